From an optimization exercise on the open Yosys and OpenROAD flow, aimed at small area, a short achievable clock period and few clock cycles; shortcuts taken in it are not production practice. RTL that was checked went through simulation tests only; none was proved equivalent to the original. Order is by start time. A run may have started before the one above it ended, and the first run may already hold edits. The series may have gaps, and a smaller design here may also do less where the tests do not look. For runs 5, 8 to 10 and 13, only the layout was checked, not whether the RTL still works.

## flow/run.sh

```bash
#!/bin/bash
# synth_recipe.tcl (not shown) runs the flow's synth.tcl, then flattens the netlist and writes it again
# the make line also repeats each setting of config.mk as NAME=value (left out here)
make -C /OpenROAD-flow-scripts/flow DESIGN_CONFIG=/design/flow/config.mk WORK_HOME=/design/flow/orfs CLKGATE_MAP_FILE= SYNTH_SCRIPT=/design/flow/synth_recipe.tcl finish
```

## flow/config.mk

```make
export PLATFORM = sky130hd
export DESIGN_NAME = tl_ul_bios
export DESIGN_NICKNAME = tl_ul_bios
export VERILOG_FILES = /design/flow/design.v
export SDC_FILE = /design/flow/constraint.sdc
export NUM_CORES = 4
export LEC_CHECK = 0
export CAP_MARGIN = 20
export CORE_MARGIN = 2
export CORE_UTILIZATION = 40
export SLEW_MARGIN = 20
```

## flow/constraint.sdc

```tcl
create_clock -name core_clock -period 5.5 [get_ports {clk}]
set_input_delay 1.1000 -clock core_clock [delete_from_list [all_inputs] [get_ports {clk}]]
set_output_delay 1.1000 -clock core_clock [all_outputs]
set_load 0.01 [all_outputs]
```

## flow/design.v

```verilog
`timescale 1ns/1ps
package tl_bios_pkg;
    localparam int XLEN   = 32;          
    localparam int STRB_W = XLEN / 8;    
    localparam int SID_W  = 2;           
    localparam int ADDR_W = 32;
    localparam int BIOS_BYTES = 128;
    localparam int MEM_IDX_W  = $clog2(BIOS_BYTES);   
    localparam logic [8*BIOS_BYTES-1:0] BIOS_IMAGE = {
        256'h3cc3a55ace8a4602fdb97531e0ac6824df9b5713f0e1d2c3b4a5968778695a4b,
        256'h3c2d1e0f1032547698badcfeefcdab8967452301ffeeddccbbaa998877665544,
        256'h332211000a0d796461657220534f494200c3f2eb10cd0007bb0eb40974c008ac,
        256'haa5590feeb0012e87c40be10cd0003b8fcfb7c00bcc08ed88ec031f000e05bea
    };
    localparam logic [2:0] OP_GET      = 3'd4;
    localparam logic [2:0] OP_PUT_FULL = 3'd0;
    localparam logic [2:0] OP_ACK      = 3'd0;
    localparam logic [2:0] OP_ACK_DATA = 3'd1;
    localparam logic [2:0] SIZE_BYTE = 3'd0;
    localparam logic [2:0] SIZE_HALF = 3'd1;
    localparam logic [2:0] SIZE_WORD = 3'd2;
endpackage
`timescale 1ns/1ps
import tl_bios_pkg::*;
module tl_req_decode (
    input  logic                                 clk,
    input  logic                                 reset,
    input  logic                                 a_valid,
    output logic                                 a_ready,
    input  logic [2:0]                           a_opcode,
    input  logic [2:0]                           a_size,
    input  logic [tl_bios_pkg::SID_W-1:0]        a_source,
    input  logic [tl_bios_pkg::ADDR_W-1:0]       a_address,
    input  logic [tl_bios_pkg::STRB_W-1:0]       a_mask,
    input  logic [tl_bios_pkg::XLEN-1:0]         a_data,
    output logic                                 acc_start,
    output logic                                 acc_write,
    output logic [tl_bios_pkg::MEM_IDX_W-3:0]    acc_word_idx,
    output logic [1:0]                           acc_lane,
    output logic [2:0]                           acc_size,
    output logic [tl_bios_pkg::STRB_W-1:0]       acc_mask,
    output logic [tl_bios_pkg::XLEN-1:0]         acc_wdata,
    output logic                                 deny_start,
    output logic [tl_bios_pkg::SID_W-1:0]        req_source,
    output logic [2:0]                           req_size,
    output logic                                 req_write,
    input  logic                                 resp_taken
);
    logic              accept;
    logic              busy;       
    logic              pending;    
    logic              deny;
    logic              deny_q;
    logic              bad_op, bad_size, misaligned, past_end, bad_mask;
    logic [ADDR_W:0]   end_addr;   
    function automatic logic [STRB_W-1:0] lane_mask(input logic [1:0] lane,
                                                     input logic [2:0] size);
        logic [STRB_W-1:0] m;
        case (size)
            SIZE_BYTE: m = 4'b0001;
            SIZE_HALF: m = 4'b0011;
            SIZE_WORD: m = 4'b1111;
            default:   m = 4'b0000;
        endcase
        lane_mask = m << lane;
    endfunction
    assign accept = a_valid & a_ready;
    assign bad_op   = (a_opcode != OP_GET) && (a_opcode != OP_PUT_FULL);
    assign bad_size = (a_size > SIZE_WORD);
    assign end_addr = {1'b0, a_address} + ({{ADDR_W{1'b0}}, 1'b1} << a_size);
    assign past_end = (end_addr > (ADDR_W+1)'(BIOS_BYTES));
    always_comb begin
        case (a_size)
            SIZE_HALF: misaligned = a_address[0];
            SIZE_WORD: misaligned = |a_address[1:0];
            default:   misaligned = 1'b0;
        endcase
    end
    assign bad_mask = (a_opcode == OP_PUT_FULL) &&
                      (a_mask != lane_mask(a_address[1:0], a_size));
    assign deny = bad_op | bad_size | misaligned | past_end | bad_mask;
    always_ff @(posedge clk or posedge reset) begin
        if (reset) begin
            busy       <= 1'b0;
            a_ready    <= 1'b0;
            pending    <= 1'b0;
            deny_q     <= 1'b0;
            acc_start  <= 1'b0;
            deny_start <= 1'b0;
        end else begin
            acc_start  <= pending & ~deny_q;
            deny_start <= pending & deny_q;
            pending    <= accept;
            if (accept) begin
                busy    <= 1'b1;
                a_ready <= 1'b0;
                deny_q  <= deny;
            end else if (resp_taken) begin
                busy    <= 1'b0;
                a_ready <= 1'b1;
            end else begin
                a_ready <= ~busy;    
            end
        end
    end
    always_ff @(posedge clk) begin
        if (accept) begin
            acc_write    <= (a_opcode == OP_PUT_FULL);
            acc_word_idx <= a_address[MEM_IDX_W-1:2];
            acc_lane     <= a_address[1:0];
            acc_size     <= a_size;
            acc_mask     <= a_mask;
            acc_wdata    <= a_data;
            req_source   <= a_source;
        end
    end
    assign req_size  = acc_size;
    assign req_write = acc_write;
endmodule
`timescale 1ns/1ps
import tl_bios_pkg::*;
module bios_mem_access (
    input  logic                                 clk,
    input  logic                                 reset,
    input  logic                                 acc_start,
    input  logic                                 acc_write,
    input  logic [tl_bios_pkg::MEM_IDX_W-3:0]    acc_word_idx,
    input  logic [1:0]                           acc_lane,
    input  logic [2:0]                           acc_size,
    input  logic [tl_bios_pkg::STRB_W-1:0]       acc_mask,
    input  logic [tl_bios_pkg::XLEN-1:0]         acc_wdata,
    output logic                                 acc_done,
    output logic [tl_bios_pkg::XLEN-1:0]         rdata
);
    logic [8*BIOS_BYTES-1:0] mem;
    logic                  active;
    logic                  phase_wb;     
    logic [1:0]            part;         
    logic                  step;
    logic                  last;
    logic [MEM_IDX_W-1:0]  byte_addr;
    logic [XLEN-1:0]       word_q;       
    logic [XLEN-1:0]       fetch_word;
    logic [XLEN-1:0]       wdata_sh;
    logic [XLEN-1:0]       merged;
    logic [XLEN-1:0]       rd_shift;
    logic [XLEN-1:0]       rd_word;
    assign step      = acc_start | active;
    assign last      = (part == 2'd3);
    assign byte_addr = {acc_word_idx, part};
    always_comb begin
        fetch_word = word_q;
        fetch_word[8*part +: 8] = mem[8*byte_addr +: 8];
    end
    assign wdata_sh = acc_wdata << (8 * acc_lane);
    always_comb begin
        for (int i = 0; i < STRB_W; i++) begin
            merged[8*i +: 8] = acc_mask[i] ? wdata_sh[8*i +: 8] : word_q[8*i +: 8];
        end
    end
    assign rd_shift = fetch_word >> (8 * acc_lane);
    always_comb begin
        case (acc_size)
            SIZE_BYTE: rd_word = {24'b0, rd_shift[7:0]};
            SIZE_HALF: rd_word = {16'b0, rd_shift[15:0]};
            default:   rd_word = rd_shift;
        endcase
    end
    always_ff @(posedge clk or posedge reset) begin
        if (reset) begin
            active   <= 1'b0;
            phase_wb <= 1'b0;
            part     <= 2'd0;
            acc_done <= 1'b0;
        end else begin
            acc_done <= 1'b0;
            if (step) begin
                part <= part + 2'd1;     
                if (!last) begin
                    active <= 1'b1;
                end else if (!phase_wb && acc_write) begin
                    phase_wb <= 1'b1;
                    active   <= 1'b1;
                end else begin
                    phase_wb <= 1'b0;
                    active   <= 1'b0;
                    acc_done <= 1'b1;
                end
            end
        end
    end
    always_ff @(posedge clk) begin
        if (step && !phase_wb) begin
            word_q <= fetch_word;
        end
        if (step && last) begin
            rdata <= acc_write ? '0 : rd_word;   
        end
    end
    always_ff @(posedge clk or posedge reset) begin
        if (reset) begin
            mem <= BIOS_IMAGE;
        end else if (step && phase_wb) begin
            mem[8*byte_addr +: 8] <= merged[8*part +: 8];
        end
    end
endmodule
`timescale 1ns/1ps
import tl_bios_pkg::*;
module tl_resp_drive (
    input  logic                              clk,
    input  logic                              reset,
    input  logic                              acc_done,
    input  logic [tl_bios_pkg::XLEN-1:0]      rdata,
    input  logic                              deny_start,
    input  logic [tl_bios_pkg::SID_W-1:0]     req_source,
    input  logic [2:0]                        req_size,
    input  logic                              req_write,
    output logic                              resp_taken,
    output logic                              d_valid,
    input  logic                              d_ready,
    output logic [2:0]                        d_opcode,
    output logic [2:0]                        d_size,
    output logic [tl_bios_pkg::SID_W-1:0]     d_source,
    output logic [tl_bios_pkg::XLEN-1:0]      d_data,
    output logic                              d_denied
);
    logic resp_load;    
    logic xfer;         
    assign resp_load = acc_done | deny_start;
    assign xfer      = d_valid & d_ready;
    always_ff @(posedge clk or posedge reset) begin
        if (reset) begin
            d_valid    <= 1'b0;
            d_denied   <= 1'b0;
            resp_taken <= 1'b0;
        end else begin
            resp_taken <= 1'b0;
            if (resp_load) begin
                d_valid  <= 1'b1;
                d_denied <= deny_start;
            end else if (xfer) begin
                d_valid    <= 1'b0;
                d_denied   <= 1'b0;
                resp_taken <= 1'b1;      
            end
        end
    end
    always_ff @(posedge clk) begin
        if (resp_load) begin
            d_opcode <= req_write ? OP_ACK : OP_ACK_DATA;
            d_size   <= req_size;
            d_source <= req_source;
            d_data   <= deny_start ? '0 : rdata;
        end
    end
endmodule
`timescale 1ns/1ps
import tl_bios_pkg::*;
module tl_ul_bios (
    input  logic                              clk,
    input  logic                              reset,
    input  logic                              a_valid,
    output logic                              a_ready,
    input  logic [2:0]                        a_opcode,
    input  logic [2:0]                        a_size,
    input  logic [tl_bios_pkg::SID_W-1:0]     a_source,
    input  logic [tl_bios_pkg::ADDR_W-1:0]    a_address,
    input  logic [tl_bios_pkg::STRB_W-1:0]    a_mask,
    input  logic [tl_bios_pkg::XLEN-1:0]      a_data,
    output logic                              d_valid,
    input  logic                              d_ready,
    output logic [2:0]                        d_opcode,
    output logic [2:0]                        d_size,
    output logic [tl_bios_pkg::SID_W-1:0]     d_source,
    output logic [tl_bios_pkg::XLEN-1:0]      d_data,
    output logic                              d_denied
);
    logic                  acc_start;
    logic                  acc_write;
    logic [MEM_IDX_W-3:0]  acc_word_idx;
    logic [1:0]            acc_lane;
    logic [2:0]            acc_size;
    logic [STRB_W-1:0]     acc_mask;
    logic [XLEN-1:0]       acc_wdata;
    logic                  deny_start;
    logic [SID_W-1:0]      req_source;
    logic [2:0]            req_size;
    logic                  req_write;
    logic                  acc_done;
    logic [XLEN-1:0]       rdata;
    logic                  resp_taken;
    tl_req_decode u_decode (
        .clk          (clk),
        .reset        (reset),
        .a_valid      (a_valid),
        .a_ready      (a_ready),
        .a_opcode     (a_opcode),
        .a_size       (a_size),
        .a_source     (a_source),
        .a_address    (a_address),
        .a_mask       (a_mask),
        .a_data       (a_data),
        .acc_start    (acc_start),
        .acc_write    (acc_write),
        .acc_word_idx (acc_word_idx),
        .acc_lane     (acc_lane),
        .acc_size     (acc_size),
        .acc_mask     (acc_mask),
        .acc_wdata    (acc_wdata),
        .deny_start   (deny_start),
        .req_source   (req_source),
        .req_size     (req_size),
        .req_write    (req_write),
        .resp_taken   (resp_taken)
    );
    bios_mem_access u_mem (
        .clk          (clk),
        .reset        (reset),
        .acc_start    (acc_start),
        .acc_write    (acc_write),
        .acc_word_idx (acc_word_idx),
        .acc_lane     (acc_lane),
        .acc_size     (acc_size),
        .acc_mask     (acc_mask),
        .acc_wdata    (acc_wdata),
        .acc_done     (acc_done),
        .rdata        (rdata)
    );
    tl_resp_drive u_resp (
        .clk          (clk),
        .reset        (reset),
        .acc_done     (acc_done),
        .rdata        (rdata),
        .deny_start   (deny_start),
        .req_source   (req_source),
        .req_size     (req_size),
        .req_write    (req_write),
        .resp_taken   (resp_taken),
        .d_valid      (d_valid),
        .d_ready      (d_ready),
        .d_opcode     (d_opcode),
        .d_size       (d_size),
        .d_source     (d_source),
        .d_data       (d_data),
        .d_denied     (d_denied)
    );
endmodule
```

==> metrics.md, run 1 <==
| Metric | Value |
|---|---|
| XOR/XNOR Fraction of Synth Area | `0.1755%` |
| CP endpoint kind | `register` |
| Detailed-route via count | `roughly 42000` |
| Setup Skew | `~0.025 ns` |
| Tcrit/Tclk final | `a little over four fifths` |
| Initial antenna violation count | `13` |
| Reg2reg end | `u_mem.rdata[1]` |
| Overall Global Routing Usage | `27.18%` |
| Compound-Gate Fraction of Synth Area | `13.89%` |
| Width of the die | `around 370 µm` |
| TritonCTS clock tree | `built` |
| DRC | `0` |
| DRT Pass-1 Iters | `6` |
| Io pins | `123` |
| Synth Flop Type | `dfrtp_1` |
| Max-cap violation count | `0` |
| Post-DR vias/cell | `roughly 6` |
| Hold Startpoint | `u_decode.req_source[1]` |
| Vias in the first global route | `just over 40000` |
| Initial Util | `40.43%` |
| Nets | `~5200` |
| Cell area after synthesis | `roughly 55000 µm²` |
| Synth top area share | `between 20 and 30%` |
| Syn Area/Cell | `around 11 µm²` |
| Unrepaired setup endpoints after global routing | `false` |
| Root Driver | `clkbuf_16` |
| Congestion Overflow GR | `0` |
| Final setup vio count | `0` |
| Detailed Place HPWL | `125.9 mm` |
| Routed Antenna Nets | `0` |
| Largest fanout on the critical path | `between 40 and 50` |
| Largest net degree at the start of global routing | `roughly 140` |
| Hold Path Depth | `0` |
| Routability Congestion | `just under 1` |
| Largest family of logic cells by synthesized area | `compound AO/OA/AOI/OAI gates` |
| Final Hold Viols | `0` |
| Reg2reg path depth | `9` |
| CTS Sinks | `1189` |
| Slew Limit Fails | `0` |
| Fmax | `215.0 MHz` |
| Seq/Total Area, Yosys | `56.65%` |
| Post-CTS resize count | `0` |
| Chip Height | `roughly 370 µm` |
| Port-buffer cells | `120` |
| Clk Latency, worst-skew pair | `0.79 ns` |
| Clk slew on worst S/H paths | `roughly 0.060 ns` |
| Total die area | `140200 µm²` |
| Fillers | `12610` |
| Finished Cell Area | `62200 µm²` |
| Worst R2R Setup Slack | `between 0.8 and 0.9 ns` |
| First-pass GRT wire length | `283.2 mm` |
| Worst setup path class | `reg -> reg` |
| Routed wire length | `approximately 190 mm` |
| FF-to-FF Start | `u_mem.part[0]` |
| Async set or reset register ratio after synthesis | `between 80 and 90%` |
| Post-synth top cells | `1245 x nand2_1, 1051 x o21ai_0, 565 x dfrtp_1, 473 x dfstp_2, 340 x clkbuf_1` |
| Placed cell area | `around 58000 µm²` |
| Fin crit period | `4.652 ns` |
| Simple-gate portion of the synthesized area | `~13%` |
| Unique cell type count in the Yosys netlist | `86` |
| Pre-CTS setup slack | `roughly 0.55 ns` |
| Warnings from Yosys | `3` |
| Min-Delay Endpoint | `u_resp.d_source[1]` |
| Critical path arrival | `approximately 5 ns` |
| Critical Path RT | `6.00 ns` |
| Synth top area cells | `dfrtp_1 26%, dfstp_2 23%, o21ai_0 9.6%, mux4_2 9.6%, nand2_1 8.5%` |
| Total CTS buffers | `~130` |
| Seq cells post-synth | `approximately 1200` |
| Most frequent cell after synthesis | `nand2_1` |
| EDFF count, synth | `151` |
| Placeable Area | `135800 µm²` |
| Yosys top cell by area | `dfrtp_1` |
| Share of layout cells above drive strength 1 | `21.91%` |
| Bufs on Longest Clock Path | `3` |
| Final worst slack | `between 0.8 and 0.9 ns` |
| Layout area overhead | `13.30%` |
| Cells after Synth | `slightly above 5000` |
| Status | `no timing/DRC/antenna violations` |
| H-tree Lvls | `4` |
| Post-CTS setup buffer count | `0` |
| Startpoint types | `register` |
| Mux share of post-synthesis cell area | `between 10% and 20%` |
| Wire per inst | `27.40 µm` |
| Row count | `around 140` |
| Initial DRC count | `about 4800` |
| Worst-Margin Slew | `~1.2 ns` |
| Hold buffers post-CTS | `0` |
| Slew headroom | `between 20% and 30%` |
| Worst Hold Class | `reg -> reg` |
| Adder-cell share of the synthesized area | `less than 1%` |
## kinds of logic after synthesis
| kind of cell | count (synthesis) |
|---|---|
| mux | 357 |
| other cells | 1 |
| buf+inv | 497 |
| flops | 1189 |
| simple gates | 1672 |
| compound gates | 1372 |
| xor+xnor | 11 |
| fa+ha+maj | 16 |
## worst max-delay path, stage by stage, from the launching register on
cell      delay, ns
dfrtp_4        0.71
buf_12         0.40
buf_4          0.34
mux4_2         0.52
nand2_1        0.09
a31oi_1        0.30
o211ai_1       0.83
o21ai_0        0.50
a221oi_1       0.43
a211oi_1       0.13
## cell type report
cell class              instances  area, µm²  share of cell area [%]
flip-flops and latches       1189      31110                   50.01
well taps                    1781       2228                   3.582
inverters                      44      168.9                  0.2715
clock buffers                 208       3995                   6.422
clock inverters                39      450.4                  0.7241
multi-input cells            3430      21650                   34.81
diodes                          8      20.02                 0.03218
repair buffers                274       2582                   4.152
## per-layer routing
metal,track usage (%),vias up,part of all wire (%)
li1,-,17970,-
met1,35.91,21320,40
met2,41.04,2154,45
met3,7.525,526,9.9
met4,13.76,14,5.4
met5,0,-,0.042
## how the worst max path moves through the flow
stage | from | to | cells after the start
after global placement | a_size[1] | u_decode.deny_q | 14
final | u_mem.part[0] | u_mem.rdata[1] | 9
after CTS | u_mem.part[0] | u_mem.rdata[0] | 9
after global routing | u_mem.part[0] | u_mem.rdata[1] | 9
after detailed placement | a_size[1] | u_decode.deny_q | 10
after floorplan | reset | u_decode.a_ready | 1
## through the flow
stage	cells	TNS [ns]	util, %	hold slack [ns]
final	6973	0	45.80	0.4159
after global routing	6967	0	45.79	0.4254
after CTS	6965	0	45.78	0.4204
after detailed placement	6718	0	42.51	0.4065
after global placement	6718	0	42.51	0.4022
after floorplan	5116	-7996.52	-	0.4003
## state kept, by name, summed over array words and instances (netlist names), 2 cells and up
register	count
u_decode.acc_lane	2
u_decode.acc_mask	4
u_decode.acc_size	3
u_decode.acc_wdata	32
u_decode.acc_word_idx	5
u_decode.req_source	2
u_mem.mem	1024
u_mem.part	2
u_mem.rdata	32
u_mem.word_q	32
u_resp.d_data	32
u_resp.d_size	3
u_resp.d_source	2
## layout by cell type, fill, tap and decap left out, types with 26 or more instances in the layout
cell	count
a21oi_1	47
dfstp_2	473
clkbuf_1	41
nand2_1	1245
nor2b_1	61
mux2i_1	95
a22oi_1	38
clkdlybuf4s50_1	120
edfxtp_1	151
a221oi_1	26
clkbuf_8	30
buf_4	136
o21ai_0	1049
inv_1	39
nand3_1	98
mux4_2	232
clkbuf_16	137
nor3_1	32
nor2_1	101
dfrtp_1	563
Testbench counts, summed over its fixed seeds: cycles 156,180.
Power of run 1 is not shown: the default activity estimate is doubtful for this run.
==> inputs of run 2 (changes only) <==
==> flow/design.v (replaced) <==
`timescale 1ns/1ps
package tl_bios_pkg;
    localparam int XLEN   = 32;          
    localparam int STRB_W = XLEN / 8;    
    localparam int SID_W  = 2;           
    localparam int ADDR_W = 32;
    localparam int BIOS_BYTES = 128;
    localparam int MEM_IDX_W  = $clog2(BIOS_BYTES);   
    localparam logic [8*BIOS_BYTES-1:0] BIOS_IMAGE = {
        256'h3cc3a55ace8a4602fdb97531e0ac6824df9b5713f0e1d2c3b4a5968778695a4b,
        256'h3c2d1e0f1032547698badcfeefcdab8967452301ffeeddccbbaa998877665544,
        256'h332211000a0d796461657220534f494200c3f2eb10cd0007bb0eb40974c008ac,
        256'haa5590feeb0012e87c40be10cd0003b8fcfb7c00bcc08ed88ec031f000e05bea
    };
    localparam logic [2:0] OP_GET      = 3'd4;
    localparam logic [2:0] OP_PUT_FULL = 3'd0;
    localparam logic [2:0] OP_ACK      = 3'd0;
    localparam logic [2:0] OP_ACK_DATA = 3'd1;
    localparam logic [2:0] SIZE_BYTE = 3'd0;
    localparam logic [2:0] SIZE_HALF = 3'd1;
    localparam logic [2:0] SIZE_WORD = 3'd2;
endpackage
`timescale 1ns/1ps
import tl_bios_pkg::*;
module tl_ul_bios (
    input  logic                              clk,
    input  logic                              reset,
    input  logic                              a_valid,
    output logic                              a_ready,
    input  logic [2:0]                        a_opcode,
    input  logic [2:0]                        a_size,
    input  logic [tl_bios_pkg::SID_W-1:0]     a_source,
    input  logic [tl_bios_pkg::ADDR_W-1:0]    a_address,
    input  logic [tl_bios_pkg::STRB_W-1:0]    a_mask,
    input  logic [tl_bios_pkg::XLEN-1:0]      a_data,
    output logic                              d_valid,
    input  logic                              d_ready,
    output logic [2:0]                        d_opcode,
    output logic [2:0]                        d_size,
    output logic [tl_bios_pkg::SID_W-1:0]     d_source,
    output logic [tl_bios_pkg::XLEN-1:0]      d_data,
    output logic                              d_denied
);
    localparam int WORDS = BIOS_BYTES / 4;
    typedef struct packed {
        logic [4:0]      idx;       
        logic [1:0]      lane;      
        logic [2:0]      size;      
        logic [1:0]      source;    
        logic            ack_data;  
        logic            denied;
        logic            rd;        
        logic            half;      
        logic            word;      
        logic [3:0]      wbe;       
        logic [XLEN-1:0] wdata;     
    } req_t;
    logic        is_get, is_put;
    logic        bad_size, misaligned, past_end, bad_mask, deny;
    logic [3:0]  lanes;
    logic [1:0]  a_lane;
    req_t        a_req;
    assign a_lane = a_address[1:0];
    assign is_get = (a_opcode == OP_GET);
    assign is_put = (a_opcode == OP_PUT_FULL);
    assign bad_size = (a_size > SIZE_WORD);
    assign past_end = |a_address[ADDR_W-1:MEM_IDX_W];
    always_comb begin
        case (a_size)
            SIZE_HALF: misaligned = a_lane[0];
            SIZE_WORD: misaligned = |a_lane;
            default:   misaligned = 1'b0;
        endcase
    end
    always_comb begin
        case (a_size[1:0])
            2'd0:    lanes = 4'b0001 << a_lane;
            2'd1:    lanes = a_lane[1] ? 4'b1100 : 4'b0011;
            default: lanes = 4'b1111;
        endcase
    end
    assign bad_mask = is_put && (a_mask != lanes);
    assign deny     = (!is_get && !is_put) | bad_size | misaligned | past_end | bad_mask;
    always_comb begin
        a_req.idx      = a_address[MEM_IDX_W-1:2];
        a_req.lane     = a_lane;
        a_req.size     = a_size;
        a_req.source   = a_source;
        a_req.ack_data = !is_put;
        a_req.denied   = deny;
        a_req.rd       = is_get && !deny;
        a_req.half     = |a_size[1:0];
        a_req.word     = a_size[1];
        a_req.wbe      = (is_put && !deny) ? lanes : 4'b0000;
        a_req.wdata[7:0]   = a_data[7:0];
        a_req.wdata[15:8]  = a_lane[0] ? a_data[7:0] : a_data[15:8];
        a_req.wdata[23:16] = a_lane[1] ? a_data[7:0] : a_data[23:16];
        a_req.wdata[31:24] = a_lane[0] ? a_data[7:0] :
                             a_lane[1] ? a_data[15:8] : a_data[31:24];
    end
    req_t  s0, s1;
    logic  s0_v, s1_v;
    logic  s1_new;       
    logic  accept;
    logic  d_load;       
    logic  s1_free;      
    assign accept  = a_valid & a_ready;
    assign d_load  = ~d_valid | d_ready;
    assign s1_free = ~s1_v | d_load;
    always_ff @(posedge clk or posedge reset) begin
        if (reset) begin
            s0_v    <= 1'b0;
            s1_v    <= 1'b0;
            s1_new  <= 1'b0;
            a_ready <= 1'b0;
        end else begin
            if (s1_free) begin
                s1_v   <= s0_v | accept;
                s1_new <= s0_v | accept;
            end else begin
                s1_new <= 1'b0;
            end
            if (s0_v) begin
                s0_v    <= ~s1_free;
                a_ready <= s1_free;
            end else begin
                s0_v    <= accept & ~s1_free;
                a_ready <= ~(accept & ~s1_free);
            end
        end
    end
    always_ff @(posedge clk) begin
        if (!s0_v) begin
            s0 <= a_req;
        end
        if (s1_free) begin
            s1 <= s0_v ? s0 : a_req;
        end
    end
    logic [WORDS-1:0][XLEN-1:0] mem;
    logic [WORDS-1:0] sel;
    logic [XLEN-1:0]  wd_one, wd_zero;   
    logic [XLEN-1:0]  rword;
    assign wd_one  = s1.wdata | {XLEN{reset}};
    assign wd_zero = s1.wdata & ~{XLEN{reset}};
    for (genvar w = 0; w < WORDS; w++) begin : g_word
        assign sel[w] = (s1.idx == 5'(w));
        for (genvar b = 0; b < STRB_W; b++) begin : g_byte
            logic we;
            assign we = reset | (s1_new & sel[w] & s1.wbe[b]);
            for (genvar i = 0; i < 8; i++) begin : g_bit
                localparam logic IMG = BIOS_IMAGE[32*w + 8*b + i];
                always_ff @(posedge clk) begin
                    if (we) begin
                        mem[w][8*b + i] <= IMG ? wd_one[8*b + i] : wd_zero[8*b + i];
                    end
                end
            end
        end
    end
    always_comb begin
        rword = '0;
        for (int w = 0; w < WORDS; w++) begin
            rword = rword | (mem[w] & {XLEN{sel[w] & s1.rd}});
        end
    end
    logic [XLEN-1:0] rdata;
    always_comb begin
        case (s1.lane)
            2'd0:    rdata[7:0] = rword[7:0];
            2'd1:    rdata[7:0] = rword[15:8];
            2'd2:    rdata[7:0] = rword[23:16];
            default: rdata[7:0] = rword[31:24];
        endcase
        rdata[15:8]  = !s1.half ? 8'h00 : s1.lane[1] ? rword[31:24] : rword[15:8];
        rdata[31:16] = s1.word ? rword[31:16] : 16'h0000;
    end
    assign d_opcode[2:1] = 2'b00;
    always_ff @(posedge clk or posedge reset) begin
        if (reset) begin
            d_valid <= 1'b0;
        end else if (d_load) begin
            d_valid <= s1_v;
        end
    end
    always_ff @(posedge clk) begin
        if (d_load) begin
            d_opcode[0] <= s1.ack_data;
            d_size   <= s1.size;
            d_source <= s1.source;
            d_denied <= s1.denied;
            d_data   <= rdata;
        end
    end
endmodule
==> metrics.md, run 2 <==
| Metric | Value |
|---|---|
| Status | `no timing/DRC/antenna violations` |
| Seq/Total Area, Yosys | `75.55% (+19 points)` |
| Io pins | `123 (unchanged)` |
| Fillers | `9862 (-22%)` |
| Nets | `3172 (-39%)` |
| Synth top area cells | `edfxtp_1 73%, a22oi_1 3.7%, nand2_1 2.7%, dfxtp_1 2.3%, and3_1 2.1%` |
| Routability Congestion | `0.9690 (-0.53%)` |
| Slew Limit Fails | `0 (unchanged)` |
| Worst-path cell chain | `buf_4 > and4b_4 > and3_1 > a2111oi_2 > nand4_1 > nor4_1 > o32ai_1` |
| Critical path arrival | `5.08 ns (-0.07 ns)` |
| Total die area | `117500 µm² (-16%)` |
| Final Hold Viols | `0 (unchanged)` |
| Largest registers | `mem x1024, s0 x53, s1 x53` |
| Number of flip-flops in the largest register | `1024 (unchanged)` |
| Crit-path max cell delay | `1.09 ns (+0.26 ns)` |
| Fin crit period | `4.666 ns (+0.01448 ns)` |
| Initial Util | `40.27% (-0.15 points)` |
| Startpoint types | `register` |
| Cell area after synthesis | `45930 µm² (-16%)` |
| Hold buffers post-CTS | `0 (unchanged)` |
| Setup TNS | `0 ns (unchanged)` |
| DRT Pass-1 Iters | `6 (unchanged)` |
| Port-buffer cells | `120 (unchanged)` |
| Slew headroom | `13.18% (-8.9 points)` |
| Fmax | `214.3 MHz (-0.31%)` |
| Initial antenna violation count | `6 (-7)` |
| Placeable Area | `114000 µm² (-16%)` |
| Initial DRC count | `5235 (+8.1%)` |
| Layout area overhead | `14.51%` |
| Most frequent cells in the layout | `1116 x edfxtp_1, 330 x nand2_1, 227 x a22oi_1` |
| Synth Flop Type | `edfxtp_1` |
| Critical Path RT | `5.91 ns (-0.09 ns)` |
| DRC | `0 (unchanged)` |
| Hold Path Depth | `0 (unchanged)` |
| Root Driver | `clkbuf_16` |
| Min-Delay Endpoint | `d_source[1]` |
| Worst-Margin Slew | `1.289 ns (+0.1268 ns)` |
| Hold Startpoint | `s1[42]` |
| Async set or reset register ratio after synthesis | `0.4259% (-87 points)` |
| Vias in the first global route | `27990 (-32%)` |
| Family with the most delay on the worst path | `simple AND/OR/NAND/NOR gates` |
| Unique cell type count in the Yosys netlist | `89 (+3.5%)` |
| Reg2reg end | `d_data[3]` |
| Worst-path cell with the longest stage delay | `a2111oi_2` |
| Width of the die | `342.8 µm (-8.4%)` |
| Most frequent cell after synthesis | `edfxtp_1` |
| Total CTS buffers | `116 (-13%)` |
| Yosys top cell by area | `edfxtp_1` |
| Largest fanout on the critical path | `30 (-32%)` |
| Post-CTS setup buffer count | `0 (unchanged)` |
| Post-DR vias/cell | `6.329 (+5.1%)` |
| Reg2reg path depth | `7 (-2)` |
| Share of layout cells above drive strength 1 | `13.62% (-8.3 points)` |
| Clk Latency, worst-skew pair | `0.73 ns (-0.06 ns)` |
| Seq cells post-synth | `1174 (-1.3%)` |
| Worst setup path class | `reg -> reg` |
| Routed Antenna Nets | `0 (unchanged)` |
| First-pass GRT wire length | `226.3 mm (-20%)` |
| Row count | `124 (-8.1%)` |
| Worst R2R Setup Slack | `0.83 ns (about the same)` |
| Chip Height | `342.8 µm (-8.4%)` |
| Tcrit/Tclk final | `84.84% (+0.26 points)` |
| Bufs on Longest Clock Path | `3 (unchanged)` |
| Worst Hold Class | `reg -> reg` |
| Clk slew on worst S/H paths | `0.06 ns (about the same)` |
| Routed wire length | `165.9 mm (-13%)` |
| Congestion Overflow GR | `0 (unchanged)` |
| Detailed Place HPWL | `108.5 mm (-14%)` |
| Syn Area/Cell | `15.58 µm² (+45%)` |
| CTS Sinks | `1174 (-1.3%)` |
| Warnings from Yosys | `1 (-2)` |
| TritonCTS clock tree | `built` |
| Max-cap violation count | `0 (unchanged)` |
| Wire per inst | `35.30 µm (+29%)` |
| Overall Global Routing Usage | `27.85% (+0.67 points)` |
| Unrepaired setup endpoints after global routing | `false` |
| Post-synth top cells | `1116 x edfxtp_1, 330 x nand2_1, 227 x a22oi_1, 156 x and3_1, 93 x clkbuf_1` |
| Cells after Synth | `2948 (-42%)` |
| H-tree Lvls | `3 (-1)` |
| FF-to-FF Start | `s1[48]` |
| Buffers & Inverters on Critical Path | `1 (-1)` |
| Post-CTS resize count | `0 (unchanged)` |
| CP endpoint kind | `register` |
| Synth top area share | `72.97% (+47 points)` |
| Final setup vio count | `0 (unchanged)` |
| Biggest register | `mem` |
| Setup Skew | `0.03933 ns (+0.01390 ns)` |
| Commonest non-fill, non-tap cell in the layout | `edfxtp_1` |
| Largest net degree at the start of global routing | `97 (-30%)` |
| Detailed-route via count | `29740 (-29%)` |
| EDFF count, synth | `1116 (+640%)` |
[run 2: changes by cell type after synthesis, sizes merged, moves of 189 or more]
| cell | before | now |
|---|---|---|
| clkbuf | 340 | 94 |
| mux4 | 241 | 0 |
| nand2 | 1245 | 331 |
| dfstp | 473 | 0 |
| a22oi | 38 | 227 |
| edfxtp | 151 | 1116 |
| o21ai | 1072 | 43 |
| dfrtp | 565 | 5 |
[run 2: layer usage]
metal | GRT usage [%] | wire length [µm] | share of wire [%] | vias up
met5 | 0 | 37 | 0.022 | -
li1 | - | - | - | 11970
met3 | 9.829 | 23590 | 14 | 504
met2 | 40.82 | 71510 | 43 | 2489
met4 | 14.34 | 10210 | 6.2 | 6
met1 | 36.53 | 60530 | 36 | 14770
[run 2: final cells by class]
cell class / count / area (µm²) / area share [%]
flip-flops and latches: 1174 / 34700 / 65.98
multi-input cells: 1566 / 10280 / 19.55
clock buffers: 144 / 3082 / 5.860
repair buffers: 223 / 2007 / 3.816
well taps: 1512 / 1892 / 3.597
clock inverters: 68 / 583.1 / 1.109
inverters: 11 / 43.79 / 0.08327
diodes: 1 / 2.502 / 0.004758
[run 2: logic make-up (layout without fill, tap and decap cells)]
kind of cell	after synthesis	count (layout)	synth area share, %
other	1	3	0.008165
and+or+nand+nor	961	961	11.14
buffers and inverters	209	446	2.373
AOI/OAI and AO/OA	479	479	8.113
DFF	1174	1174	75.55
xor gates and xnor gates	4	4	0.07628
muxes	120	120	2.735
[run 2: stage by stage]
stage | utilization (%) | cell area (µm²) | hold WS [ns] | setup WS (ns) | std cells
floorplan | - | 45930 | 0.4003 | 2.330 | 2949
global placement | 42.85 | 48860 | 0.4037 | 1.096 | 4483
detailed placement | 42.87 | 48890 | 0.4052 | 1.404 | 4484
CTS | 46.08 | 52550 | 0.4185 | 1.386 | 4696
global route | 46.11 | 52590 | 0.4250 | 1.012 | 4698
finish | 46.12 | 52590 | 0.4169 | 0.8336 | 4699
[run 2: how the worst max path moves through the flow]
stage	startpoint	to	slack [ns]	cells past startpoint
after CTS	s1[52]	d_data[0]	1.39	9
after floorplan	d_ready	s1[0]	2.33	1
after global placement	s1[49]	d_data[12]	1.10	7
after global routing	s1[48]	d_data[3]	1.01	7
final	s1[48]	d_data[3]	0.83	7
after detailed placement	s1[52]	d_data[0]	1.40	9
Testbench counts for the RTL of run 2, summed over its fixed seeds: cycles 16,024.
Power of run 2 is not shown: the default activity estimate is doubtful for this run.
==> inputs of run 3 (changes only) <==
--- a/flow/design.v
+++ b/flow/design.v
@@ -89,8 +89,8 @@
         a_req.ack_data = !is_put;
         a_req.denied   = deny;
         a_req.rd       = is_get && !deny;
-        a_req.half     = |a_size[1:0];
-        a_req.word     = a_size[1];
+        a_req.half     = is_get && !deny && (|a_size[1:0]);
+        a_req.word     = is_get && !deny && a_size[1];
         a_req.wbe      = (is_put && !deny) ? lanes : 4'b0000;
         a_req.wdata[7:0]   = a_data[7:0];
         a_req.wdata[15:8]  = a_lane[0] ? a_data[7:0] : a_data[15:8];
@@ -98,7 +98,9 @@
         a_req.wdata[31:24] = a_lane[0] ? a_data[7:0] :
                              a_lane[1] ? a_data[15:8] : a_data[31:24];
     end
-    req_t  s0, s1;
+    req_t  s0, s1, s1_d;
+    logic [WORDS-1:0] s1_sel;    
+    logic [WORDS-1:0] s1_sel_d;
     logic  s0_v, s1_v;
     logic  s1_new;       
     logic  accept;
@@ -129,12 +131,19 @@
             end
         end
     end
+    always_comb begin
+        s1_d = s0_v ? s0 : a_req;
+        for (int w = 0; w < WORDS; w++) begin
+            s1_sel_d[w] = (s1_d.idx == 5'(w)) & (s1_d.rd | (|s1_d.wbe));
+        end
+    end
     always_ff @(posedge clk) begin
         if (!s0_v) begin
             s0 <= a_req;
         end
         if (s1_free) begin
-            s1 <= s0_v ? s0 : a_req;
+            s1     <= s1_d;
+            s1_sel <= s1_sel_d;
         end
     end
     logic [WORDS-1:0][XLEN-1:0] mem;
@@ -144,7 +153,7 @@
     assign wd_one  = s1.wdata | {XLEN{reset}};
     assign wd_zero = s1.wdata & ~{XLEN{reset}};
     for (genvar w = 0; w < WORDS; w++) begin : g_word
-        assign sel[w] = (s1.idx == 5'(w));
+        assign sel[w] = s1_sel[w];
         for (genvar b = 0; b < STRB_W; b++) begin : g_byte
             logic we;
             assign we = reset | (s1_new & sel[w] & s1.wbe[b]);
@@ -161,7 +170,7 @@
     always_comb begin
         rword = '0;
         for (int w = 0; w < WORDS; w++) begin
-            rword = rword | (mem[w] & {XLEN{sel[w] & s1.rd}});
+            rword = rword | (mem[w] & {XLEN{sel[w]}});
         end
     end
     logic [XLEN-1:0] rdata;
@@ -172,6 +181,7 @@
             2'd2:    rdata[7:0] = rword[23:16];
             default: rdata[7:0] = rword[31:24];
         endcase
+        rdata[7:0]   = s1.rd ? rdata[7:0] : 8'h00;
         rdata[15:8]  = !s1.half ? 8'h00 : s1.lane[1] ? rword[31:24] : rword[15:8];
         rdata[31:16] = s1.word ? rword[31:16] : 16'h0000;
     end
--- a/flow/config.mk
+++ b/flow/config.mk
@@ -5,7 +5,9 @@
 export SDC_FILE = /design/flow/constraint.sdc
 export NUM_CORES = 4
 export LEC_CHECK = 0
+export ABC_CLOCK_PERIOD_IN_PS = 2500
 export CAP_MARGIN = 20
 export CORE_MARGIN = 2
 export CORE_UTILIZATION = 40
+export SETUP_SLACK_MARGIN = 3.0
 export SLEW_MARGIN = 20
==> metrics.md, run 3 <==
| Metric | Value |
|---|---|
| EDFF count, synth | `1143 (+2.4%)` |
| Hold slack | `0.4236 ns (+0.006658 ns)` |
| Row count | `122 (-1.6%)` |
| Largest net degree at the start of global routing | `82 (-15%)` |
| Final Hold Viols | `0 (unchanged)` |
| Multi-input gate area | `9075 µm² (-12%)` |
| Vias in the first global route | `27580 (-1.5%)` |
| Syn Area/Cell | `16.59 µm² (+6.5%)` |
| Fin crit period | `2.619 ns (-2.048 ns)` |
| Setup TNS | `0 ns (unchanged)` |
| Slew Limit Fails | `0 (unchanged)` |
| Number of flip-flops in the largest register | `1024 (unchanged)` |
| Critical path arrival | `3.03 ns (-2.05 ns)` |
| Status | `no timing/DRC/antenna violations` |
| Compound-Gate Fraction of Synth Area | `10.18% (+2.1 points)` |
| Tcrit/Tclk final | `47.62% (-37 points)` |
| Nets | `3006 (-5.2%)` |
| Width of the die | `337.2 µm (-1.6%)` |
| Biggest register | `mem` |
| Most frequent cells in the layout | `1143 x edfxtp_1, 308 x nand2_1, 308 x a22oi_1` |
| Congestion Overflow GR | `0 (unchanged)` |
| Worst Hold Class | `reg -> reg` |
| FF-to-FF Start | `s1_sel[13]` |
| Fmax | `381.8 MHz (+78%)` |
| Crit-path max cell delay | `0.42 ns (-0.67 ns)` |
| Cell area after synthesis | `44410 µm² (-3.3%)` |
| Worst-path cell chain | `buf_4 > buf_8 > a22o_1 > a221oi_2 > nand4_1 > nand4b_1 > o22ai_4 > a221oi_2` |
| Commonest non-fill, non-tap cell in the layout | `edfxtp_1` |
| Final setup vio count | `0 (unchanged)` |
| TritonCTS clock tree | `built` |
| Detailed Place HPWL | `88.77 mm (-18%)` |
| Min-Delay Endpoint | `d_size[2]` |
| Yosys top cell by area | `edfxtp_1` |
| Mux share of post-synthesis cell area | `1.009% (-1.7 points)` |
| Post-DR vias/cell | `6.342 (+0.20%)` |
| Max-cap violation count | `0 (unchanged)` |
| Port-buffer cells | `120 (unchanged)` |
| Startpoint types | `register` |
| Initial antenna violation count | `5 (-1)` |
| Clk slew on worst S/H paths | `0.06 ns (about the same)` |
| Placeable Area | `110400 µm² (-3.2%)` |
| CTS Sinks | `1201 (+2.3%)` |
| Bufs on Longest Clock Path | `3 (unchanged)` |
| Overall Global Routing Usage | `26.89% (-0.96 points)` |
| Wire per inst | `34.82 µm (-1.4%)` |
| CP endpoint kind | `register` |
| Total CTS buffers | `115 (-0.86%)` |
| Slew headroom | `22.33% (+9.1 points)` |
| Share of layout cells above drive strength 1 | `19.97% (+6.3 points)` |
| Pre-CTS setup slack | `1.561 ns (+0.1566 ns)` |
| DRC | `0 (unchanged)` |
| Synth top area cells | `edfxtp_1 77%, a22oi_1 5.4%, nand2_1 2.6%, dfxtp_1 2.4%, a221oi_1 1.8%` |
| Initial Util | `40.24% (about the same)` |
| Simple-gate portion of the synthesized area | `7.002% (-4.1 points)` |
| Critical Path RT | `5.91 ns (about the same)` |
| Unique cell type count in the Yosys netlist | `50 (-44%)` |
| Routability Congestion | `0.9025 (-6.9%)` |
| Clk Latency, worst-skew pair | `0.71 ns (-0.02 ns)` |
| Synth Flop Type | `edfxtp_1` |
| Warnings from Yosys | `1 (unchanged)` |
| Worst-path cell with the longest stage delay | `edfxtp_1` |
| Routed Antenna Nets | `0 (unchanged)` |
| Largest family of logic cells by synthesized area | `compound AO/OA/AOI/OAI gates` |
| H-tree Lvls | `3 (unchanged)` |
| Register Area | `35510 µm² (+2.3%)` |
| Most frequent CP cell | `a221oi_2` |
| Hold Startpoint | `s1[45]` |
| Hold Path Depth | `0 (unchanged)` |
| Largest registers | `mem x1024, s0 x53, s1 x48` |
| XOR/XNOR Fraction of Synth Area | `0% (-0.076 points)` |
| Detailed-route via count | `28590 (-3.9%)` |
| Seq/Total Area, Yosys | `79.97% (+4.4 points)` |
| Setup Skew | `0.03114 ns (-0.008184 ns)` |
| Cells after Synth | `2676 (-9.2%)` |
| Worst-Margin Slew | `1.163 ns (-0.1260 ns)` |
| Fillers | `9128 (-7.4%)` |
| Final worst slack | `2.881 ns (+2.048 ns)` |
| Worst setup path class | `reg -> reg` |
| Io pins | `123 (unchanged)` |
| Largest fanout on the critical path | `16 (-47%)` |
| Ant. Diodes | `0 (-1)` |
| DRT Pass-1 Iters | `6 (unchanged)` |
| Chip Height | `337.2 µm (-1.6%)` |
| Total die area | `113700 µm² (-3.3%)` |
| Most frequent cell after synthesis | `edfxtp_1` |
| Worst R2R Setup Slack | `2.88 ns (+2.05 ns)` |
| Reg2reg path depth | `8 (+1)` |
| First-pass GRT wire length | `212.9 mm (-5.9%)` |
| Post-synth top cells | `1143 x edfxtp_1, 318 x a22oi_1, 308 x nand2_1, 156 x clkbuf_1, 93 x a221oi_1` |
| Buffers & Inverters on Critical Path | `2 (+1)` |
| Placed cell area | `47300 µm² (-3.2%)` |
| Routed wire length | `157.0 mm (-5.4%)` |
| Family with the most delay on the worst path | `compound AO/OA/AOI/OAI gates` |
| Unrepaired setup endpoints after global routing | `true` |
| Async set or reset register ratio after synthesis | `0.4163% (-0.0096 points)` |
| Root Driver | `clkbuf_16` |
| Seq cells post-synth | `1201 (+2.3%)` |
| Finished Cell Area | `53850 µm² (+2.4%)` |
| Initial DRC count | `4389 (-16%)` |
| Synth top area share | `77.30% (+4.3 points)` |
| Adder-cell share of the synthesized area | `0% (unchanged)` |
| Reg2reg end | `d_data[5]` |
| Layout area overhead | `21.27%` |
run 3: cell count changes in the layout (fill, tap and decap cells not counted), moves of 50 or more:
cell / previous run / this run
a22o_1: 15 / 90
a221oi_1: 3 / 56
and3_1: 156 / 0
mux2i_1: 79 / 29
a22oi_1: 227 / 308
clkdlybuf4s50_1: 119 / 42
run 3: cell type report:
class | count | area share, %
Sequential cell | 1201 | 65.95
Multi-Input combinational cell | 1269 | 16.85
Timing Repair Buffer | 324 | 6.520
Clock buffer | 146 | 5.885
Tap cell | 1488 | 3.457
Clock inverter | 65 | 1.208
Inverter | 15 | 0.1324
run 3: what timing repair did:
action	CTS	global route
pin swaps	47	47
setup buffers	86	34
gates resized for setup	294	156
gates cloned	8	5
hold buffers	0	0
setup endpoints to repair	313	67
run 3: cell families (layout without fill, tap and decap cells):
family,after synthesis,in the layout
simple gates,636,636
flops,1201,1201
compound gates,587,588
other cells,1,2
mux,43,43
buf+inv,208,550
run 3: metal layers:
metal | global-route usage, % | share of wire [%] | up-vias
met1 | 36.19 | 36 | 14430
met4 | 10.66 | 4.5 | 8
li1 | - | - | 11280
met5 | 0 | 0.029 | -
met3 | 8.346 | 15 | 405
met2 | 40.74 | 44 | 2472
run 3: how the worst max path moves through the flow:
| stage | from | endpoint | slack, ns | cells after the start |
|---|---|---|---|---|
| 5_1_grt | s1_sel[31] | d_data[3] | 2.85 | 9 |
| 3_5_place_dp | a_address[1] | s1_sel[15] | 1.56 | 8 |
| 6_report | s1_sel[13] | d_data[5] | 2.88 | 8 |
| 2_1_floorplan | d_ready | s1[0] | 1.51 | 1 |
| 3_3_place_gp | a_address[1] | s1_sel[15] | 1.52 | 8 |
| 4_1_cts | s1_sel[26] | d_data[5] | 2.89 | 7 |
run 3: stage by stage:
| stage | cells | utilization (%) |
|---|---|---|
| floorplan | 2677 | - |
| global placement | 4164 | 42.86 |
| detailed placement | 4164 | 42.86 |
| CTS | 4469 | 47.92 |
| global route | 4508 | 48.79 |
| finish | 4508 | 48.79 |
run 3: worst register-to-register path: cells and delay by family (launching register included):
family / cells / cell delay, ns
buffers and inverters: 2 / 0.34
AO/OA/AOI/OAI: 4 / 0.94
AND/OR/NAND/NOR: 2 / 0.64
flip-flops: 1 / 0.42
Testbench counts for the RTL of run 3, summed over its fixed seeds: cycles 16,024.
Power of run 3 is not shown: the default activity estimate is doubtful for this run.
==> inputs of run 4 (changes only) <==
--- a/flow/config.mk
+++ b/flow/config.mk
@@ -5,7 +5,6 @@
 export SDC_FILE = /design/flow/constraint.sdc
 export NUM_CORES = 4
 export LEC_CHECK = 0
-export ABC_CLOCK_PERIOD_IN_PS = 2500
 export CAP_MARGIN = 20
 export CORE_MARGIN = 2
 export CORE_UTILIZATION = 40
==> metrics.md, run 4 <==
| Metric | Value |
|---|---|
| Status | `no timing/DRC/antenna violations` |
| Initial DRC count | `4389 (unchanged)` |
| TritonCTS clock tree | `built` |
| Most frequent cells in the layout | `1143 x edfxtp_1, 308 x nand2_1, 308 x a22oi_1` |
| Tcrit/Tclk final | `47.62% (unchanged)` |
| Critical Path RT | `5.91 ns (about the same)` |
| Routed wire length | `157.0 mm (unchanged)` |
| Most frequent cell after synthesis | `edfxtp_1` |
| Fin crit period | `2.619 ns (unchanged)` |
| Width of the die | `337.2 µm (unchanged)` |
| Max-cap violation count | `0 (unchanged)` |
| Ant. Diodes | `0 (unchanged)` |
| Seq/Total Area, Yosys | `79.97% (unchanged)` |
| Largest fanout on the critical path | `16 (unchanged)` |
| Row count | `122 (unchanged)` |
| Final setup vio count | `0 (unchanged)` |
| Port-buffer cells | `120 (unchanged)` |
| Largest net degree at the start of global routing | `82 (unchanged)` |
| Seq cells post-synth | `1201 (unchanged)` |
| First-pass GRT wire length | `212.9 mm (unchanged)` |
| Chip Height | `337.2 µm (unchanged)` |
| GR Util met3 | `8.346% (unchanged)` |
| Detailed-route via count | `28590 (unchanged)` |
| Worst-path cell chain | `buf_4 > buf_8 > a22o_1 > a221oi_2 > nand4_1 > nand4b_1 > o22ai_4 > a221oi_2` |
| Synth Flop Type | `edfxtp_1` |
| Setup Skew | `0.03114 ns (unchanged)` |
| H-tree Lvls | `3 (unchanged)` |
| Cells after Synth | `2676 (unchanged)` |
| Nets | `3006 (unchanged)` |
| Fmax | `381.8 MHz (unchanged)` |
| Unique cell type count in the Yosys netlist | `50 (unchanged)` |
| Most frequent CP cell | `a221oi_2` |
| Worst Hold Class | `reg -> reg` |
| CP endpoint kind | `register` |
| Met2 Use GR | `40.74% (unchanged)` |
| Clk Latency, worst-skew pair | `0.71 ns (about the same)` |
| Post-synth top cells | `1143 x edfxtp_1, 318 x a22oi_1, 308 x nand2_1, 156 x clkbuf_1, 93 x a221oi_1` |
| Finished Cell Area | `53850 µm² (unchanged)` |
| Multi-input gate area | `9075 µm² (unchanged)` |
| Largest registers | `mem x1024, s0 x53, s1 x48` |
| Critical path arrival | `3.03 ns (about the same)` |
| CTS Sinks | `1201 (unchanged)` |
| Setup TNS | `0 ns (unchanged)` |
| Share of layout cells above drive strength 1 | `19.97% (unchanged)` |
| Synth top area share | `77.30% (unchanged)` |
| Crit. Startpoint | `s1_sel[13]` |
| GR met1 Demand/Resource | `36.19% (unchanged)` |
| Commonest non-fill, non-tap cell in the layout | `edfxtp_1` |
| Final Hold Viols | `0 (unchanged)` |
| Unrepaired setup endpoints after global routing | `true` |
| EDFF count, synth | `1143 (unchanged)` |
| Hold Startpoint | `s1[45]` |
| Clk slew on worst S/H paths | `0.06 ns (about the same)` |
| Syn Area/Cell | `16.59 µm² (unchanged)` |
| FF-to-FF Start | `s1_sel[13]` |
| Cell area after synthesis | `44410 µm² (unchanged)` |
| Wire per inst | `34.82 µm (unchanged)` |
| Synth top area cells | `edfxtp_1 77%, a22oi_1 5.4%, nand2_1 2.6%, dfxtp_1 2.4%, a221oi_1 1.8%` |
| Placed cell area | `47300 µm² (unchanged)` |
| Global route hottest layer | `met2` |
| Layout area overhead | `21.27% (unchanged)` |
| Yosys top cell by area | `edfxtp_1` |
| Root Driver | `clkbuf_16` |
| Io pins | `123 (unchanged)` |
| Slew Limit Fails | `0 (unchanged)` |
| Detailed Place HPWL | `88.77 mm (unchanged)` |
| Bufs on Longest Clock Path | `3 (unchanged)` |
| Total die area | `113700 µm² (unchanged)` |
| Vias in the first global route | `27580 (unchanged)` |
| Fillers | `9128 (unchanged)` |
| Congestion Overflow GR | `0 (unchanged)` |
| Placeable Area | `110400 µm² (unchanged)` |
| Initial antenna violation count | `5 (unchanged)` |
| DRT Pass-1 Iters | `6 (unchanged)` |
| Routability Congestion | `0.9025 (unchanged)` |
| Crit-path max cell delay | `0.42 ns (about the same)` |
| Total CTS buffers | `115 (unchanged)` |
| Async set or reset register ratio after synthesis | `0.4163% (unchanged)` |
| Warnings from Yosys | `1 (unchanged)` |
| DRC | `0 (unchanged)` |
| Biggest register | `mem` |
| Worst-Margin Slew | `1.163 ns (unchanged)` |
| Worst-path cell with the longest stage delay | `edfxtp_1` |
| Overall Global Routing Usage | `26.89% (unchanged)` |
| Worst setup path class | `reg -> reg` |
| Routed Antenna Nets | `0 (unchanged)` |
| Post-DR vias/cell | `6.342 (unchanged)` |
| Slew headroom | `22.33% (unchanged)` |
| Initial Util | `40.24% (unchanged)` |
| Register Area | `35510 µm² (unchanged)` |
| Startpoint types | `register` |
| Number of flip-flops in the largest register | `1024 (unchanged)` |
[run 4: layout make-up]
cell class	instances	area share (%)
sequential	1201	65.95
inverter	15	0.1324
clock inverter	65	1.208
timing repair buffer	324	6.520
tap	1488	3.457
clock buffer	146	5.885
multi-input combinational	1269	16.85
[run 4: routing by layer]
layer,share of wire (%),up-vias
li1,-,11280
met1,36,14430
met2,44,2472
met3,15,405
met4,4.5,8
met5,0.029,-
[run 4: critical path: cells and delay by family (launching register included)]
| family | cells | cell delay (ns) |
|---|---|---|
| AO/OA/AOI/OAI | 4 | 0.93 |
| AND/OR/NAND/NOR | 2 | 0.64 |
| flip-flops | 1 | 0.42 |
| buffers and inverters | 2 | 0.34 |
[run 4: what timing repair did]
item                                    in CTS  in global routing
endpoints found under the setup margin     313                 67
gates cloned                                 8                  5
resized for setup                          294                156
pin swaps                                   47                 47
hold buffers                                 0                  0
setup buffers                               86                 34
[run 4: through the flow]
stage,hold slack [ns],worst slack (ns),util (%),std cells
detailed placement,0.4149,1.561,42.86,4164
floorplan,0.4003,1.509,-,2677
finish,0.4236,2.881,48.79,4508
CTS,0.4241,2.888,47.92,4469
global placement,0.4033,1.519,42.86,4164
global route,0.4422,2.848,48.79,4508
[run 4: final timing paths]
check,end,slack (ns),depth (start not counted)
min in group asynchronous,s1_new,0.54,2
max,d_data[5],2.88,8
max reg2reg,d_data[5],2.88,8
min,d_size[2],0.42,0
min reg2reg,d_size[2],0.42,0
max in group asynchronous,s0_v,4.43,2
[run 4: logic make-up after synthesis]
kind of cell / after synthesis / synth area share, %
flip-flops: 1201 / 79.97
AO/OA/AOI/OAI: 587 / 10.18
AND/OR/NAND/NOR: 636 / 7.002
other: 1 / 0.008445
multiplexers: 43 / 1.009
buffers and inverters: 208 / 1.837
Power of run 4 is not shown: the default activity estimate is doubtful for this run.
==> inputs of run 5 (changes only) <==
--- a/flow/design.v
+++ b/flow/design.v
@@ -134,7 +134,7 @@
     always_comb begin
         s1_d = s0_v ? s0 : a_req;
         for (int w = 0; w < WORDS; w++) begin
-            s1_sel_d[w] = (s1_d.idx == 5'(w)) & (s1_d.rd | (|s1_d.wbe));
+            s1_sel_d[w] = (s1_d.idx == 5'(w));
         end
     end
     always_ff @(posedge clk) begin
@@ -142,7 +142,13 @@
             s0 <= a_req;
         end
         if (s1_free) begin
-            s1     <= s1_d;
+            s1 <= s1_d;
+        end
+    end
+    always_ff @(posedge clk or posedge reset) begin
+        if (reset) begin
+            s1_sel <= '0;
+        end else if (s1_free) begin
             s1_sel <= s1_sel_d;
         end
     end
@@ -193,8 +199,14 @@
             d_valid <= s1_v;
         end
     end
-    always_ff @(posedge clk) begin
-        if (d_load) begin
+    always_ff @(posedge clk or posedge reset) begin
+        if (reset) begin
+            d_opcode[0] <= 1'b0;
+            d_size      <= '0;
+            d_source    <= '0;
+            d_denied    <= 1'b0;
+            d_data      <= '0;
+        end else if (d_load) begin
             d_opcode[0] <= s1.ack_data;
             d_size   <= s1.size;
             d_source <= s1.source;
--- a/flow/config.mk
+++ b/flow/config.mk
@@ -8,5 +8,5 @@
 export CAP_MARGIN = 20
 export CORE_MARGIN = 2
 export CORE_UTILIZATION = 40
-export SETUP_SLACK_MARGIN = 3.0
+export SETUP_SLACK_MARGIN = 3.3
 export SLEW_MARGIN = 20
==> metrics.md, run 5 <==
| Metric | Value |
|---|---|
| Congestion Overflow GR | `0 (unchanged)` |
| Critical Path RT | `6.07 ns (+0.16 ns)` |
| Commonest non-fill, non-tap cell in the layout | `edfxtp_1` |
| Detailed-route via count | `29530 (+3.3%)` |
| Pre-CTS setup slack | `1.558 ns (-0.002830 ns)` |
| Nets | `3119 (+3.8%)` |
| Startpoint types | `register` |
| Async set or reset register ratio after synthesis | `6.328% (+5.9 points)` |
| Final worst slack | `2.906 ns (+0.02470 ns)` |
| Fmax | `385.5 MHz (+0.95%)` |
| Syn Area/Cell | `16.13 µm² (-2.8%)` |
| Synth top area cells | `edfxtp_1 72%, a22oi_1 6.3%, dfrtp_1 4.3%, nand2_1 3.1%, dfxtp_1 2.4%` |
| Most frequent cells in the layout | `1072 x edfxtp_1, 350 x nand2_1, 327 x a22oi_1` |
| Crit-path max cell delay | `0.56 ns (+0.14 ns)` |
| Reg2reg path depth | `8 (unchanged)` |
| Clk Latency, worst-skew pair | `0.71 ns (about the same)` |
| Routed Antenna Nets | `0 (unchanged)` |
| Fin crit period | `2.594 ns (-0.02470 ns)` |
| Overall Global Routing Usage | `28.16% (+1.3 points)` |
| Slew headroom | `18.33% (-4.0 points)` |
| Number of flip-flops in the largest register | `1024 (unchanged)` |
| Post-DR vias/cell | `6.377 (+0.56%)` |
| Unique cell type count in the Yosys netlist | `43 (-14%)` |
| Worst-path cell with the longest stage delay | `nor4_4` |
| Cell area after synthesis | `44640 µm² (+0.52%)` |
| Seq/Total Area, Yosys | `78.75% (-1.2 points)` |
| Seq cells post-synth | `1201 (unchanged)` |
| Share of layout cells above drive strength 1 | `24.19% (+4.2 points)` |
| Tcrit/Tclk final | `47.17% (-0.45 points)` |
| Largest net degree at the start of global routing | `107 (+30%)` |
| Max-cap violation count | `0 (unchanged)` |
| Critical path arrival | `3.16 ns (+0.13 ns)` |
| FF-to-FF Start | `s1_sel[30]` |
| Worst R2R Setup Slack | `2.91 ns (+0.02 ns)` |
| Max layer used | `met5` |
| Worst Hold Class | `in -> async` |
| Warnings from Yosys | `1 (unchanged)` |
| Final Hold Viols | `0 (unchanged)` |
| Clk slew on worst S/H paths | `0.06 ns (about the same)` |
| Family with the most delay on the worst path | `simple AND/OR/NAND/NOR gates` |
| Slew Limit Fails | `0 (unchanged)` |
| Bufs on Longest Clock Path | `3 (unchanged)` |
| Unrepaired setup endpoints after global routing | `true` |
| Chip Height | `338.1 µm (+0.26%)` |
| Routed wire length | `164.2 mm (+4.6%)` |
| Finished Cell Area | `55040 µm² (+2.2%)` |
| Placed cell area | `47280 µm² (about the same)` |
| Synth Flop Type | `edfxtp_1` |
| Total CTS buffers | `115 (unchanged)` |
| Initial DRC count | `4951 (+13%)` |
| Largest fanout on the critical path | `14 (-2)` |
| Layout Utilization | `49.74% (+0.94 points)` |
| Worst-path cell chain | `buf_12 > buf_4 > a22oi_1 > nand4_1 > nor4_4 > o22ai_4 > a21oi_2 > o21ai_1` |
| Setup TNS | `0 ns (unchanged)` |
| EDFF count, synth | `1072 (-6.2%)` |
| Largest registers | `mem x1024, s0 x53, s1 x48` |
| Initial antenna violation count | `6 (+1)` |
| CP endpoint kind | `register` |
| Met3 WL post-DR | `23.25 mm (-4.1%)` |
| Vias in the first global route | `27970 (+1.4%)` |
| Io pins | `123 (unchanged)` |
| Initial Util | `40.33% (+0.099 points)` |
| Yosys top cell by area | `edfxtp_1` |
| Post-synth top cells | `1072 x edfxtp_1, 376 x a22oi_1, 372 x nand2_1, 97 x clkbuf_1, 87 x nand4_1` |
| Worst-Margin Slew | `1.223 ns (+0.05986 ns)` |
| Most frequent cell after synthesis | `edfxtp_1` |
| Layout area overhead | `23.31%` |
| Width of the die | `338.1 µm (+0.26%)` |
| H-tree Lvls | `3 (unchanged)` |
| Wire per inst | `35.46 µm (+1.8%)` |
| Total die area | `114300 µm² (+0.52%)` |
| Root Driver | `clkbuf_16` |
| Routability Congestion | `0.9141 (+1.3%)` |
| Setup Skew | `0.04224 ns (+0.01110 ns)` |
| Row count | `122 (unchanged)` |
| Reg2reg end | `d_data[1]` |
| First-pass GRT wire length | `222.9 mm (+4.7%)` |
| DRT Pass-1 Iters | `8 (+2)` |
| Cells after Synth | `2767 (+3.4%)` |
| Status | `no timing/DRC/antenna violations` |
| Biggest register | `mem` |
| DRC | `0 (unchanged)` |
| WL met1 | `59.41 mm (+5.7%)` |
| Placeable Area | `110700 µm² (+0.28%)` |
| CTS Sinks | `1201 (unchanged)` |
| Metal2 WL | `73.45 mm (+5.8%)` |
| Synth top area share | `72.12% (-5.2 points)` |
| TritonCTS clock tree | `built` |
| Worst setup path class | `reg -> reg` |
| Port-buffer cells | `120 (unchanged)` |
| Final setup vio count | `0 (unchanged)` |
| Detailed Place HPWL | `92.35 mm (+4.0%)` |
| Buffers & Inverters on Critical Path | `2 (unchanged)` |
==> run 5: layout make-up <==
cell class / instances / area, µm²
diodes: 5 / 12.51
clock buffers: 157 / 3316
clock inverters: 59 / 583.1
fillers: 8879 / 55630
inverters: 12 / 65.06
multi-input cells: 1354 / 9761
flip-flops and latches: 1201 / 35260
well taps: 1488 / 1862
repair buffers: 355 / 4183
==> run 5: worst max path at each step <==
stage,from,depth (start not counted),end
2_1_floorplan,d_ready,7,s1_sel[21]
3_3_place_gp,d_ready,10,s1_sel[21]
3_5_place_dp,d_ready,10,s1_sel[22]
4_1_cts,s1_sel[5],6,d_data[5]
5_1_grt,s1_sel[30],8,d_data[1]
6_report,s1_sel[30],8,d_data[1]
==> run 5: worst register-to-register path: cells and delay by family (launching register included) <==
kind	cells	cell delay, ns
buf+inv	2	0.35
simple gates	2	0.89
compound gates	4	0.71
flops	1	0.50
==> run 5: kinds of logic (layout without fill, tap and decap cells) <==
logic type / after synthesis / count (layout) / synth area share, %
AND/OR/NAND/NOR: 654 / 654 / 6.926
flip-flops: 1201 / 1201 / 78.75
multiplexers: 42 / 42 / 0.9811
AO/OA/AOI/OAI: 656 / 656 / 11.10
other: 1 / 7 / 0.008401
buffers and inverters: 213 / 583 / 2.231
==> run 5: layer usage <==
metal | track usage (%) | vias to the layer above
li1 | - | 11570
met1 | 37.83 | 15000
met2 | 42.26 | 2559
met3 | 7.940 | 397
met4 | 13.56 | 10
met5 | 0 | -
==> run 5: through the flow <==
stage / instances / hold WS (ns)
after CTS: 4570 / 0.4463
final: 4631 / 0.4367
after global routing: 4628 / 0.4771
after global placement: 4221 / 0.4311
after floorplan: 2768 / 0.4197
after detailed placement: 4221 / 0.4342
==> run 5: timing repair <==
action | 4_1_cts | 5_1_grt
setup buffers | 119 | 54
gates cloned | 14 | 2
gates resized for setup | 397 | 112
pin swaps | 44 | 63
hold buffers | 0 | 0
setup endpoints to repair | 600 | 596
Power of run 5 is not shown: the default activity estimate is doubtful for this run.
==> inputs of run 6 (changes only) <==
--- a/flow/design.v
+++ b/flow/design.v
@@ -89,8 +89,8 @@
         a_req.ack_data = !is_put;
         a_req.denied   = deny;
         a_req.rd       = is_get && !deny;
-        a_req.half     = is_get && !deny && (|a_size[1:0]);
-        a_req.word     = is_get && !deny && a_size[1];
+        a_req.half     = (a_size[1:0] == 2'd1);
+        a_req.word     = a_size[1];
         a_req.wbe      = (is_put && !deny) ? lanes : 4'b0000;
         a_req.wdata[7:0]   = a_data[7:0];
         a_req.wdata[15:8]  = a_lane[0] ? a_data[7:0] : a_data[15:8];
@@ -99,8 +99,8 @@
                              a_lane[1] ? a_data[15:8] : a_data[31:24];
     end
     req_t  s0, s1, s1_d;
-    logic [WORDS-1:0] s1_sel;    
-    logic [WORDS-1:0] s1_sel_d;
+    req_t  s1_n;                 
+    logic [WORDS-1:0] sel_lo, sel_hi, sel_lo_d, sel_hi_d;
     logic  s0_v, s1_v;
     logic  s1_new;       
     logic  accept;
@@ -133,8 +133,10 @@
     end
     always_comb begin
         s1_d = s0_v ? s0 : a_req;
+        s1_n = s1_free ? s1_d : s1;
         for (int w = 0; w < WORDS; w++) begin
-            s1_sel_d[w] = (s1_d.idx == 5'(w));
+            sel_lo_d[w] = (s1_n.idx == 5'(w)) & s1_n.rd & (~s1_n.lane[1] | s1_n.word);
+            sel_hi_d[w] = (s1_n.idx == 5'(w)) & s1_n.rd & (s1_n.lane[1] | s1_n.word);
         end
     end
     always_ff @(posedge clk) begin
@@ -145,24 +147,23 @@
             s1 <= s1_d;
         end
     end
-    always_ff @(posedge clk or posedge reset) begin
-        if (reset) begin
-            s1_sel <= '0;
-        end else if (s1_free) begin
-            s1_sel <= s1_sel_d;
-        end
+    always_ff @(posedge clk) begin
+        sel_lo <= sel_lo_d;
+        sel_hi <= sel_hi_d;
     end
     logic [WORDS-1:0][XLEN-1:0] mem;
-    logic [WORDS-1:0] sel;
+    logic [WORDS-1:0] wsel;
+    logic [3:0]       wbe_now;           
     logic [XLEN-1:0]  wd_one, wd_zero;   
     logic [XLEN-1:0]  rword;
     assign wd_one  = s1.wdata | {XLEN{reset}};
     assign wd_zero = s1.wdata & ~{XLEN{reset}};
+    assign wbe_now = s1.wbe & {4{s1_new}};
     for (genvar w = 0; w < WORDS; w++) begin : g_word
-        assign sel[w] = s1_sel[w];
+        assign wsel[w] = (s1.idx == 5'(w));
         for (genvar b = 0; b < STRB_W; b++) begin : g_byte
             logic we;
-            assign we = reset | (s1_new & sel[w] & s1.wbe[b]);
+            assign we = reset | (wsel[w] & wbe_now[b]);
             for (genvar i = 0; i < 8; i++) begin : g_bit
                 localparam logic IMG = BIOS_IMAGE[32*w + 8*b + i];
                 always_ff @(posedge clk) begin
@@ -176,19 +177,16 @@
     always_comb begin
         rword = '0;
         for (int w = 0; w < WORDS; w++) begin
-            rword = rword | (mem[w] & {XLEN{sel[w]}});
+            rword[15:0]  = rword[15:0]  | (mem[w][15:0]  & {16{sel_lo[w]}});
+            rword[31:16] = rword[31:16] | (mem[w][31:16] & {16{sel_hi[w]}});
         end
     end
     logic [XLEN-1:0] rdata;
     always_comb begin
-        case (s1.lane)
-            2'd0:    rdata[7:0] = rword[7:0];
-            2'd1:    rdata[7:0] = rword[15:8];
-            2'd2:    rdata[7:0] = rword[23:16];
-            default: rdata[7:0] = rword[31:24];
-        endcase
-        rdata[7:0]   = s1.rd ? rdata[7:0] : 8'h00;
-        rdata[15:8]  = !s1.half ? 8'h00 : s1.lane[1] ? rword[31:24] : rword[15:8];
+        rdata[7:0]   = s1.lane[0] ? (rword[15:8] | rword[31:24]) :
+                                    (rword[7:0]  | (rword[23:16] & {8{~s1.word}}));
+        rdata[15:8]  = s1.word ? rword[15:8] :
+                       s1.half ? (rword[15:8] | rword[31:24]) : 8'h00;
         rdata[31:16] = s1.word ? rword[31:16] : 16'h0000;
     end
     assign d_opcode[2:1] = 2'b00;
--- a/flow/config.mk
+++ b/flow/config.mk
@@ -7,6 +7,8 @@
 export LEC_CHECK = 0
 export CAP_MARGIN = 20
 export CORE_MARGIN = 2
-export CORE_UTILIZATION = 40
+export CORE_UTILIZATION = 60
+export CTS_CLUSTER_DIAMETER = 100
+export CTS_CLUSTER_SIZE = 30
 export SETUP_SLACK_MARGIN = 3.3
 export SLEW_MARGIN = 20
==> metrics.md, run 6 <==
| Metric | Value |
|---|---|
| Placeable Area | `74450 µm² (-33%)` |
| Finished Cell Area | `52260 µm² (-5.0%)` |
| Total CTS buffers | `47 (-59%)` |
| Final Hold Viols | `0 (unchanged)` |
| Worst-path cell with the longest stage delay | `dfrtp_2` |
| Warnings from Yosys | `1 (unchanged)` |
| GR Util met3 | `11.53% (+3.6 points)` |
| Synth Flop Type | `edfxtp_1` |
| Initial Util | `60.69% (+20 points)` |
| Synth top area share | `71.05% (-1.1 points)` |
| Share of layout cells above drive strength 1 | `23.29% (-0.89 points)` |
| GR met1 Demand/Resource | `55.09% (+17 points)` |
| XOR/XNOR Fraction of Synth Area | `0% (unchanged)` |
| CTS Sinks | `1238 (+3.1%)` |
| TritonCTS clock tree | `built` |
| Largest net degree at the start of global routing | `140 (+31%)` |
| Crit path depth | `1 (-7)` |
| Cell area after synthesis | `45180 µm² (+1.2%)` |
| Slew Limit Fails | `0 (unchanged)` |
| Initial DRC count | `5282 (+6.7%)` |
| Reg2reg path depth | `6 (-2)` |
| Buffers & Inverters on Critical Path | `1 (-1)` |
| Routability Congestion | `0.9369 (+2.5%)` |
| Unique cell type count in the Yosys netlist | `52 (+21%)` |
| Detailed Place HPWL | `93.09 mm (+0.81%)` |
| Routed Antenna Nets | `0 (unchanged)` |
| Routed wire length | `154.6 mm (-5.8%)` |
| CP endpoint kind | `output pin` |
| H-tree Lvls | `2 (-1)` |
| Final setup vio count | `0 (unchanged)` |
| Total die area | `77510 µm² (-32%)` |
| Io pins | `123 (unchanged)` |
| Port-buffer cells | `120 (unchanged)` |
| Post-synth top cells | `1069 x edfxtp_1, 407 x a22oi_1, 191 x clkbuf_1, 135 x o21ai_0, 125 x dfxtp_1` |
| DP Cell Count | `3844 (-8.9%)` |
| Commonest non-fill, non-tap cell in the layout | `edfxtp_1` |
| Slew headroom | `30.77% (+12 points)` |
| Placed cell area | `48560 µm² (+2.7%)` |
| Seq/Total Area, Yosys | `79.03% (+0.27 points)` |
| Crit-path max cell delay | `0.54 ns (-0.02 ns)` |
| Status | `no timing/DRC/antenna violations` |
| Layout area overhead | `15.67%` |
| Synth top area cells | `edfxtp_1 71%, a22oi_1 6.8%, dfxtp_1 5.5%, dfrtp_1 2.4%, clkbuf_1 1.6%` |
| Initial antenna violation count | `4 (-2)` |
| Worst setup path class | `reg -> out` |
| Startpoint types | `register` |
| Seq cells post-synth | `1238 (+3.1%)` |
| Congestion Overflow GR | `0 (unchanged)` |
| Adder-cell share of the synthesized area | `0% (unchanged)` |
| DRT Pass-1 Iters | `6 (-2)` |
| Simple-gate portion of the synthesized area | `5.921% (-1.0 points)` |
| Compound-Gate Fraction of Synth Area | `11.97% (+0.87 points)` |
| Max-cap violation count | `0 (unchanged)` |
| Chip Height | `278.4 µm (-18%)` |
| Yosys top cell by area | `edfxtp_1` |
| Met2 Use GR | `59.69% (+17 points)` |
| Vias in the first global route | `27510 (-1.6%)` |
| Post-Layout Cell Count | `4049 (-13%)` |
| EDFF count, synth | `1069 (-0.28%)` |
| Tcrit/Tclk final | `44.99% (-2.2 points)` |
| Overall Global Routing Usage | `39.37% (+11 points)` |
| Mux share of post-synthesis cell area | `1.124% (+0.14 points)` |
| Nets | `3120 (+0.032%)` |
| Critical path arrival | `1.37 ns (-1.79 ns)` |
| Row count | `100 (-18%)` |
| Root Driver | `clkbuf_16` |
| Fillers | `4856 (-45%)` |
| Clk slew on worst S/H paths | `0.12 ns (+0.06 ns)` |
| Clk Latency, worst-skew pair | `0.66 ns (-0.05 ns)` |
| Async set or reset register ratio after synthesis | `3.554% (-2.8 points)` |
| Largest family of logic cells by synthesized area | `compound AO/OA/AOI/OAI gates` |
| Number of flip-flops in the largest register | `1024 (unchanged)` |
| DRC | `0 (unchanged)` |
| Bufs on Longest Clock Path | `3 (unchanged)` |
| Setup Skew | `0.03031 ns (-0.01193 ns)` |
| Hold Path Depth | `2` |
| Worst-Margin Slew | `1.036 ns (-0.1863 ns)` |
| Setup TNS | `0 ns (unchanged)` |
| Most frequent cell after synthesis | `edfxtp_1` |
| Biggest register | `mem` |
| Most frequent cells in the layout | `1069 x edfxtp_1, 401 x a22oi_1, 243 x buf_4` |
| Critical Path RT | `4.40 ns (-1.67 ns)` |
| Cells after Synth | `2774 (+0.25%)` |
| Fin crit period | `2.474 ns (-0.1198 ns)` |
| Family with the most delay on the worst path | `flip-flops` |
| Worst-path cell chain | `buf_6` |
| Detailed-route via count | `29280 (-0.87%)` |
| Unrepaired setup endpoints after global routing | `true` |
| Width of the die | `278.4 µm (-18%)` |
| Post-DR vias/cell | `7.230 (+13%)` |
| Wire per inst | `38.18 µm (+7.7%)` |
| Syn Area/Cell | `16.29 µm² (+0.96%)` |
| First-pass GRT wire length | `209.8 mm (-5.9%)` |
| Global route hottest layer | `met2` |
| Largest registers | `mem x1024, s0 x53, s1 x53` |
| Fmax | `404.1 MHz (+4.8%)` |
| Largest fanout on the critical path | `2 (-12)` |
| Worst Hold Class | `reg -> reg` |
run 6: cell count changes after synthesis, sizes merged, moves of 32 or more:
cell | before | now
nand2 | 372 | 123
clkbuf | 98 | 191
buf | 103 | 22
nor2 | 19 | 98
dfxtp | 53 | 125
o21ai | 76 | 143
o31ai | 0 | 50
dfrtp | 76 | 44
run 6: area by class of cell:
| type | instances | area (µm²) | area share, % |
|---|---|---|---|
| Multi-Input combinational cell | 1314 | 9976 | 19.09 |
| Timing Repair inverter | 2 | 17.52 | 0.03352 |
| Antenna cell | 2 | 5.005 | 0.009576 |
| Clock inverter | 4 | 46.29 | 0.08858 |
| Tap cell | 969 | 1212 | 2.320 |
| Sequential cell | 1238 | 35770 | 68.44 |
| Inverter | 11 | 73.82 | 0.1412 |
| Timing Repair Buffer | 426 | 3809 | 7.288 |
| Clock buffer | 83 | 1354 | 2.590 |
run 6: final timing paths:
kind,from,to,slack (ns)
max in group asynchronous,reset,s0_v,4.00
max,d_data[3],d_data[3],3.03
min reg2reg,s1[40],d_opcode[0],0.46
min,s1[40],d_opcode[0],0.46
min in group asynchronous,reset,d_data[20],0.55
max reg2reg,sel_lo[17],d_data[3],3.20
run 6: cells by family after synthesis:
kind of cell,after synthesis
other,1
AND/OR/NAND/NOR,509
flip-flops,1238
AO/OA/AOI/OAI,755
buffers and inverters,224
multiplexers,47
run 6: what timing repair did:
action                                  CTS  global route
cloned                                    5             2
resized for setup                       408           186
pin swaps                                48            54
hold buffers                              0             0
endpoints found under the setup margin  924           574
setup buffers                            62            47
run 6: metal layers:
layer  vias to the layer above  wire length, µm
li1                      11620                -
met1                     14880            56520
met2                      2393            69580
met3                       382            21880
met4                         2             6606
met5                         -               11
run 6: metrics by stage:
stage / hold slack (ns) / setup WS [ns] / utilization, %
after floorplan: 0.4218 / 2.947 / -
after global placement: 0.4403 / 1.487 / 65.16
after detailed placement: 0.4386 / 1.410 / 65.23
after CTS: 0.4661 / 3.054 / 68.79
after global routing: 0.4964 / 3.057 / 70.20
final: 0.4639 / 3.026 / 70.20
Testbench counts for the RTL of run 6, summed over its fixed seeds: cycles 16,024.
Power of run 6 is not shown: the default activity estimate is doubtful for this run.
==> inputs of run 7 (changes only) <==
--- a/flow/config.mk
+++ b/flow/config.mk
@@ -10,5 +10,5 @@
 export CORE_UTILIZATION = 60
 export CTS_CLUSTER_DIAMETER = 100
 export CTS_CLUSTER_SIZE = 30
-export SETUP_SLACK_MARGIN = 3.3
+export SETUP_SLACK_MARGIN = 3.1
 export SLEW_MARGIN = 20
==> metrics.md, run 7 <==
| Metric | Value |
|---|---|
| Status | `no timing/DRC/antenna violations` |
| Fmax | `414.8 MHz (+2.6%)` |
| Final setup vio count | `0 (unchanged)` |
| Register Area | `35720 µm² (-0.14%)` |
| Total die area | `77510 µm² (unchanged)` |
| First-pass GRT wire length | `205.1 mm (-2.2%)` |
| Bufs on Longest Clock Path | `3 (unchanged)` |
| TritonCTS clock tree | `built` |
| Width of the die | `278.4 µm (unchanged)` |
| Vias in the first global route | `27110 (-1.5%)` |
| Hold buffers post-CTS | `0 (unchanged)` |
| Overall Global Routing Usage | `38.46% (-0.91 points)` |
| Final Hold Viols | `0 (unchanged)` |
| Largest registers | `mem x1024, s0 x53, s1 x53` |
| Fin crit period | `2.411 ns (-0.06345 ns)` |
| Nets | `3059 (-2.0%)` |
| Worst Hold Class | `reg -> reg` |
| Slew Limit Fails | `0 (unchanged)` |
| Clk Latency, worst-skew pair | `0.67 ns (about the same)` |
| Routed Antenna Nets | `0 (unchanged)` |
| Seq/Total Area, Yosys | `79.03% (unchanged)` |
| Chip Height | `278.4 µm (unchanged)` |
| Setup Skew | `0.03490 ns (+0.004598 ns)` |
| Total CTS buffers | `47 (unchanged)` |
| Congestion Overflow GR | `0 (unchanged)` |
| Hold Path Depth | `2 (unchanged)` |
| Critical path arrival | `2.79 ns (+1.42 ns)` |
| Startpoint types | `register` |
| Cells after Synth | `2774 (unchanged)` |
| Worst-Margin Slew | `1.036 ns (-0.0000005662 ns)` |
| DRT Pass-1 Iters | `5 (-1)` |
| Critical Path RT | `5.88 ns (+1.48 ns)` |
| Commonest non-fill, non-tap cell in the layout | `edfxtp_1` |
| Synth Flop Type | `edfxtp_1` |
| Unique cell type count in the Yosys netlist | `52 (unchanged)` |
| Most frequent cells in the layout | `1069 x edfxtp_1, 407 x a22oi_1, 237 x buf_4` |
| Async set or reset register ratio after synthesis | `3.554% (unchanged)` |
| Initial Util | `60.69% (unchanged)` |
| Routability Congestion | `0.9067 (-3.2%)` |
| Seq cells post-synth | `1238 (unchanged)` |
| Fillers | `5009 (+3.2%)` |
| Io pins | `123 (unchanged)` |
| Wire per inst | `37.48 µm (-1.8%)` |
| Worst setup path class | `reg -> reg` |
| Setup TNS | `0 ns (unchanged)` |
| Largest fanout on the critical path | `16 (+14)` |
| Placeable Area | `74450 µm² (unchanged)` |
| Initial antenna violation count | `3 (-1)` |
| Syn Area/Cell | `16.29 µm² (unchanged)` |
| H-tree Lvls | `2 (unchanged)` |
| Most frequent cell after synthesis | `edfxtp_1` |
| Port-buffer cells | `120 (unchanged)` |
| Cell area after synthesis | `45180 µm² (unchanged)` |
| Detailed Place HPWL | `92.08 mm (-1.1%)` |
| Layout area overhead | `12.28%` |
| DRC | `0 (unchanged)` |
| Warnings from Yosys | `1 (unchanged)` |
| EDFF count, synth | `1069 (unchanged)` |
| Reg2reg path depth | `3 (-3)` |
| Detailed-route via count | `28640 (-2.2%)` |
| Clk slew on worst S/H paths | `0.12 ns (about the same)` |
| Post-synth top cells | `1069 x edfxtp_1, 407 x a22oi_1, 191 x clkbuf_1, 135 x o21ai_0, 125 x dfxtp_1` |
| Initial DRC count | `4984 (-5.6%)` |
| Synth top area cells | `edfxtp_1 71%, a22oi_1 6.8%, dfxtp_1 5.5%, dfrtp_1 2.4%, clkbuf_1 1.6%` |
| Root Driver | `clkbuf_16` |
| CTS Sinks | `1238 (unchanged)` |
| Routed wire length | `149.6 mm (-3.3%)` |
| Biggest register | `mem` |
| Unrepaired setup endpoints after global routing | `true` |
| CP endpoint kind | `register` |
| Tcrit/Tclk final | `43.83% (-1.2 points)` |
| Row count | `100 (unchanged)` |
| Multi-input gate area | `9360 µm² (-6.2%)` |
| Post-DR vias/cell | `7.176 (-0.76%)` |
| Max-cap violation count | `0 (unchanged)` |
| Slew headroom | `30.77% (unchanged)` |
| Largest net degree at the start of global routing | `142 (+1.4%)` |
| Yosys top cell by area | `edfxtp_1` |
| Number of flip-flops in the largest register | `1024 (unchanged)` |
| Synth top area share | `71.05% (unchanged)` |
| Share of layout cells above drive strength 1 | `17.70% (-5.6 points)` |
## run 7: what timing repair did
action | in CTS | in global routing
pin swaps | 20 | 14
resized for setup | 258 | 45
setup buffers | 28 | 7
setup endpoints to repair | 559 | 224
gates cloned | 3 | 0
## run 7: critical path: stages (launching register included)
cell and delay, ns:
dfxtp_1 0.77, nand2_2 0.54, o31ai_4 0.54, buf_4 0.27
## run 7: final timing paths
kind / start / endpoint / slack [ns]
min in group asynchronous: reset / d_data[11] / 0.48
min: s0[35] / s0[35] / 0.46
min reg2reg: s0[35] / s0[35] / 0.46
max reg2reg: s1[48] / mem[1004] / 3.09
max: s1[48] / mem[1004] / 3.09
max in group asynchronous: reset / s0_v / 4.12
## run 7: per-stage QoR
stage | area, µm² | hold slack, ns | cells | setup WS (ns) | util [%]
floorplan | 45340 | 0.4218 | 2775 | 2.957 | -
global placement | 48580 | 0.4421 | 3860 | 1.918 | 65.26
detailed placement | 48590 | 0.4438 | 3860 | 1.854 | 65.27
CTS | 50480 | 0.4629 | 3978 | 2.995 | 67.81
global route | 50720 | 0.4804 | 3986 | 3.070 | 68.13
finish | 50730 | 0.4576 | 3991 | 3.089 | 68.14
## run 7: cells by family after synthesis
logic type	after synthesis	share of synthesized area, %
flip-flops	1238	79.03
buffers and inverters	224	1.955
other	1	0.008300
multiplexers	47	1.124
AO/OA/AOI/OAI	755	11.97
AND/OR/NAND/NOR	509	5.921
## run 7: final cells by class
| class | count | area share [%] |
|---|---|---|
| sequential | 1238 | 70.41 |
| multi-input combinational | 1314 | 18.45 |
| timing repair buffer | 367 | 5.892 |
| clock buffer | 83 | 2.585 |
| tap | 969 | 2.390 |
| inverter | 11 | 0.1381 |
| clock inverter | 4 | 0.1110 |
| antenna | 5 | 0.02466 |
## run 7: routing by layer
layer,global-route usage (%),routed length (µm),vias to the layer above
li1,-,-,11500
met1,55.32,54900,14480
met2,56.94,65580,2305
met3,10.55,22160,357
met4,14.25,6912,2
met5,0,16,-
Power of run 7 is not shown: the default activity estimate is doubtful for this run.
==> inputs of run 8 (changes only) <==
--- a/flow/design.v
+++ b/flow/design.v
@@ -101,8 +101,9 @@
     req_t  s0, s1, s1_d;
     req_t  s1_n;                 
     logic [WORDS-1:0] sel_lo, sel_hi, sel_lo_d, sel_hi_d;
+    logic [WORDS-1:0] wsel, wsel_d;
+    logic  s1_new_d;
     logic  s0_v, s1_v;
-    logic  s1_new;       
     logic  accept;
     logic  d_load;       
     logic  s1_free;      
@@ -113,14 +114,10 @@
         if (reset) begin
             s0_v    <= 1'b0;
             s1_v    <= 1'b0;
-            s1_new  <= 1'b0;
             a_ready <= 1'b0;
         end else begin
             if (s1_free) begin
-                s1_v   <= s0_v | accept;
-                s1_new <= s0_v | accept;
-            end else begin
-                s1_new <= 1'b0;
+                s1_v <= s0_v | accept;
             end
             if (s0_v) begin
                 s0_v    <= ~s1_free;
@@ -134,7 +131,9 @@
     always_comb begin
         s1_d = s0_v ? s0 : a_req;
         s1_n = s1_free ? s1_d : s1;
+        s1_new_d = s1_free & (s0_v | accept);
         for (int w = 0; w < WORDS; w++) begin
+            wsel_d[w]   = (s1_d.idx == 5'(w)) & s1_new_d & (|s1_d.wbe);
             sel_lo_d[w] = (s1_n.idx == 5'(w)) & s1_n.rd & (~s1_n.lane[1] | s1_n.word);
             sel_hi_d[w] = (s1_n.idx == 5'(w)) & s1_n.rd & (s1_n.lane[1] | s1_n.word);
         end
@@ -148,22 +147,23 @@
         end
     end
     always_ff @(posedge clk) begin
+        wsel   <= wsel_d;
         sel_lo <= sel_lo_d;
         sel_hi <= sel_hi_d;
     end
     logic [WORDS-1:0][XLEN-1:0] mem;
-    logic [WORDS-1:0] wsel;
-    logic [3:0]       wbe_now;           
+    logic             mload;             
     logic [XLEN-1:0]  wd_one, wd_zero;   
     logic [XLEN-1:0]  rword;
-    assign wd_one  = s1.wdata | {XLEN{reset}};
-    assign wd_zero = s1.wdata & ~{XLEN{reset}};
-    assign wbe_now = s1.wbe & {4{s1_new}};
+    always_ff @(posedge clk) begin
+        mload <= reset;
+    end
+    assign wd_one  = s1.wdata | {XLEN{mload}};
+    assign wd_zero = s1.wdata & ~{XLEN{mload}};
     for (genvar w = 0; w < WORDS; w++) begin : g_word
-        assign wsel[w] = (s1.idx == 5'(w));
         for (genvar b = 0; b < STRB_W; b++) begin : g_byte
             logic we;
-            assign we = reset | (wsel[w] & wbe_now[b]);
+            assign we = mload | (wsel[w] & s1.wbe[b]);
             for (genvar i = 0; i < 8; i++) begin : g_bit
                 localparam logic IMG = BIOS_IMAGE[32*w + 8*b + i];
                 always_ff @(posedge clk) begin
==> metrics.md, run 8 <==
| Metric | Value |
|---|---|
| FF-to-FF Start | `sel_lo[17]` |
| Initial DRC count | `5167 (+3.7%)` |
| Worst-path cell chain | `buf_4 > a22oi_1 > nand4_1 > nor4_2 > o2111ai_2 > o21ai_0 > a31oi_1` |
| Layout area overhead | `10.48%` |
| Routed wire length | `154.6 mm (+3.4%)` |
| Detailed-route via count | `28650 (+0.028%)` |
| Root Driver | `clkbuf_16` |
| Seq cells post-synth | `1270 (+2.6%)` |
| Crit-path max cell delay | `0.52 ns (-0.25 ns)` |
| Hold buffers post-CTS | `0 (unchanged)` |
| Hold Path Depth | `2 (unchanged)` |
| Worst setup path class | `reg -> reg` |
| Warnings from Yosys | `1 (unchanged)` |
| Critical Path RT | `6.01 ns (+0.13 ns)` |
| First-pass GRT wire length | `210.4 mm (+2.6%)` |
| Largest registers | `mem x1024, s0 x53, s1 x53` |
| Slew headroom | `24.71% (-6.1 points)` |
| Vias in the first global route | `26860 (-0.93%)` |
| Cells after Synth | `2788 (+0.50%)` |
| Worst Hold Class | `reg -> reg` |
| Fillers | `5227 (+4.4%)` |
| Final setup vio count | `0 (unchanged)` |
| Initial antenna violation count | `4 (+1)` |
| Synth top area share | `69.85% (-1.2 points)` |
| Worst-Margin Slew | `1.129 ns (+0.09302 ns)` |
| Wire per inst | `39.52 µm (+5.5%)` |
| Reg2reg end | `d_data[5]` |
| Placeable Area | `75820 µm² (+1.8%)` |
| CP endpoint kind | `register` |
| Fmax | `411.5 MHz (-0.79%)` |
| Startpoint types | `register` |
| Width of the die | `280.8 µm (+0.84%)` |
| Status | `no timing/DRC/antenna violations` |
| Nets | `2976 (-2.7%)` |
| Syn Area/Cell | `16.48 µm² (+1.2%)` |
| Clk slew on worst S/H paths | `0.12 ns (about the same)` |
| Post-DR vias/cell | `7.321 (+2.0%)` |
| Row count | `101 (+1.0%)` |
| Clk Latency, worst-skew pair | `0.65 ns (-0.02 ns)` |
| Share of layout cells above drive strength 1 | `14.55% (-3.1 points)` |
| Io pins | `123 (unchanged)` |
| Final Hold Viols | `0 (unchanged)` |
| Slew Limit Fails | `0 (unchanged)` |
| Family with the most delay on the worst path | `compound AO/OA/AOI/OAI gates` |
| Overall Global Routing Usage | `39.29% (+0.82 points)` |
| H-tree Lvls | `2 (unchanged)` |
| Largest net degree at the start of global routing | `193 (+36%)` |
| CTS Sinks | `1270 (+2.6%)` |
| Total CTS buffers | `48 (+2.1%)` |
| Critical path arrival | `2.94 ns (+0.15 ns)` |
| Yosys top cell by area | `edfxtp_1` |
| Seq/Total Area, Yosys | `79.08% (about the same)` |
| Cell area after synthesis | `45950 µm² (+1.7%)` |
| Max-cap violation count | `0 (unchanged)` |
| Buffers & Inverters on Critical Path | `1 (unchanged)` |
| Port-buffer cells | `120 (unchanged)` |
| EDFF count, synth | `1069 (unchanged)` |
| Most frequent cells in the layout | `1069 x edfxtp_1, 386 x a22oi_1, 151 x dfxtp_1` |
| TritonCTS clock tree | `built` |
| Setup TNS | `0 ns (unchanged)` |
| Bufs on Longest Clock Path | `3 (unchanged)` |
| Initial Util | `60.61% (-0.082 points)` |
| Chip Height | `280.8 µm (+0.84%)` |
| Unrepaired setup endpoints after global routing | `true` |
| Post-synth top cells | `1069 x edfxtp_1, 387 x a22oi_1, 184 x clkbuf_1, 158 x dfxtp_1, 130 x a21o_1` |
| Reg2reg path depth | `7 (+4)` |
| Min-Delay Endpoint | `d_denied` |
| Async set or reset register ratio after synthesis | `3.386% (-0.17 points)` |
| Worst-path cell with the longest stage delay | `nor4_2` |
| Biggest register | `mem` |
| Tcrit/Tclk final | `44.18% (+0.35 points)` |
| Hold Startpoint | `s1[39]` |
| DRT Pass-1 Iters | `6 (+1)` |
| Largest fanout on the critical path | `11 (-5)` |
| Number of flip-flops in the largest register | `1024 (unchanged)` |
| Unique cell type count in the Yosys netlist | `55 (+5.8%)` |
| Setup Skew | `0.01385 ns (-0.02105 ns)` |
| Congestion Overflow GR | `0 (unchanged)` |
| Detailed Place HPWL | `95.36 mm (+3.6%)` |
| Total die area | `78820 µm² (+1.7%)` |
| Most frequent cell after synthesis | `edfxtp_1` |
| Synth Flop Type | `edfxtp_1` |
| Worst R2R Setup Slack | `3.07 ns (-0.02 ns)` |
| Synth top area cells | `edfxtp_1 70%, dfxtp_1 6.9%, a22oi_1 6.3%, dfrtp_1 2.3%, a21o_1 2.1%` |
| DRC | `0 (unchanged)` |
| Fin crit period | `2.430 ns (+0.01922 ns)` |
| Routed Antenna Nets | `0 (unchanged)` |
| Routability Congestion | `0.9470 (+4.4%)` |
| Commonest non-fill, non-tap cell in the layout | `edfxtp_1` |
[run 8: cell count changes after synthesis, moves of 20 or more]
| cell | delta |
|---|---|
| a21o_1 | +129 |
| nand2_1 | -23 |
| dfxtp_1 | +33 |
| o31ai_1 | -49 |
| o21ai_0 | -84 |
| a22oi_1 | -20 |
| nor3_1 | +36 |
[run 8: cell families after synthesis]
kind of cell	Yosys count	share of synthesized area (%)
AO/OA/AOI/OAI	758	12.34
multiplexers	43	1.005
buffers and inverters	218	1.900
AND/OR/NAND/NOR	498	5.669
other	1	0.008160
flip-flops	1270	79.08
[run 8: area by class of cell]
cell class | instances | area (µm²) | area share [%]
Timing Repair Buffer | 254 | 2186 | 4.305
Inverter | 15 | 60.06 | 0.1183
Clock inverter | 3 | 28.78 | 0.05668
Tap cell | 978 | 1224 | 2.410
Sequential cell | 1270 | 36360 | 71.62
Multi-Input combinational cell | 1307 | 9547 | 18.80
Clock buffer | 85 | 1361 | 2.681
Antenna cell | 1 | 2.502 | 0.004929
[run 8: what timing repair did]
| action | CTS | global route |
|---|---|---|
| pin swaps | 21 | 40 |
| resized for setup | 273 | 88 |
| setup buffers | 21 | 15 |
| endpoints found under the setup margin | 199 | 110 |
| hold endpoints to repair | 0 | 0 |
| gates cloned | 7 | 0 |
[run 8: per-layer routing]
layer  part of all wire [%]  vias up  GRT usage, %
met2                     44     2454         57.41
met4                    3.8        2         12.31
met5                  0.041        -             0
met3                     16      344         12.64
met1                     37    14510         56.71
li1                       -    11340             -
[run 8: through the flow]
stage / std cells / cell area, µm² / worst slack (ns) / hold slack (ns) / utilization [%]
6_report: 3913 / 50770 / 3.070 / 0.4592 / 66.96
5_1_grt: 3912 / 50770 / 3.053 / 0.4990 / 66.96
4_1_cts: 3894 / 50280 / 3.045 / 0.4694 / 66.31
3_5_place_dp: 3778 / 48430 / 1.264 / 0.4475 / 63.87
3_3_place_gp: 3778 / 48420 / 1.324 / 0.4323 / 63.86
2_1_floorplan: 2789 / 46080 / 2.878 / 0.4190 / -
[run 8: worst max-delay path by stage]
stage | startpoint | to | cells after the start | slack, ns
5_1_grt | s0_v | sel_lo[31] | 8 | 3.05
3_5_place_dp | a_address[0] | wsel[2] | 7 | 1.26
2_1_floorplan | a_address[10] | wsel[1] | 8 | 2.88
6_report | sel_lo[17] | d_data[5] | 7 | 3.07
3_3_place_gp | a_address[0] | wsel[9] | 7 | 1.32
4_1_cts | a_address[15] | wsel[25] | 8 | 3.05
[run 8: worst min-delay path: stages (launching register included)]
cell and delay, ns:
edfxtp_1 0.34, nand2_1 0.05, nand2_1 0.06
Power of run 8 is not shown: the default activity estimate is doubtful for this run.
==> inputs of run 9 (changes only) <==
--- a/flow/design.v
+++ b/flow/design.v
@@ -102,7 +102,7 @@
     req_t  s1_n;                 
     logic [WORDS-1:0] sel_lo, sel_hi, sel_lo_d, sel_hi_d;
     logic [WORDS-1:0] wsel, wsel_d;
-    logic  s1_new_d;
+    logic  s1_new;       
     logic  s0_v, s1_v;
     logic  accept;
     logic  d_load;       
@@ -114,8 +114,10 @@
         if (reset) begin
             s0_v    <= 1'b0;
             s1_v    <= 1'b0;
+            s1_new  <= 1'b0;
             a_ready <= 1'b0;
         end else begin
+            s1_new <= s1_free & (s0_v | accept);
             if (s1_free) begin
                 s1_v <= s0_v | accept;
             end
@@ -131,9 +133,8 @@
     always_comb begin
         s1_d = s0_v ? s0 : a_req;
         s1_n = s1_free ? s1_d : s1;
-        s1_new_d = s1_free & (s0_v | accept);
         for (int w = 0; w < WORDS; w++) begin
-            wsel_d[w]   = (s1_d.idx == 5'(w)) & s1_new_d & (|s1_d.wbe);
+            wsel_d[w]   = (s1_d.idx == 5'(w));
             sel_lo_d[w] = (s1_n.idx == 5'(w)) & s1_n.rd & (~s1_n.lane[1] | s1_n.word);
             sel_hi_d[w] = (s1_n.idx == 5'(w)) & s1_n.rd & (s1_n.lane[1] | s1_n.word);
         end
@@ -153,6 +154,7 @@
     end
     logic [WORDS-1:0][XLEN-1:0] mem;
     logic             mload;             
+    logic [3:0]       wbe_now;           
     logic [XLEN-1:0]  wd_one, wd_zero;   
     logic [XLEN-1:0]  rword;
     always_ff @(posedge clk) begin
@@ -160,10 +162,11 @@
     end
     assign wd_one  = s1.wdata | {XLEN{mload}};
     assign wd_zero = s1.wdata & ~{XLEN{mload}};
+    assign wbe_now = s1.wbe & {4{s1_new}};
     for (genvar w = 0; w < WORDS; w++) begin : g_word
         for (genvar b = 0; b < STRB_W; b++) begin : g_byte
             logic we;
-            assign we = mload | (wsel[w] & s1.wbe[b]);
+            assign we = mload | (wsel[w] & wbe_now[b]);
             for (genvar i = 0; i < 8; i++) begin : g_bit
                 localparam logic IMG = BIOS_IMAGE[32*w + 8*b + i];
                 always_ff @(posedge clk) begin
==> flow/flow/run.sh (new file) <==
#!/bin/bash
# Standard layout, except that sizing may swap a cell for one of another
# footprint and the port buffers are buf_4 instead of the smallest buffer.
set -euo pipefail
bash standard.sh synth > flow_synth.log 2>&1
bash standard.sh MATCH_CELL_FOOTPRINT=0 "BUFFER_PORTS_ARGS=-buffer_cell sky130_fd_sc_hd__buf_4" finish > flow_layout.log 2>&1
==> flow/standard.sh (new file) <==
#!/bin/bash
# synth_recipe.tcl (not shown) runs the flow's synth.tcl, then flattens the netlist and writes it again
# the make line also repeats each setting of config.mk as NAME=value (left out here)
make -C /OpenROAD-flow-scripts/flow DESIGN_CONFIG=/design/flow/config.mk WORK_HOME=/design/flow/orfs CLKGATE_MAP_FILE= SYNTH_SCRIPT=/design/flow/synth_recipe.tcl "${@:-finish}"
removed: flow/run.sh
==> metrics.md, run 9 <==
| Metric | Value |
|---|---|
| Initial DRC count | `5136 (-0.60%)` |
| Detailed Place HPWL | `94.39 mm (-1.0%)` |
| Crit path depth | `1 (-6)` |
| Max-cap violation count | `0 (unchanged)` |
| Worst-Margin Slew | `1.163 ns (+0.03415 ns)` |
| Total CTS buffers | `48 (unchanged)` |
| Vias in the first global route | `26430 (-1.6%)` |
| Width of the die | `280.4 µm (-0.11%)` |
| Cells after Synth | `2785 (-0.11%)` |
| Biggest register | `mem` |
| CTS Sinks | `1271 (+0.079%)` |
| Worst-path cell with the longest stage delay | `dfrtp_1` |
| Worst Hold Class | `reg -> reg` |
| H-tree Lvls | `2 (unchanged)` |
| Seq/Total Area, Yosys | `79.31% (+0.23 points)` |
| Setup TNS | `0 ns (unchanged)` |
| Seq cells post-synth | `1271 (+0.079%)` |
| Fmax | `416.8 MHz (+1.3%)` |
| Setup Skew | `0.03261 ns (+0.01876 ns)` |
| Detailed-route via count | `28320 (-1.1%)` |
| Synth Flop Type | `edfxtp_1` |
| Chip Height | `280.4 µm (-0.11%)` |
| Largest net degree at the start of global routing | `193 (unchanged)` |
| Initial Util | `60.48% (-0.13 points)` |
| Commonest non-fill, non-tap cell in the layout | `edfxtp_1` |
| Ant. Diodes | `0 (-1)` |
| Total die area | `78650 µm² (-0.22%)` |
| Cell area after synthesis | `45850 µm² (-0.22%)` |
| Layout Utilization | `65.70% (-1.3 points)` |
| Tcrit/Tclk final | `43.62% (-0.56 points)` |
| Number of flip-flops in the largest register | `1024 (unchanged)` |
| Routed wire length | `152.4 mm (-1.5%)` |
| Overall Global Routing Usage | `38.63% (-0.65 points)` |
| Clk slew on worst S/H paths | `0.12 ns (about the same)` |
| Share of layout cells above drive strength 1 | `14.00% (-0.56 points)` |
| Most frequent cells in the layout | `1069 x edfxtp_1, 386 x a22oi_1, 216 x buf_4` |
| Wire per inst | `39.28 µm (-0.61%)` |
| Critical path arrival | `1.30 ns (-1.64 ns)` |
| Post-DR vias/cell | `7.302 (-0.26%)` |
| Crit. Startpoint | `d_data[12]` |
| Crit path to | `d_data[12]` |
| Routability Congestion | `0.9364 (-1.1%)` |
| Worst setup path class | `reg -> out` |
| Yosys top cell by area | `edfxtp_1` |
| Warnings from Yosys | `1 (unchanged)` |
| Bufs on Longest Clock Path | `3 (unchanged)` |
| Most frequent cell after synthesis | `edfxtp_1` |
| Row count | `101 (unchanged)` |
| Congestion Overflow GR | `0 (unchanged)` |
| TritonCTS clock tree | `built` |
| DRT Pass-1 Iters | `6 (unchanged)` |
| Nets | `2943 (-1.1%)` |
| Unrepaired setup endpoints after global routing | `true` |
| Fin crit period | `2.399 ns (-0.03087 ns)` |
| Crit-path max cell delay | `0.46 ns (-0.06 ns)` |
| Final Hold Viols | `0 (unchanged)` |
| EDFF count, synth | `1069 (unchanged)` |
| Final setup vio count | `0 (unchanged)` |
| Worst R2R Setup Slack | `3.16 ns (+0.09 ns)` |
| Slew Limit Fails | `0 (unchanged)` |
| Unique cell type count in the Yosys netlist | `52 (-5.5%)` |
| Worst-path cell chain | `buf_4` |
| Async set or reset register ratio after synthesis | `3.462% (+0.076 points)` |
| Largest registers | `mem x1024, s0 x53, s1 x53` |
| Initial antenna violation count | `5 (+1)` |
| Slew headroom | `22.28% (-2.4 points)` |
| CP endpoint kind | `output pin` |
| Status | `no timing/DRC/antenna violations` |
| Port-buffer cells | `120 (unchanged)` |
| Routed Antenna Nets | `0 (unchanged)` |
| Layout area overhead | `8.636%` |
| DRC | `0 (unchanged)` |
| Synth top area cells | `edfxtp_1 70%, dfxtp_1 6.9%, a22oi_1 6.3%, dfrtp_1 2.4%, a21o_1 2.1%` |
| Reg2reg path depth | `8 (+1)` |
| Root Driver | `clkbuf_16` |
| Startpoint types | `register` |
| First-pass GRT wire length | `206.1 mm (-2.1%)` |
| FF-to-FF Start | `sel_hi[26]` |
| Largest fanout on the critical path | `2 (-9)` |
| Synth top area share | `70.01% (+0.15 points)` |
| Buffers & Inverters on Critical Path | `1 (unchanged)` |
| Family with the most delay on the worst path | `flip-flops` |
| Syn Area/Cell | `16.46 µm² (-0.11%)` |
| Placeable Area | `75820 µm² (unchanged)` |
| Clk Latency, worst-skew pair | `0.66 ns (about the same)` |
| Critical Path RT | `4.40 ns (-1.61 ns)` |
| Post-synth top cells | `1069 x edfxtp_1, 386 x a22oi_1, 192 x clkbuf_1, 158 x dfxtp_1, 137 x nor2_1` |
| Reg2reg end | `d_data[7]` |
| Io pins | `123 (unchanged)` |
| Hold Path Depth | `2 (unchanged)` |
run 9: changes by cell type after synthesis, sizes merged, moves of 4 or more:
cell / change
inv: -4
buf: -8
mux2i: -4
clkbuf: +8
nand3: -5
a21oi: -4
nor3: -48
nor2: +57
mux2: +6
or3: -6
run 9: worst min-delay path by stage:
stage            from   endpoint  slack (ns)
2_1_floorplan  s0[44]     s0[44]        0.42
3_3_place_gp   s1[45]  d_size[2]        0.43
3_5_place_dp   s1[43]  d_size[0]        0.43
4_1_cts        s1[44]  d_size[1]        0.46
5_1_grt        s0[39]     s0[39]        0.48
6_report       s1[44]  d_size[1]        0.46
run 9: through the flow:
step	cells	worst slack (ns)	hold slack [ns]	instance area, µm²
3_3_place_gp	3779	2.267	0.4308	48050
5_1_grt	3879	3.081	0.4788	49810
3_5_place_dp	3779	2.209	0.4346	48050
6_report	3879	3.101	0.4641	49810
2_1_floorplan	2786	2.758	0.4190	45950
4_1_cts	3874	3.101	0.4633	49610
run 9: final cells by class:
cell class / instances / area [µm²]
flip-flops and latches: 1271 / 36390
fillers: 5297 / 26010
multi-input cells: 1301 / 8921
repair buffers: 230 / 1844
clock buffers: 87 / 1369
well taps: 978 / 1224
inverters: 11 / 42.54
clock inverters: 1 / 20.02
run 9: cells by family after synthesis:
kind of cell / share of synthesized area, %
DFF: 79.31
AOI/OAI and AO/OA: 12.32
and+or+nand+nor: 5.520
buffers and inverters: 1.812
muxes: 1.031
other: 0.008178
run 9: what timing repair did:
| item | 4_1_cts | 5_1_grt |
|---|---|---|
| pin swaps | 1 | 2 |
| cloned | 0 | 1 |
| endpoints found under the setup margin | 123 | 80 |
| hold buffers | 0 | 0 |
| gates resized for setup | 28 | 25 |
| setup buffers | 7 | 4 |
| endpoints found under the hold margin | 0 | 0 |
run 9: metal layers:
layer / track usage (%) / routed length [µm]
met4: 13.20 / 6322
met5: 1.501 / 170
met1: 55.52 / 56800
met2: 56.27 / 65650
met3: 12.18 / 23420
run 9: worst register-to-register path: cells and delay by family (launching register included):
kind	cells	cell delay, ns
and+or+nand+nor	4	0.95
buffers and inverters	2	0.47
AOI/OAI and AO/OA	2	0.35
DFF	1	0.47
Power of run 9 is not shown: the default activity estimate is doubtful for this run.
==> inputs of run 10 (changes only) <==
==> flow/run.sh (new file) <==
#!/bin/bash
# synth_recipe.tcl (not shown) runs the flow's synth.tcl, then flattens the netlist and writes it again
# the make line also repeats each setting of config.mk as NAME=value (left out here)
make -C /OpenROAD-flow-scripts/flow DESIGN_CONFIG=/design/flow/config.mk WORK_HOME=/design/flow/orfs CLKGATE_MAP_FILE= SYNTH_SCRIPT=/design/flow/synth_recipe.tcl finish
removed: flow/flow/run.sh
removed: flow/standard.sh
==> metrics.md, run 10 <==
| Metric | Value |
|---|---|
| Routed Antenna Nets | `0 (unchanged)` |
| Unique cell type count in the Yosys netlist | `52 (unchanged)` |
| Bufs on Longest Clock Path | `3 (unchanged)` |
| CTS Sinks | `1271 (unchanged)` |
| EDFF count, synth | `1069 (unchanged)` |
| Syn Area/Cell | `16.46 µm² (unchanged)` |
| Tcrit/Tclk final | `44.14% (+0.52 points)` |
| Commonest non-fill, non-tap cell in the layout | `edfxtp_1` |
| Initial Util | `60.48% (unchanged)` |
| Number of flip-flops in the largest register | `1024 (unchanged)` |
| Nets | `2948 (+0.17%)` |
| Fmax | `411.9 MHz (-1.2%)` |
| Startpoint types | `input pin` |
| Placeable Area | `75820 µm² (unchanged)` |
| Overall Global Routing Usage | `38.72% (+0.091 points)` |
| Width of the die | `280.4 µm (unchanged)` |
| Worst-Margin Slew | `1.108 ns (-0.05521 ns)` |
| Cell area after synthesis | `45850 µm² (unchanged)` |
| Vias in the first global route | `26310 (-0.45%)` |
| Final setup vio count | `0 (unchanged)` |
| Most frequent cell after synthesis | `edfxtp_1` |
| Layout Utilization | `66.61% (+0.91 points)` |
| Setup TNS | `0 ns (unchanged)` |
| First-pass GRT wire length | `206.5 mm (+0.22%)` |
| Unrepaired setup endpoints after global routing | `true` |
| Worst setup path class | `in -> reg` |
| Hold buffers post-CTS | `0 (unchanged)` |
| Crit. Startpoint | `a_mask[1]` |
| Biggest register | `mem` |
| Port-buffer cells | `120 (unchanged)` |
| Wire per inst | `39.27 µm (about the same)` |
| Async set or reset register ratio after synthesis | `3.462% (unchanged)` |
| Post-DR vias/cell | `7.198 (-1.4%)` |
| Final worst slack | `3.072 ns (-0.02870 ns)` |
| Worst Hold Class | `reg -> reg` |
| FF-to-FF Start | `sel_lo[2]` |
| Critical path arrival | `2.93 ns (+1.63 ns)` |
| Status | `no timing/DRC/antenna violations` |
| Routability Congestion | `0.9297 (-0.72%)` |
| Largest registers | `mem x1024, s0 x53, s1 x53` |
| Detailed-route via count | `27960 (-1.3%)` |
| H-tree Lvls | `2 (unchanged)` |
| Setup Skew | `0.02107 ns (-0.01154 ns)` |
| Layout area overhead | `10.15%` |
| Detailed Place HPWL | `92.41 mm (-2.1%)` |
| Slew Limit Fails | `0 (unchanged)` |
| Clk Latency, worst-skew pair | `0.65 ns (about the same)` |
| Initial antenna violation count | `4 (-1)` |
| Root Driver | `clkbuf_16` |
| Largest net degree at the start of global routing | `193 (unchanged)` |
| Warnings from Yosys | `1 (unchanged)` |
| Ant. Diodes | `0 (unchanged)` |
| Cells after Synth | `2785 (unchanged)` |
| Seq cells post-synth | `1271 (unchanged)` |
| Synth top area cells | `edfxtp_1 70%, dfxtp_1 6.9%, a22oi_1 6.3%, dfrtp_1 2.4%, a21o_1 2.1%` |
| Fin crit period | `2.428 ns (+0.02870 ns)` |
| Synth Flop Type | `edfxtp_1` |
| Hold Startpoint | `s1[45]` |
| Seq/Total Area, Yosys | `79.31% (unchanged)` |
| DRC | `0 (unchanged)` |
| Slew headroom | `25.96% (+3.7 points)` |
| Share of layout cells above drive strength 1 | `13.49% (-0.51 points)` |
| CP endpoint kind | `register` |
| Pre-CTS setup slack | `1.871 ns (-0.3384 ns)` |
| Total die area | `78650 µm² (unchanged)` |
| Max-cap violation count | `0 (unchanged)` |
| Synth top area share | `70.01% (unchanged)` |
| Most frequent cells in the layout | `1069 x edfxtp_1, 386 x a22oi_1, 156 x dfxtp_1` |
| Io pins | `123 (unchanged)` |
| Post-synth top cells | `1069 x edfxtp_1, 386 x a22oi_1, 192 x clkbuf_1, 158 x dfxtp_1, 137 x nor2_1` |
| Largest fanout on the critical path | `5 (+3)` |
| Routed wire length | `152.5 mm (+0.12%)` |
| Clk slew on worst S/H paths | `0.11 ns (about the same)` |
| Congestion Overflow GR | `0 (unchanged)` |
| Final Hold Viols | `0 (unchanged)` |
| TritonCTS clock tree | `built` |
| Chip Height | `280.4 µm (unchanged)` |
| Total CTS buffers | `48 (unchanged)` |
| Yosys top cell by area | `edfxtp_1` |
| Row count | `101 (unchanged)` |
| Critical Path RT | `6.00 ns (+1.60 ns)` |
| Initial DRC count | `4802 (-6.5%)` |
| DRT Pass-1 Iters | `6 (unchanged)` |
-- run 10: cell counts after synthesis --
Identical to the previous run, type by type.
-- run 10: through the flow --
stage / instance area (µm²) / hold WS (ns) / cells
6_report: 50510 / 0.4619 / 3884
3_3_place_gp: 48320 / 0.4262 / 3770
4_1_cts: 49970 / 0.4651 / 3876
3_5_place_dp: 48330 / 0.4397 / 3770
5_1_grt: 50510 / 0.4839 / 3884
2_1_floorplan: 45950 / 0.4190 / 2786
-- run 10: what timing repair did --
item | 4_1_cts | 5_1_grt
endpoints found under the setup margin | 215 | 81
resized for setup | 233 | 105
endpoints found under the hold margin | 0 | 0
setup buffers | 15 | 6
gates cloned | 3 | 0
pin swaps | 8 | 22
-- run 10: worst max-delay path: stages --
cell and delay (ns):
clkdlybuf4s50_1 0.50, nor4_1 0.31, a31oi_1 0.09, a211oi_1 0.25, o22ai_1 0.14, or3_4 0.38, o21ai_2 0.15
-- run 10: final cells by class --
cell class / count / area [µm²]
Fill cell: 5258 / 25320
Clock buffer: 87 / 1400
Inverter: 11 / 41.29
Multi-Input combinational cell: 1302 / 9356
Timing Repair Buffer: 234 / 2088
Clock inverter: 1 / 16.27
Tap cell: 978 / 1224
Sequential cell: 1271 / 36380
-- run 10: cells by family (layout without fill, tap and decap cells) --
logic type      after synthesis  count (layout)  synth area share, %
simple gates                501             502                5.520
flops                      1271            1271                79.31
buf+inv                     214             333                1.812
compound gates              753             753                12.32
other cells                   1               2             0.008178
mux                          45              45                1.031
-- run 10: per-layer routing --
layer,part of all wire (%),global-route usage [%],vias up
met5,0.0066,0,-
met4,3.6,11.98,2
met3,15,13.16,312
met2,44,56.88,2247
met1,37,55.24,14200
li1,-,-,11200
-- run 10: path summary, 6_finish.rpt --
kind | end | slack [ns] | cells past startpoint
max in group asynchronous | d_valid | 4.12 | 3
min in group asynchronous | d_data[27] | 0.86 | 2
worst min register to register | d_size[2] | 0.46 | 2
worst min-delay path | d_size[2] | 0.46 | 2
worst max-delay path | s1[33] | 3.07 | 7
worst max register to register | d_data[2] | 3.17 | 7
Power of run 10 is not shown: the default activity estimate is doubtful for this run.
==> inputs of run 11 (changes only) <==
--- a/flow/design.v
+++ b/flow/design.v
@@ -160,9 +160,9 @@
     always_ff @(posedge clk) begin
         mload <= reset;
     end
-    assign wd_one  = s1.wdata | {XLEN{mload}};
-    assign wd_zero = s1.wdata & ~{XLEN{mload}};
-    assign wbe_now = s1.wbe & {4{s1_new}};
+    assign wd_one  = s0.wdata | {XLEN{mload}};
+    assign wd_zero = s0.wdata & ~{XLEN{mload}};
+    assign wbe_now = s0.wbe & {4{s1_new}};
     for (genvar w = 0; w < WORDS; w++) begin : g_word
         for (genvar b = 0; b < STRB_W; b++) begin : g_byte
             logic we;
==> flow/flow/run.sh (new file) <==
#!/bin/bash
# Standard layout, except that sizing may swap a cell for one of another
# footprint and the port buffers are buf_2 instead of the smallest buffer.
set -euo pipefail
bash standard.sh synth > flow_synth.log 2>&1
bash standard.sh MATCH_CELL_FOOTPRINT=0 "BUFFER_PORTS_ARGS=-buffer_cell sky130_fd_sc_hd__buf_2" finish > flow_layout.log 2>&1
==> flow/standard.sh (new file) <==
#!/bin/bash
# synth_recipe.tcl (not shown) runs the flow's synth.tcl, then flattens the netlist and writes it again
# the make line also repeats each setting of config.mk as NAME=value (left out here)
make -C /OpenROAD-flow-scripts/flow DESIGN_CONFIG=/design/flow/config.mk WORK_HOME=/design/flow/orfs CLKGATE_MAP_FILE= SYNTH_SCRIPT=/design/flow/synth_recipe.tcl "${@:-finish}"
--- a/flow/config.mk
+++ b/flow/config.mk
@@ -7,8 +7,8 @@
 export LEC_CHECK = 0
 export CAP_MARGIN = 20
 export CORE_MARGIN = 2
-export CORE_UTILIZATION = 60
+export CORE_UTILIZATION = 70
 export CTS_CLUSTER_DIAMETER = 100
 export CTS_CLUSTER_SIZE = 30
-export SETUP_SLACK_MARGIN = 3.1
+export SETUP_SLACK_MARGIN = 3.3
 export SLEW_MARGIN = 20
removed: flow/run.sh
==> metrics.md, run 11 <==
| Metric | Value |
|---|---|
| Status | `no timing/DRC/antenna violations` |
| Worst R2R Setup Slack | `3.22 ns (+0.05 ns)` |
| DRC | `0 (unchanged)` |
| Worst-Margin Slew | `1.155 ns (+0.04708 ns)` |
| Simple-gate portion of the synthesized area | `5.734% (+0.21 points)` |
| Crit path depth | `1 (-6)` |
| Fmax | `418.7 MHz (+1.7%)` |
| Commonest non-fill, non-tap cell in the layout | `edfxtp_1` |
| DP Cell Count | `3580 (-5.0%)` |
| Initial antenna violation count | `3 (-1)` |
| Largest net degree at the start of global routing | `67 (-65%)` |
| Slew headroom | `22.82% (-3.1 points)` |
| CTS Sinks | `1235 (-2.8%)` |
| Port-buffer cells | `120 (unchanged)` |
| Family with the most delay on the worst path | `flip-flops` |
| Reg2reg end | `d_data[1]` |
| Total die area | `66100 µm² (-16%)` |
| DRT Pass-1 Iters | `9 (+3)` |
| Detailed Place HPWL | `90.15 mm (-2.4%)` |
| Wire per inst | `39.16 µm (-0.30%)` |
| Tcrit/Tclk final | `43.42% (-0.72 points)` |
| H-tree Lvls | `2 (unchanged)` |
| Largest family of logic cells by synthesized area | `compound AO/OA/AOI/OAI gates` |
| Post-DR vias/cell | `7.642 (+6.2%)` |
| Adder-cell share of the synthesized area | `0% (unchanged)` |
| Final Hold Viols | `0 (unchanged)` |
| Synth top area cells | `edfxtp_1 72%, a22oi_1 6.6%, dfxtp_1 5.4%, dfrtp_1 2.5%, a21o_1 2.2%` |
| Startpoint types | `register` |
| Width of the die | `257.1 µm (-8.3%)` |
| Yosys top cell by area | `edfxtp_1` |
| Worst-path cell chain | `buf_6` |
| Nets | `2913 (-1.2%)` |
| Total CTS buffers | `47 (-2.1%)` |
| Cells after Synth | `2723 (-2.2%)` |
| Setup Skew | `0.03124 ns (+0.01018 ns)` |
| CP endpoint kind | `output pin` |
| Post-synth top cells | `1069 x edfxtp_1, 396 x a22oi_1, 179 x clkbuf_1, 147 x nor2_1, 130 x a21o_1` |
| Layout area overhead | `10.07% (about the same)` |
| Fin crit period | `2.388 ns (-0.03980 ns)` |
| Clk slew on worst S/H paths | `0.11 ns (about the same)` |
| Mux share of post-synthesis cell area | `0.6083% (-0.42 points)` |
| Synth top area share | `71.59% (+1.6 points)` |
| Reg2reg path depth | `7 (unchanged)` |
| Row count | `92 (-8.9%)` |
| Syn Area/Cell | `16.47 µm² (about the same)` |
| Seq/Total Area, Yosys | `79.50% (+0.19 points)` |
| Cell area after synthesis | `44840 µm² (-2.2%)` |
| EDFF count, synth | `1069 (unchanged)` |
| Bufs on Longest Clock Path | `3 (unchanged)` |
| Slew Limit Fails | `0 (unchanged)` |
| Routed Antenna Nets | `0 (unchanged)` |
| Crit. Startpoint | `d_data[19]` |
| Async set or reset register ratio after synthesis | `3.563% (+0.10 points)` |
| Seq cells post-synth | `1235 (-2.8%)` |
| TritonCTS clock tree | `built` |
| Detailed-route via count | `28420 (+1.7%)` |
| Routability Congestion | `0.9670 (+4.0%)` |
| Setup TNS | `0 ns (unchanged)` |
| Initial Util | `70.95% (+10 points)` |
| Unrepaired setup endpoints after global routing | `true` |
| First-pass GRT wire length | `199.7 mm (-3.3%)` |
| Critical path arrival | `1.29 ns (-1.64 ns)` |
| Vias in the first global route | `26970 (+2.5%)` |
| Clk Latency, worst-skew pair | `0.65 ns (about the same)` |
| Routed wire length | `145.6 mm (-4.5%)` |
| Warnings from Yosys | `1 (unchanged)` |
| Worst-path cell with the longest stage delay | `dfrtp_2` |
| FF-to-FF Start | `sel_lo[4]` |
| Largest fanout on the critical path | `2 (-3)` |
| Share of layout cells above drive strength 1 | `17.83% (+4.3 points)` |
| Crit path to | `d_data[19]` |
| Io pins | `123 (unchanged)` |
| Post-Layout Cell Count | `3719 (-4.2%)` |
| Placeable Area | `63200 µm² (-17%)` |
| Fillers | `3493 (-34%)` |
| Worst Hold Class | `reg -> reg` |
| Final setup vio count | `0 (unchanged)` |
| Congestion Overflow GR | `0 (unchanged)` |
| Buffers & Inverters on Critical Path | `1 (unchanged)` |
| Root Driver | `clkbuf_16` |
| Hold Path Depth | `2 (unchanged)` |
| Crit-path max cell delay | `0.49 ns (about the same)` |
| Number of flip-flops in the largest register | `1024 (unchanged)` |
| Compound-Gate Fraction of Synth Area | `12.28% (-0.047 points)` |
| Chip Height | `257.1 µm (-8.3%)` |
| Max-cap violation count | `0 (unchanged)` |
| Most frequent cell after synthesis | `edfxtp_1` |
| XOR/XNOR Fraction of Synth Area | `0% (unchanged)` |
| Biggest register | `mem` |
| Unique cell type count in the Yosys netlist | `54 (+3.8%)` |
| Critical Path RT | `4.40 ns (-1.60 ns)` |
| Overall Global Routing Usage | `43.82% (+5.1 points)` |
| Synth Flop Type | `edfxtp_1` |
| Initial DRC count | `5720 (+19%)` |
| Most frequent cells in the layout | `1069 x edfxtp_1, 372 x a22oi_1, 142 x nor2_1` |
| Worst setup path class | `reg -> out` |
## run 11: how the worst min path moves through the flow
stage	from	end	slack (ns)
detailed placement	s1[42]	d_source[1]	0.43
global placement	s1[45]	d_size[2]	0.43
CTS	s1[45]	d_size[2]	0.46
finish	s1[45]	d_size[2]	0.46
floorplan	s0[44]	s0[44]	0.42
global route	s1[45]	d_size[2]	0.49
## run 11: layout make-up
type                    count  area (µm²)  area share (%)
clock inverters             1       30.03         0.06084
inverters                  25       97.59          0.1977
flip-flops and latches   1235       35690           72.31
repair buffers            251        1899           3.848
multi-input cells        1273        9211           18.66
diodes                      2       5.005         0.01014
well taps                 846        1059           2.145
clock buffers              86        1365           2.766
## run 11: kinds of logic (layout without fill, tap and decap cells)
group | Yosys count | count (layout)
multiplexers | 25 | 25
other | 1 | 4
AO/OA/AOI/OAI | 734 | 735
flip-flops | 1235 | 1235
AND/OR/NAND/NOR | 510 | 511
buffers and inverters | 218 | 363
## run 11: what timing repair did
action                                   CTS  global route
endpoints found under the setup margin  1437           231
setup buffers                             24            23
resized for setup                        100           139
pin swaps                                 19            40
gates cloned                               1             2
hold buffers                               0             0
## run 11: stage by stage
stage | area [µm²] | util (%) | hold WS (ns) | setup slack (ns)
after detailed placement | 46490 | 73.56 | 0.4323 | 2.120
final | 49350 | 78.10 | 0.4603 | 3.112
after global placement | 46480 | 73.54 | 0.4321 | 2.166
after global routing | 49350 | 78.09 | 0.4941 | 3.107
after CTS | 48530 | 76.79 | 0.4625 | 3.057
after floorplan | 44950 | - | 0.4197 | 2.899
## run 11: per-layer routing
| metal | share of wire [%] | routed length, µm | track usage (%) |
|---|---|---|---|
| met5 | 0.0089 | 13 | 0 |
| met4 | 7.9 | 11480 | 26.26 |
| met3 | 15 | 22330 | 11.81 |
| met2 | 45 | 66040 | 67.32 |
| met1 | 31 | 45750 | 56.91 |
## run 11: tightest hold or removal path: stages, from the launching register on
cell      delay, ns
edfxtp_1       0.34
nand2_1        0.04
nand2_1        0.05
Testbench counts for the RTL of run 11, summed over its fixed seeds: cycles 16,024.
Power of run 11 is not shown: the default activity estimate is doubtful for this run.
==> inputs of run 12 (changes only) <==
--- a/flow/config.mk
+++ b/flow/config.mk
@@ -7,8 +7,8 @@
 export LEC_CHECK = 0
 export CAP_MARGIN = 20
 export CORE_MARGIN = 2
-export CORE_UTILIZATION = 70
+export CORE_UTILIZATION = 60
 export CTS_CLUSTER_DIAMETER = 100
 export CTS_CLUSTER_SIZE = 30
-export SETUP_SLACK_MARGIN = 3.3
+export SETUP_SLACK_MARGIN = 3.1
 export SLEW_MARGIN = 20
==> metrics.md, run 12 <==
| Metric | Value |
|---|---|
| Worst-path cell chain | `buf_6` |
| TritonCTS clock tree | `built` |
| Wire per inst | `39.51 µm (+0.90%)` |
| Routability Congestion | `0.9082 (-6.1%)` |
| Unique cell type count in the Yosys netlist | `54 (unchanged)` |
| Crit-path max cell delay | `0.49 ns (about the same)` |
| Seq cells post-synth | `1235 (unchanged)` |
| Overall Global Routing Usage | `38.90% (-4.9 points)` |
| EDFF count, synth | `1069 (unchanged)` |
| Critical path arrival | `1.31 ns (+0.02 ns)` |
| Worst-Margin Slew | `1.236 ns (+0.08034 ns)` |
| FF-to-FF Start | `sel_hi[16]` |
| Number of flip-flops in the largest register | `1024 (unchanged)` |
| Family with the most delay on the worst path | `flip-flops` |
| Most frequent cells in the layout | `1069 x edfxtp_1, 395 x a22oi_1, 147 x nor2_1` |
| Crit. Startpoint | `d_data[20]` |
| Chip Height | `277.4 µm (+7.9%)` |
| Biggest register | `mem` |
| Vias in the first global route | `26070 (-3.3%)` |
| Initial Util | `60.43% (-11 points)` |
| Final Hold Viols | `0 (unchanged)` |
| Detailed-route via count | `27470 (-3.3%)` |
| Port-buffer cells | `120 (unchanged)` |
| Tcrit/Tclk final | `43.77% (+0.35 points)` |
| Status | `no timing/DRC/antenna violations` |
| Clk Latency, worst-skew pair | `0.66 ns (about the same)` |
| Share of layout cells above drive strength 1 | `13.10% (-4.7 points)` |
| Clk slew on worst S/H paths | `0.12 ns (about the same)` |
| Most frequent cell after synthesis | `edfxtp_1` |
| Cell area after synthesis | `44840 µm² (unchanged)` |
| Unrepaired setup endpoints after global routing | `true` |
| Synth Flop Type | `edfxtp_1` |
| Width of the die | `277.4 µm (+7.9%)` |
| Total CTS buffers | `47 (unchanged)` |
| Largest family of logic cells by synthesized area | `compound AO/OA/AOI/OAI gates` |
| Setup Skew | `0.02306 ns (-0.008185 ns)` |
| DRT Pass-1 Iters | `6 (-3)` |
| Placed cell area | `46590 µm² (+0.22%)` |
| Initial DRC count | `4596 (-20%)` |
| Async set or reset register ratio after synthesis | `3.563% (unchanged)` |
| H-tree Lvls | `2 (unchanged)` |
| Simple-gate portion of the synthesized area | `5.734% (unchanged)` |
| Congestion Overflow GR | `0 (unchanged)` |
| XOR/XNOR Fraction of Synth Area | `0% (unchanged)` |
| Cells after Synth | `2723 (unchanged)` |
| Seq/Total Area, Yosys | `79.50% (unchanged)` |
| Layout Utilization | `65.17% (-13 points)` |
| Layout area overhead | `7.841%` |
| Worst-path cell with the longest stage delay | `dfrtp_2` |
| First-pass GRT wire length | `204.7 mm (+2.5%)` |
| Max-cap violation count | `0 (unchanged)` |
| Row count | `100 (+8.7%)` |
| Warnings from Yosys | `1 (unchanged)` |
| Detailed Place HPWL | `94.05 mm (+4.3%)` |
| Hold Startpoint | `s1[40]` |
| Worst setup path class | `reg -> out` |
| Slew headroom | `17.45% (-5.4 points)` |
| Syn Area/Cell | `16.47 µm² (unchanged)` |
| Largest fanout on the critical path | `2 (unchanged)` |
| Post-synth top cells | `1069 x edfxtp_1, 396 x a22oi_1, 179 x clkbuf_1, 147 x nor2_1, 130 x a21o_1` |
| Hold buffers post-CTS | `0 (unchanged)` |
| Setup TNS | `0 ns (unchanged)` |
| Bufs on Longest Clock Path | `3 (unchanged)` |
| Fin crit period | `2.408 ns (+0.01943 ns)` |
| Synth top area cells | `edfxtp_1 72%, a22oi_1 6.6%, dfxtp_1 5.4%, dfrtp_1 2.5%, a21o_1 2.2%` |
| Root Driver | `clkbuf_16` |
| Synth top area share | `71.59% (unchanged)` |
| Post-DR vias/cell | `7.231 (-5.4%)` |
| Final setup vio count | `0 (unchanged)` |
| Total die area | `76930 µm² (+16%)` |
| Io pins | `123 (unchanged)` |
| Slew Limit Fails | `0 (unchanged)` |
| Routed Antenna Nets | `0 (unchanged)` |
| Placeable Area | `74200 µm² (+17%)` |
| Initial antenna violation count | `5 (+2)` |
| Startpoint types | `register` |
| Critical Path RT | `4.40 ns (about the same)` |
| Worst Hold Class | `reg -> reg` |
| Mux share of post-synthesis cell area | `0.6083% (unchanged)` |
| Compound-Gate Fraction of Synth Area | `12.28% (unchanged)` |
| Nets | `2867 (-1.6%)` |
| CP endpoint kind | `output pin` |
| Routed wire length | `150.1 mm (+3.1%)` |
| CTS Sinks | `1235 (unchanged)` |
| Commonest non-fill, non-tap cell in the layout | `edfxtp_1` |
| Yosys top cell by area | `edfxtp_1` |
| Fmax | `415.4 MHz (-0.81%)` |
| Adder-cell share of the synthesized area | `0% (unchanged)` |
| Buffers & Inverters on Critical Path | `1 (unchanged)` |
| Largest net degree at the start of global routing | `98 (+46%)` |
| Finished Cell Area | `48350 µm² (-2.0%)` |
| DRC | `0 (unchanged)` |
## run 12: path summary, 6_finish.rpt
check	endpoint	slack, ns	cells after the start
worst max-delay path	d_data[20]	3.09	1
worst min-delay path	d_opcode[0]	0.46	2
worst max register to register	d_data[6]	3.11	8
worst min register to register	d_opcode[0]	0.46	2
max in group asynchronous	d_data[22]	4.34	2
min in group asynchronous	d_data[18]	0.62	2
## run 12: kinds of logic after synthesis
family	count (synthesis)
DFF	1235
other	1
and+or+nand+nor	510
buffers and inverters	218
muxes	25
AOI/OAI and AO/OA	734
## run 12: through the flow
stage	setup WS [ns]	hold slack (ns)	std cells
after global placement	2.236	0.4294	3702
after CTS	3.102	0.4639	3794
after floorplan	2.899	0.4197	2724
after global routing	3.028	0.4895	3794
after detailed placement	2.262	0.4304	3702
final	3.092	0.4619	3799
## run 12: what timing repair did
| item | in CTS | in global routing |
|---|---|---|
| setup endpoints to repair | 236 | 93 |
| resized for setup | 45 | 19 |
| pin swaps | 8 | 3 |
| cloned | 0 | 0 |
| setup buffers | 5 | 0 |
## run 12: cell type report
cell class	count	area, µm²
well taps	969	1212
fillers	5231	25840
flip-flops and latches	1235	35660
clock buffers	85	1371
diodes	5	12.51
multi-input cells	1271	8648
repair buffers	207	1320
inverters	25	95.09
clock inverters	2	33.78
## run 12: layer usage
| layer | track usage, % | wire length [µm] | vias up |
|---|---|---|---|
| met5 | 0 | 36 | - |
| met4 | 19.68 | 9182 | 4 |
| met3 | 7.883 | 17300 | 427 |
| met2 | 61.81 | 70620 | 2093 |
| met1 | 51.70 | 52950 | 14010 |
| li1 | - | - | 10940 |
Power of run 12 is not shown: the default activity estimate is doubtful for this run.
==> inputs of run 13 (changes only) <==
--- a/flow/design.v
+++ b/flow/design.v
@@ -101,7 +101,7 @@
     req_t  s0, s1, s1_d;
     req_t  s1_n;                 
     logic [WORDS-1:0] sel_lo, sel_hi, sel_lo_d, sel_hi_d;
-    logic [WORDS-1:0] wsel, wsel_d;
+    logic [WORDS-1:0] wsel_n, wsel_n_d;
     logic  s1_new;       
     logic  s0_v, s1_v;
     logic  accept;
@@ -134,7 +134,7 @@
         s1_d = s0_v ? s0 : a_req;
         s1_n = s1_free ? s1_d : s1;
         for (int w = 0; w < WORDS; w++) begin
-            wsel_d[w]   = (s1_d.idx == 5'(w));
+            wsel_n_d[w] = ~((s1_d.idx == 5'(w)) | reset);
             sel_lo_d[w] = (s1_n.idx == 5'(w)) & s1_n.rd & (~s1_n.lane[1] | s1_n.word);
             sel_hi_d[w] = (s1_n.idx == 5'(w)) & s1_n.rd & (s1_n.lane[1] | s1_n.word);
         end
@@ -148,13 +148,13 @@
         end
     end
     always_ff @(posedge clk) begin
-        wsel   <= wsel_d;
+        wsel_n <= wsel_n_d;
         sel_lo <= sel_lo_d;
         sel_hi <= sel_hi_d;
     end
     logic [WORDS-1:0][XLEN-1:0] mem;
     logic             mload;             
-    logic [3:0]       wbe_now;           
+    logic [3:0]       wbe_now_n;         
     logic [XLEN-1:0]  wd_one, wd_zero;   
     logic [XLEN-1:0]  rword;
     always_ff @(posedge clk) begin
@@ -162,11 +162,11 @@
     end
     assign wd_one  = s0.wdata | {XLEN{mload}};
     assign wd_zero = s0.wdata & ~{XLEN{mload}};
-    assign wbe_now = s0.wbe & {4{s1_new}};
+    assign wbe_now_n = ~((s0.wbe & {4{s1_new}}) | {4{mload}});
     for (genvar w = 0; w < WORDS; w++) begin : g_word
         for (genvar b = 0; b < STRB_W; b++) begin : g_byte
             logic we;
-            assign we = mload | (wsel[w] & wbe_now[b]);
+            assign we = ~(wsel_n[w] | wbe_now_n[b]);
             for (genvar i = 0; i < 8; i++) begin : g_bit
                 localparam logic IMG = BIOS_IMAGE[32*w + 8*b + i];
                 always_ff @(posedge clk) begin
--- a/flow/config.mk
+++ b/flow/config.mk
@@ -7,8 +7,8 @@
 export LEC_CHECK = 0
 export CAP_MARGIN = 20
 export CORE_MARGIN = 2
-export CORE_UTILIZATION = 60
+export CORE_UTILIZATION = 70
 export CTS_CLUSTER_DIAMETER = 100
 export CTS_CLUSTER_SIZE = 30
-export SETUP_SLACK_MARGIN = 3.1
+export SETUP_SLACK_MARGIN = 3.2
 export SLEW_MARGIN = 20
==> metrics.md, run 13 <==
| Metric | Value |
|---|---|
| Routed wire length | `144.8 mm (-3.5%)` |
| Syn Area/Cell | `16.46 µm² (about the same)` |
| Fillers | `3557 (-32%)` |
| Layout Utilization | `78.11% (+13 points)` |
| Routability Congestion | `0.9443 (+4.0%)` |
| CP endpoint kind | `register` |
| Share of layout cells above drive strength 1 | `19.33% (+6.2 points)` |
| Worst setup path class | `in -> reg` |
| Overall Global Routing Usage | `43.92% (+5.0 points)` |
| Detailed Place HPWL | `90.30 mm (-4.0%)` |
| Tcrit/Tclk final | `44.29% (+0.52 points)` |
| Fin crit period | `2.436 ns (+0.02839 ns)` |
| Setup Skew | `0.03568 ns (+0.01263 ns)` |
| Cells after Synth | `2693 (-1.1%)` |
| Initial antenna violation count | `8 (+3)` |
| Bufs on Longest Clock Path | `3 (unchanged)` |
| Final Hold Viols | `0 (unchanged)` |
| Slew Limit Fails | `0 (unchanged)` |
| CTS Sinks | `1235 (unchanged)` |
| Largest net degree at the start of global routing | `53 (-46%)` |
| Largest fanout on the critical path | `8 (+6)` |
| Total die area | `65350 µm² (-15%)` |
| Nets | `2928 (+2.1%)` |
| Unrepaired setup endpoints after global routing | `true` |
| Final setup vio count | `0 (unchanged)` |
| Critical Path RT | `6.08 ns (+1.68 ns)` |
| Register Area | `35680 µm² (about the same)` |
| Post-synth top cells | `1069 x edfxtp_1, 416 x a22oi_1, 195 x nor2_1, 169 x clkbuf_1, 122 x dfxtp_1` |
| Cell area after synthesis | `44320 µm² (-1.1%)` |
| Detailed-route via count | `28460 (+3.6%)` |
| Chip Height | `255.6 µm (-7.8%)` |
| Total CTS buffers | `47 (unchanged)` |
| Warnings from Yosys | `1 (unchanged)` |
| Worst Hold Class | `reg -> reg` |
| Final worst slack | `3.064 ns (-0.02839 ns)` |
| Initial Util | `70.52% (+10 points)` |
| Row count | `92 (-8.0%)` |
| Most frequent cells in the layout | `1069 x edfxtp_1, 414 x a22oi_1, 156 x buf_4` |
| Max-cap violation count | `0 (unchanged)` |
| EDFF count, synth | `1069 (unchanged)` |
| Layout area overhead | `10.76%` |
| Post-DR vias/cell | `7.620 (+5.4%)` |
| DRC | `0 (unchanged)` |
| Fmax | `410.5 MHz (-1.2%)` |
| Wire per inst | `38.77 µm (-1.9%)` |
| Setup TNS | `0 ns (unchanged)` |
| Critical path arrival | `3.02 ns (+1.71 ns)` |
| Multi-input gate area | `8736 µm² (+1.0%)` |
| Initial DRC count | `5843 (+27%)` |
| Placeable Area | `62850 µm² (-15%)` |
| Seq/Total Area, Yosys | `80.42% (+0.92 points)` |
| Worst-Margin Slew | `1.227 ns (-0.008717 ns)` |
| Congestion Overflow GR | `0 (unchanged)` |
| Slew headroom | `17.90% (+0.45 points)` |
| Width of the die | `255.6 µm (-7.8%)` |
| Yosys top cell by area | `edfxtp_1` |
| Vias in the first global route | `26770 (+2.7%)` |
| Synth Flop Type | `edfxtp_1` |
| Commonest non-fill, non-tap cell in the layout | `edfxtp_1` |
| Hold slack | `0.4572 ns (-0.004707 ns)` |
| Async set or reset register ratio after synthesis | `3.563% (unchanged)` |
| DRT Pass-1 Iters | `12 (+6)` |
| Io pins | `123 (unchanged)` |
| Port-buffer cells | `120 (unchanged)` |
| Seq cells post-synth | `1235 (unchanged)` |
| Routed Antenna Nets | `0 (unchanged)` |
| Biggest register | `mem` |
| Pre-CTS setup slack | `2.077 ns (-0.1850 ns)` |
| Clk Latency, worst-skew pair | `0.66 ns (about the same)` |
| Startpoint types | `input pin` |
| Synth top area share | `72.43% (+0.83 points)` |
| H-tree Lvls | `2 (unchanged)` |
| Unique cell type count in the Yosys netlist | `47 (-13%)` |
| Most frequent cell after synthesis | `edfxtp_1` |
| TritonCTS clock tree | `built` |
| Number of flip-flops in the largest register | `1024 (unchanged)` |
| Root Driver | `clkbuf_16` |
| Clk slew on worst S/H paths | `0.12 ns (about the same)` |
| Synth top area cells | `edfxtp_1 72%, a22oi_1 7.0%, dfxtp_1 5.5%, dfrtp_1 2.5%, nor2_1 1.7%` |
| First-pass GRT wire length | `198.8 mm (-2.9%)` |
| Status | `no timing/DRC/antenna violations` |
## run 13: cell count changes after synthesis, sizes merged, moves of 9 or more
cell | before | now
a21o | 130 | 1
nor2 | 147 | 196
nor3 | 6 | 45
a21oi | 13 | 45
a22oi | 396 | 416
nand2 | 106 | 89
nand3 | 22 | 8
a221oi | 58 | 48
clkbuf | 179 | 169
nand4 | 102 | 111
## run 13: final timing paths
check                             startpoint         end  slack (ns)  cells past startpoint
worst max-delay path            a_address[8]  sel_lo[12]        3.06                      8
worst min-delay path                  s1[39]    d_denied        0.46                      2
worst max register to register    sel_lo[23]   d_data[6]        3.11                      6
worst min register to register        s1[39]    d_denied        0.46                      2
max in group asynchronous              reset   d_size[0]        4.26                      3
min in group asynchronous              reset   d_data[4]        0.70                      2
## run 13: stage by stage
| step | instance area (µm²) | std cells |
|---|---|---|
| global route | 49090 | 3733 |
| finish | 49090 | 3735 |
| CTS | 48600 | 3716 |
| global placement | 46470 | 3604 |
| floorplan | 44600 | 2694 |
| detailed placement | 46560 | 3607 |
## run 13: final cells by class
class / count / share of cell area [%]
multi-input combinational: 1248 / 17.80
tap: 846 / 2.156
inverter: 27 / 0.2319
clock buffer: 86 / 2.781
sequential: 1235 / 72.67
clock inverter: 1 / 0.06117
timing repair buffer: 289 / 4.287
antenna: 3 / 0.01529
## run 13: critical path: stages
cell     delay (ns)
buf_2          0.11
nor4_4         0.29
nand4_1        0.21
o41ai_4        0.51
nor2_4         0.07
buf_12         0.14
or3_4          0.44
nor2_4         0.13
## run 13: routing by layer
| metal | share of wire, % | global-route usage, % | up-vias |
|---|---|---|---|
| li1 | - | - | 11000 |
| met1 | 34 | 62.35 | 13940 |
| met2 | 43 | 63.01 | 2974 |
| met3 | 18 | 16.13 | 527 |
| met4 | 5.3 | 17.38 | 20 |
| met5 | 0.25 | 0 | - |
## run 13: kinds of logic after synthesis
family	share of synthesized area [%]
AO/OA/AOI/OAI	10.89
buffers and inverters	1.829
flip-flops	80.42
multiplexers	0.5985
other	0.008461
AND/OR/NAND/NOR	6.256
## run 13: repair_timing
action / 4_1_cts / 5_1_grt
gates resized for setup: 91 / 71
cloned: 1 / 2
setup endpoints to repair: 128 / 211
pin swaps: 15 / 16
setup buffers: 21 / 10
hold endpoints to repair: 0 / 0
hold buffers: 0 / 0
Power of run 13 is not shown: the default activity estimate is doubtful for this run.
==> inputs of run 14 (changes only) <==
--- a/flow/design.v
+++ b/flow/design.v
@@ -48,11 +48,7 @@
         logic [2:0]      size;      
         logic [1:0]      source;    
         logic            ack_data;  
-        logic            denied;
-        logic            rd;        
-        logic            half;      
-        logic            word;      
-        logic [3:0]      wbe;       
+        logic            denied;    
         logic [XLEN-1:0] wdata;     
     } req_t;
     logic        is_get, is_put;
@@ -88,10 +84,6 @@
         a_req.source   = a_source;
         a_req.ack_data = !is_put;
         a_req.denied   = deny;
-        a_req.rd       = is_get && !deny;
-        a_req.half     = (a_size[1:0] == 2'd1);
-        a_req.word     = a_size[1];
-        a_req.wbe      = (is_put && !deny) ? lanes : 4'b0000;
         a_req.wdata[7:0]   = a_data[7:0];
         a_req.wdata[15:8]  = a_lane[0] ? a_data[7:0] : a_data[15:8];
         a_req.wdata[23:16] = a_lane[1] ? a_data[7:0] : a_data[23:16];
@@ -100,6 +92,7 @@
     end
     req_t  s0, s1, s1_d;
     req_t  s1_n;                 
+    logic  s1_n_rd;              
     logic [WORDS-1:0] sel_lo, sel_hi, sel_lo_d, sel_hi_d;
     logic [WORDS-1:0] wsel_n, wsel_n_d;
     logic  s1_new;       
@@ -133,10 +126,11 @@
     always_comb begin
         s1_d = s0_v ? s0 : a_req;
         s1_n = s1_free ? s1_d : s1;
+        s1_n_rd = s1_n.ack_data & ~s1_n.denied;
         for (int w = 0; w < WORDS; w++) begin
             wsel_n_d[w] = ~((s1_d.idx == 5'(w)) | reset);
-            sel_lo_d[w] = (s1_n.idx == 5'(w)) & s1_n.rd & (~s1_n.lane[1] | s1_n.word);
-            sel_hi_d[w] = (s1_n.idx == 5'(w)) & s1_n.rd & (s1_n.lane[1] | s1_n.word);
+            sel_lo_d[w] = (s1_n.idx == 5'(w)) & s1_n_rd & (~s1_n.lane[1] | s1_n.size[1]);
+            sel_hi_d[w] = (s1_n.idx == 5'(w)) & s1_n_rd & (s1_n.lane[1] | s1_n.size[1]);
         end
     end
     always_ff @(posedge clk) begin
@@ -154,6 +148,7 @@
     end
     logic [WORDS-1:0][XLEN-1:0] mem;
     logic             mload;             
+    logic [3:0]       s0_lanes;
     logic [3:0]       wbe_now_n;         
     logic [XLEN-1:0]  wd_one, wd_zero;   
     logic [XLEN-1:0]  rword;
@@ -162,7 +157,14 @@
     end
     assign wd_one  = s0.wdata | {XLEN{mload}};
     assign wd_zero = s0.wdata & ~{XLEN{mload}};
-    assign wbe_now_n = ~((s0.wbe & {4{s1_new}}) | {4{mload}});
+    always_comb begin
+        case (s0.size[1:0])
+            2'd0:    s0_lanes = 4'b0001 << s0.lane;
+            2'd1:    s0_lanes = s0.lane[1] ? 4'b1100 : 4'b0011;
+            default: s0_lanes = 4'b1111;
+        endcase
+    end
+    assign wbe_now_n = ~((s0_lanes & {4{s1_new & ~s0.ack_data & ~s0.denied}}) | {4{mload}});
     for (genvar w = 0; w < WORDS; w++) begin : g_word
         for (genvar b = 0; b < STRB_W; b++) begin : g_byte
             logic we;
@@ -187,10 +189,10 @@
     logic [XLEN-1:0] rdata;
     always_comb begin
         rdata[7:0]   = s1.lane[0] ? (rword[15:8] | rword[31:24]) :
-                                    (rword[7:0]  | (rword[23:16] & {8{~s1.word}}));
-        rdata[15:8]  = s1.word ? rword[15:8] :
-                       s1.half ? (rword[15:8] | rword[31:24]) : 8'h00;
-        rdata[31:16] = s1.word ? rword[31:16] : 16'h0000;
+                                    (rword[7:0]  | (rword[23:16] & {8{~s1.size[1]}}));
+        rdata[15:8]  = s1.size[1] ? rword[15:8] :
+                       s1.size[0] ? (rword[15:8] | rword[31:24]) : 8'h00;
+        rdata[31:16] = s1.size[1] ? rword[31:16] : 16'h0000;
     end
     assign d_opcode[2:1] = 2'b00;
     always_ff @(posedge clk or posedge reset) begin
==> metrics.md, run 14 <==
| Metric | Value |
|---|---|
| Critical path arrival | `1.32 ns (-1.70 ns)` |
| Row count | `92 (unchanged)` |
| Share of layout cells above drive strength 1 | `19.59% (+0.26 points)` |
| Syn Area/Cell | `16.56 µm² (+0.61%)` |
| CP endpoint kind | `output pin` |
| Warnings from Yosys | `1 (unchanged)` |
| Cells after Synth | `2665 (-1.0%)` |
| Biggest register | `mem` |
| Worst-path cell with the longest stage delay | `dfrtp_1` |
| Status | `no timing/DRC/antenna violations` |
| DRC | `0 (unchanged)` |
| EDFF count, synth | `1061 (-0.75%)` |
| Family with the most delay on the worst path | `flip-flops` |
| Routed wire length | `141.4 mm (-2.3%)` |
| Slew Limit Fails | `0 (unchanged)` |
| Slew headroom | `23.09% (+5.2 points)` |
| Detailed Place HPWL | `87.88 mm (-2.7%)` |
| Cell area after synthesis | `44130 µm² (-0.43%)` |
| Max-cap violation count | `0 (unchanged)` |
| Reg2reg end | `d_data[6]` |
| Fmax | `412.9 MHz (+0.58%)` |
| TritonCTS clock tree | `built` |
| Yosys top cell by area | `edfxtp_1` |
| Synth top area cells | `edfxtp_1 72%, a22oi_1 7.2%, dfxtp_1 5.4%, dfrtp_1 2.5%, nor2_1 1.8%` |
| Clk Latency, worst-skew pair | `0.65 ns (about the same)` |
| Number of flip-flops in the largest register | `1024 (unchanged)` |
| Initial antenna violation count | `3 (-5)` |
| Min-Delay Endpoint | `d_source[1]` |
| Crit-path max cell delay | `0.48 ns (-0.03 ns)` |
| Total die area | `65070 µm² (-0.43%)` |
| Setup TNS | `0 ns (unchanged)` |
| Most frequent cells in the layout | `1061 x edfxtp_1, 425 x a22oi_1, 142 x buf_4` |
| Tcrit/Tclk final | `44.03% (-0.26 points)` |
| Worst setup path class | `reg -> out` |
| Congestion Overflow GR | `0 (unchanged)` |
| Worst-path cell chain | `buf_2` |
| Hold Startpoint | `s1[35]` |
| Nets | `2880 (-1.6%)` |
| Worst R2R Setup Slack | `3.12 ns (about the same)` |
| Fin crit period | `2.422 ns (-0.01407 ns)` |
| Wire per inst | `38.36 µm (-1.0%)` |
| FF-to-FF Start | `sel_lo[23]` |
| Worst Hold Class | `reg -> reg` |
| Overall Global Routing Usage | `43.93% (about the same)` |
| Startpoint types | `register` |
| Final setup vio count | `0 (unchanged)` |
| Io pins | `123 (unchanged)` |
| DRT Pass-1 Iters | `7 (-5)` |
| Setup Skew | `0.02756 ns (-0.008127 ns)` |
| Clk slew on worst S/H paths | `0.11 ns (about the same)` |
| Largest fanout on the critical path | `2 (-6)` |
| Width of the die | `255.1 µm (-0.21%)` |
| Total CTS buffers | `46 (-2.1%)` |
| Unique cell type count in the Yosys netlist | `64 (+36%)` |
| Hold buffers post-CTS | `0 (unchanged)` |
| Largest net degree at the start of global routing | `49 (-7.5%)` |
| Worst-Margin Slew | `1.151 ns (-0.07573 ns)` |
| Reg2reg path depth | `7 (+1)` |
| Buffers & Inverters on Critical Path | `1 (-1)` |
| Routability Congestion | `0.9204 (-2.5%)` |
| Initial Util | `70.35% (-0.18 points)` |
| Routed Antenna Nets | `0 (unchanged)` |
| H-tree Lvls | `2 (unchanged)` |
| Chip Height | `255.1 µm (-0.21%)` |
| Final Hold Viols | `0 (unchanged)` |
| Unrepaired setup endpoints after global routing | `true` |
| First-pass GRT wire length | `193.1 mm (-2.8%)` |
| Detailed-route via count | `27720 (-2.6%)` |
| Post-synth top cells | `1061 x edfxtp_1, 426 x a22oi_1, 217 x nor2_1, 157 x clkbuf_1, 120 x dfxtp_1` |
| Initial DRC count | `5309 (-9.1%)` |
| Synth Flop Type | `edfxtp_1` |
| Hold Path Depth | `2 (unchanged)` |
| Async set or reset register ratio after synthesis | `3.592% (+0.029 points)` |
| Vias in the first global route | `26320 (-1.7%)` |
| Seq/Total Area, Yosys | `80.13% (-0.29 points)` |
| Critical Path RT | `4.40 ns (-1.68 ns)` |
| Root Driver | `clkbuf_16` |
| Synth top area share | `72.20% (-0.23 points)` |
| Layout area overhead | `9.753%` |
| Commonest non-fill, non-tap cell in the layout | `edfxtp_1` |
| Most frequent cell after synthesis | `edfxtp_1` |
| Post-DR vias/cell | `7.520 (-1.3%)` |
| Fillers | `3645 (+2.5%)` |
| Port-buffer cells | `120 (unchanged)` |
| CTS Sinks | `1225 (-0.81%)` |
| Bufs on Longest Clock Path | `3 (unchanged)` |
| Seq cells post-synth | `1225 (-0.81%)` |
| Placeable Area | `62740 µm² (-0.18%)` |
[run 14: cell count changes after synthesis, sizes merged, moves of 3 or more]
| cell | before | now |
|---|---|---|
| a22oi | 416 | 427 |
| inv | 27 | 20 |
| a221oi | 48 | 43 |
| clkbuf | 169 | 157 |
| edfxtp | 1069 | 1061 |
| mux2 | 12 | 18 |
| nor3b | 0 | 3 |
| mux2i | 13 | 9 |
| a21oi | 45 | 48 |
| nor3 | 45 | 10 |
| buf | 15 | 21 |
| o22ai | 2 | 7 |
| nor2 | 196 | 218 |
| a22o | 56 | 50 |
[run 14: through the flow]
stage,worst slack [ns],area (µm²),hold WS (ns),std cells,utilization (%)
after detailed placement,2.224,46130,0.4400,3582,73.54
after CTS,3.096,48070,0.4647,3674,76.63
after global placement,2.225,46090,0.4281,3580,73.47
after global routing,3.096,48430,0.5001,3684,77.20
after floorplan,3.125,44220,0.4218,2666,-
final,3.078,48440,0.4636,3686,77.21
[run 14: repair_timing]
action | 4_1_cts | 5_1_grt
setup buffers | 6 | 9
hold endpoints to repair | 0 | 0
setup endpoints to repair | 1203 | 494
gates resized for setup | 138 | 53
pin swaps | 4 | 6
[run 14: how the worst max path moves through the flow]
stage	start	endpoint	cells after the start
6_report	d_data[5]	d_data[5]	1
2_1_floorplan	d_ready	sel_hi[1]	9
3_3_place_gp	d_ready	d_data[7]	7
3_5_place_dp	d_ready	d_data[7]	7
5_1_grt	d_data[5]	d_data[5]	1
4_1_cts	d_data[24]	d_data[24]	1
[run 14: final cells by class]
type / count / area, µm² / share of cell area, %
Clock buffer: 85 / 1361 / 2.811
Tap cell: 846 / 1059 / 2.185
Timing Repair Buffer: 264 / 1807 / 3.730
Inverter: 20 / 83.83 / 0.1731
Antenna cell: 2 / 5.005 / 0.01033
Clock inverter: 1 / 6.256 / 0.01292
Multi-Input combinational cell: 1243 / 8728 / 18.02
Sequential cell: 1225 / 35390 / 73.06
[run 14: kinds of logic (layout without fill, tap and decap cells)]
kind of cell	after synthesis	after routing	share of synthesized area [%]
other	1	4	0.008497
DFF	1225	1225	80.13
muxes	27	27	0.6634
and+or+nand+nor	551	551	6.141
buffers and inverters	198	370	1.815
AOI/OAI and AO/OA	663	663	11.24
[run 14: routing by layer]
metal  GRT usage (%)  vias up  part of all wire [%]
met5               0        -                 0.016
met4           18.08        4                   5.1
met3           17.57      452                    19
met2           62.24     2806                    43
met1           61.64    13620                    34
li1                -    10840                     -
Testbench counts for the RTL of run 14, summed over its fixed seeds: cycles 16,024.
Power of run 14 is not shown: the default activity estimate is doubtful for this run.
==> inputs of run 15 (changes only) <==
--- a/flow/config.mk
+++ b/flow/config.mk
@@ -7,8 +7,8 @@
 export LEC_CHECK = 0
 export CAP_MARGIN = 20
 export CORE_MARGIN = 2
-export CORE_UTILIZATION = 70
+export CORE_UTILIZATION = 60
 export CTS_CLUSTER_DIAMETER = 100
 export CTS_CLUSTER_SIZE = 30
-export SETUP_SLACK_MARGIN = 3.2
+export SETUP_SLACK_MARGIN = 3.1
 export SLEW_MARGIN = 20
==> metrics.md, run 15 <==
| Metric | Value |
|---|---|
| Nets | `2899 (+0.66%)` |
| H-tree Lvls | `2 (unchanged)` |
| Synth top area share | `72.20% (unchanged)` |
| Detailed-route via count | `27760 (+0.14%)` |
| Unique cell type count in the Yosys netlist | `64 (unchanged)` |
| Fmax | `402.2 MHz (-2.6%)` |
| Largest net degree at the start of global routing | `49 (unchanged)` |
| Root Driver | `clkbuf_16` |
| Vias in the first global route | `25920 (-1.5%)` |
| Setup TNS | `0 ns (unchanged)` |
| Overall Global Routing Usage | `39.01% (-4.9 points)` |
| Global route hottest layer | `met2` |
| Reg2reg path depth | `8 (+1)` |
| Most frequent cell after synthesis | `edfxtp_1` |
| Status | `no timing/DRC/antenna violations` |
| Syn Area/Cell | `16.56 µm² (unchanged)` |
| Seq/Total Area, Yosys | `80.13% (unchanged)` |
| Post-synth top cells | `1061 x edfxtp_1, 426 x a22oi_1, 217 x nor2_1, 157 x clkbuf_1, 120 x dfxtp_1` |
| GR met1 Demand/Resource | `57.29% (-4.3 points)` |
| Hold slack | `0.4622 ns (-0.001349 ns)` |
| Routed Antenna Nets | `0 (unchanged)` |
| Total CTS buffers | `46 (unchanged)` |
| Number of flip-flops in the largest register | `1024 (unchanged)` |
| Biggest register | `mem` |
| Total die area | `75740 µm² (+16%)` |
| Share of layout cells above drive strength 1 | `19.01% (-0.59 points)` |
| Wire per inst | `38.65 µm (+0.75%)` |
| GR Util met3 | `10.79% (-6.8 points)` |
| Routability Congestion | `0.9110 (-1.0%)` |
| Finished Cell Area | `48530 µm² (+0.20%)` |
| Worst Hold Class | `reg -> reg` |
| FF-to-FF Start | `sel_hi[7]` |
| Slew Limit Fails | `0 (unchanged)` |
| Max-cap violation count | `0 (unchanged)` |
| Fin crit period | `2.486 ns (+0.06454 ns)` |
| Chip Height | `275.2 µm (+7.9%)` |
| Detailed Place HPWL | `92.57 mm (+5.3%)` |
| TritonCTS clock tree | `built` |
| First-pass GRT wire length | `200.2 mm (+3.7%)` |
| Startpoint types | `register` |
| Initial antenna violation count | `8 (+5)` |
| Congestion Overflow GR | `0 (unchanged)` |
| Placed cell area | `46470 µm² (+0.73%)` |
| Crit. Startpoint | `sel_hi[7]` |
| Worst R2R Setup Slack | `3.01 ns (-0.11 ns)` |
| Final Hold Viols | `0 (unchanged)` |
| Clk slew on worst S/H paths | `0.12 ns (about the same)` |
| Layout area overhead | `9.974%` |
| Largest fanout on the critical path | `14 (+12)` |
| Clk Latency, worst-skew pair | `0.66 ns (about the same)` |
| Row count | `99 (+7.6%)` |
| Synth Flop Type | `edfxtp_1` |
| Port-buffer cells | `120 (unchanged)` |
| Setup Skew | `0.02270 ns (-0.004862 ns)` |
| Most frequent cells in the layout | `1061 x edfxtp_1, 426 x a22oi_1, 159 x buf_4` |
| Async set or reset register ratio after synthesis | `3.592% (unchanged)` |
| Placeable Area | `72830 µm² (+16%)` |
| Commonest non-fill, non-tap cell in the layout | `edfxtp_1` |
| Cell area after synthesis | `44130 µm² (unchanged)` |
| EDFF count, synth | `1061 (unchanged)` |
| DP Cell Count | `3725 (+4.0%)` |
| Warnings from Yosys | `1 (unchanged)` |
| Io pins | `123 (unchanged)` |
| DRC | `0 (unchanged)` |
| Post-Layout Cell Count | `3817 (+3.6%)` |
| Tcrit/Tclk final | `45.21% (+1.2 points)` |
| CTS Sinks | `1225 (unchanged)` |
| Routed wire length | `147.5 mm (+4.3%)` |
| CP endpoint kind | `register` |
| Bufs on Longest Clock Path | `3 (unchanged)` |
| Hold buffers post-CTS | `0 (unchanged)` |
| Worst setup path class | `reg -> reg` |
| Reg2reg end | `d_data[3]` |
| Yosys top cell by area | `edfxtp_1` |
| Met2 Use GR | `57.41% (-4.8 points)` |
| Final setup vio count | `0 (unchanged)` |
| Cells after Synth | `2665 (unchanged)` |
| DRT Pass-1 Iters | `6 (-1)` |
| Initial Util | `60.59% (-9.8 points)` |
| Worst-Margin Slew | `1.369 ns (+0.2179 ns)` |
| Slew headroom | `8.536% (-15 points)` |
| Unrepaired setup endpoints after global routing | `true` |
| Synth top area cells | `edfxtp_1 72%, a22oi_1 7.2%, dfxtp_1 5.4%, dfrtp_1 2.5%, nor2_1 1.8%` |
| Seq cells post-synth | `1225 (unchanged)` |
| Post-DR vias/cell | `7.272 (-3.3%)` |
| Width of the die | `275.2 µm (+7.9%)` |
| Crit path to | `d_data[3]` |
| Critical path arrival | `3.07 ns (+1.75 ns)` |
| Critical Path RT | `6.08 ns (+1.68 ns)` |
| Initial DRC count | `5115 (-3.7%)` |
run 15: changes by cell type in the layout (fill, tap and decap cells not counted), moves of 5 or more:
cell     previous run  this run
dfrtp_1            33        38
nor4_1              7        12
nor2b_1            20        25
nor2b_2            13         8
nor2_1            133       148
buf_6              18         7
buf_4             142       159
nor2_4             17         6
buf_2             102       114
dfrtp_2            11         6
run 15: worst min path at each step:
| stage | start | endpoint | slack [ns] | depth (start not counted) |
|---|---|---|---|---|
| 5_1_grt | s1[34] | d_source[0] | 0.50 | 2 |
| 2_1_floorplan | s1[38] | d_size[2] | 0.42 | 2 |
| 3_3_place_gp | s1[35] | d_source[1] | 0.43 | 2 |
| 6_report | s1[38] | d_size[2] | 0.46 | 2 |
| 4_1_cts | s1[35] | d_source[1] | 0.46 | 2 |
| 3_5_place_dp | s1[35] | d_source[1] | 0.44 | 2 |
run 15: routing by layer:
layer / vias up / part of all wire [%]
met2: 2356 / 44
met1: 14170 / 38
li1: 10880 / -
met5: - / 0.076
met3: 337 / 15
met4: 12 / 3.6
run 15: layout make-up:
cell class              instances  area, µm²
clock buffers                  84       1358
inverters                      20      81.33
well taps                     959       1200
repair buffers                283       1891
diodes                          1      2.502
multi-input cells            1243       8574
flip-flops and latches       1225      35380
fillers                      5048      24300
clock inverters                 2      47.55
run 15: repair_timing:
action / in CTS / in global routing
pin swaps: 1 / 6
setup endpoints to repair: 645 / 90
resized for setup: 98 / 32
setup buffers: 1 / 3
cloned: 0 / 0
run 15: kinds of logic (layout without fill, tap and decap cells):
family / Yosys count / after routing / synth area share (%)
AND/OR/NAND/NOR: 551 / 551 / 6.141
AO/OA/AOI/OAI: 663 / 663 / 11.24
buffers and inverters: 198 / 389 / 1.815
other: 1 / 3 / 0.008497
flip-flops: 1225 / 1225 / 80.13
multiplexers: 27 / 27 / 0.6634
run 15: through the flow:
stage	utilization, %	setup WS, ns
final	66.63	3.014
after global routing	66.63	3.029
after CTS	66.33	2.931
after detailed placement	63.80	2.182
after global placement	63.73	2.251
after floorplan	-	3.103
run 15: worst max-delay path, stage by stage, from the launching register on:
cell	delay (ns)
dfxtp_1	0.55
buf_4	0.42
a22oi_1	0.15
nand4_1	0.17
nor4_4	0.06
buf_4	0.17
o2111ai_1	0.50
o21ai_0	0.20
a31oi_1	0.17
Power of run 15 is not shown: the default activity estimate is doubtful for this run.
==> inputs of run 16 (changes only) <==
--- a/flow/config.mk
+++ b/flow/config.mk
@@ -7,8 +7,8 @@
 export LEC_CHECK = 0
 export CAP_MARGIN = 20
 export CORE_MARGIN = 2
-export CORE_UTILIZATION = 60
+export CORE_UTILIZATION = 65
 export CTS_CLUSTER_DIAMETER = 100
 export CTS_CLUSTER_SIZE = 30
-export SETUP_SLACK_MARGIN = 3.1
+export SETUP_SLACK_MARGIN = 3.25
 export SLEW_MARGIN = 20
==> metrics.md, run 16 <==
| Metric | Value |
|---|---|
| Vias in the first global route | `26120 (+0.75%)` |
| Bufs on Longest Clock Path | `3 (unchanged)` |
| Overall Global Routing Usage | `41.63% (+2.6 points)` |
| Clk Latency, worst-skew pair | `0.67 ns (about the same)` |
| Most frequent cell after synthesis | `edfxtp_1` |
| Status | `no timing/DRC/antenna violations` |
| Width of the die | `264.6 µm (-3.9%)` |
| Routed Antenna Nets | `0 (unchanged)` |
| Unique cell type count in the Yosys netlist | `64 (unchanged)` |
| Initial DRC count | `4942 (-3.4%)` |
| Worst-path cell chain | `buf_6` |
| Most frequent cells in the layout | `1061 x edfxtp_1, 422 x a22oi_1, 169 x buf_4` |
| Wire per inst | `39.05 µm (+1.0%)` |
| Post-DR vias/cell | `7.461 (+2.6%)` |
| Final setup vio count | `0 (unchanged)` |
| Synth top area cells | `edfxtp_1 72%, a22oi_1 7.2%, dfxtp_1 5.4%, dfrtp_1 2.5%, nor2_1 1.8%` |
| Seq/Total Area, Yosys | `80.13% (unchanged)` |
| Cell area after synthesis | `44130 µm² (unchanged)` |
| Reg2reg end | `mem[415]` |
| FF-to-FF Start | `mload` |
| CTS Sinks | `1225 (unchanged)` |
| Synth top area share | `72.20% (unchanged)` |
| Placeable Area | `67160 µm² (-7.8%)` |
| Syn Area/Cell | `16.56 µm² (unchanged)` |
| Final Hold Viols | `0 (unchanged)` |
| Warnings from Yosys | `1 (unchanged)` |
| Pre-CTS setup slack | `2.108 ns (-0.07377 ns)` |
| Slew Limit Fails | `0 (unchanged)` |
| Hold buffers post-CTS | `0 (unchanged)` |
| Reg2reg path depth | `2 (-6)` |
| Routed wire length | `146.2 mm (-0.90%)` |
| Io pins | `123 (unchanged)` |
| Largest fanout on the critical path | `2 (-12)` |
| Initial Util | `65.71% (+5.1 points)` |
| Routability Congestion | `0.9231 (+1.3%)` |
| Chip Height | `264.6 µm (-3.9%)` |
| Slew headroom | `22.44% (+14 points)` |
| Congestion Overflow GR | `0 (unchanged)` |
| EDFF count, synth | `1061 (unchanged)` |
| Setup Skew | `0.03482 ns (+0.01212 ns)` |
| First-pass GRT wire length | `199.1 mm (-0.58%)` |
| Worst R2R Setup Slack | `3.21 ns (+0.20 ns)` |
| Worst-Margin Slew | `1.161 ns (-0.2081 ns)` |
| Clk slew on worst S/H paths | `0.11 ns (about the same)` |
| CP endpoint kind | `output pin` |
| Port-buffer cells | `120 (unchanged)` |
| Family with the most delay on the worst path | `flip-flops` |
| DRC | `0 (unchanged)` |
| Worst setup path class | `reg -> out` |
| Root Driver | `clkbuf_16` |
| Detailed Place HPWL | `90.74 mm (-2.0%)` |
| Min-Delay Endpoint | `s1[40]` |
| TritonCTS clock tree | `built` |
| Post-synth top cells | `1061 x edfxtp_1, 426 x a22oi_1, 217 x nor2_1, 157 x clkbuf_1, 120 x dfxtp_1` |
| H-tree Lvls | `2 (unchanged)` |
| Tcrit/Tclk final | `44.02% (-1.2 points)` |
| Worst-path cell with the longest stage delay | `dfrtp_2` |
| Total CTS buffers | `46 (unchanged)` |
| Crit-path max cell delay | `0.50 ns (-0.05 ns)` |
| Buffers & Inverters on Critical Path | `1 (-1)` |
| Hold Path Depth | `2 (unchanged)` |
| Initial antenna violation count | `4 (-4)` |
| Startpoint types | `register` |
| Hold Startpoint | `s1[40]` |
| Share of layout cells above drive strength 1 | `20.63% (+1.6 points)` |
| Setup TNS | `0 ns (unchanged)` |
| Yosys top cell by area | `edfxtp_1` |
| Detailed-route via count | `27930 (+0.63%)` |
| Number of flip-flops in the largest register | `1024 (unchanged)` |
| Async set or reset register ratio after synthesis | `3.592% (unchanged)` |
| Final worst slack | `3.079 ns (+0.06557 ns)` |
| Largest net degree at the start of global routing | `57 (+16%)` |
| Commonest non-fill, non-tap cell in the layout | `edfxtp_1` |
| Seq cells post-synth | `1225 (unchanged)` |
| Cells after Synth | `2665 (unchanged)` |
| Biggest register | `mem` |
| Nets | `2914 (+0.52%)` |
| Critical path arrival | `1.32 ns (-1.75 ns)` |
| DRT Pass-1 Iters | `6 (unchanged)` |
| Row count | `95 (-4.0%)` |
| Total die area | `69990 µm² (-7.6%)` |
| Fmax | `413.1 MHz (+2.7%)` |
| Layout area overhead | `10.72%` |
| Fin crit period | `2.421 ns (-0.06557 ns)` |
| Synth Flop Type | `edfxtp_1` |
| Critical Path RT | `4.40 ns (-1.68 ns)` |
| Unrepaired setup endpoints after global routing | `true` |
| Layout Utilization | `72.76% (+6.1 points)` |
| Max-cap violation count | `0 (unchanged)` |
| Worst Hold Class | `reg -> reg` |
==> run 16: area by class of cell <==
class                   instances  area, µm²
multi-input cells            1243       8886
clock inverters                 2      15.01
flip-flops and latches       1225      35390
inverters                      20      88.84
clock buffers                  82       1308
fillers                      4169      18300
well taps                     873       1092
repair buffers                298       2083
diodes                          1      2.502
==> run 16: stage by stage <==
stage	cells	hold slack [ns]	instance area [µm²]
global placement	3626	0.4395	46280
finish	3744	0.4693	48860
CTS	3730	0.4656	48430
detailed placement	3629	0.4495	46350
global route	3743	0.4904	48860
floorplan	2666	0.4218	44230
==> run 16: worst max-delay path by stage <==
stage	from	end	slack, ns	depth (start not counted)
floorplan	d_ready	sel_hi[1]	3.13	9
global placement	d_ready	sel_hi[29]	2.17	8
detailed placement	d_ready	sel_hi[29]	2.11	8
CTS	d_data[0]	d_data[0]	3.08	1
global route	d_data[7]	d_data[7]	3.06	1
finish	d_data[0]	d_data[0]	3.08	1
==> run 16: logic make-up after synthesis <==
family	after synthesis	synth area share [%]
flip-flops	1225	80.13
AO/OA/AOI/OAI	663	11.24
AND/OR/NAND/NOR	551	6.141
buffers and inverters	198	1.815
multiplexers	27	0.6634
other	1	0.008497
==> run 16: what timing repair did <==
item	4_1_cts	5_1_grt
resized for setup	149	49
setup buffers	17	11
endpoints found under the setup margin	1150	176
pin swaps	11	20
gates cloned	0	1
==> run 16: metal layers <==
layer  global-route usage [%]  part of all wire [%]
met5                        0                 0.028
met4                    13.90                   3.8
met3                    13.57                    17
met2                    60.14                    43
met1                    60.80                    36
==> run 16: worst reg2reg max path, cell delays in order (launching register included) <==
cell and delay (ns):
dfxtp_2 0.45, buf_4 0.43, nor2b_1 1.05
Power of run 16 is not shown: the default activity estimate is doubtful for this run.
==> inputs of run 17 (changes only) <==
--- a/flow/config.mk
+++ b/flow/config.mk
@@ -7,8 +7,8 @@
 export LEC_CHECK = 0
 export CAP_MARGIN = 20
 export CORE_MARGIN = 2
-export CORE_UTILIZATION = 65
+export CORE_UTILIZATION = 70
 export CTS_CLUSTER_DIAMETER = 100
 export CTS_CLUSTER_SIZE = 30
-export SETUP_SLACK_MARGIN = 3.25
+export SETUP_SLACK_MARGIN = 3.3
 export SLEW_MARGIN = 20
==> metrics.md, run 17 <==
| Metric | Value |
|---|---|
| Bufs on Longest Clock Path | `3 (unchanged)` |
| DRC | `0 (unchanged)` |
| Routed wire length | `142.7 mm (-2.4%)` |
| Root Driver | `clkbuf_16` |
| Vias in the first global route | `26300 (+0.68%)` |
| Critical Path RT | `4.40 ns (about the same)` |
| Seq/Total Area, Yosys | `80.13% (unchanged)` |
| Final setup vio count | `0 (unchanged)` |
| Async set or reset register ratio after synthesis | `3.592% (unchanged)` |
| Adder-cell share of the synthesized area | `0% (unchanged)` |
| Io pins | `123 (unchanged)` |
| Post-synth top cells | `1061 x edfxtp_1, 426 x a22oi_1, 217 x nor2_1, 157 x clkbuf_1, 120 x dfxtp_1` |
| TritonCTS clock tree | `built` |
| Worst setup path class | `reg -> out` |
| Startpoint types | `register` |
| CTS Sinks | `1225 (unchanged)` |
| Layout area overhead | `11.24%` |
| Width of the die | `255.1 µm (-3.6%)` |
| Detailed-route via count | `28130 (+0.71%)` |
| Synth top area share | `72.20% (unchanged)` |
| Seq cells post-synth | `1225 (unchanged)` |
| Cell area after synthesis | `44130 µm² (unchanged)` |
| FF-to-FF Start | `s0[32]` |
| Worst-Margin Slew | `1.102 ns (-0.05864 ns)` |
| Family with the most delay on the worst path | `flip-flops` |
| XOR/XNOR Fraction of Synth Area | `0% (unchanged)` |
| Biggest register | `mem` |
| Port-buffer cells | `120 (unchanged)` |
| Compound-Gate Fraction of Synth Area | `11.24% (unchanged)` |
| Nets | `2905 (-0.31%)` |
| First-pass GRT wire length | `192.9 mm (-3.1%)` |
| Layout Utilization | `78.25% (+5.5 points)` |
| Most frequent cell after synthesis | `edfxtp_1` |
| Fillers | `3562 (-15%)` |
| Clk Latency, worst-skew pair | `0.65 ns (-0.02 ns)` |
| Initial Util | `70.35% (+4.6 points)` |
| Initial antenna violation count | `3 (-1)` |
| Crit-path max cell delay | `0.46 ns (-0.04 ns)` |
| Fmax | `419.3 MHz (+1.5%)` |
| Hold Startpoint | `s1[40]` |
| Status | `no timing/DRC/antenna violations` |
| Overall Global Routing Usage | `43.84% (+2.2 points)` |
| Largest family of logic cells by synthesized area | `compound AO/OA/AOI/OAI gates` |
| Setup TNS | `0 ns (unchanged)` |
| Buffers & Inverters on Critical Path | `1 (unchanged)` |
| Cells after Synth | `2665 (unchanged)` |
| Post-DR vias/cell | `7.582 (+1.6%)` |
| Chip Height | `255.1 µm (-3.6%)` |
| Synth Flop Type | `edfxtp_1` |
| Slew Limit Fails | `0 (unchanged)` |
| Most frequent cells in the layout | `1061 x edfxtp_1, 423 x a22oi_1, 142 x buf_4` |
| Final Hold Viols | `0 (unchanged)` |
| Routability Congestion | `0.9159 (-0.78%)` |
| EDFF count, synth | `1061 (unchanged)` |
| Detailed Place HPWL | `87.91 mm (-3.1%)` |
| Largest fanout on the critical path | `2 (unchanged)` |
| Warnings from Yosys | `1 (unchanged)` |
| Mux share of post-synthesis cell area | `0.6634% (unchanged)` |
| Largest net degree at the start of global routing | `55 (-3.5%)` |
| Max-cap violation count | `0 (unchanged)` |
| Simple-gate portion of the synthesized area | `6.141% (unchanged)` |
| Commonest non-fill, non-tap cell in the layout | `edfxtp_1` |
| Worst Hold Class | `reg -> reg` |
| Clk slew on worst S/H paths | `0.11 ns (about the same)` |
| Tcrit/Tclk final | `43.36% (-0.65 points)` |
| Wire per inst | `38.46 µm (-1.5%)` |
| Fin crit period | `2.385 ns (-0.03599 ns)` |
| Worst-path cell chain | `buf_2` |
| Initial DRC count | `5612 (+14%)` |
| Critical path arrival | `1.28 ns (-0.04 ns)` |
| Synth top area cells | `edfxtp_1 72%, a22oi_1 7.2%, dfxtp_1 5.4%, dfrtp_1 2.5%, nor2_1 1.8%` |
| Syn Area/Cell | `16.56 µm² (unchanged)` |
| Setup Skew | `0.02496 ns (-0.009854 ns)` |
| Crit. Startpoint | `d_data[1]` |
| Slew headroom | `26.36% (+3.9 points)` |
| Unique cell type count in the Yosys netlist | `64 (unchanged)` |
| Unrepaired setup endpoints after global routing | `true` |
| Total die area | `65070 µm² (-7.0%)` |
| CP endpoint kind | `output pin` |
| DRT Pass-1 Iters | `6 (unchanged)` |
| Congestion Overflow GR | `0 (unchanged)` |
| Routed Antenna Nets | `0 (unchanged)` |
| Yosys top cell by area | `edfxtp_1` |
| Final worst slack | `3.115 ns (+0.03599 ns)` |
| Pre-CTS setup slack | `2.137 ns (+0.02887 ns)` |
| Hold buffers post-CTS | `0 (unchanged)` |
| Share of layout cells above drive strength 1 | `21.45% (+0.82 points)` |
| Placeable Area | `62740 µm² (-6.6%)` |
| Row count | `92 (-3.2%)` |
| H-tree Lvls | `2 (unchanged)` |
| Total CTS buffers | `46 (unchanged)` |
| Number of flip-flops in the largest register | `1024 (unchanged)` |
| Worst-path cell with the longest stage delay | `dfrtp_1` |
==> run 17: cell counts after synthesis <==
Identical to the previous run, type by type.
==> run 17: through the flow <==
stage / std cells / hold slack, ns / area (µm²)
floorplan: 2666 / 0.4218 / 44230
detailed placement: 3587 / 0.4444 / 46160
CTS: 3690 / 0.4680 / 48450
global route: 3709 / 0.5011 / 49090
global placement: 3585 / 0.4265 / 46130
finish: 3710 / 0.4762 / 49090
==> run 17: kinds of logic (layout without fill, tap and decap cells) <==
logic type,after synthesis,after routing
other,1,3
flip-flops,1225,1225
buffers and inverters,198,395
AND/OR/NAND/NOR,551,551
multiplexers,27,27
AO/OA/AOI/OAI,663,663
==> run 17: final timing paths <==
| path | endpoint | slack [ns] | cells past startpoint |
|---|---|---|---|
| setup reg to reg | mem[849] | 3.23 | 4 |
| min in group asynchronous | d_data[0] | 0.77 | 2 |
| hold / removal | s1[40] | 0.48 | 2 |
| hold reg to reg | s1[40] | 0.48 | 2 |
| setup / recovery | d_data[1] | 3.12 | 1 |
| max in group asynchronous | d_data[29] | 4.22 | 3 |
==> run 17: final cells by class <==
| cell class | count | area [µm²] | share of cell area, % |
|---|---|---|---|
| Tap cell | 846 | 1059 | 2.156 |
| Multi-Input combinational cell | 1243 | 9061 | 18.46 |
| Timing Repair Buffer | 289 | 2117 | 4.312 |
| Sequential cell | 1225 | 35400 | 72.10 |
| Clock buffer | 85 | 1361 | 2.773 |
| Clock inverter | 1 | 6.256 | 0.01274 |
| Inverter | 20 | 88.84 | 0.1810 |
| Antenna cell | 1 | 2.502 | 0.005097 |
==> run 17: what timing repair did <==
| action | CTS | global route |
|---|---|---|
| endpoints found under the setup margin | 1159 | 261 |
| pin swaps | 11 | 29 |
| cloned | 0 | 1 |
| setup buffers | 17 | 17 |
| gates resized for setup | 194 | 90 |
==> run 17: per-layer routing <==
| layer | vias to the layer above | track usage, % | wire [µm] |
|---|---|---|---|
| met5 | - | 0 | 13 |
| met2 | 2870 | 62.14 | 61020 |
| li1 | 10910 | - | - |
| met1 | 13850 | 63.10 | 49350 |
| met3 | 504 | 14.74 | 24760 |
| met4 | 2 | 19.06 | 7547 |
Power of run 17 is not shown: the default activity estimate is doubtful for this run.
==> inputs of run 18 (changes only) <==
--- a/flow/config.mk
+++ b/flow/config.mk
@@ -7,7 +7,7 @@
 export LEC_CHECK = 0
 export CAP_MARGIN = 20
 export CORE_MARGIN = 2
-export CORE_UTILIZATION = 70
+export CORE_UTILIZATION = 75
 export CTS_CLUSTER_DIAMETER = 100
 export CTS_CLUSTER_SIZE = 30
 export SETUP_SLACK_MARGIN = 3.3
==> metrics.md, run 18 <==
| Metric | Value |
|---|---|
| Reg2reg end | `mem[587]` |
| Synth Flop Type | `edfxtp_1` |
| Max-cap violation count | `0 (unchanged)` |
| Setup Skew | `0.02641 ns (+0.001443 ns)` |
| Number of flip-flops in the largest register | `1024 (unchanged)` |
| Width of the die | `246.6 µm (-3.3%)` |
| Overall Global Routing Usage | `47.62% (+3.8 points)` |
| Initial DRC count | `5481 (-2.3%)` |
| Worst setup path class | `reg -> out` |
| Startpoint types | `register` |
| Warnings from Yosys | `1 (unchanged)` |
| Routed wire length | `144.1 mm (+0.95%)` |
| Post-synth top cells | `1061 x edfxtp_1, 426 x a22oi_1, 217 x nor2_1, 157 x clkbuf_1, 120 x dfxtp_1` |
| Worst R2R Setup Slack | `3.20 ns (-0.03 ns)` |
| Slew Limit Fails | `0 (unchanged)` |
| Detailed Place HPWL | `86.60 mm (-1.5%)` |
| Cell area after synthesis | `44130 µm² (unchanged)` |
| Critical Path RT | `4.40 ns (about the same)` |
| Synth top area share | `72.20% (unchanged)` |
| Crit path depth | `1 (unchanged)` |
| Critical path arrival | `1.32 ns (+0.04 ns)` |
| Fin crit period | `2.416 ns (+0.03120 ns)` |
| Worst-Margin Slew | `1.105 ns (+0.003121 ns)` |
| Crit. Startpoint | `d_data[27]` |
| Pre-CTS setup slack | `2.125 ns (-0.01161 ns)` |
| Share of layout cells above drive strength 1 | `21.11% (-0.34 points)` |
| Port-buffer cells | `120 (unchanged)` |
| Async set or reset register ratio after synthesis | `3.592% (unchanged)` |
| Nets | `2899 (-0.21%)` |
| Seq cells post-synth | `1225 (unchanged)` |
| Tcrit/Tclk final | `43.93% (+0.57 points)` |
| H-tree Lvls | `2 (unchanged)` |
| Slew headroom | `26.15% (-0.21 points)` |
| Clk Latency, worst-skew pair | `0.67 ns (+0.02 ns)` |
| Row count | `88 (-4.3%)` |
| Bufs on Longest Clock Path | `3 (unchanged)` |
| Family with the most delay on the worst path | `flip-flops` |
| Syn Area/Cell | `16.56 µm² (unchanged)` |
| Buffers & Inverters on Critical Path | `1 (unchanged)` |
| Clk slew on worst S/H paths | `0.12 ns (about the same)` |
| Io pins | `123 (unchanged)` |
| Final Hold Viols | `0 (unchanged)` |
| Wire per inst | `39.72 µm (+3.3%)` |
| Total die area | `60800 µm² (-6.6%)` |
| Reg2reg path depth | `4 (unchanged)` |
| Routability Congestion | `0.9316 (+1.7%)` |
| Initial Util | `76.20% (+5.9 points)` |
| DRT Pass-1 Iters | `6 (unchanged)` |
| Final worst slack | `3.084 ns (-0.03120 ns)` |
| CP endpoint kind | `output pin` |
| Vias in the first global route | `27300 (+3.8%)` |
| EDFF count, synth | `1061 (unchanged)` |
| Fmax | `413.9 MHz (-1.3%)` |
| Crit path to | `d_data[27]` |
| Synth top area cells | `edfxtp_1 72%, a22oi_1 7.2%, dfxtp_1 5.4%, dfrtp_1 2.5%, nor2_1 1.8%` |
| Routed Antenna Nets | `0 (unchanged)` |
| First-pass GRT wire length | `196.3 mm (+1.8%)` |
| Yosys top cell by area | `edfxtp_1` |
| Congestion Overflow GR | `0 (unchanged)` |
| Seq/Total Area, Yosys | `80.13% (unchanged)` |
| Worst-path cell with the longest stage delay | `dfrtp_1` |
| TritonCTS clock tree | `built` |
| Final setup vio count | `0 (unchanged)` |
| Biggest register | `mem` |
| Unique cell type count in the Yosys netlist | `64 (unchanged)` |
| Post-DR vias/cell | `7.962 (+5.0%)` |
| Detailed-route via count | `28880 (+2.7%)` |
| Most frequent cells in the layout | `1061 x edfxtp_1, 418 x a22oi_1, 144 x buf_4` |
| FF-to-FF Start | `s0[32]` |
| Crit-path max cell delay | `0.47 ns (about the same)` |
| Setup TNS | `0 ns (unchanged)` |
| Layout area overhead | `11.21% (about the same)` |
| Cells after Synth | `2665 (unchanged)` |
| Most frequent cell after synthesis | `edfxtp_1` |
| Total CTS buffers | `46 (unchanged)` |
| Largest net degree at the start of global routing | `45 (-18%)` |
| Initial antenna violation count | `5 (+2)` |
| Root Driver | `clkbuf_16` |
| Unrepaired setup endpoints after global routing | `true` |
| DRC | `0 (unchanged)` |
| Worst-path cell chain | `buf_2` |
| Commonest non-fill, non-tap cell in the layout | `edfxtp_1` |
| Worst Hold Class | `reg -> reg` |
| Largest fanout on the critical path | `2 (unchanged)` |
| Placeable Area | `57920 µm² (-7.7%)` |
| CTS Sinks | `1225 (unchanged)` |
| Status | `no timing/DRC/antenna violations` |
| Chip Height | `246.6 µm (-3.3%)` |
| Layout Utilization | `84.74% (+6.5 points)` |
-- run 18: cell counts after synthesis --
No cell type changed its count.
-- run 18: cell families (layout without fill, tap and decap cells) --
logic type	Yosys count	after routing	share of synthesized area, %
AOI/OAI and AO/OA	663	663	11.24
buffers and inverters	198	389	1.815
DFF	1225	1225	80.13
muxes	27	27	0.6634
other	1	7	0.008497
and+or+nand+nor	551	551	6.141
-- run 18: what timing repair did --
action / 4_1_cts / 5_1_grt
gates cloned: 0 / 1
setup endpoints to repair: 1259 / 852
pin swaps: 12 / 22
hold buffers: 0 / 0
endpoints found under the hold margin: 0 / 0
setup buffers: 20 / 16
resized for setup: 166 / 130
-- run 18: per-stage QoR --
stage	instance area [µm²]	hold slack (ns)	cells
final	49080	0.4712	3627
after global routing	49060	0.5040	3622
after CTS	48230	0.4739	3603
after detailed placement	46000	0.4463	3497
after global placement	45970	0.4397	3497
after floorplan	44230	0.4218	2666
-- run 18: how the worst min path moves through the flow --
stage	slack [ns]	to	start	cells past startpoint
5_1_grt	0.50	s1[40]	s1[40]	2
3_5_place_dp	0.45	d_size[2]	s1[38]	2
2_1_floorplan	0.42	d_size[2]	s1[38]	2
4_1_cts	0.47	d_source[0]	s1[34]	2
3_3_place_gp	0.44	d_source[0]	s1[34]	2
6_report	0.47	d_source[0]	s1[34]	2
-- run 18: area by class of cell --
type                            count  area, µm²
Clock inverter                      1      6.256
Clock buffer                       85       1361
Antenna cell                        5      12.51
Tap cell                          765      957.2
Inverter                           20      90.09
Sequential cell                  1225      35400
Fill cell                        2635       8838
Multi-Input combinational cell   1243       9178
Timing Repair Buffer              283       2068
-- run 18: metal layers --
layer,GRT usage [%],share of wire [%],up-vias
li1,-,-,10880
met1,65.26,31,13850
met2,66.82,43,3487
met3,18.62,20,665
met4,25.67,6.5,4
met5,0,0.015,-
Power of run 18 is not shown: the default activity estimate is doubtful for this run.

==> static timing again, ports no longer ideal <==
The flow's constraints put no driver on any port. The routed layouts listed below were extracted and timed again, unchanged, in two steps.
Step 1, drivers: a clkbuf_16 drives clk and a buf_2 each remaining input, both assumed.
Step 2, shift: input delay + t, output delay - t, t = (earliest + latest rising clock arrival at the registers) / 2. This alone moves slack from input paths to output paths.
Slacks: ideal ports / drivers / drivers and shift; pairs: ideal ports / drivers.
run | t, ns | slack for setup (ns) | hold slack, ns | cell pins on the clock port's net
run 1 | 0.855 | 0.848 / 0.848 / 0.427 | 0.416 / 0.416 / 0.416 | 1
run 2 | 0.778 | 0.834 / 0.834 / 0.834 | 0.417 / 0.417 / 0.417 | 1
run 3 | 0.763 | 2.881 / 2.861 / 2.239 | 0.424 / 0.424 / 0.424 | 1
run 4 | 0.763 | 2.881 / 2.861 / 2.239 | 0.424 / 0.424 / 0.424 | 1
run 5 | 0.754 | 2.906 / 2.906 / 2.500 | 0.437 / 0.392 / 0.442 | 1
run 6 | 0.722 | 3.026 / 2.952 / 2.514 | 0.464 / 0.464 / 0.464 | 1
run 7 | 0.720 | 3.089 / 3.021 / 2.472 | 0.458 / 0.435 / 0.458 | 1
run 8 | 0.716 | 3.070 / 3.026 / 2.424 | 0.459 / 0.459 / 0.459 | 1
run 9 | 0.714 | 3.101 / 3.035 / 2.476 | 0.464 / 0.464 / 0.464 | 1
run 10 | 0.713 | 3.072 / 3.054 / 2.403 | 0.462 / 0.462 / 0.462 | 1
run 11 | 0.708 | 3.112 / 3.043 / 2.571 | 0.460 / 0.460 / 0.460 | 1
run 12 | 0.720 | 3.092 / 3.021 / 2.551 | 0.462 / 0.462 / 0.462 | 1
run 13 | 0.713 | 3.064 / 3.032 / 2.394 | 0.457 / 0.457 / 0.457 | 1
run 14 | 0.710 | 3.078 / 3.010 / 2.620 | 0.464 / 0.464 / 0.464 | 1
run 15 | 0.719 | 3.014 / 3.014 / 2.468 | 0.462 / 0.462 / 0.462 | 1
run 16 | 0.722 | 3.079 / 3.011 / 2.615 | 0.469 / 0.469 / 0.469 | 1
run 17 | 0.709 | 3.115 / 3.046 / 2.650 | 0.476 / 0.476 / 0.476 | 1
run 18 | 0.720 | 3.084 / 3.019 / 2.621 | 0.471 / 0.471 / 0.471 | 1
After both steps every run listed still meets setup and hold. For run 13, which loses most, drivers alone change the setup slack by -0.032 ns; drivers and shift together by -0.670 ns.
